From an optimization exercise on the open Yosys and OpenROAD flow, aimed at small area, a short achievable clock period and few clock cycles; shortcuts taken in it are not production practice. RTL that was checked went through simulation tests only; none was proved equivalent to the original. Runs are listed by start time; runs that overlapped did not see each other's results, and the first one shown may already differ from the original design. Some runs may be left out. An edit can pass the tests and still lose a function that they never use. For runs 2 to 7 and 14, only the layout was checked, not whether the RTL still works. No activity file was given, so power comes from the tool's default toggle rates.

## flow/constraint.sdc

```tcl
create_clock -name core_clock -period 10.5 [get_ports {clock}]
set_input_delay 2.1000 -clock core_clock [delete_from_list [all_inputs] [get_ports {clock}]]
set_output_delay 2.1000 -clock core_clock [all_outputs]
set_load 0.01 [all_outputs]
```

## flow/config.mk

```make
export PLATFORM = sky130hd
export DESIGN_NAME = bf16_dual_lane_dot_product
export DESIGN_NICKNAME = bf16_dual_lane_dot_product
export VERILOG_FILES = /design/flow/design.v
export SDC_FILE = /design/flow/constraint.sdc
export NUM_CORES = 4
export LEC_CHECK = 0
export CAP_MARGIN = 20
export CORE_MARGIN = 2
export CORE_UTILIZATION = 40
export SLEW_MARGIN = 20
```

## flow/run.sh

```bash
#!/bin/bash
# synth_recipe.tcl (not shown) runs the flow's synth.tcl, then flattens the netlist and writes it again
# the make line also repeats each setting of config.mk as NAME=value (left out here)
make -C /OpenROAD-flow-scripts/flow DESIGN_CONFIG=/design/flow/config.mk WORK_HOME=/design/flow/orfs CLKGATE_MAP_FILE= SYNTH_SCRIPT=/design/flow/synth_recipe.tcl finish
```

## flow/design.v

```verilog
package bfdp_pkg;
   localparam logic [15:0] BF_NAN = 16'h7F81;
   localparam logic [15:0] BF_INF = 16'h7F80;
   localparam logic [10:0] BIAS   = 11'd127;
   typedef struct packed {
      logic pair_valid;
      logic last;
   } ctl_type;
   function automatic logic [15:0] bf_pack(input logic s, input logic signed [10:0] e,
                                           input logic [7:0] m);
      logic [15:0] r;
      if (e <= 0) r = {s, 15'd0};
      else if (e >= 255) r = {s, BF_INF[14:0]};
      else r = {s, e[7:0], m[6:0]};
      bf_pack = r;
   endfunction
   function automatic logic [15:0] bf_mul(input logic [15:0] x, input logic [15:0] y);
      logic              s;
      logic [7:0]        ex;
      logic [7:0]        ey;
      logic [15:0]       p;
      logic [7:0]        m;
      logic signed [10:0] e;
      logic [15:0]       r;
      s  = x[15] ^ y[15];
      ex = x[14:7];
      ey = y[14:7];
      p  = {1'b1, x[6:0]} * {1'b1, y[6:0]};
      e  = $signed({3'd0, ex} + {3'd0, ey} - BIAS);
      if (p[15]) begin
         m = p[15:8];
         e = e + 11'sd1;
      end else begin
         m = p[14:7];
      end
      if ((ex == 8'hFF && x[6:0] != 7'd0) || (ey == 8'hFF && y[6:0] != 7'd0)) r = BF_NAN;
      else if (ex == 8'hFF || ey == 8'hFF) r = (ex == 8'd0 || ey == 8'd0) ? BF_NAN :
                                              {s, BF_INF[14:0]};
      else if (ex == 8'd0 || ey == 8'd0) r = {s, 15'd0};
      else r = bf_pack(s, e, m);
      bf_mul = r;
   endfunction
   function automatic logic [15:0] bf_add(input logic [15:0] x, input logic [15:0] y);
      logic [7:0]         ex;
      logic [7:0]         ey;
      logic [7:0]         ma;
      logic [7:0]         mb;
      logic [7:0]         d;
      logic [8:0]         sum;
      logic [9:0]         rnd;
      logic               s;
      logic signed [10:0] e;
      logic [2:0]         pos;
      logic [7:0]         m;
      logic [15:0]        r;
      ex = x[14:7];
      ey = y[14:7];
      ma = {1'b1, x[6:0]};
      mb = {1'b1, y[6:0]};
      if (ex >= ey) begin
         d  = ex - ey;
         mb = (d >= 8'd8) ? 8'd0 : (mb >> d[2:0]);
         e  = $signed({3'd0, ex});
      end else begin
         d  = ey - ex;
         ma = (d >= 8'd8) ? 8'd0 : (ma >> d[2:0]);
         e  = $signed({3'd0, ey});
      end
      if (x[15] == y[15]) begin
         sum = {1'b0, ma} + {1'b0, mb};
         s   = x[15];
      end else if (ma >= mb) begin
         sum = {1'b0, ma - mb};
         s   = x[15];
      end else begin
         sum = {1'b0, mb - ma};
         s   = y[15];
      end
      pos = 3'd0;
      for (int i = 0; i < 8; i++) begin
         if (sum[i]) pos = 3'(i);
      end
      rnd = {1'b0, sum} + 10'd1;
      if (sum[8]) begin
         if (rnd[9]) begin
            m = 8'h80;
            e = e + 11'sd2;
         end else begin
            m = rnd[8:1];
            e = e + 11'sd1;
         end
      end else begin
         m = sum[7:0] << (3'd7 - pos);
         e = e - $signed({8'd0, 3'd7 - pos});
      end
      if ((ex == 8'hFF && x[6:0] != 7'd0) || (ey == 8'hFF && y[6:0] != 7'd0)) r = BF_NAN;
      else if (ex == 8'hFF && ey == 8'hFF) r = (x[15] != y[15]) ? BF_NAN : x;
      else if (ex == 8'hFF) r = x;
      else if (ey == 8'hFF) r = y;
      else if (ex == 8'd0 && ey == 8'd0) r = {x[15] & y[15], 15'd0};
      else if (ex == 8'd0) r = y;
      else if (ey == 8'd0) r = x;
      else if (sum == 9'd0) r = 16'd0;
      else r = bf_pack(s, e, m);
      bf_add = r;
   endfunction
endpackage
module bfdp_lane (
   input  logic        clock,
   input  logic        enable,
   input  logic [15:0] a,
   input  logic [15:0] b,
   output logic [15:0] product
);
   logic [15:0] product_ff;
   logic [15:0] product_in;
   assign product_in = bfdp_pkg::bf_mul(a, b);
   always_ff @(posedge clock) begin
      if (enable) product_ff <= product_in;
   end
   assign product = product_ff;
endmodule
module bfdp_merge (
   input  logic              clock,
   input  logic              enable,
   input  bfdp_pkg::ctl_type ctl,
   input  logic [15:0]       product_first,
   input  logic [15:0]       product_second,
   output logic [15:0]       term
);
   logic [15:0] term_ff;
   logic [15:0] term_in;
   assign term_in = ctl.pair_valid ? bfdp_pkg::bf_add(product_first, product_second) : product_first;
   always_ff @(posedge clock) begin
      if (enable) term_ff <= term_in;
   end
   assign term = term_ff;
endmodule
module bf16_dual_lane_dot_product (
   input  logic        clock,
   input  logic        reset,
   input  logic        req_valid,
   output logic        req_ready,
   input  logic [15:0] req_a_first,
   input  logic [15:0] req_b_first,
   input  logic [15:0] req_a_second,
   input  logic [15:0] req_b_second,
   input  logic        req_pair_valid,
   input  logic        req_last,
   output logic        rsp_valid,
   input  logic        rsp_ready,
   output logic [15:0] rsp_sum
);
   logic        s1_valid_ff;
   bfdp_pkg::ctl_type     s1_ctl_ff;
   logic        s2_valid_ff;
   logic        s2_last_ff;
   logic [15:0] acc_ff;
   logic [15:0] acc_in;
   logic        rsp_valid_ff;
   logic        rsp_valid_in;
   logic [15:0] rsp_sum_ff;
   logic [15:0] prod_first;
   logic [15:0] prod_second;
   logic [15:0] term;
   logic        stall;
   logic        advance;
   bfdp_pkg::ctl_type     req_ctl;
   assign stall   = s2_valid_ff && s2_last_ff && rsp_valid_ff && !rsp_ready;
   assign advance = !stall;
   assign req_ready = advance;
   assign req_ctl = {req_pair_valid, req_last};
   bfdp_lane u_lane_first (
      .clock(clock), .enable(advance), .a(req_a_first), .b(req_b_first),
      .product(prod_first)
   );
   bfdp_lane u_lane_second (
      .clock(clock), .enable(advance), .a(req_a_second), .b(req_b_second),
      .product(prod_second)
   );
   bfdp_merge u_merge (
      .clock(clock), .enable(advance), .ctl(s1_ctl_ff), .product_first(prod_first),
      .product_second(prod_second), .term(term)
   );
   assign acc_in = bfdp_pkg::bf_add(acc_ff, term);
   assign rsp_valid_in = (advance && s2_valid_ff && s2_last_ff) ||
                         (rsp_valid_ff && !rsp_ready);
   always_ff @(posedge clock) begin
      if (reset) begin
         s1_valid_ff  <= 1'b0;
         s2_valid_ff  <= 1'b0;
         s2_last_ff   <= 1'b0;
         acc_ff       <= 16'd0;
         rsp_valid_ff <= 1'b0;
      end else begin
         rsp_valid_ff <= rsp_valid_in;
         if (advance) begin
            s1_valid_ff <= req_valid;
            s1_ctl_ff   <= req_ctl;
            s2_valid_ff <= s1_valid_ff;
            s2_last_ff  <= s1_ctl_ff.last;
            if (s2_valid_ff) begin
               if (s2_last_ff) begin
                  acc_ff     <= 16'd0;
                  rsp_sum_ff <= acc_in;
               end else begin
                  acc_ff <= acc_in;
               end
            end
         end
      end
   end
   assign rsp_valid = rsp_valid_ff;
   assign rsp_sum   = rsp_sum_ff;
endmodule
```

==> results.cfg, run 1 <==
[floorplanning]
dieArea_mm2 = 0.0460
rows = 77
ios = 88
core_mm2 = 0.0440
initial_core_util = 0.403
die_w_um = 215
die_h_um = 215

[run_status]
status = timing/DRC/antenna clean

[grt]
grt_remaining_overflow = 0
grt_pass1_vias = 16600
antenna_found_initial = 0
grt_pass1_wl_um = 84900
grt_usage = 0.221
grt_max_degree = 50

[drt]
wl_per_cell_um = 17.9
vias_per_cell = 5.92
post-route-drc-count = 0
ant_nets = 0
dr.first_iter.drc_count = 1416
vias = 17100
drt-pass1-iter-count = 6
drt-total-wl_um = 51700

[flow_run]
maxCapViolations = 0

[clock_tree]
cts.sinks = 86
clk_pin_slew_ps = 70
cts_tree = done
cts-root-buf = clkbuf_16
htreeDepth = 3
cts_buffers = 9
post_cts_buffers = 0
cts_buffer_depth = 2
clk_latency_ps = 360

[timing]
fin_crit_sh = 0.943
grt_setup_unrepaired = false
max_slew_margin = 0.320
clock.fmax_ghz = 0.101
skew_ps = 13.1
report.final.slew_viol_count = 0
hold_viol_final = 0
tightest_slew_ps = 1010
min_period_ps = 9900
setup_violations = 0
layout_setup_ws_ps = 599
final.setup.tns_ps = 0

[finish]
nNetsFinal = 2633
drive_gt1_frac = 0.0478
final_area_mm2 = 0.0194
diodes = 0
syn_to_final_growth_pct = 9.41
final-instance-count-excl-fill = 2892

[critical_path]
end_kind = register
slowest_stage = or4_1
cp_num_buf_inv = 2
crit_cells = 33
critPathKind = reg2reg
cp.arrival_ps = 10020
cp-start-kind = register
cp_data_required_time_ps = 10620
cp_top_family = simple AND/OR/NAND/NOR gates
max_stage_delay_ps = 680
cp_common_cell = a21oi_1
critical_path.startpoint = acc_ff[7]
rr_startpoint = acc_ff[7]
reg2regPathDepth = 33
crit_fanout = 15

[hold_path]
hp-class = reg2reg
hold_start = s1_ctl_ff[0]
worst_hold_path.num_cells = 2

[place]
dp_hpwl_um = 41600
routabilityCongestion = 0.976
placedCellCount = 2876
pre_cts_ws_ps = 483
io_buffers = 87
placed_area_mm2 = 0.0191

[synth]
async_reset_ff_frac = 0
synth.net_count = 2610
synthTopCellsByArea = ha_1 13%, edfxtp_1 11%, fa_1 9.5%
synth_top_area_cell = ha_1
yosysMostFrequentCell = inv_1
yosys_warnings = 3
post_synth.cell_area_avg_um2 = 7.80
synth_edf_count = 66
synth.distinct_cells = 99
syn_inst = 2272
synth_area_mm2 = 0.0177
synth.cells.most_frequent = 198 x inv_1, 187 x nand2_1, 184 x ha_1
ys_ff_latch = 86
seq_area_frac_synth = 0.134
synthFlopType = edfxtp_1
synth_top_area_frac = 0.130
-- registers in the layout, indices dropped and copies added, names as in the netlist --
name	cells
s2_last_ff	1
u_lane_second.product_ff	16
s1_valid_ff	1
rsp_valid_ff	1
u_merge.term_ff	16
s2_valid_ff	1
acc_ff	16
rsp_sum_ff	16
s1_ctl_ff	2
u_lane_first.product_ff	16
-- layer usage --
| metal | wire, um | global-route usage |
|---|---|---|
| met2 | 25100 | 0.387 |
| met3 | 2830 | 0.0265 |
| met5 | 0 | 0 |
| met4 | 1390 | 0.0704 |
| met1 | 22400 | 0.281 |
-- cell usage in the layout (no fill, tap or decap), types with 16 or more instances in the layout --
cell,instances
inv_1,197
nand2_1,187
ha_1,184
nor2_1,174
a21oi_1,162
o21ai_0,118
xnor2_1,94
and2_1,91
clkdlybuf4s50_1,87
fa_1,84
nand3_1,75
nor3_1,67
edfxtp_1,66
mux2i_1,44
nor2b_1,42
o31ai_1,38
nand2b_1,33
a21o_1,31
xor2_1,31
and3_1,27
nor4_1,26
nand4_1,26
a31oi_1,21
a22o_1,20
dfxtp_1,20
buf_4,20
a211oi_1,19
mux2_2,17
o22ai_1,17
or4_1,16
-- worst min-delay path, cell delays in order, from the launching register on --
cell and delay, ps:
edfxtp_1 320, nor2_1 40, nor2_1 60
-- area by class of cell --
cell class	count	area, um^2
fill	4458	24600
multi-input combinational	1892	14200
sequential	86	2380
timing repair buffer	107	1020
inverter	199	747
tap	592	741
clock buffer	9	225
clock inverter	7	48.8
-- logic make-up after synthesis --
kind of cell | synth area share
muxes | 0.0445
DFF | 0.134
AOI/OAI and AO/OA | 0.231
buffers and inverters | 0.0651
and+or+nand+nor | 0.236
adders and majority gates | 0.225
xor gates and xnor gates | 0.0646
-- stage by stage --
step	hold WS [ps]	utilization
after floorplan	433	-
after CTS	462	0.440
final	458	0.441
after global routing	478	0.441
after global placement	453	0.434
after detailed placement	442	0.434
-- repair_timing --
item | in CTS | in global routing
hold buffers | 0 | 0
gates resized for setup | 0 | 5
setup endpoints to repair | 0 | 27
-- path summary, 6_finish.rpt --
check	slack (ps)	to
max	600	rsp_sum_ff[10]
min	460	s2_last_ff
max reg2reg	600	rsp_sum_ff[10]
min reg2reg	460	s2_last_ff
Testbench counts, summed over its fixed seeds: cycles 40,136.
Power of run 1 is not shown: the default activity estimate is doubtful for this run.
==> run 2: changes to the inputs <==
--- a/flow/design.v
+++ b/flow/design.v
@@ -107,34 +107,150 @@
 endpackage
 module bfdp_lane (
    input  logic        clock,
-   input  logic        enable,
+   input  logic        kill,
    input  logic [15:0] a,
    input  logic [15:0] b,
    output logic [15:0] product
 );
+   localparam logic [1:0] C_NORM = 2'd0, C_ZERO = 2'd1, C_INF = 2'd2, C_NAN = 2'd3;
+   logic       s1_s;
+   logic [8:0] s1_esum;
+   logic [1:0] s1_cls;
+   logic [6:0] s1_ma, s1_mb;
    logic [15:0] product_ff;
-   logic [15:0] product_in;
-   assign product_in = bfdp_pkg::bf_mul(a, b);
+   logic [7:0] ea, eb;
+   logic       nan_a, nan_b, inf_a, inf_b, z_a, z_b;
+   logic [1:0] cls_in;
+   assign ea = a[14:7];
+   assign eb = b[14:7];
+   assign inf_a = (ea == 8'hFF);
+   assign inf_b = (eb == 8'hFF);
+   assign nan_a = inf_a && (a[6:0] != 7'd0);
+   assign nan_b = inf_b && (b[6:0] != 7'd0);
+   assign z_a   = (ea == 8'd0);
+   assign z_b   = (eb == 8'd0);
+   always_comb begin
+      if (kill) cls_in = C_ZERO;
+      else if (nan_a || nan_b || (inf_a && z_b) || (z_a && inf_b)) cls_in = C_NAN;
+      else if (inf_a || inf_b) cls_in = C_INF;
+      else if (z_a || z_b) cls_in = C_ZERO;
+      else cls_in = C_NORM;
+   end
    always_ff @(posedge clock) begin
-      if (enable) product_ff <= product_in;
-   end
+      s1_s    <= kill | (a[15] ^ b[15]);
+      s1_esum <= {1'b0, ea} + {1'b0, eb};
+      s1_cls  <= cls_in;
+      s1_ma   <= a[6:0];
+      s1_mb   <= b[6:0];
+   end
+   logic [15:0] p;
+   logic        c;
+   logic [6:0]  m;
+   logic        z0, z1, i0, i1;
+   logic [7:0]  e;
+   logic [15:0] prod_in;
+   assign p  = {1'b1, s1_ma} * {1'b1, s1_mb};
+   assign c  = p[15];
+   assign m  = c ? p[14:8] : p[13:7];
+   assign z0 = (s1_esum <= 9'd127);
+   assign z1 = (s1_esum <= 9'd126);
+   assign i0 = (s1_esum >= 9'd382);
+   assign i1 = (s1_esum >= 9'd381);
+   assign e  = s1_esum[7:0] + 8'h81 + {7'd0, c};
+   always_comb begin
+      case (s1_cls)
+         C_NAN:  prod_in = 16'h7F81;
+         C_INF:  prod_in = {s1_s, 15'h7F80};
+         C_ZERO: prod_in = {s1_s, 15'd0};
+         default: begin
+            if (c ? z1 : z0) prod_in = {s1_s, 15'd0};
+            else if (c ? i1 : i0) prod_in = {s1_s, 15'h7F80};
+            else prod_in = {s1_s, e, m};
+         end
+      endcase
+   end
+   always_ff @(posedge clock) product_ff <= prod_in;
    assign product = product_ff;
 endmodule
-module bfdp_merge (
-   input  logic              clock,
-   input  logic              enable,
-   input  bfdp_pkg::ctl_type ctl,
-   input  logic [15:0]       product_first,
-   input  logic [15:0]       product_second,
-   output logic [15:0]       term
+module bfdp_add (
+   input  logic [15:0] x,
+   input  logic [15:0] y,
+   output logic [15:0] r
 );
-   logic [15:0] term_ff;
-   logic [15:0] term_in;
-   assign term_in = ctl.pair_valid ? bfdp_pkg::bf_add(product_first, product_second) : product_first;
-   always_ff @(posedge clock) begin
-      if (enable) term_ff <= term_in;
-   end
-   assign term = term_ff;
+   logic       sx, sy;
+   logic [7:0] ex, ey, mx, my;
+   logic [8:0] dxy, dyx;
+   logic       x_ge;
+   logic [7:0] mx_sh, my_sh, big, sml, e;
+   logic       sub;
+   logic [8:0] sum, sum1, dif, ndif;
+   logic [7:0] mag, nm;
+   logic [2:0] lz;
+   logic       s;
+   logic [8:0] en;
+   logic [7:0] mres;
+   logic       nan_x, nan_y, inf_x, inf_y, z_x, z_y;
+   assign sx = x[15];
+   assign sy = y[15];
+   assign ex = x[14:7];
+   assign ey = y[14:7];
+   assign mx = {1'b1, x[6:0]};
+   assign my = {1'b1, y[6:0]};
+   assign dxy  = {1'b0, ex} - {1'b0, ey};
+   assign dyx  = {1'b0, ey} - {1'b0, ex};
+   assign x_ge = ~dxy[8];
+   assign my_sh = (dxy[7:3] != 5'd0) ? 8'd0 : (my >> dxy[2:0]);
+   assign mx_sh = (dyx[7:3] != 5'd0) ? 8'd0 : (mx >> dyx[2:0]);
+   assign big  = x_ge ? mx : my;
+   assign sml  = x_ge ? my_sh : mx_sh;
+   assign e    = x_ge ? ex : ey;
+   assign sub  = sx ^ sy;
+   assign sum  = {1'b0, big} + {1'b0, sml};
+   assign sum1 = {1'b0, big} + {1'b0, sml} + 9'd1;
+   assign dif  = {1'b0, big} - {1'b0, sml};
+   assign ndif = {1'b0, sml} - {1'b0, big};
+   assign mag  = dif[8] ? ndif[7:0] : dif[7:0];
+   assign s    = sub ? ((x_ge && !dif[8]) ? sx : sy) : sx;
+   always_comb begin
+      casez (mag)
+         8'b1???????: lz = 3'd0;
+         8'b01??????: lz = 3'd1;
+         8'b001?????: lz = 3'd2;
+         8'b0001????: lz = 3'd3;
+         8'b00001???: lz = 3'd4;
+         8'b000001??: lz = 3'd5;
+         8'b0000001?: lz = 3'd6;
+         default:     lz = 3'd7;
+      endcase
+   end
+   assign nm = mag << lz;
+   assign nan_x = (ex == 8'hFF) && (x[6:0] != 7'd0);
+   assign nan_y = (ey == 8'hFF) && (y[6:0] != 7'd0);
+   assign inf_x = (ex == 8'hFF);
+   assign inf_y = (ey == 8'hFF);
+   assign z_x   = (ex == 8'd0);
+   assign z_y   = (ey == 8'd0);
+   always_comb begin
+      if (nan_x || nan_y) r = 16'h7F81;
+      else if (inf_x && inf_y) r = (sx != sy) ? 16'h7F81 : x;
+      else if (inf_x) r = x;
+      else if (inf_y) r = y;
+      else if (z_x && z_y) r = {sx & sy, 15'd0};
+      else if (z_x) r = y;
+      else if (z_y) r = x;
+      else if (!sub) begin
+         if (sum[8]) begin
+            if (e == 8'd254) r = {s, 15'h7F80};
+            else r = {s, e + 8'd1, sum1[7:1]};
+         end else begin
+            r = {s, e, sum[6:0]};
+         end
+      end else begin
+         if (mag == 8'd0) r = 16'd0;
+         else if ({1'b0, e} <= {6'd0, lz}) r = {s, 15'd0};
+         else r = {s, e - {5'd0, lz}, nm[6:0]};
+      end
+   end
 endmodule
 module bf16_dual_lane_dot_product (
    input  logic        clock,
@@ -151,65 +267,66 @@
    input  logic        rsp_ready,
    output logic [15:0] rsp_sum
 );
-   logic        s1_valid_ff;
-   bfdp_pkg::ctl_type     s1_ctl_ff;
-   logic        s2_valid_ff;
-   logic        s2_last_ff;
-   logic [15:0] acc_ff;
-   logic [15:0] acc_in;
-   logic        rsp_valid_ff;
-   logic        rsp_valid_in;
-   logic [15:0] rsp_sum_ff;
-   logic [15:0] prod_first;
-   logic [15:0] prod_second;
-   logic [15:0] term;
-   logic        stall;
-   logic        advance;
-   bfdp_pkg::ctl_type     req_ctl;
-   assign stall   = s2_valid_ff && s2_last_ff && rsp_valid_ff && !rsp_ready;
-   assign advance = !stall;
-   assign req_ready = advance;
-   assign req_ctl = {req_pair_valid, req_last};
+   logic        accept;
+   logic        s1_valid_ff, s1_last_ff;
+   logic        s2_valid_ff, s2_last_ff;
+   logic        s3_valid_ff, s3_last_ff;
+   logic [15:0] prod_first, prod_second, term_in, term_ff;
+   logic [15:0] acc_ff, acc_op, acc_in;
+   logic        fresh_ff;
+   logic        ready_ff;
+   logic        rsp_valid_ff, q1_valid_ff;
+   logic [15:0] rsp_sum_ff, q1_ff;
+   logic        res_valid, deq, head_free;
+   logic        rsp_valid_in, q1_valid_in;
+   logic [1:0]  pending;
+   assign accept = req_valid && ready_ff && !reset;
    bfdp_lane u_lane_first (
-      .clock(clock), .enable(advance), .a(req_a_first), .b(req_b_first),
+      .clock(clock), .kill(1'b0), .a(req_a_first), .b(req_b_first),
       .product(prod_first)
    );
    bfdp_lane u_lane_second (
-      .clock(clock), .enable(advance), .a(req_a_second), .b(req_b_second),
+      .clock(clock), .kill(!req_pair_valid), .a(req_a_second), .b(req_b_second),
       .product(prod_second)
    );
-   bfdp_merge u_merge (
-      .clock(clock), .enable(advance), .ctl(s1_ctl_ff), .product_first(prod_first),
-      .product_second(prod_second), .term(term)
-   );
-   assign acc_in = bfdp_pkg::bf_add(acc_ff, term);
-   assign rsp_valid_in = (advance && s2_valid_ff && s2_last_ff) ||
-                         (rsp_valid_ff && !rsp_ready);
+   bfdp_add u_merge (.x(prod_first), .y(prod_second), .r(term_in));
+   assign acc_op = fresh_ff ? 16'd0 : acc_ff;
+   bfdp_add u_acc (.x(acc_op), .y(term_ff), .r(acc_in));
+   assign res_valid = s3_valid_ff && s3_last_ff;
+   assign deq       = rsp_valid_ff && rsp_ready;
+   assign head_free = !rsp_valid_ff || deq;
+   assign rsp_valid_in = head_free ? (q1_valid_ff || res_valid) : 1'b1;
+   assign q1_valid_in  = head_free ? (q1_valid_ff && res_valid) : (q1_valid_ff || res_valid);
+   assign pending = {1'b0, rsp_valid_in} + {1'b0, q1_valid_in} +
+                    {1'b0, accept && req_last} + {1'b0, s1_valid_ff && s1_last_ff} +
+                    {1'b0, s2_valid_ff && s2_last_ff};
    always_ff @(posedge clock) begin
+      term_ff <= term_in;
+      if (s3_valid_ff) acc_ff <= acc_in;
+      if (head_free) rsp_sum_ff <= q1_valid_ff ? q1_ff : acc_in;
+      if (res_valid && (!head_free || q1_valid_ff)) q1_ff <= acc_in;
+      s1_last_ff <= req_last;
+      s2_last_ff <= s1_last_ff;
+      s3_last_ff <= s2_last_ff;
       if (reset) begin
          s1_valid_ff  <= 1'b0;
          s2_valid_ff  <= 1'b0;
-         s2_last_ff   <= 1'b0;
-         acc_ff       <= 16'd0;
+         s3_valid_ff  <= 1'b0;
+         fresh_ff     <= 1'b1;
+         ready_ff     <= 1'b1;
          rsp_valid_ff <= 1'b0;
-      end else begin
+         q1_valid_ff  <= 1'b0;
+      end else begin
+         s1_valid_ff  <= accept;
+         s2_valid_ff  <= s1_valid_ff;
+         s3_valid_ff  <= s2_valid_ff;
+         if (s3_valid_ff) fresh_ff <= s3_last_ff;
+         ready_ff     <= (pending <= 2'd1);
          rsp_valid_ff <= rsp_valid_in;
-         if (advance) begin
-            s1_valid_ff <= req_valid;
-            s1_ctl_ff   <= req_ctl;
-            s2_valid_ff <= s1_valid_ff;
-            s2_last_ff  <= s1_ctl_ff.last;
-            if (s2_valid_ff) begin
-               if (s2_last_ff) begin
-                  acc_ff     <= 16'd0;
-                  rsp_sum_ff <= acc_in;
-               end else begin
-                  acc_ff <= acc_in;
-               end
-            end
-         end
-      end
-   end
+         q1_valid_ff  <= q1_valid_in;
+      end
+   end
+   assign req_ready = ready_ff;
    assign rsp_valid = rsp_valid_ff;
    assign rsp_sum   = rsp_sum_ff;
 endmodule
==> run 2 against run 1 <==
Net effect: synthesized area is 2.6% higher; utilization rose by 0.86 points; worst hold slack lost 110 ps; count of clock-buffer cells in the layout is 12 higher; sequential share of layout area is 5.7 points higher; clock skew decreased by 2.2 ps; synthesized cell count is 1.8% lower; sequential cell count is 72 higher; routed wire length down 1.4%; critical path depth increased by 3; register-to-register slack gained 150 ps; highest routed layer unchanged.
==> results.cfg, run 2 <==
[timing]
clock.fmax_ghz = 0.103
min_period_ps = 9750
final.setup.tns_ps = 0
grt_setup_unrepaired = false
tightest_slew_ps = 1060
report.final.slew_viol_count = 0
hold_viol_final = 0
setup_violations = 0
max_slew_margin = 0.283
fin_crit_sh = 0.929
skew_ps = 10.9

[synth]
synth_top_area_frac = 0.121
async_reset_ff_frac = 0
synth_edf_count = 48
yosys_warnings = 3
post_synth.cell_area_avg_um2 = 8.15
syn_inst = 2232
synthFlopType = dfxtp_1
synth_top_area_cell = dfxtp_1
synth_simple_gate_area_frac = 0.221
yosysMostFrequentCell = inv_1
synth_area_mm2 = 0.0182
synth.distinct_cells = 105
synth.area.mux_share = 0.0448
seq_area_frac_synth = 0.200
ys_ff_latch = 158
synth_xor_area_frac = 0.0486
synth_compound_gate_area_share = 0.212
synth_fa_ha_area_frac = 0.208
synth.net_count = 2554
synthTopCellsByArea = dfxtp_1 12%, ha_1 12%, fa_1 9.2%
synth.cells.most_frequent = 222 x inv_1, 181 x nand2_1, 169 x a21oi_1
synth_comb_area_leader = simple AND/OR/NAND/NOR gates

[clock_tree]
clk_pin_slew_ps = 70
cts_buffers = 17
cts.sinks = 158
htreeDepth = 4
clk_latency_ps = 470
cts_tree = done
cts_buffer_depth = 2
cts-root-buf = clkbuf_16

[floorplanning]
dieArea_mm2 = 0.0472
die_h_um = 217
initial_core_util = 0.403
ios = 88
core_mm2 = 0.0451
die_w_um = 217
rows = 78

[finish]
nNetsFinal = 2598
drive_gt1_frac = 0.0677
syn_to_final_growth_pct = 11.3
layout_common_cells = 222 x inv_1, 181 x nand2_1, 169 x a21oi_1
final_area_mm2 = 0.0203
final_util = 0.449
diodes = 0
final_common_cell = inv_1

[critical_path]
end_kind = register
crit_fanout = 19
cp_data_required_time_ps = 10730
cp_top_family = compound AO/OA/AOI/OAI gates
reg2regPathDepth = 36
cp-start-kind = register
timing.rr.end = rsp_sum_ff[0]
critPathKind = reg2reg
cp_num_buf_inv = 5
rr_startpoint = fresh_ff
slowest_stage = dfxtp_1
cp.arrival_ps = 9980
max_stage_delay_ps = 700
reg2reg_slack_ps = 750
cp_common_cell = o21ai_0

[drt]
drt-pass1-iter-count = 6
dr.first_iter.drc_count = 1070
drt-total-wl_um = 51000
ant_nets = 0
vias_per_cell = 5.75
vias = 16600
wl_per_cell_um = 17.6
post-route-drc-count = 0

[hold_path]
hold_path_end = s3_last_ff
hp-class = reg2reg
worst_hold_path.num_cells = 0
hold_start = s2_last_ff

[run_status]
status = timing/DRC/antenna clean

[place]
io_buffers = 87
routabilityCongestion = 0.942
placed_area_mm2 = 0.0196
dp_hpwl_um = 40600

[grt]
grt_pass1_vias = 16100
grt_pass1_wl_um = 82900
grt_remaining_overflow = 0
antenna_found_initial = 0
grt_max_degree = 31
grt_usage = 0.217

[flow_run]
maxCapViolations = 0
-- run 2: changes by cell type after synthesis, moves of 14 or more --
cell / change
dfxtp_1: +90
xnor2_1: -28
inv_1: +24
o31ai_1: -22
nor3_1: -26
nand3_1: -18
o21bai_1: +17
ha_1: -16
edfxtp_1: -18
or2_2: +14
mux2i_1: -17
-- run 2: worst max path at each step --
stage	start	to	slack (ps)	depth (start not counted)
after CTS	fresh_ff	rsp_sum_ff[0]	860	37
after global placement	fresh_ff	rsp_sum_ff[0]	1010	36
after floorplan	fresh_ff	rsp_sum_ff[0]	1100	41
after detailed placement	fresh_ff	rsp_sum_ff[0]	880	37
after global routing	fresh_ff	rsp_sum_ff[0]	30	36
final	fresh_ff	rsp_sum_ff[0]	750	36
-- run 2: area by class of cell --
type	count	area (um^2)
Multi-Input combinational cell	1767	13400
Fill cell	4537	24800
Tap cell	600	751
Timing Repair Buffer	108	1030
Clock buffer	21	493
Sequential cell	158	3640
Clock inverter	11	118
Inverter	224	841
-- run 2: timing repair --
| item | 4_1_cts | 5_1_grt |
|---|---|---|
| resized for setup | 0 | 1 |
| endpoints found under the setup margin | 0 | 1 |
| setup buffers | 0 | 0 |
| hold buffers | 0 | 0 |
-- run 2: cells by family (layout without fill, tap and decap cells) --
family	count (synthesis)	in the layout
and+or+nand+nor	774	774
AOI/OAI and AO/OA	574	574
buffers and inverters	307	364
adders and majority gates	252	252
DFF	158	158
xor gates and xnor gates	101	101
muxes	66	66
-- run 2: per-stage QoR --
step | worst slack (ps) | instances | hold WS [ps]
2_1_floorplan | 1100 | 2232 | 323
3_3_place_gp | 1010 | 2857 | 332
3_5_place_dp | 882 | 2857 | 333
4_1_cts | 859 | 2889 | 351
5_1_grt | 27.0 | 2889 | 352
6_report | 748 | 2889 | 352
-- run 2: per-layer routing --
metal,GRT usage,part of all wire,vias up
met3,0.0313,0.043,104
met5,0,0,-
met4,0.0795,0.029,0
met1,0.269,0.43,7994
li1,-,-,8050
met2,0.382,0.49,459
Power of run 2 is not shown: the default activity estimate is doubtful for this run.
==> run 3: changes to the inputs <==
--- a/flow/config.mk
+++ b/flow/config.mk
@@ -5,7 +5,9 @@
 export SDC_FILE = /design/flow/constraint.sdc
 export NUM_CORES = 4
 export LEC_CHECK = 0
+export ABC_AREA = 1
 export CAP_MARGIN = 20
 export CORE_MARGIN = 2
 export CORE_UTILIZATION = 40
+export SETUP_SLACK_MARGIN = 5
 export SLEW_MARGIN = 20
==> run 3 against run 2 <==
Net effect: worst hold slack gained 1.6 ps; worst setup slack gained 3300 ps; critical path depth grew 6.
==> results.cfg, run 3 <==
[clock_tree]
clk_pin_slew_ps = 70
cts_buffer_depth = 2
clk_latency_ps = 460
cts_buffers = 17
cts-root-buf = clkbuf_16
cts.sinks = 158
htreeDepth = 4
cts_tree = done
postCtsHoldBufs = 0

[floorplanning]
rows = 77
ios = 88
core_mm2 = 0.0441
die_h_um = 215
die_w_um = 215
initial_core_util = 0.404
dieArea_mm2 = 0.0462

[finish]
final-instance-count-excl-fill = 3376
nNetsFinal = 3093
multi_input_area_mm2 = 0.0134
drive_gt1_frac = 0.182
final_common_cell = nand2_1
final_area_mm2 = 0.0222
nFillCells = 4407
diodes = 0
layout_common_cells = 587 x nand2_1, 437 x inv_1, 140 x ha_1
regArea_mm2 = 0.00371
syn_to_final_growth_pct = 24.7

[synth]
seq_area_frac_synth = 0.205
synthFlopType = dfxtp_1
yosysMostFrequentCell = nand2_1
ys_ff_latch = 158
syn_inst = 2588
synth.distinct_cells = 67
synth_top_area_frac = 0.132
synthTopCellsByArea = nand2_1 13%, dfxtp_1 12%, ha_1 12%
synth_edf_count = 48
post_synth.cell_area_avg_um2 = 6.88
synth_top_area_cell = nand2_1
yosys_warnings = 3
synth.net_count = 2910
async_reset_ff_frac = 0
synth_area_mm2 = 0.0178
synth.cells.most_frequent = 628 x nand2_1, 473 x inv_1, 173 x o21ai_0

[timing]
grt_setup_unrepaired = true
clock.fmax_ghz = 0.155
fin_crit_sh = 0.614
tightest_slew_ps = 1130
hold_viol_final = 0
skew_ps = 13.5
max_slew_margin = 0.244
final.setup.tns_ps = 0
setup_violations = 0
report.final.slew_viol_count = 0
min_period_ps = 6450

[critical_path]
reg2reg_slack_ps = 4050
cp-start-kind = register
timing.rr.end = acc_ff[7]
reg2regPathDepth = 42
critPathKind = reg2reg
max_stage_delay_ps = 500
slowest_stage = edfxtp_1
rr_startpoint = acc_ff[8]
end_kind = register
cp_data_required_time_ps = 10720
crit_fanout = 8
cp.arrival_ps = 6670

[drt]
drt-pass1-iter-count = 6
vias = 17500
dr.first_iter.drc_count = 1021
ant_nets = 0
drt-total-wl_um = 51200
vias_per_cell = 5.18
post-route-drc-count = 0
wl_per_cell_um = 15.2

[place]
placed_area_mm2 = 0.0194
io_buffers = 87
routabilityCongestion = 0.957
dp_hpwl_um = 39500
placedCellCount = 3218

[hold_path]
hold_start = s2_last_ff
worst_hold_path.num_cells = 0
hold_path_end = s3_last_ff
hp-class = reg2reg

[grt]
grt_pass1_wl_um = 82800
antenna_found_initial = 0
grt_remaining_overflow = 0
grt_usage = 0.218
grt_pass1_vias = 16800
grt_max_degree = 25

[flow_run]
maxCapViolations = 0

[run_status]
status = timing/DRC/antenna clean
[run 3: cell count changes after synthesis, moves of 29 or more]
cell / change
xor2_1: +44
nand2b_1: -29
nand3_1: +89
a21oi_1: -42
inv_1: +251
xnor2_1: -38
o21ai_0: +65
and2_1: -82
clkbuf_1: -37
nor2b_1: -40
nand2_1: +447
[run 3: stage by stage]
step | utilization | worst slack, ps | hold WS [ps]
2_1_floorplan | - | 4430 | 331
3_3_place_gp | 0.440 | 3170 | 337
3_5_place_dp | 0.440 | 2950 | 343
4_1_cts | 0.483 | 4240 | 356
5_1_grt | 0.503 | 3670 | 361
6_report | 0.503 | 4050 | 353
[run 3: logic make-up after synthesis]
group,after synthesis,share of synthesized area
AND/OR/NAND/NOR,1082,0.267
buffers and inverters,539,0.117
AO/OA/AOI/OAI,450,0.147
adder cells (fa/ha/maj),252,0.212
flip-flops,158,0.205
XOR/XNOR,107,0.0526
[run 3: worst max path at each step]
stage                                            from             to  slack [ps]  depth (start not counted)
after floorplan                             acc_ff[9]  rsp_sum_ff[4]        4430                         53
after global placement                      acc_ff[9]  rsp_sum_ff[7]        3170                         44
after detailed placement                    acc_ff[9]  rsp_sum_ff[7]        2950                         44
after CTS                 u_lane_second.product_ff[7]     term_ff[1]        4240                         45
after global routing                        acc_ff[8]      acc_ff[2]        3670                         44
final                                       acc_ff[8]      acc_ff[7]        4050                         42
[run 3: layout make-up]
type,count,share of cell area
flip-flops and latches,158,0.167
clock inverters,8,0.00355
inverters,486,0.0839
well taps,592,0.0333
multi-input cells,1895,0.605
clock buffers,24,0.0227
repair buffers,213,0.0838
[run 3: critical path, delay by kind of cell (launching register included)]
family | cells | cell delay [ps]
simple gates | 19 | 1940
compound gates | 9 | 1480
fa+ha+maj | 5 | 1410
buf+inv | 8 | 700
flops | 1 | 500
xor+xnor | 1 | 170
[run 3: routing by layer]
metal,part of all wire,global-route usage,up-vias
met5,0,0,-
met2,0.50,0.390,464
met3,0.042,0.0253,109
li1,-,-,8734
met4,0.031,0.0802,0
met1,0.43,0.271,8165
[run 3: timing repair]
item	in CTS	in global routing
pin swaps	92	106
gates resized for setup	188	148
cloned	4	0
setup endpoints to repair	92	91
setup buffers	75	47
Power of run 3 is not shown: the default activity estimate is doubtful for this run.
==> run 4: changes to the inputs <==
--- a/flow/config.mk
+++ b/flow/config.mk
@@ -5,7 +5,6 @@
 export SDC_FILE = /design/flow/constraint.sdc
 export NUM_CORES = 4
 export LEC_CHECK = 0
-export ABC_AREA = 1
 export CAP_MARGIN = 20
 export CORE_MARGIN = 2
 export CORE_UTILIZATION = 40
==> run 4 against run 3 <==
Net effect: critical endpoint is now rsp_sum_ff[13]; register-to-register slack lost 1000 ps; maximum frequency is 14% lower; non-clock buffer count increased by 51; routed wire length grew 9.9%; clock skew is 0.69 ps lower; count of clock-buffer cells in the layout fell by 2; critical path depth is 2 lower; sequential share of layout area is 0.77 points lower; utilization grew 1.5 points; sequential cell count did not move; first-iteration DRC count rose by 16%; still clean.
==> results.cfg, run 4 <==
[run_status]
status = timing/DRC/antenna clean

[finish]
layout_common_cells = 201 x inv_1, 171 x nand2_1, 152 x nor2_1
nNetsFinal = 2755
diodes = 0
regArea_mm2 = 0.00373
multi_input_area_mm2 = 0.0150
syn_to_final_growth_pct = 28.4
drive_gt1_frac = 0.239
final_util = 0.518
final_common_cell = inv_1
nFillCells = 4204

[floorplanning]
initial_core_util = 0.403
die_h_um = 217
ios = 88
core_mm2 = 0.0451
dieArea_mm2 = 0.0472
rows = 78
die_w_um = 217

[timing]
fin_crit_sh = 0.711
clock.fmax_ghz = 0.134
tightest_slew_ps = 1130
report.final.slew_viol_count = 0
final.setup.tns_ps = 0
setup_violations = 0
grt_setup_unrepaired = true
skew_ps = 12.8
min_period_ps = 7460
hold_viol_final = 0
max_slew_margin = 0.240

[clock_tree]
cts-root-buf = clkbuf_16
cts_buffer_depth = 2
htreeDepth = 4
cts_buffers = 17
cts.sinks = 158
clk_latency_ps = 460
cts_tree = done
clk_pin_slew_ps = 60

[synth]
synth.net_count = 2554
synth_top_area_frac = 0.121
yosysMostFrequentCell = inv_1
synth.area.mux_share = 0.0448
synth_top_area_cell = dfxtp_1
post_synth.cell_area_avg_um2 = 8.15
synth_simple_gate_area_frac = 0.221
ys_ff_latch = 158
yosys_warnings = 3
synth_fa_ha_area_frac = 0.208
synth_compound_gate_area_share = 0.212
synth.distinct_cells = 105
synthTopCellsByArea = dfxtp_1 12%, ha_1 12%, fa_1 9.2%
async_reset_ff_frac = 0
synth_comb_area_leader = simple AND/OR/NAND/NOR gates
synth_edf_count = 48
synth_xor_area_frac = 0.0486
syn_inst = 2232
synth_area_mm2 = 0.0182
synthFlopType = dfxtp_1
seq_area_frac_synth = 0.200
synth.cells.most_frequent = 222 x inv_1, 181 x nand2_1, 169 x a21oi_1

[drt]
wl_per_cell_um = 18.5
vias_per_cell = 5.73
wl_met2_um = 28500
dr.first_iter.drc_count = 1183
highest_layer = met4
vias = 17500
routedLengthMet1_um = 23300
drt-total-wl_um = 56200
ant_nets = 0
post-route-drc-count = 0
drt-pass1-iter-count = 7
wl_met3_um = 2570

[grt]
grt_pass1_vias = 17100
antenna_found_initial = 0
grt_pass1_wl_um = 90100
grt_usage = 0.236
grt_max_degree = 29
grt_remaining_overflow = 0

[critical_path]
critPathKind = reg2reg
reg2regPathDepth = 40
cp_data_required_time_ps = 10710
end_kind = register
max_stage_delay_ps = 440
slowest_stage = or4b_1
cp.arrival_ps = 7670
cp-start-kind = register
crit_fanout = 5

[hold_path]
worst_hold_path.num_cells = 0
hp-class = reg2reg

[flow_run]
maxCapViolations = 0

[place]
io_buffers = 87
routabilityCongestion = 0.952
dp_hpwl_um = 42300
[run 4: final timing paths]
kind	start	to	slack [ps]
worst max-delay path	fresh_ff	rsp_sum_ff[13]	3040
worst min-delay path	s1_last_ff	s2_last_ff	350
worst max register to register	fresh_ff	rsp_sum_ff[13]	3040
worst min register to register	s1_last_ff	s2_last_ff	350
[run 4: cell families after synthesis]
family / count (synthesis)
AND/OR/NAND/NOR: 774
AO/OA/AOI/OAI: 574
buffers and inverters: 307
adder cells (fa/ha/maj): 252
flip-flops: 158
XOR/XNOR: 101
multiplexers: 66
[run 4: layout make-up]
cell class,count,area share
well taps,600,0.0321
flip-flops and latches,158,0.160
inverters,224,0.0366
repair buffers,264,0.101
multi-input cells,1768,0.643
clock inverters,10,0.00525
clock buffers,22,0.0221
[run 4: stage by stage]
stage,hold WS [ps],cells,worst slack [ps],area (um^2)
after floorplan,323,2232,3040,18700
final,346,3046,3040,23400
after CTS,347,2994,3180,22600
after detailed placement,334,2848,1560,20000
after global routing,357,3046,2780,23400
after global placement,329,2848,1750,20000
[run 4: metal layers]
layer | track usage | up-vias
met4 | 0.0868 | 0
met1 | 0.287 | 8424
li1 | - | 8343
met3 | 0.0281 | 121
met2 | 0.427 | 569
met5 | 0 | -
[run 4: what timing repair did]
action | 4_1_cts | 5_1_grt
gates cloned | 2 | 0
endpoints found under the hold margin | 0 | 0
setup buffers | 112 | 52
setup endpoints to repair | 94 | 87
resized for setup | 242 | 100
hold buffers | 0 | 0
pin swaps | 88 | 65
[run 4: critical path, delay by kind of cell (launching register included)]
kind,cells,cell delay [ps]
fa+ha+maj,5,1370
buf+inv,8,720
flops,1,380
simple gates,11,1900
compound gates,14,2400
mux,1,300
xor+xnor,1,130
Power of run 4 is not shown: the default activity estimate is doubtful for this run.
==> run 5: changes to the inputs <==
--- a/flow/design.v
+++ b/flow/design.v
@@ -6,6 +6,46 @@
       logic pair_valid;
       logic last;
    } ctl_type;
+   function automatic logic [17:0] cadd8(input logic [7:0] a, input logic [7:0] b);
+      logic [7:0] g, p, gg, pp, g2, p2, g4, p4;
+      logic [8:0] s0, s1;
+      g = a & b;
+      p = a ^ b;
+      gg = g; pp = p;
+      for (int i = 0; i < 8; i++) begin
+         if (i % 2 == 1) begin
+            gg[i] = g[i] | (p[i] & g[i-1]);
+            pp[i] = p[i] & p[i-1];
+         end
+      end
+      g2 = gg; p2 = pp;
+      for (int i = 0; i < 8; i++) begin
+         if (i % 4 >= 2) begin
+            g2[i] = gg[i] | (pp[i] & gg[(i/4)*4+1]);
+            p2[i] = pp[i] & pp[(i/4)*4+1];
+         end
+      end
+      g4 = g2; p4 = p2;
+      for (int i = 4; i < 8; i++) begin
+         g4[i] = g2[i] | (p2[i] & g2[3]);
+         p4[i] = p2[i] & p2[3];
+      end
+      s0[0] = p[0];
+      s1[0] = ~p[0];
+      for (int i = 1; i < 8; i++) begin
+         s0[i] = p[i] ^ g4[i-1];
+         s1[i] = p[i] ^ (g4[i-1] | p4[i-1]);
+      end
+      s0[8] = g4[7];
+      s1[8] = g4[7] | p4[7];
+      cadd8 = {s1, s0};
+   endfunction
+   function automatic logic [8:0] add8(input logic [7:0] a, input logic [7:0] b,
+                                       input logic cin);
+      logic [17:0] t;
+      t = cadd8(a, b);
+      add8 = cin ? t[17:9] : t[8:0];
+   endfunction
    function automatic logic [15:0] bf_pack(input logic s, input logic signed [10:0] e,
                                            input logic [7:0] m);
       logic [15:0] r;
@@ -110,7 +150,9 @@
    input  logic        kill,
    input  logic [15:0] a,
    input  logic [15:0] b,
-   output logic [15:0] product
+   output logic [15:0] product,
+   output logic [8:0]  esum,
+   output logic        carry
 );
    localparam logic [1:0] C_NORM = 2'd0, C_ZERO = 2'd1, C_INF = 2'd2, C_NAN = 2'd3;
    logic       s1_s;
@@ -171,48 +213,70 @@
    end
    always_ff @(posedge clock) product_ff <= prod_in;
    assign product = product_ff;
+   assign esum    = s1_esum;
+   assign carry   = c;
 endmodule
 module bfdp_add (
    input  logic [15:0] x,
    input  logic [15:0] y,
-   output logic [15:0] r
+   input  logic [8:0]  d,
+   input  logic        xz,
+   output logic [15:0] r,
+   output logic        base_y,
+   output logic        inc,
+   output logic        dec,
+   output logic        near,
+   output logic [2:0]  lz
 );
-   logic       sx, sy;
+   logic       sx, sy, sub;
    logic [7:0] ex, ey, mx, my;
-   logic [8:0] dxy, dyx;
-   logic       x_ge;
-   logic [7:0] mx_sh, my_sh, big, sml, e;
-   logic       sub;
-   logic [8:0] sum, sum1, dif, ndif;
-   logic [7:0] mag, nm;
-   logic [2:0] lz;
-   logic       s;
-   logic [8:0] en;
-   logic [7:0] mres;
-   logic       nan_x, nan_y, inf_x, inf_y, z_x, z_y;
-   assign sx = x[15];
-   assign sy = y[15];
-   assign ex = x[14:7];
-   assign ey = y[14:7];
-   assign mx = {1'b1, x[6:0]};
-   assign my = {1'b1, y[6:0]};
-   assign dxy  = {1'b0, ex} - {1'b0, ey};
-   assign dyx  = {1'b0, ey} - {1'b0, ex};
-   assign x_ge = ~dxy[8];
-   assign my_sh = (dxy[7:3] != 5'd0) ? 8'd0 : (my >> dxy[2:0]);
-   assign mx_sh = (dyx[7:3] != 5'd0) ? 8'd0 : (mx >> dyx[2:0]);
-   assign big  = x_ge ? mx : my;
-   assign sml  = x_ge ? my_sh : mx_sh;
-   assign e    = x_ge ? ex : ey;
-   assign sub  = sx ^ sy;
-   assign sum  = {1'b0, big} + {1'b0, sml};
-   assign sum1 = {1'b0, big} + {1'b0, sml} + 9'd1;
-   assign dif  = {1'b0, big} - {1'b0, sml};
-   assign ndif = {1'b0, sml} - {1'b0, big};
-   assign mag  = dif[8] ? ndif[7:0] : dif[7:0];
-   assign s    = sub ? ((x_ge && !dif[8]) ? sx : sy) : sx;
+   assign sx  = x[15];
+   assign sy  = y[15];
+   assign ex  = x[14:7];
+   assign ey  = y[14:7];
+   assign mx  = {1'b1, x[6:0]};
+   assign my  = {1'b1, y[6:0]};
+   assign sub = sx ^ sy;
+   logic       y_gt, d_p1, d_m1, d_eq, d_ge8, nd_ge8, is_near;
+   logic [8:0] nd;
+   assign y_gt   = d[8];
+   assign nd     = ~d;                        
+   assign d_eq   = (d == 9'd0);
+   assign d_p1   = (d == 9'd1);
+   assign d_m1   = (d == 9'h1FF);
+   assign d_ge8  = (d[7:3] != 5'd0);          
+   assign nd_ge8 = (nd[7:3] != 5'd0);         
+   assign is_near = sub && (d_eq || d_p1 || d_m1);
+   logic [7:0] my_sh, mx_sh, big, sml, yop, e_far;
+   logic [8:0] f0, f1, e_p1, e_m1;
+   assign my_sh = d_ge8  ? 8'd0 : (my >> d[2:0]);
+   assign mx_sh = nd_ge8 ? 8'd0 : ({1'b0, mx[7:1]} >> nd[2:0]);
+   assign big   = y_gt ? my : mx;
+   assign sml   = y_gt ? mx_sh : my_sh;
+   assign e_far = y_gt ? ey : ex;
+   assign yop   = sml ^ {8{sub}};
+   assign {f1, f0} = bfdp_pkg::cadd8(big, yop);    
+   assign e_p1  = bfdp_pkg::add8(e_far, 8'h00, 1'b1);
+   assign e_m1  = bfdp_pkg::add8(e_far, 8'hFF, 1'b0);
+   logic [15:0] r_add, r_fsub;
+   logic        s_fsub;
+   assign r_add = !f0[8] ? {sx, e_far, f0[6:0]} :
+                  (e_far == 8'd254) ? {sx, 15'h7F80} : {sx, e_p1[7:0], f1[7:1]};
+   assign s_fsub = y_gt ? sy : sx;
+   assign r_fsub = f1[7] ? {s_fsub, e_far, f1[6:0]} :
+                   (e_far == 8'd1) ? {s_fsub, 15'd0} : {s_fsub, e_m1[7:0], f1[5:0], 1'b0};
+   logic [7:0] na, nb, nmag, nnorm, e_near;
+   logic [8:0] n0, n1;
+   logic       n_ge, s_near;
+   assign na = d_m1 ? my : mx;
+   assign nb = d_p1 ? {1'b0, my[7:1]} : (d_m1 ? {1'b0, mx[7:1]} : my);
+   assign {n1, n0} = bfdp_pkg::cadd8(na, ~nb);    
+   assign n_ge   = n1[8];
+   assign nmag   = n_ge ? n1[7:0] : ~n0[7:0];
+   assign s_near = d_m1 ? sy : ((d_p1 || n_ge) ? sx : sy);
+   assign e_near = d_m1 ? ey : ex;
    always_comb begin
-      casez (mag)
+      casez (nmag)
          8'b1???????: lz = 3'd0;
          8'b01??????: lz = 3'd1;
          8'b001?????: lz = 3'd2;
@@ -223,34 +287,46 @@
          default:     lz = 3'd7;
       endcase
    end
-   assign nm = mag << lz;
-   assign nan_x = (ex == 8'hFF) && (x[6:0] != 7'd0);
-   assign nan_y = (ey == 8'hFF) && (y[6:0] != 7'd0);
-   assign inf_x = (ex == 8'hFF);
+   assign nnorm = nmag << lz;
+   logic [3:0] el;
+   logic [4:0] eh, eh_m1;
+   logic [7:0] e_nl;
+   logic       e_nl_pos;
+   assign el    = {1'b0, e_near[2:0]} - {1'b0, lz};
+   assign eh    = e_near[7:3];
+   assign eh_m1 = eh - 5'd1;
+   assign e_nl  = {el[3] ? eh_m1 : eh, el[2:0]};
+   assign e_nl_pos = (eh != 5'd0) || (!el[3] && el[2:0] != 3'd0);
+   logic [15:0] r_near;
+   assign r_near = (nmag == 8'd0) ? 16'd0 :
+                   !e_nl_pos ? {s_near, 15'd0} : {s_near, e_nl, nnorm[6:0]};
+   logic nan_x, nan_y, inf_x, inf_y, z_x, z_y;
+   assign inf_x = (ex == 8'hFF) && !xz;
    assign inf_y = (ey == 8'hFF);
-   assign z_x   = (ex == 8'd0);
+   assign nan_x = inf_x && (x[6:0] != 7'd0);
+   assign nan_y = inf_y && (y[6:0] != 7'd0);
+   assign z_x   = (ex == 8'd0) || xz;
    assign z_y   = (ey == 8'd0);
+   logic pass_x, pass_y, special;
+   assign special = nan_x || nan_y || inf_x || inf_y || z_x || z_y;
+   assign pass_y  = !nan_x && !nan_y && !inf_x && (inf_y || (z_x && !z_y));
+   assign pass_x  = !nan_x && !nan_y && !pass_y && !(inf_x && inf_y && sub) &&
+                    (inf_x || (z_y && !z_x));
    always_comb begin
-      if (nan_x || nan_y) r = 16'h7F81;
-      else if (inf_x && inf_y) r = (sx != sy) ? 16'h7F81 : x;
+      if (nan_x || nan_y || (inf_x && inf_y && sub)) r = 16'h7F81;
       else if (inf_x) r = x;
       else if (inf_y) r = y;
-      else if (z_x && z_y) r = {sx & sy, 15'd0};
+      else if (z_x && z_y) r = {sx & sy & !xz, 15'd0};
       else if (z_x) r = y;
       else if (z_y) r = x;
-      else if (!sub) begin
-         if (sum[8]) begin
-            if (e == 8'd254) r = {s, 15'h7F80};
-            else r = {s, e + 8'd1, sum1[7:1]};
-         end else begin
-            r = {s, e, sum[6:0]};
-         end
-      end else begin
-         if (mag == 8'd0) r = 16'd0;
-         else if ({1'b0, e} <= {6'd0, lz}) r = {s, 15'd0};
-         else r = {s, e - {5'd0, lz}, nm[6:0]};
-      end
+      else if (!sub) r = r_add;
+      else if (!is_near) r = r_fsub;
+      else r = r_near;
    end
+   assign base_y = special ? pass_y : (is_near ? d_m1 : y_gt);
+   assign inc    = !special && !sub && f0[8];
+   assign dec    = !special && sub && !is_near && !f1[7];
+   assign near   = !special && is_near;
 endmodule
 module bf16_dual_lane_dot_product (
    input  logic        clock,
@@ -271,47 +347,93 @@
    logic        s1_valid_ff, s1_last_ff;
    logic        s2_valid_ff, s2_last_ff;
    logic        s3_valid_ff, s3_last_ff;
-   logic [15:0] prod_first, prod_second, term_in, term_ff;
-   logic [15:0] acc_ff, acc_op, acc_in;
+   logic        s4_valid_ff, s4_last_ff;
+   logic [15:0] prod_first, prod_second;
+   logic [8:0]  esum_first, esum_second;
+   logic        carry_first, carry_second;
+   logic [8:0]  pdiff_ff;
+   logic [15:0] term_in, term3_ff, term4_ff;
+   logic [15:0] acc_ff, acc_in;
+   logic [8:0]  diff_ff, diff_in;
    logic        fresh_ff;
    logic        ready_ff;
    logic        rsp_valid_ff, q1_valid_ff;
    logic [15:0] rsp_sum_ff, q1_ff;
    logic        res_valid, deq, head_free;
    logic        rsp_valid_in, q1_valid_in;
-   logic [1:0]  pending;
+   logic [2:0]  pending;
    assign accept = req_valid && ready_ff && !reset;
    bfdp_lane u_lane_first (
       .clock(clock), .kill(1'b0), .a(req_a_first), .b(req_b_first),
-      .product(prod_first)
+      .product(prod_first), .esum(esum_first), .carry(carry_first)
    );
    bfdp_lane u_lane_second (
       .clock(clock), .kill(!req_pair_valid), .a(req_a_second), .b(req_b_second),
-      .product(prod_second)
+      .product(prod_second), .esum(esum_second), .carry(carry_second)
+   );
+   logic [9:0] ed, ed_p1, ed_m1;
+   assign ed    = {1'b0, esum_first} - {1'b0, esum_second};
+   assign ed_p1 = ed + 10'd1;
+   assign ed_m1 = ed - 10'd1;
+   always_ff @(posedge clock) begin
+      if (carry_first && !carry_second) pdiff_ff <= ed_p1[8:0];
+      else if (!carry_first && carry_second) pdiff_ff <= ed_m1[8:0];
+      else pdiff_ff <= ed[8:0];
+   end
+   logic       m_by, m_inc, m_dec, m_near;
+   logic [2:0] m_lz;
+   bfdp_add u_merge (
+      .x(prod_first), .y(prod_second), .d(pdiff_ff), .xz(1'b0), .r(term_in),
+      .base_y(m_by), .inc(m_inc), .dec(m_dec), .near(m_near), .lz(m_lz)
+   );
+   logic       a_by, a_inc, a_dec, a_near;
+   logic [2:0] a_lz;
+   bfdp_add u_acc (
+      .x(acc_ff), .y(term4_ff), .d(diff_ff), .xz(fresh_ff), .r(acc_in),
+      .base_y(a_by), .inc(a_inc), .dec(a_dec), .near(a_near), .lz(a_lz)
    );
-   bfdp_add u_merge (.x(prod_first), .y(prod_second), .r(term_in));
-   assign acc_op = fresh_ff ? 16'd0 : acc_ff;
-   bfdp_add u_acc (.x(acc_op), .y(term_ff), .r(acc_in));
-   assign res_valid = s3_valid_ff && s3_last_ff;
+   logic [8:0] q_a, q_t, qb, qb_p1, qb_m1;
+   logic [3:0] ql;
+   logic [5:0] qh_m1;
+   logic [8:0] qn;
+   assign q_a   = bfdp_pkg::add8(acc_ff[14:7], ~term3_ff[14:7], 1'b1) ^ 9'h100;
+   assign q_t   = bfdp_pkg::add8(term4_ff[14:7], ~term3_ff[14:7], 1'b1) ^ 9'h100;
+   assign qb    = a_by ? q_t : q_a;
+   assign qb_p1 = qb + 9'd1;
+   assign qb_m1 = qb - 9'd1;
+   assign ql    = {1'b0, qb[2:0]} - {1'b0, a_lz};
+   assign qh_m1 = qb[8:3] - 6'd1;
+   assign qn    = {ql[3] ? qh_m1 : qb[8:3], ql[2:0]};
+   always_comb begin
+      if (a_inc) diff_in = qb_p1;
+      else if (a_dec) diff_in = qb_m1;
+      else if (a_near) diff_in = qn;
+      else diff_in = qb;
+   end
+   assign res_valid = s4_valid_ff && s4_last_ff;
    assign deq       = rsp_valid_ff && rsp_ready;
    assign head_free = !rsp_valid_ff || deq;
    assign rsp_valid_in = head_free ? (q1_valid_ff || res_valid) : 1'b1;
    assign q1_valid_in  = head_free ? (q1_valid_ff && res_valid) : (q1_valid_ff || res_valid);
-   assign pending = {1'b0, rsp_valid_in} + {1'b0, q1_valid_in} +
-                    {1'b0, accept && req_last} + {1'b0, s1_valid_ff && s1_last_ff} +
-                    {1'b0, s2_valid_ff && s2_last_ff};
+   assign pending = {2'b0, rsp_valid_in} + {2'b0, q1_valid_in} +
+                    {2'b0, accept && req_last} + {2'b0, s1_valid_ff && s1_last_ff} +
+                    {2'b0, s2_valid_ff && s2_last_ff} + {2'b0, s3_valid_ff && s3_last_ff};
    always_ff @(posedge clock) begin
-      term_ff <= term_in;
-      if (s3_valid_ff) acc_ff <= acc_in;
+      term3_ff <= term_in;
+      term4_ff <= s3_valid_ff ? term3_ff : 16'h8000;
+      acc_ff   <= acc_in;
+      diff_ff  <= diff_in;
       if (head_free) rsp_sum_ff <= q1_valid_ff ? q1_ff : acc_in;
       if (res_valid && (!head_free || q1_valid_ff)) q1_ff <= acc_in;
       s1_last_ff <= req_last;
       s2_last_ff <= s1_last_ff;
       s3_last_ff <= s2_last_ff;
+      s4_last_ff <= s3_last_ff;
       if (reset) begin
          s1_valid_ff  <= 1'b0;
          s2_valid_ff  <= 1'b0;
          s3_valid_ff  <= 1'b0;
+         s4_valid_ff  <= 1'b0;
          fresh_ff     <= 1'b1;
          ready_ff     <= 1'b1;
          rsp_valid_ff <= 1'b0;
@@ -320,8 +442,9 @@
          s1_valid_ff  <= accept;
          s2_valid_ff  <= s1_valid_ff;
          s3_valid_ff  <= s2_valid_ff;
-         if (s3_valid_ff) fresh_ff <= s3_last_ff;
-         ready_ff     <= (pending <= 2'd1);
+         s4_valid_ff  <= s3_valid_ff;
+         if (s4_valid_ff) fresh_ff <= s4_last_ff;
+         ready_ff     <= (pending <= 3'd1);
          rsp_valid_ff <= rsp_valid_in;
          q1_valid_ff  <= q1_valid_in;
       end
--- a/flow/config.mk
+++ b/flow/config.mk
@@ -5,6 +5,7 @@
 export SDC_FILE = /design/flow/constraint.sdc
 export NUM_CORES = 4
 export LEC_CHECK = 0
+export ABC_AREA = 1
 export CAP_MARGIN = 20
 export CORE_MARGIN = 2
 export CORE_UTILIZATION = 40
==> run 5 against run 4 <==
Net effect: still clean; maximum frequency increased by 37%; sequential share of layout area increased by 1.7 points; critical path depth decreased by 5; critical path type unchanged; largest cell class unchanged.
==> results.cfg, run 5 <==
[run_status]
status = timing/DRC/antenna clean

[drt]
dr.first_iter.drc_count = 1344
wl_per_cell_um = 16.0
post-route-drc-count = 0
drt-total-wl_um = 61700
vias = 20300
vias_per_cell = 5.25
drt-pass1-iter-count = 6
ant_nets = 0

[clock_tree]
cts.sinks = 194
cts-root-buf = clkbuf_16
htreeDepth = 4
clk_latency_ps = 520
clk_pin_slew_ps = 90
cts_tree = done
cts_buffers = 17
cts_buffer_depth = 2

[floorplanning]
ios = 88
dieArea_mm2 = 0.0527
die_w_um = 230
initial_core_util = 0.406
rows = 82
core_mm2 = 0.0502
die_h_um = 230

[grt]
grt_pass1_vias = 19600
grt_usage = 0.233
antenna_found_initial = 0
grt_pass1_wl_um = 99300
grt_max_degree = 24
grt_remaining_overflow = 0

[critical_path]
critical_path.startpoint = pdiff_ff[8]
cp.arrival_ps = 5860
max_stage_delay_ps = 530
cp_data_required_time_ps = 10900
reg2regPathDepth = 35
crit_fanout = 21
end_kind = register
crit_path_end = term3_ff[13]
cp-start-kind = register
critPathKind = reg2reg
reg2reg_slack_ps = 5040
slowest_stage = fa_2
timing.rr.end = term3_ff[13]
rr_startpoint = pdiff_ff[8]

[synth]
synth_top_area_cell = dfxtp_1
async_reset_ff_frac = 0
yosys_warnings = 3
synthFlopType = dfxtp_1
syn_inst = 3028
ys_ff_latch = 194
seq_area_frac_synth = 0.206
synth.distinct_cells = 65
yosysMostFrequentCell = nand2_1
post_synth.cell_area_avg_um2 = 6.72
synth.cells.most_frequent = 739 x nand2_1, 565 x inv_1, 242 x o21ai_0
synth.net_count = 3367
synth_area_mm2 = 0.0204
synth_edf_count = 32
synthTopCellsByArea = dfxtp_1 16%, nand2_1 14%, ha_1 11%
synth_top_area_frac = 0.159

[place]
placed_area_mm2 = 0.0219
io_buffers = 87
routabilityCongestion = 0.951
dp_hpwl_um = 47800
pre_cts_ws_ps = 3560
placedCellCount = 3732

[timing]
hold_viol_final = 0
tightest_slew_ps = 1000
clock.fmax_ghz = 0.183
max_slew_margin = 0.326
skew_ps = 35.7
layout_setup_ws_ps = 5040
report.final.slew_viol_count = 0
fin_crit_sh = 0.520
final.setup.tns_ps = 0
min_period_ps = 5460
setup_violations = 0
grt_setup_unrepaired = true

[finish]
layout_common_cells = 699 x nand2_1, 554 x inv_1, 219 x o21ai_0
final-instance-count-excl-fill = 3866
diodes = 0
final_area_mm2 = 0.0242
final_common_cell = nand2_1
nNetsFinal = 3520
drive_gt1_frac = 0.127
syn_to_final_growth_pct = 19.0

[hold_path]
worst_hold_path.num_cells = 0
hp-class = reg2reg

[flow_run]
maxCapViolations = 0
run 5: changes by cell type after synthesis, sizes merged, moves of 30 or more:
cell | previous run | this run
o21ai | 119 | 264
nand3 | 59 | 149
and2 | 87 | 6
nor2b | 40 | 0
dfxtp | 110 | 162
nor2 | 164 | 211
a21oi | 169 | 130
inv | 224 | 576
nand2b | 30 | 0
xor2 | 33 | 84
nand2 | 181 | 768
xnor2 | 68 | 34
run 5: worst min path at each step:
stage                     from    endpoint
CTS                 s3_last_ff  s4_last_ff
finish              s3_last_ff  s4_last_ff
global placement    s3_last_ff  s4_last_ff
floorplan           s1_last_ff  s2_last_ff
detailed placement  s3_last_ff  s4_last_ff
global route        s3_last_ff  s4_last_ff
run 5: cell type report:
class	instances	area [um^2]
Clock buffer	17	425
Clock inverter	15	213
Fill cell	5075	25900
Inverter	579	2200
Multi-Input combinational cell	2192	14400
Sequential cell	194	4290
Tap cell	672	841
Timing Repair Buffer	197	1860
run 5: timing repair:
item                                    in CTS  in global routing
pin swaps                                   18                 92
gates resized for setup                     90                174
setup buffers                               35                 59
hold buffers                                 0                  0
endpoints found under the setup margin     103                 99
cloned                                       6                  2
run 5: cell families (layout without fill, tap and decap cells):
family | after synthesis | after routing | share of synthesized area
flops | 194 | 194 | 0.206
mux | 2 | 2 | 0.000983
buf+inv | 645 | 808 | 0.121
simple gates | 1264 | 1267 | 0.271
xor+xnor | 118 | 118 | 0.0508
fa+ha+maj | 269 | 269 | 0.199
compound gates | 536 | 536 | 0.151
run 5: layer usage:
layer | vias up | wire, um | share of wire | global-route usage
met5 | - | 0 | 0 | 0
met1 | 9439 | 26100 | 0.42 | 0.278
li1 | 10100 | - | - | -
met4 | 0 | 2570 | 0.042 | 0.110
met3 | 150 | 3270 | 0.053 | 0.0376
met2 | 651 | 29700 | 0.48 | 0.408
run 5: stage by stage:
stage,utilization,hold slack (ps)
final,0.483,359
after detailed placement,0.436,346
after floorplan,-,331
after global routing,0.483,366
after CTS,0.463,362
after global placement,0.436,339
run 5: critical path, delay by kind of cell, from the launching register on:
kind                       cells  cell delay [ps]
and+or+nand+nor               17             1840
adders and majority gates      4             1460
AOI/OAI and AO/OA              7              860
buffers and inverters          6              680
DFF                            1              350
xor gates and xnor gates       1              150
Power of run 5 is not shown: the default activity estimate is doubtful for this run.
==> run 6: changes to the inputs <==
--- a/flow/design.v
+++ b/flow/design.v
@@ -275,28 +275,39 @@
    assign nmag   = n_ge ? n1[7:0] : ~n0[7:0];
    assign s_near = d_m1 ? sy : ((d_p1 || n_ge) ? sx : sy);
    assign e_near = d_m1 ? ey : ex;
+   logic [7:0] lead;
    always_comb begin
-      casez (nmag)
-         8'b1???????: lz = 3'd0;
-         8'b01??????: lz = 3'd1;
-         8'b001?????: lz = 3'd2;
-         8'b0001????: lz = 3'd3;
-         8'b00001???: lz = 3'd4;
-         8'b000001??: lz = 3'd5;
-         8'b0000001?: lz = 3'd6;
-         default:     lz = 3'd7;
-      endcase
+      logic seen;
+      seen = 1'b0;
+      for (int k = 0; k < 8; k++) begin
+         lead[k] = nmag[7-k] && !seen;
+         seen = seen | nmag[7-k];
+      end
    end
-   assign nnorm = nmag << lz;
-   logic [3:0] el;
+   always_comb begin
+      lz = 3'd0;
+      nnorm = 8'd0;
+      for (int k = 0; k < 8; k++) begin
+         if (lead[k]) lz = lz | 3'(k);
+         if (lead[k]) nnorm = nnorm | (nmag << k);
+      end
+   end
+   logic [2:0] e_lo;
+   logic       bor, e_nl_pos;
    logic [4:0] eh, eh_m1;
    logic [7:0] e_nl;
-   logic       e_nl_pos;
-   assign el    = {1'b0, e_near[2:0]} - {1'b0, lz};
+   always_comb begin
+      e_lo = 3'd0;
+      bor  = 1'b0;
+      for (int k = 0; k < 8; k++) begin
+         if (lead[k]) e_lo = e_lo | (e_near[2:0] - 3'(k));
+         if (lead[k] && (e_near[2:0] < 3'(k))) bor = 1'b1;
+      end
+   end
    assign eh    = e_near[7:3];
    assign eh_m1 = eh - 5'd1;
-   assign e_nl  = {el[3] ? eh_m1 : eh, el[2:0]};
-   assign e_nl_pos = (eh != 5'd0) || (!el[3] && el[2:0] != 3'd0);
+   assign e_nl  = {bor ? eh_m1 : eh, e_lo};
+   assign e_nl_pos = (eh != 5'd0) || (!bor && e_lo != 3'd0);
    logic [15:0] r_near;
    assign r_near = (nmag == 8'd0) ? 16'd0 :
                    !e_nl_pos ? {s_near, 15'd0} : {s_near, e_nl, nnorm[6:0]};
@@ -307,23 +318,24 @@
    assign nan_y = inf_y && (y[6:0] != 7'd0);
    assign z_x   = (ex == 8'd0) || xz;
    assign z_y   = (ey == 8'd0);
-   logic pass_x, pass_y, special;
+   logic special;
    assign special = nan_x || nan_y || inf_x || inf_y || z_x || z_y;
-   assign pass_y  = !nan_x && !nan_y && !inf_x && (inf_y || (z_x && !z_y));
-   assign pass_x  = !nan_x && !nan_y && !pass_y && !(inf_x && inf_y && sub) &&
-                    (inf_x || (z_y && !z_x));
-   always_comb begin
-      if (nan_x || nan_y || (inf_x && inf_y && sub)) r = 16'h7F81;
-      else if (inf_x) r = x;
-      else if (inf_y) r = y;
-      else if (z_x && z_y) r = {sx & sy & !xz, 15'd0};
-      else if (z_x) r = y;
-      else if (z_y) r = x;
-      else if (!sub) r = r_add;
-      else if (!is_near) r = r_fsub;
-      else r = r_near;
-   end
-   assign base_y = special ? pass_y : (is_near ? d_m1 : y_gt);
+   logic sel_nan, sel_x, sel_y, sel_z, sel_add, sel_fsub, sel_near;
+   assign sel_nan  = nan_x || nan_y || (inf_x && inf_y && sub);
+   assign sel_x    = !sel_nan && (inf_x || (z_y && !z_x));
+   assign sel_y    = !sel_nan && !inf_x && (inf_y || (z_x && !z_y));
+   assign sel_z    = !inf_x && !inf_y && z_x && z_y;
+   assign sel_add  = !special && !sub;
+   assign sel_fsub = !special && sub && !is_near;
+   assign sel_near = !special && is_near;
+   assign r = ({16{sel_nan}}  & 16'h7F81) |
+              ({16{sel_x}}    & x) |
+              ({16{sel_y}}    & y) |
+              ({16{sel_z}}    & {sx & sy & !xz, 15'd0}) |
+              ({16{sel_add}}  & r_add) |
+              ({16{sel_fsub}} & r_fsub) |
+              ({16{sel_near}} & r_near);
+   assign base_y = special ? sel_y : (is_near ? d_m1 : y_gt);
    assign inc    = !special && !sub && f0[8];
    assign dec    = !special && sub && !is_near && !f1[7];
    assign near   = !special && is_near;
==> run 6 against run 5 <==
Net effect: still clean; clock skew is 21 ps lower; non-clock buffer count is 80 lower; first-iteration DRC count is 10% lower; via count is 5.2% lower; highest routed layer unchanged.
==> results.cfg, run 6 <==
[run_status]
status = timing/DRC/antenna clean

[power_and_ir_drop]
ir_drop_v = 0.000174
p_per_area_mw_per_mm2 = 275
leakage_nw = 11.5
total_power_mw = 6.30

[floorplanning]
die_h_um = 229
ios = 88
dieArea_mm2 = 0.0525
rows = 82
core_mm2 = 0.0501
die_w_um = 229
initial_core_util = 0.405

[timing]
tightest_slew_ps = 1080
max_slew_margin = 0.274
grt_setup_unrepaired = true
final.setup.tns_ps = 0
hold_viol_final = 0
fin_crit_sh = 0.495
layout_setup_ws_ps = 5300
whs_ps = 358
skew_ps = 14.7
clock.fmax_ghz = 0.192
min_period_ps = 5200
setup_violations = 0
report.final.slew_viol_count = 0

[clock_tree]
cts-root-buf = clkbuf_16
clk_latency_ps = 500
cts.sinks = 194
htreeDepth = 4
postCtsHoldBufs = 0
clk_pin_slew_ps = 90
cts_buffer_depth = 2
cts_tree = done
cts_buffers = 17

[drt]
vias_per_cell = 5.12
ant_nets = 0
vias = 19200
drt-pass1-iter-count = 5
wl_per_cell_um = 15.0
dr.first_iter.drc_count = 1203
drt-total-wl_um = 56500
post-route-drc-count = 0

[synth]
synthFlopType = dfxtp_1
synth_edf_count = 32
synth_area_mm2 = 0.0203
synth.distinct_cells = 68
synthTopCellsByArea = dfxtp_1 16%, nand2_1 14%, ha_1 11%
yosys_warnings = 3
synth_top_area_frac = 0.160
synth_top_area_cell = dfxtp_1
synth.net_count = 3323
synth.cells.most_frequent = 735 x nand2_1, 554 x inv_1, 208 x o21ai_0
yosysMostFrequentCell = nand2_1
seq_area_frac_synth = 0.207
async_reset_ff_frac = 0
post_synth.cell_area_avg_um2 = 6.81
syn_inst = 2980
ys_ff_latch = 194

[place]
io_buffers = 87
pre_cts_ws_ps = 4420
placedCellCount = 3699
routabilityCongestion = 0.931
dp_hpwl_um = 45500
placed_area_mm2 = 0.0218

[finish]
nNetsFinal = 3415
drive_gt1_frac = 0.0797
diodes = 0
layout_common_cells = 730 x nand2_1, 551 x inv_1, 205 x o21ai_0
final_area_mm2 = 0.0229
final-instance-count-excl-fill = 3757
syn_to_final_growth_pct = 12.9
final_common_cell = nand2_1
final_util = 0.457

[grt]
grt_pass1_wl_um = 92100
grt_pass1_vias = 18400
grt_usage = 0.215
grt_max_degree = 42
antenna_found_initial = 0
grt_remaining_overflow = 0

[hold_path]
hp-class = reg2reg
hold_start = s3_last_ff

[critical_path]
cp_common_cell = nand2_1
cp-start-kind = register
cp.arrival_ps = 5590
critPathKind = reg2reg
slowest_stage = fa_1
critical_path.startpoint = u_lane_second.s1_ma[1]
reg2reg_slack_ps = 5300
end_kind = register
rr_startpoint = u_lane_second.s1_ma[1]
cp_top_family = adder cells
cp_num_buf_inv = 6
crit_fanout = 7
max_stage_delay_ps = 550
cp_data_required_time_ps = 10890

[flow_run]
maxCapViolations = 0
==> run 6: cell count changes in the layout (fill, tap and decap cells not counted), sizes merged, moves of 10 or more <==
cell,before,now
o21ai,264,233
nand2,768,778
o31ai,10,0
o22ai,4,18
o211ai,39,23
nand3,152,109
a221oi,4,20
buf,105,29
==> run 6: cell families after synthesis <==
family / count (synthesis) / synth area share
simple gates: 1259 / 0.274
compound gates: 511 / 0.148
buf+inv: 625 / 0.117
flops: 194 / 0.207
mux: 4 / 0.00197
xor+xnor: 114 / 0.0492
fa+ha+maj: 273 / 0.201
==> run 6: repair_timing <==
| item | 4_1_cts | 5_1_grt |
|---|---|---|
| resized for setup | 18 | 63 |
| pin swaps | 2 | 12 |
| setup buffers | 1 | 23 |
| gates cloned | 1 | 1 |
| hold endpoints to repair | 0 | 0 |
| endpoints found under the setup margin | 33 | 71 |
==> run 6: layout make-up <==
type	count	area [um^2]
Fill cell	5220	27200
Multi-Input combinational cell	2163	13900
Sequential cell	194	4280
Inverter	579	2180
Timing Repair Buffer	117	1100
Tap cell	672	841
Clock buffer	17	425
Clock inverter	15	221
==> run 6: metal layers <==
metal	vias to the layer above	global-route usage	share of wire
li1	9787	-	-
met1	8873	0.263	0.43
met2	488	0.384	0.49
met3	83	0.0271	0.044
met4	0	0.0773	0.027
met5	-	0	0
==> run 6: power by group <==
part / internal, mW / total, mW / switching, mW
sequential: 0.903 / 1.08 / 0.172
combinational: 1.55 / 4.51 / 2.96
clock: 0.337 / 0.715 / 0.378
==> run 6: final timing paths <==
check / to / cells past startpoint
hold / removal: s4_last_ff / 0
setup / recovery: u_lane_second.product_ff[14] / 28
setup reg to reg: u_lane_second.product_ff[14] / 28
hold reg to reg: s4_last_ff / 0
==> run 7: changes to the inputs <==
--- a/flow/config.mk
+++ b/flow/config.mk
@@ -8,6 +8,7 @@
 export ABC_AREA = 1
 export CAP_MARGIN = 20
 export CORE_MARGIN = 2
-export CORE_UTILIZATION = 40
+export CORE_UTILIZATION = 60
 export SETUP_SLACK_MARGIN = 5
 export SLEW_MARGIN = 20
+export TNS_END_PERCENT = 20
==> run 7 against run 6 <==
Net effect: clock skew fell by 1.4 ps; critical path depth shrank 15; first-iteration DRC count grew 24%; global-route usage rose by 11 points; final area is 2.0% lower; routed wire length grew 1.0%.
==> results.cfg, run 7 <==
[drt]
ant_nets = 0
vias_per_cell = 5.66
dr.first_iter.drc_count = 1486
wl_per_cell_um = 16.2
post-route-drc-count = 0
vias = 20000
drt-total-wl_um = 57100
drt-pass1-iter-count = 6

[finish]
multi_input_area_mm2 = 0.0139
regArea_mm2 = 0.00425
syn_to_final_growth_pct = 10.7
diodes = 0
nFillCells = 2832
final_common_cell = nand2_1
layout_common_cells = 731 x nand2_1, 551 x inv_1, 205 x o21ai_0
drive_gt1_frac = 0.0760
nNetsFinal = 3408

[grt]
grt_max_degree = 42
grt_usage = 0.321
grt_pass1_vias = 19200
grt_remaining_overflow = 0
grt_pass1_wl_um = 92300
antenna_found_initial = 0

[critical_path]
end_kind = register
rr_startpoint = u_lane_second.s1_ma[1]
cp_data_required_time_ps = 10850
cp-start-kind = input port
cp.arrival_ps = 5670
timing.rr.end = u_lane_second.product_ff[11]
reg2reg_slack_ps = 5200
critPathKind = in2reg
crit_fanout = 17
reg2regPathDepth = 28

[timing]
fin_crit_sh = 0.506
skew_ps = 13.2
min_period_ps = 5320
hold_viol_final = 0
clock.fmax_ghz = 0.188
final.setup.tns_ps = 0
setup_violations = 0
report.final.slew_viol_count = 0
max_slew_margin = 0.393
tightest_slew_ps = 905
grt_setup_unrepaired = true

[synth]
ys_ff_latch = 194
synth_edf_count = 32
synth.cells.most_frequent = 735 x nand2_1, 554 x inv_1, 208 x o21ai_0
syn_inst = 2980
synth.net_count = 3323
synth_comb_area_leader = simple AND/OR/NAND/NOR gates
synth_top_area_cell = dfxtp_1
synth_area_mm2 = 0.0203
synth_simple_gate_area_frac = 0.274
synth_xor_area_frac = 0.0492
synth_top_area_frac = 0.160
async_reset_ff_frac = 0
yosysMostFrequentCell = nand2_1
synth_compound_gate_area_share = 0.148
synth_fa_ha_area_frac = 0.201
seq_area_frac_synth = 0.207
yosys_warnings = 3
synthFlopType = dfxtp_1
post_synth.cell_area_avg_um2 = 6.81
synth.area.mux_share = 0.00197
synthTopCellsByArea = dfxtp_1 16%, nand2_1 14%, ha_1 11%
synth.distinct_cells = 68

[power_and_ir_drop]
leakage_nw = 11.4
total_power_mw = 6.27
p_per_area_mw_per_mm2 = 279
ir_drop_v = 0.000192

[clock_tree]
cts-root-buf = clkbuf_16
cts_buffers = 17
htreeDepth = 4
cts.sinks = 194
clk_pin_slew_ps = 70
clk_latency_ps = 470
cts_buffer_depth = 2
cts_tree = done

[floorplanning]
ios = 88
initial_core_util = 0.606
die_w_um = 188
dieArea_mm2 = 0.0353
die_h_um = 188
rows = 67
core_mm2 = 0.0334

[hold_path]
worst_hold_path.num_cells = 0
hp-class = reg2reg
hold_path_end = s3_last_ff
hold_start = s2_last_ff

[place]
dp_hpwl_um = 45800
io_buffers = 87
routabilityCongestion = 1.01

[run_status]
status = timing/DRC/antenna clean

[flow_run]
maxCapViolations = 0
[run 7: cell counts after synthesis]
Identical to the previous run, type by type.
[run 7: routing by layer]
layer	track usage	routed length [um]
met2	0.591	28600
met3	0.0346	3190
met5	0	0
met4	0.169	2900
met1	0.364	22400
[run 7: cell families after synthesis]
family                   count (synthesis)
AND/OR/NAND/NOR                       1259
buffers and inverters                  625
AO/OA/AOI/OAI                          511
adder cells (fa/ha/maj)                273
flip-flops                             194
XOR/XNOR                               114
multiplexers                             4
[run 7: worst max-delay path, stage by stage]
cell,delay [ps]
clkdlybuf4s50_1,400
nor2_1,160
inv_1,330
a21oi_4,590
a21oi_1,170
fa_1,530
fa_1,540
inv_1,40
ha_1,180
inv_1,60
fa_1,410
nand2_1,80
nand2_1,60
[run 7: how the worst max path moves through the flow]
stage | start | end | slack (ps)
after floorplan | diff_ff[0] | diff_ff[7] | 5260
after global placement | diff_ff[0] | diff_ff[7] | 4420
after detailed placement | diff_ff[0] | diff_ff[7] | 4290
after CTS | term4_ff[5] | rsp_sum_ff[8] | 4870
after global routing | u_lane_second.s1_ma[1] | u_lane_second.product_ff[14] | 4850
final | rsp_ready | ready_ff | 5180
[run 7: final cells by class]
class	count	area share
sequential	194	0.189
timing repair buffer	110	0.0468
inverter	579	0.0973
clock inverter	13	0.00468
clock buffer	19	0.0193
tap	448	0.0250
multi-input combinational	2163	0.618
[run 7: report_power, final]
part / switching (mW) / internal, mW
logic: 3.03 / 1.56
clock network: 0.308 / 0.307
registers: 0.158 / 0.906
[run 7: timing repair]
item                                    in CTS  in global routing
endpoints found under the setup margin      47                 88
cloned                                       1                  1
pin swaps                                    1                 11
hold buffers                                 0                  0
gates resized for setup                     14                 58
setup buffers                                1                 15
[run 7: per-stage QoR]
step / hold slack [ps] / utilization / area, um^2 / std cells / setup slack (ps)
after floorplan: 331 / - / 20300 / 2980 / 5260
after global placement: 335 / 0.645 / 21600 / 3476 / 4420
after detailed placement: 336 / 0.645 / 21600 / 3476 / 4290
after CTS: 352 / 0.663 / 22200 / 3510 / 4870
after global routing: 369 / 0.671 / 22500 / 3526 / 4850
final: 351 / 0.671 / 22500 / 3526 / 5180
==> run 8: changes to the inputs <==
--- a/flow/design.v
+++ b/flow/design.v
@@ -191,7 +191,8 @@
    logic        z0, z1, i0, i1;
    logic [7:0]  e;
    logic [15:0] prod_in;
-   assign p  = {1'b1, s1_ma} * {1'b1, s1_mb};
+   bfdp_mul8 u_mul (.a(s1_ma), .b(s1_mb), .p(p[15:7]));
+   assign p[6:0] = 7'd0;
    assign c  = p[15];
    assign m  = c ? p[14:8] : p[13:7];
    assign z0 = (s1_esum <= 9'd127);
@@ -216,6 +217,284 @@
    assign esum    = s1_esum;
    assign carry   = c;
 endmodule
+module bfdp_mul8 (
+   input  logic [6:0] a,
+   input  logic [6:0] b,
+   output logic [15:7] p
+);
+   logic pp_0_0;
+   logic pp_0_1;
+   logic pp_0_2;
+   logic pp_0_3;
+   logic pp_0_4;
+   logic pp_0_5;
+   logic pp_0_6;
+   logic pp_1_0;
+   logic pp_1_1;
+   logic pp_1_2;
+   logic pp_1_3;
+   logic pp_1_4;
+   logic pp_1_5;
+   logic pp_1_6;
+   logic pp_2_0;
+   logic pp_2_1;
+   logic pp_2_2;
+   logic pp_2_3;
+   logic pp_2_4;
+   logic pp_2_5;
+   logic pp_2_6;
+   logic pp_3_0;
+   logic pp_3_1;
+   logic pp_3_2;
+   logic pp_3_3;
+   logic pp_3_4;
+   logic pp_3_5;
+   logic pp_3_6;
+   logic pp_4_0;
+   logic pp_4_1;
+   logic pp_4_2;
+   logic pp_4_3;
+   logic pp_4_4;
+   logic pp_4_5;
+   logic pp_4_6;
+   logic pp_5_0;
+   logic pp_5_1;
+   logic pp_5_2;
+   logic pp_5_3;
+   logic pp_5_4;
+   logic pp_5_5;
+   logic pp_5_6;
+   logic pp_6_0;
+   logic pp_6_1;
+   logic pp_6_2;
+   logic pp_6_3;
+   logic pp_6_4;
+   logic pp_6_5;
+   logic pp_6_6;
+   logic s1;
+   logic c2;
+   logic s3;
+   logic c4;
+   logic s5;
+   logic c6;
+   logic s7;
+   logic c8;
+   logic s9;
+   logic c10;
+   logic s11;
+   logic c12;
+   logic s13;
+   logic c14;
+   logic s15;
+   logic c16;
+   logic s17;
+   logic c18;
+   logic s19;
+   logic c20;
+   logic s21;
+   logic c22;
+   logic s23;
+   logic c24;
+   logic s25;
+   logic c26;
+   logic s27;
+   logic c28;
+   logic s29;
+   logic c30;
+   logic s31;
+   logic c32;
+   logic s33;
+   logic c34;
+   logic s35;
+   logic c36;
+   logic s37;
+   logic c38;
+   logic s39;
+   logic c40;
+   logic s41;
+   logic c42;
+   logic s43;
+   logic c44;
+   logic s45;
+   logic c46;
+   logic s47;
+   logic c48;
+   logic s49;
+   logic c50;
+   logic s51;
+   logic c52;
+   logic s53;
+   logic c54;
+   logic s55;
+   logic c56;
+   logic s57;
+   logic c58;
+   logic s59;
+   logic c60;
+   logic s61;
+   logic c62;
+   logic s63;
+   logic c64;
+   logic s65;
+   logic c66;
+   logic s67;
+   logic c68;
+   logic s69;
+   logic c70;
+   logic s71;
+   logic c72;
+   logic s73;
+   logic c74;
+   logic s75;
+   logic c76;
+   logic s77;
+   logic c78;
+   logic s79;
+   logic c80;
+   logic s81;
+   logic c82;
+   logic s83;
+   logic c84;
+   logic [15:0] ra, rb;
+   assign pp_0_0 = a[0] & b[0];
+   assign pp_0_1 = a[1] & b[0];
+   assign pp_0_2 = a[2] & b[0];
+   assign pp_0_3 = a[3] & b[0];
+   assign pp_0_4 = a[4] & b[0];
+   assign pp_0_5 = a[5] & b[0];
+   assign pp_0_6 = a[6] & b[0];
+   assign pp_1_0 = a[0] & b[1];
+   assign pp_1_1 = a[1] & b[1];
+   assign pp_1_2 = a[2] & b[1];
+   assign pp_1_3 = a[3] & b[1];
+   assign pp_1_4 = a[4] & b[1];
+   assign pp_1_5 = a[5] & b[1];
+   assign pp_1_6 = a[6] & b[1];
+   assign pp_2_0 = a[0] & b[2];
+   assign pp_2_1 = a[1] & b[2];
+   assign pp_2_2 = a[2] & b[2];
+   assign pp_2_3 = a[3] & b[2];
+   assign pp_2_4 = a[4] & b[2];
+   assign pp_2_5 = a[5] & b[2];
+   assign pp_2_6 = a[6] & b[2];
+   assign pp_3_0 = a[0] & b[3];
+   assign pp_3_1 = a[1] & b[3];
+   assign pp_3_2 = a[2] & b[3];
+   assign pp_3_3 = a[3] & b[3];
+   assign pp_3_4 = a[4] & b[3];
+   assign pp_3_5 = a[5] & b[3];
+   assign pp_3_6 = a[6] & b[3];
+   assign pp_4_0 = a[0] & b[4];
+   assign pp_4_1 = a[1] & b[4];
+   assign pp_4_2 = a[2] & b[4];
+   assign pp_4_3 = a[3] & b[4];
+   assign pp_4_4 = a[4] & b[4];
+   assign pp_4_5 = a[5] & b[4];
+   assign pp_4_6 = a[6] & b[4];
+   assign pp_5_0 = a[0] & b[5];
+   assign pp_5_1 = a[1] & b[5];
+   assign pp_5_2 = a[2] & b[5];
+   assign pp_5_3 = a[3] & b[5];
+   assign pp_5_4 = a[4] & b[5];
+   assign pp_5_5 = a[5] & b[5];
+   assign pp_5_6 = a[6] & b[5];
+   assign pp_6_0 = a[0] & b[6];
+   assign pp_6_1 = a[1] & b[6];
+   assign pp_6_2 = a[2] & b[6];
+   assign pp_6_3 = a[3] & b[6];
+   assign pp_6_4 = a[4] & b[6];
+   assign pp_6_5 = a[5] & b[6];
+   assign pp_6_6 = a[6] & b[6];
+   assign s1 = pp_0_6 ^ pp_1_5;
+   assign c2 = pp_0_6 & pp_1_5;
+   assign s3 = b[0] ^ pp_1_6 ^ pp_2_5;
+   assign c4 = (b[0] & pp_1_6) | (b[0] & pp_2_5) | (pp_1_6 & pp_2_5);
+   assign s5 = pp_3_4 ^ pp_4_3;
+   assign c6 = pp_3_4 & pp_4_3;
+   assign s7 = b[1] ^ pp_2_6 ^ pp_3_5;
+   assign c8 = (b[1] & pp_2_6) | (b[1] & pp_3_5) | (pp_2_6 & pp_3_5);
+   assign s9 = pp_4_4 ^ pp_5_3;
+   assign c10 = pp_4_4 & pp_5_3;
+   assign s11 = b[2] ^ pp_3_6 ^ pp_4_5;
+   assign c12 = (b[2] & pp_3_6) | (b[2] & pp_4_5) | (pp_3_6 & pp_4_5);
+   assign s13 = pp_0_4 ^ pp_1_3;
+   assign c14 = pp_0_4 & pp_1_3;
+   assign s15 = pp_0_5 ^ pp_1_4 ^ pp_2_3;
+   assign c16 = (pp_0_5 & pp_1_4) | (pp_0_5 & pp_2_3) | (pp_1_4 & pp_2_3);
+   assign s17 = pp_3_2 ^ pp_4_1;
+   assign c18 = pp_3_2 & pp_4_1;
+   assign s19 = s1 ^ pp_2_4 ^ pp_3_3;
+   assign c20 = (s1 & pp_2_4) | (s1 & pp_3_3) | (pp_2_4 & pp_3_3);
+   assign s21 = pp_4_2 ^ pp_5_1 ^ pp_6_0;
+   assign c22 = (pp_4_2 & pp_5_1) | (pp_4_2 & pp_6_0) | (pp_5_1 & pp_6_0);
+   assign s23 = c2 ^ s3 ^ s5;
+   assign c24 = (c2 & s3) | (c2 & s5) | (s3 & s5);
+   assign s25 = pp_5_2 ^ pp_6_1 ^ a[0];
+   assign c26 = (pp_5_2 & pp_6_1) | (pp_5_2 & a[0]) | (pp_6_1 & a[0]);
+   assign s27 = c4 ^ c6 ^ s7;
+   assign c28 = (c4 & c6) | (c4 & s7) | (c6 & s7);
+   assign s29 = s9 ^ pp_6_2 ^ a[1];
+   assign c30 = (s9 & pp_6_2) | (s9 & a[1]) | (pp_6_2 & a[1]);
+   assign s31 = c8 ^ c10 ^ s11;
+   assign c32 = (c8 & c10) | (c8 & s11) | (c10 & s11);
+   assign s33 = pp_5_4 ^ pp_6_3 ^ a[2];
+   assign c34 = (pp_5_4 & pp_6_3) | (pp_5_4 & a[2]) | (pp_6_3 & a[2]);
+   assign s35 = c12 ^ b[3] ^ pp_4_6;
+   assign c36 = (c12 & b[3]) | (c12 & pp_4_6) | (b[3] & pp_4_6);
+   assign s37 = pp_5_5 ^ pp_6_4 ^ a[3];
+   assign c38 = (pp_5_5 & pp_6_4) | (pp_5_5 & a[3]) | (pp_6_4 & a[3]);
+   assign s39 = b[4] ^ pp_5_6 ^ pp_6_5;
+   assign c40 = (b[4] & pp_5_6) | (b[4] & pp_6_5) | (pp_5_6 & pp_6_5);
+   assign s41 = pp_0_3 ^ pp_1_2;
+   assign c42 = pp_0_3 & pp_1_2;
+   assign s43 = s13 ^ pp_2_2 ^ pp_3_1;
+   assign c44 = (s13 & pp_2_2) | (s13 & pp_3_1) | (pp_2_2 & pp_3_1);
+   assign s45 = c14 ^ s15 ^ s17;
+   assign c46 = (c14 & s15) | (c14 & s17) | (s15 & s17);
+   assign s47 = c16 ^ c18 ^ s19;
+   assign c48 = (c16 & c18) | (c16 & s19) | (c18 & s19);
+   assign s49 = c20 ^ c22 ^ s23;
+   assign c50 = (c20 & c22) | (c20 & s23) | (c22 & s23);
+   assign s51 = c24 ^ c26 ^ s27;
+   assign c52 = (c24 & c26) | (c24 & s27) | (c26 & s27);
+   assign s53 = c28 ^ c30 ^ s31;
+   assign c54 = (c28 & c30) | (c28 & s31) | (c30 & s31);
+   assign s55 = c32 ^ c34 ^ s35;
+   assign c56 = (c32 & c34) | (c32 & s35) | (c34 & s35);
+   assign s57 = c36 ^ c38 ^ s39;
+   assign c58 = (c36 & c38) | (c36 & s39) | (c38 & s39);
+   assign s59 = c40 ^ b[5] ^ pp_6_6;
+   assign c60 = (c40 & b[5]) | (c40 & pp_6_6) | (b[5] & pp_6_6);
+   assign s61 = pp_0_2 ^ pp_1_1;
+   assign c62 = pp_0_2 & pp_1_1;
+   assign s63 = s41 ^ pp_2_1 ^ pp_3_0;
+   assign c64 = (s41 & pp_2_1) | (s41 & pp_3_0) | (pp_2_1 & pp_3_0);
+   assign s65 = c42 ^ s43 ^ pp_4_0;
+   assign c66 = (c42 & s43) | (c42 & pp_4_0) | (s43 & pp_4_0);
+   assign s67 = c44 ^ s45 ^ pp_5_0;
+   assign c68 = (c44 & s45) | (c44 & pp_5_0) | (s45 & pp_5_0);
+   assign s69 = c46 ^ s47 ^ s21;
+   assign c70 = (c46 & s47) | (c46 & s21) | (s47 & s21);
+   assign s71 = c48 ^ s49 ^ s25;
+   assign c72 = (c48 & s49) | (c48 & s25) | (s49 & s25);
+   assign s73 = c50 ^ s51 ^ s29;
+   assign c74 = (c50 & s51) | (c50 & s29) | (s51 & s29);
+   assign s75 = c52 ^ s53 ^ s33;
+   assign c76 = (c52 & s53) | (c52 & s33) | (s53 & s33);
+   assign s77 = c54 ^ s55 ^ s37;
+   assign c78 = (c54 & s55) | (c54 & s37) | (s55 & s37);
+   assign s79 = c56 ^ s57 ^ a[4];
+   assign c80 = (c56 & s57) | (c56 & a[4]) | (s57 & a[4]);
+   assign s81 = c58 ^ s59 ^ a[5];
+   assign c82 = (c58 & s59) | (c58 & a[5]) | (s59 & a[5]);
+   assign s83 = c60 ^ b[6] ^ a[6];
+   assign c84 = (c60 & b[6]) | (c60 & a[6]) | (b[6] & a[6]);
+   assign ra = {1'b0, c84, c82, c80, c78, c76, c74, c72, c70, c68, c66, c64, c62, s61, pp_0_1, pp_0_0};
+   assign rb = {1'b0, 1'b1, s83, s81, s79, s77, s75, s73, s71, s69, s67, s65, s63, pp_2_0, pp_1_0, 1'b0};
+   logic [15:0] sum;
+   assign sum = ra + rb;
+   assign p = sum[15:7];
+endmodule
 module bfdp_add (
    input  logic [15:0] x,
    input  logic [15:0] y,
@@ -226,7 +505,8 @@
    output logic        inc,
    output logic        dec,
    output logic        near,
-   output logic [2:0]  lz
+   output logic [2:0]  lz,
+   output logic [7:0]  lead
 );
    logic       sx, sy, sub;
    logic [7:0] ex, ey, mx, my;
@@ -275,7 +555,6 @@
    assign nmag   = n_ge ? n1[7:0] : ~n0[7:0];
    assign s_near = d_m1 ? sy : ((d_p1 || n_ge) ? sx : sy);
    assign e_near = d_m1 ? ey : ex;
-   logic [7:0] lead;
    always_comb begin
       logic seen;
       seen = 1'b0;
@@ -374,7 +653,7 @@
    logic        res_valid, deq, head_free;
    logic        rsp_valid_in, q1_valid_in;
    logic [2:0]  pending;
-   assign accept = req_valid && ready_ff && !reset;
+   assign accept = req_valid && req_ready && !reset;
    bfdp_lane u_lane_first (
       .clock(clock), .kill(1'b0), .a(req_a_first), .b(req_b_first),
       .product(prod_first), .esum(esum_first), .carry(carry_first)
@@ -394,18 +673,22 @@
    end
    logic       m_by, m_inc, m_dec, m_near;
    logic [2:0] m_lz;
+   logic [7:0] m_lead;
    bfdp_add u_merge (
       .x(prod_first), .y(prod_second), .d(pdiff_ff), .xz(1'b0), .r(term_in),
-      .base_y(m_by), .inc(m_inc), .dec(m_dec), .near(m_near), .lz(m_lz)
+      .base_y(m_by), .inc(m_inc), .dec(m_dec), .near(m_near), .lz(m_lz),
+      .lead(m_lead)
    );
    logic       a_by, a_inc, a_dec, a_near;
    logic [2:0] a_lz;
+   logic [7:0] a_lead;
    bfdp_add u_acc (
       .x(acc_ff), .y(term4_ff), .d(diff_ff), .xz(fresh_ff), .r(acc_in),
-      .base_y(a_by), .inc(a_inc), .dec(a_dec), .near(a_near), .lz(a_lz)
+      .base_y(a_by), .inc(a_inc), .dec(a_dec), .near(a_near), .lz(a_lz),
+      .lead(a_lead)
    );
    logic [8:0] q_a, q_t, qb, qb_p1, qb_m1;
-   logic [3:0] ql;
+   logic [3:0] ql;   
    logic [5:0] qh_m1;
    logic [8:0] qn;
    assign q_a   = bfdp_pkg::add8(acc_ff[14:7], ~term3_ff[14:7], 1'b1) ^ 9'h100;
@@ -413,7 +696,12 @@
    assign qb    = a_by ? q_t : q_a;
    assign qb_p1 = qb + 9'd1;
    assign qb_m1 = qb - 9'd1;
-   assign ql    = {1'b0, qb[2:0]} - {1'b0, a_lz};
+   always_comb begin
+      ql = 4'd0;
+      for (int k = 0; k < 8; k++) begin
+         if (a_lead[k]) ql = ql | ({1'b0, qb[2:0]} - 4'(k));
+      end
+   end
    assign qh_m1 = qb[8:3] - 6'd1;
    assign qn    = {ql[3] ? qh_m1 : qb[8:3], ql[2:0]};
    always_comb begin
@@ -430,6 +718,7 @@
    assign pending = {2'b0, rsp_valid_in} + {2'b0, q1_valid_in} +
                     {2'b0, accept && req_last} + {2'b0, s1_valid_ff && s1_last_ff} +
                     {2'b0, s2_valid_ff && s2_last_ff} + {2'b0, s3_valid_ff && s3_last_ff};
+   assign req_ready = ready_ff || !req_last;
    always_ff @(posedge clock) begin
       term3_ff <= term_in;
       term4_ff <= s3_valid_ff ? term3_ff : 16'h8000;
@@ -461,7 +750,6 @@
          q1_valid_ff  <= q1_valid_in;
       end
    end
-   assign req_ready = ready_ff;
    assign rsp_valid = rsp_valid_ff;
    assign rsp_sum   = rsp_sum_ff;
 endmodule
--- a/flow/config.mk
+++ b/flow/config.mk
@@ -8,7 +8,6 @@
 export ABC_AREA = 1
 export CAP_MARGIN = 20
 export CORE_MARGIN = 2
-export CORE_UTILIZATION = 60
+export CORE_UTILIZATION = 40
 export SETUP_SLACK_MARGIN = 5
 export SLEW_MARGIN = 20
-export TNS_END_PERCENT = 20
==> run 8 against run 7 <==
Net effect: largest cell class unchanged; critical endpoint is now req_ready; non-clock buffer count down 7; sequential power about the same; count of clock-buffer cells in the layout down 2.
==> results.cfg, run 8 <==
[power_and_ir_drop]
combPwrFrac = 0.717
p_switching_mw = 3.53
swShare = 0.562
p_int_mw = 2.75
leakage_nw = 11.5
seq_power_share = 0.171
ir_drop_v = 0.000182
p_clk_frac = 0.112
p_per_area_mw_per_mm2 = 280

[place]
io_buffers = 87
pre_cts_ws_ps = 4390
routabilityCongestion = 0.970
dp_hpwl_um = 46300

[synth]
syn_inst = 3027
synth_edf_count = 32
ys_ff_latch = 194
synthTopCellsByArea = dfxtp_1 16%, nand2_1 14%, inv_1 11%
seq_area_frac_synth = 0.209
synth_compound_gate_area_share = 0.148
synth.area.mux_share = 0.000996
post_synth.cell_area_avg_um2 = 6.64
synthFlopType = dfxtp_1
synth_fa_ha_area_frac = 0.188
synth_xor_area_frac = 0.0440
synth_top_area_cell = dfxtp_1
yosysMostFrequentCell = nand2_1
synth_area_mm2 = 0.0201
synth.distinct_cells = 67
synth_simple_gate_area_frac = 0.283
synth.cells.most_frequent = 727 x nand2_1, 590 x inv_1, 231 x nor2_1
synth.net_count = 3346
yosys_warnings = 3
async_reset_ff_frac = 0
synth_comb_area_leader = simple AND/OR/NAND/NOR gates
synth_top_area_frac = 0.161

[drt]
vias_per_cell = 5.16
dr.first_iter.drc_count = 1361
wl_per_cell_um = 15.0
drt-total-wl_um = 56800
post-route-drc-count = 0
vias = 19500
ant_nets = 0
drt-pass1-iter-count = 6

[clock_tree]
cts_tree = done
postCtsHoldBufs = 0
cts_buffers = 17
cts.sinks = 194
clk_pin_slew_ps = 90
cts_buffer_depth = 2
cts-root-buf = clkbuf_16
htreeDepth = 4
clk_latency_ps = 500

[flow_run]
maxCapViolations = 0

[critical_path]
crit_fanout = 3
cp-start-kind = input port
reg2reg_slack_ps = 5210
critPathKind = in2out
end_kind = output port
timing.rr.end = rsp_sum_ff[9]
cp.arrival_ps = 3270
reg2regPathDepth = 27
rr_startpoint = acc_ff[4]
cp_data_required_time_ps = 8400

[timing]
layout_setup_ws_ps = 5130
skew_ps = 22.6
clock.fmax_ghz = 0.186
tightest_slew_ps = 748
report.final.slew_viol_count = 0
grt_setup_unrepaired = true
hold_viol_final = 0
fin_crit_sh = 0.511
setup_violations = 0
max_slew_margin = 0.500
final.setup.tns_ps = 0
min_period_ps = 5370

[floorplanning]
ios = 88
dieArea_mm2 = 0.0520
rows = 82
core_mm2 = 0.0499
die_w_um = 228
die_h_um = 228
initial_core_util = 0.403

[grt]
grt_pass1_wl_um = 93200
grt_usage = 0.218
antenna_found_initial = 0
grt_pass1_vias = 19000
grt_max_degree = 46
grt_remaining_overflow = 0

[run_status]
status = timing/DRC/antenna clean

[finish]
regArea_mm2 = 0.00421
nNetsFinal = 3410
diodes = 0
nFillCells = 5247
drive_gt1_frac = 0.0528
multi_input_area_mm2 = 0.0134
syn_to_final_growth_pct = 11.6
final_common_cell = nand2_1
layout_common_cells = 726 x nand2_1, 589 x inv_1, 227 x nor2_1

[hold_path]
hp-class = reg2reg
hold_path_end = s3_last_ff
worst_hold_path.num_cells = 0
hold_start = s2_last_ff
[run 8: critical path, cell delays in order]
cell and delay, ps:
clkdlybuf4s50_1 500, inv_1 50, nor2_1 110, inv_1 50, clkdlybuf4s50_1 460
[run 8: metal layers]
metal	up-vias	routed length [um]	global-route usage
met5	-	0	0
met4	0	1950	0.0921
met3	113	2650	0.0340
met2	550	27600	0.383
met1	8983	24600	0.265
li1	9821	-	-
[run 8: repair_timing]
item | in CTS | in global routing
endpoints found under the setup margin | 42 | 81
setup buffers | 0 | 10
pin swaps | 0 | 4
cloned | 0 | 1
gates resized for setup | 3 | 31
[run 8: power groups by stage]
stage	Clock, mW	Combinational (mW)	Sequential [mW]
final	0.701	4.50	1.07
after global placement	0	4.30	1.08
after floorplan	0	3.48	0.994
after global routing	0.744	5.12	1.09
after detailed placement	0	4.35	1.08
after CTS	0.719	4.38	1.07
[run 8: cells by family after synthesis]
logic type      Yosys count
compound gates          509
fa+ha+maj               249
mux                       2
xor+xnor                101
buf+inv                 668
flops                   194
simple gates           1304
[run 8: how the worst max path moves through the flow]
stage                    start             to  slack [ps]
finish                req_last      req_ready        5130
global route         acc_ff[4]  rsp_sum_ff[6]        4960
CTS                 diff_ff[0]  rsp_sum_ff[7]        5010
detailed placement   rsp_ready       ready_ff        4390
global placement     rsp_ready       ready_ff        4460
floorplan            rsp_ready       ready_ff        5290
[run 8: cell type report]
class,instances,area share
Sequential cell,194,0.188
Timing Repair Buffer,103,0.0444
Clock inverter,15,0.00949
Tap cell,672,0.0375
Multi-Input combinational cell,2166,0.599
Clock buffer,17,0.0190
Inverter,609,0.103
[run 8: per-stage QoR]
step	hold WS [ps]	power [mW]	instance area [um^2]	std cells	utilization
2_1_floorplan	331	4.48	20100	3027	-
3_3_place_gp	338	5.38	21600	3733	0.433
3_5_place_dp	337	5.44	21600	3733	0.433
4_1_cts	355	6.17	22200	3765	0.446
5_1_grt	366	6.96	22400	3776	0.450
6_report	354	6.27	22400	3776	0.450
Testbench counts for the RTL of run 8, summed over its fixed seeds: cycles 40,230.
==> run 9: changes to the inputs <==
--- a/flow/design.v
+++ b/flow/design.v
@@ -199,7 +199,10 @@
    assign z1 = (s1_esum <= 9'd126);
    assign i0 = (s1_esum >= 9'd382);
    assign i1 = (s1_esum >= 9'd381);
-   assign e  = s1_esum[7:0] + 8'h81 + {7'd0, c};
+   logic [7:0]  e0, e1;
+   assign e0 = s1_esum[7:0] + 8'h81;
+   assign e1 = s1_esum[7:0] + 8'h82;
+   assign e  = c ? e1 : e0;
    always_comb begin
       case (s1_cls)
          C_NAN:  prod_in = 16'h7F81;
==> flow/flow/run.sh (new file) <==
#!/bin/bash
# Standard layout (standard.sh), with the timing repair aimed at a
# shorter period than the clock's and plain buffers on the ports.  The clock
# and constraints are the design's.
export SETUP_SLACK_MARGIN=6
export BUFFER_PORTS_ARGS="-buffer_cell sky130_fd_sc_hd__buf_2"
bash standard.sh > standard.log 2>&1
==> flow/standard.sh (new file) <==
#!/bin/bash
# synth_recipe.tcl (not shown) runs the flow's synth.tcl, then flattens the netlist and writes it again
# the make line also repeats each setting of config.mk as NAME=value (left out here)
make -C /OpenROAD-flow-scripts/flow DESIGN_CONFIG=/design/flow/config.mk WORK_HOME=/design/flow/orfs CLKGATE_MAP_FILE= SYNTH_SCRIPT=/design/flow/synth_recipe.tcl "${@:-finish}"
--- a/flow/config.mk
+++ b/flow/config.mk
@@ -9,5 +9,5 @@
 export CAP_MARGIN = 20
 export CORE_MARGIN = 2
 export CORE_UTILIZATION = 40
-export SETUP_SLACK_MARGIN = 5
 export SLEW_MARGIN = 20
+export TNS_END_PERCENT = 30
removed: flow/run.sh
==> run 9 against run 8 <==
Net effect: via count is 2.6% higher; clock skew is 0.51 ps lower; routed wire length is 4.6% higher; worst setup slack better by 620 ps; utilization is 2.1 points higher; combinational power is 6.4% higher; count of clock-buffer cells in the layout stayed put; synthesized area is 0.27% higher; die area is 0.26% higher; critical path depth is 22 higher.
==> results.cfg, run 9 <==
[run_status]
status = timing/DRC/antenna clean

[synth]
ys_ff_latch = 194
yosysMostFrequentCell = nand2_1
synth_top_area_cell = dfxtp_1
synth.net_count = 3360
synth_area_mm2 = 0.0201
synth_top_area_frac = 0.161
syn_inst = 3035
synth_edf_count = 32
synth.distinct_cells = 65
post_synth.cell_area_avg_um2 = 6.64
synthFlopType = dfxtp_1
synth.cells.most_frequent = 772 x nand2_1, 556 x inv_1, 255 x nor2_1
yosys_warnings = 3
async_reset_ff_frac = 0
seq_area_frac_synth = 0.209
synthTopCellsByArea = dfxtp_1 16%, nand2_1 14%, ha_1 10%

[finish]
final_area_mm2 = 0.0235
layout_common_cells = 734 x nand2_1, 533 x inv_1, 235 x nor2_1
final_common_cell = nand2_1
regArea_mm2 = 0.00427
nNetsFinal = 3511
multi_input_area_mm2 = 0.0143
drive_gt1_frac = 0.151
syn_to_final_growth_pct = 16.7
nFillCells = 5047
diodes = 0

[hold_path]
hp-class = reg2reg

[place]
placed_area_mm2 = 0.0214
dp_hpwl_um = 46700
pre_cts_ws_ps = 4970
io_buffers = 87
routabilityCongestion = 0.944

[floorplanning]
dieArea_mm2 = 0.0522
rows = 82
ios = 88
die_h_um = 228
core_mm2 = 0.0500
die_w_um = 228
initial_core_util = 0.403

[clock_tree]
cts_tree = done
cts_buffers = 17
cts_buffer_depth = 2
clk_latency_ps = 510
htreeDepth = 4
clk_pin_slew_ps = 90
cts-root-buf = clkbuf_16
postCtsHoldBufs = 0
cts.sinks = 194

[grt]
grt_usage = 0.226
grt_remaining_overflow = 0
grt_pass1_vias = 19200
antenna_found_initial = 0
grt_pass1_wl_um = 96200
grt_max_degree = 43

[power_and_ir_drop]
p_switching_mw = 3.61
swShare = 0.550
combPwrFrac = 0.730
p_per_area_mw_per_mm2 = 279
p_int_mw = 2.96
total_power_mw = 6.56
leakage_nw = 11.8
seq_power_share = 0.161
p_clk_frac = 0.109
ir_drop_v = 0.000146

[timing]
final.setup.tns_ps = 0
max_slew_margin = 0.370
tightest_slew_ps = 936
fin_crit_sh = 0.453
layout_setup_ws_ps = 5750
skew_ps = 22.0
setup_violations = 0
min_period_ps = 4750
grt_setup_unrepaired = true
report.final.slew_viol_count = 0
hold_viol_final = 0
clock.fmax_ghz = 0.210

[drt]
post-route-drc-count = 0
vias = 20000
ant_nets = 0
wl_per_cell_um = 15.3
dr.first_iter.drc_count = 1396
drt-total-wl_um = 59400
vias_per_cell = 5.16
drt-pass1-iter-count = 6

[critical_path]
critPathKind = reg2reg
crit_fanout = 6
cp_data_required_time_ps = 10930
end_kind = register
cp-start-kind = register
cp.arrival_ps = 5180

[flow_run]
maxCapViolations = 0
[run 9: cell families after synthesis]
| family | count (synthesis) | share of synthesized area |
|---|---|---|
| and+or+nand+nor | 1341 | 0.287 |
| buffers and inverters | 631 | 0.119 |
| AOI/OAI and AO/OA | 508 | 0.148 |
| adders and majority gates | 255 | 0.191 |
| DFF | 194 | 0.209 |
| xor gates and xnor gates | 102 | 0.0443 |
| muxes | 4 | 0.00205 |
[run 9: worst paths after layout]
| path | start | end | slack (ps) | cells after the start |
|---|---|---|---|---|
| setup reg to reg | u_lane_second.s1_ma[5] | pdiff_ff[7] | 5750 | 27 |
| setup / recovery | u_lane_second.s1_ma[5] | pdiff_ff[7] | 5750 | 27 |
| hold reg to reg | s2_last_ff | s3_last_ff | 360 | 0 |
| hold / removal | s2_last_ff | s3_last_ff | 360 | 0 |
[run 9: layout make-up]
| cell class | instances | area share |
|---|---|---|
| multi-input cells | 2216 | 0.610 |
| clock inverters | 15 | 0.00931 |
| clock buffers | 17 | 0.0181 |
| flip-flops and latches | 194 | 0.182 |
| well taps | 672 | 0.0358 |
| repair buffers | 179 | 0.0512 |
| inverters | 578 | 0.0939 |
[run 9: repair_timing]
| item | CTS | global route |
|---|---|---|
| endpoints found under the setup margin | 114 | 112 |
| setup buffers | 38 | 46 |
| gates cloned | 3 | 5 |
| pin swaps | 34 | 55 |
| gates resized for setup | 120 | 128 |
[run 9: metrics by stage]
step / instances / hold WS [ps] / util
3_5_place_dp: 3747 / 342 / 0.428
4_1_cts: 3820 / 358 / 0.455
5_1_grt: 3871 / 366 / 0.471
3_3_place_gp: 3747 / 336 / 0.428
2_1_floorplan: 3035 / 331 / -
6_report: 3871 / 356 / 0.471
[run 9: worst max-delay path, cell delays in order (launching register included)]
cell and delay (ps):
dfxtp_4 380, nand2_2 60, inv_2 40, fa_1 540
inv_2 40, fa_1 510, inv_2 40, fa_1 520
fa_1 460, ha_4 310, nand2_4 50, nor3_4 190
nand3_2 100, nand3_2 120, nand2_2 60, nand2_2 70
nand2_2 60, nand2_4 70, nand2_4 60, nand2_8 110
inv_8 50, nor2_4 120, nand4_1 160, nor2_2 170
nand2_1 80, o21ai_1 150, nand3_1 90, o21ai_1 80
[run 9: power groups by stage]
stage,Clock [mW],Sequential [mW],Combinational [mW]
CTS,0.734,1.06,4.35
global route,0.764,1.08,5.37
global placement,0,1.07,4.07
detailed placement,0,1.07,4.10
floorplan,0,0.993,3.26
finish,0.715,1.06,4.79
[run 9: per-layer routing]
metal,GRT usage,part of all wire,vias to the layer above
met3,0.0314,0.044,140
li1,-,-,10100
met5,0,0,-
met1,0.269,0.42,9216
met2,0.403,0.49,553
met4,0.101,0.043,0
Testbench counts for the RTL of run 9, summed over its fixed seeds: cycles 40,230.
==> run 10: changes to the inputs <==
--- a/flow/config.mk
+++ b/flow/config.mk
@@ -8,6 +8,6 @@
 export ABC_AREA = 1
 export CAP_MARGIN = 20
 export CORE_MARGIN = 2
-export CORE_UTILIZATION = 40
+export CORE_UTILIZATION = 55
 export SLEW_MARGIN = 20
-export TNS_END_PERCENT = 30
+export TNS_END_PERCENT = 5
==> run 10 against run 9 <==
Net effect: die area fell by 27%; sequential power barely moved; clock skew fell by 3.7 ps; clock power fell by 0.7%; critical path type unchanged; synthesized cell count did not move; highest routed layer unchanged; still clean.
==> results.cfg, run 10 <==
[clock_tree]
cts-root-buf = clkbuf_16
cts_tree = done
postCtsHoldBufs = 0
cts.sinks = 194
clk_pin_slew_ps = 90
cts_buffers = 17
htreeDepth = 4
clk_latency_ps = 470
cts_buffer_depth = 2

[place]
io_buffers = 87
placed_area_mm2 = 0.0211
dp_hpwl_um = 47200
routabilityCongestion = 1.04

[critical_path]
reg2regPathDepth = 26
cp_data_required_time_ps = 10890
end_kind = register
max_stage_delay_ps = 560
crit_fanout = 11
reg2reg_slack_ps = 5730
critPathKind = reg2reg
cp_top_family = adder cells
slowest_stage = fa_1
timing.rr.end = pdiff_ff[7]
cp_common_cell = fa_1
rr_startpoint = u_lane_first.s1_ma[6]
cp_num_buf_inv = 3
cp-start-kind = register
cp.arrival_ps = 5160

[grt]
grt_pass1_vias = 19600
antenna_found_initial = 0
grt_max_degree = 43
grt_usage = 0.315
grt_pass1_wl_um = 96600
grt_remaining_overflow = 0

[drt]
dr.first_iter.drc_count = 1561
vias_per_cell = 5.55
ant_nets = 0
drt-total-wl_um = 60900
drt-pass1-iter-count = 6
post-route-drc-count = 0
vias = 20400
wl_per_cell_um = 16.6

[synth]
yosysMostFrequentCell = nand2_1
synth_top_area_cell = dfxtp_1
post_synth.cell_area_avg_um2 = 6.64
synth.net_count = 3360
syn_inst = 3035
seq_area_frac_synth = 0.209
synth_area_mm2 = 0.0201
synthTopCellsByArea = dfxtp_1 16%, nand2_1 14%, ha_1 10%
synth.cells.most_frequent = 772 x nand2_1, 556 x inv_1, 255 x nor2_1
ys_ff_latch = 194
synth.distinct_cells = 65
async_reset_ff_frac = 0
synth_top_area_frac = 0.161
synth_edf_count = 32
synthFlopType = dfxtp_1
yosys_warnings = 3

[floorplanning]
initial_core_util = 0.554
die_h_um = 195
rows = 70
core_mm2 = 0.0363
die_w_um = 195
dieArea_mm2 = 0.0382
ios = 88

[timing]
clock.fmax_ghz = 0.210
report.final.slew_viol_count = 0
grt_setup_unrepaired = true
tightest_slew_ps = 870
min_period_ps = 4770
skew_ps = 18.4
setup_violations = 0
hold_viol_final = 0
max_slew_margin = 0.414
fin_crit_sh = 0.454
final.setup.tns_ps = 0
whs_ps = 357

[finish]
drive_gt1_frac = 0.150
diodes = 0
nNetsFinal = 3514
syn_to_final_growth_pct = 15.4
final_area_mm2 = 0.0233
final_common_cell = nand2_1
layout_common_cells = 728 x nand2_1, 539 x inv_1, 237 x nor2_1

[power_and_ir_drop]
p_per_area_mw_per_mm2 = 287
total_power_mw = 6.67
leakage_nw = 11.9
ir_drop_v = 0.000189

[hold_path]
hold_path_end = s2_last_ff
worst_hold_path.num_cells = 0
hold_start = s1_last_ff
hp-class = reg2reg

[flow_run]
maxCapViolations = 0

[run_status]
status = timing/DRC/antenna clean
run 10: cell counts after synthesis:
Identical to the previous run, type by type.
run 10: worst reg2reg max path, cell delays in order (launching register included):
cell and delay, ps:
dfxtp_4 370, nand2_1 70, inv_1 50, fa_1 530
inv_1 50, fa_1 480, inv_1 50, fa_1 460
fa_1 560, ha_4 220, a21oi_2 110, nor2_1 60
a211oi_2 230, nand3_2 140, nand2_2 100, nand2_2 60
nand2_1 70, nand2_2 70, nand2_4 100, nand2_8 90
nor2_4 160, nand4_1 140, nor2_2 170, nand2_1 80
o21ai_1 130, nand3_1 70, o21ai_1 90
run 10: power breakdown:
group          internal [mW]  total, mW  switching (mW)
clock                  0.339      0.710           0.371
combinational           1.75       4.87            3.12
sequential             0.908       1.09           0.181
total                   3.00       6.67            3.67
run 10: routing by layer:
layer  global-route usage  part of all wire  wire (um)  up-vias
li1                     -                 -          -    10100
met1                0.358              0.39      23800     9391
met2                0.571              0.49      30100      714
met3               0.0373             0.051       3110      219
met4                0.182             0.063       3870        0
met5                    0                 0          0        -
run 10: worst max-delay path by stage:
stage	from	endpoint	slack, ps	depth (start not counted)
after detailed placement	pdiff_ff[8]	term3_ff[1]	4840	22
after global placement	pdiff_ff[8]	term3_ff[1]	5010	22
after global routing	u_lane_first.s1_ma[6]	pdiff_ff[8]	5440	26
final	u_lane_first.s1_ma[6]	pdiff_ff[7]	5730	26
after CTS	u_lane_second.s1_ma[5]	pdiff_ff[7]	5740	27
after floorplan	rsp_ready	ready_ff	5910	12
run 10: cell type report:
class	count	area, um^2
multi-input combinational	2214	14300
fill	3402	13100
sequential	194	4280
inverter	578	2210
timing repair buffer	184	1200
tap	468	586
clock buffer	17	425
clock inverter	15	226
run 10: stage by stage:
| step | std cells | setup slack (ps) | utilization |
|---|---|---|---|
| floorplan | 3035 | 5910 | - |
| global placement | 3543 | 5010 | 0.581 |
| detailed placement | 3543 | 4840 | 0.581 |
| CTS | 3607 | 5740 | 0.616 |
| global route | 3670 | 5440 | 0.640 |
| finish | 3670 | 5730 | 0.640 |
run 10: kinds of logic (layout without fill, tap and decap cells):
logic type               count (synthesis)  in the layout  share of synthesized area
adder cells (fa/ha/maj)                255            255                      0.191
flip-flops                             194            194                      0.209
multiplexers                             4              4                    0.00205
AND/OR/NAND/NOR                       1341           1345                      0.287
buffers and inverters                  631            794                      0.119
XOR/XNOR                               102            102                     0.0443
AO/OA/AOI/OAI                          508            508                      0.148
run 10: timing repair:
action / 4_1_cts / 5_1_grt
setup endpoints to repair: 114 / 114
setup buffers: 30 / 61
gates resized for setup: 116 / 120
pin swaps: 28 / 58
gates cloned: 2 / 2
==> run 11: changes to the inputs <==
==> flow/flow/run.sh (replaced) <==
#!/bin/bash
# Standard layout (standard.sh), with the timing repair aimed at a
# shorter period than the clock's and plain buffers on the ports.  The clock
# and constraints are the design's.
export SETUP_SLACK_MARGIN=6.5
export BUFFER_PORTS_ARGS="-buffer_cell sky130_fd_sc_hd__buf_2"
bash standard.sh > standard.log 2>&1
--- a/flow/config.mk
+++ b/flow/config.mk
@@ -8,6 +8,6 @@
 export ABC_AREA = 1
 export CAP_MARGIN = 20
 export CORE_MARGIN = 2
-export CORE_UTILIZATION = 55
+export CORE_UTILIZATION = 40
 export SLEW_MARGIN = 20
-export TNS_END_PERCENT = 5
+export TNS_END_PERCENT = 30
==> run 11 against run 10 <==
Net effect: sequential cell count unchanged; total power increased by 5.5%; synthesized area unchanged; die area increased by 37%; global-route usage decreased by 8.0 points; critical path type unchanged.
==> results.cfg, run 11 <==
[floorplanning]
core_mm2 = 0.0500
rows = 82
ios = 88
dieArea_mm2 = 0.0522
initial_core_util = 0.403
die_h_um = 228
die_w_um = 228

[synth]
syn_inst = 3035
async_reset_ff_frac = 0
ys_ff_latch = 194
synth_area_mm2 = 0.0201
synth.distinct_cells = 65
seq_area_frac_synth = 0.209
synth.net_count = 3360
synth.cells.most_frequent = 772 x nand2_1, 556 x inv_1, 255 x nor2_1
post_synth.cell_area_avg_um2 = 6.64
synthTopCellsByArea = dfxtp_1 16%, nand2_1 14%, ha_1 10%
synth_top_area_frac = 0.161
synth_edf_count = 32
synth_top_area_cell = dfxtp_1
yosys_warnings = 3
yosysMostFrequentCell = nand2_1
synthFlopType = dfxtp_1

[place]
routabilityCongestion = 0.985
io_buffers = 87
dp_hpwl_um = 48000

[timing]
min_period_ps = 4850
fin_crit_sh = 0.462
skew_ps = 32.5
tightest_slew_ps = 936
grt_setup_unrepaired = true
clock.fmax_ghz = 0.206
max_slew_margin = 0.369
report.final.slew_viol_count = 0
setup_violations = 0
hold_viol_final = 0
whs_ps = 342
final.setup.tns_ps = 0

[clock_tree]
cts.sinks = 194
htreeDepth = 4
cts_buffer_depth = 2
cts_buffers = 17
cts_tree = done
cts-root-buf = clkbuf_16
clk_latency_ps = 500
clk_pin_slew_ps = 90
postCtsHoldBufs = 0

[power_and_ir_drop]
p_per_area_mw_per_mm2 = 288
ir_drop_v = 0.000177
leakage_nw = 12.2

[finish]
drive_gt1_frac = 0.191
diodes = 0
layout_common_cells = 688 x nand2_1, 529 x inv_1, 230 x nor2_1
nNetsFinal = 3565
syn_to_final_growth_pct = 21.3
final_common_cell = nand2_1

[grt]
grt_usage = 0.235
antenna_found_initial = 0
grt_max_degree = 43
grt_remaining_overflow = 0
grt_pass1_wl_um = 99800
grt_pass1_vias = 19800

[drt]
ant_nets = 0
drt-pass1-iter-count = 7
drt-total-wl_um = 62500
wl_per_cell_um = 15.9
vias = 20500
dr.first_iter.drc_count = 1450
vias_per_cell = 5.22
post-route-drc-count = 0

[critical_path]
reg2regPathDepth = 24
end_kind = register
cp-start-kind = register
critPathKind = reg2reg
cp_data_required_time_ps = 10870
crit_fanout = 5
cp.arrival_ps = 5220

[run_status]
status = timing/DRC/antenna clean

[hold_path]
worst_hold_path.num_cells = 0
hp-class = reg2reg

[flow_run]
maxCapViolations = 0
## run 11: cell counts after synthesis
Identical to the previous run, type by type.
## run 11: final cells by class
class	instances	area [um^2]
Timing Repair inverter	1	7.51
Fill cell	5037	25500
Sequential cell	194	4280
Clock inverter	15	226
Multi-Input combinational cell	2215	14700
Clock buffer	17	425
Timing Repair Buffer	233	1740
Tap cell	672	841
Inverter	578	2230
## run 11: final timing paths
check                          from                           to  slack [ps]
max          u_lane_second.s1_ma[5]  u_lane_second.product_ff[6]        5650
min                      s1_last_ff                   s2_last_ff         340
max reg2reg  u_lane_second.s1_ma[5]  u_lane_second.product_ff[6]        5650
min reg2reg              s1_last_ff                   s2_last_ff         340
## run 11: worst max-delay path: stages (launching register included)
cell and delay (ps):
dfxtp_4 370, nand2_2 70, inv_2 40, fa_1 540
inv_2 40, fa_1 510, inv_2 40, fa_1 490
fa_1 580, ha_4 220, buf_6 110, a21oi_2 100
o21a_1 150, nand3_2 110, nand2_2 90, nand2_2 60
nand2_2 60, nand2_2 70, nand2_4 90, nand2_8 80
buf_6 150, a211oi_2 200, buf_6 180, nand2_8 70
a221oi_4 300
## run 11: through the flow
step                 util  setup WS, ps  cell area [um^2]  instances  total power [mW]
floorplan               -          5910             20400       3035              4.28
global placement    0.429          4620             21400       3746              5.20
detailed placement  0.429          4900             21400       3746              5.23
CTS                 0.469          5670             23400       3867              6.42
global route        0.489          5390             24400       3925              7.69
finish              0.489          5650             24400       3925              7.04
## run 11: power breakdown
group          internal, mW  total [mW]  switching, mW
registers             0.910        1.06          0.153
logic                  1.95        5.26           3.31
clock network         0.338       0.720          0.382
## run 11: logic make-up (layout without fill, tap and decap cells)
family                   Yosys count  after routing  share of synthesized area
AND/OR/NAND/NOR                 1341           1346                      0.287
buffers and inverters            631            844                      0.119
AO/OA/AOI/OAI                    508            508                      0.148
adder cells (fa/ha/maj)          255            255                      0.191
flip-flops                       194            194                      0.209
XOR/XNOR                         102            102                     0.0443
multiplexers                       4              4                    0.00205
## run 11: repair_timing
action	CTS	global route
gates resized for setup	196	160
gates cloned	4	6
pin swaps	73	57
endpoints found under the setup margin	114	114
setup buffers	85	51
## run 11: routing by layer
metal / share of wire / track usage / up-vias
li1: - / - / 10200
met1: 0.41 / 0.281 / 9455
met2: 0.49 / 0.419 / 674
met3: 0.046 / 0.0299 / 165
met4: 0.045 / 0.108 / 0
met5: 0 / 0 / -
==> run 12: changes to the inputs <==
==> flow/flow/run.sh (replaced) <==
#!/bin/bash
# Standard layout (standard.sh), with the timing repair aimed at a
# shorter period than the clock's and plain buffers on the ports.  The clock
# and constraints are the design's.
export SETUP_SLACK_MARGIN=5.5
export BUFFER_PORTS_ARGS="-buffer_cell sky130_fd_sc_hd__buf_2"
bash standard.sh > standard.log 2>&1
==> run 12 against run 11 <==
Net effect: synthesized cell count stayed put; final cell count down 2.6%; final area down 7.1%; maximum frequency down 3.0%; worst hold slack improved by 12 ps; clock skew fell by 3.5 ps; routed wire length decreased by 5.0%; first-iteration DRC count shrank 0.55%; clock power down 4.3%; combinational power shrank 15%; via count decreased by 3.4%; critical path depth up 3; critical path type unchanged.
==> results.cfg, run 12 <==
[timing]
setup_violations = 0
fin_crit_sh = 0.476
grt_setup_unrepaired = true
max_slew_margin = 0.428
report.final.slew_viol_count = 0
min_period_ps = 5000
clock.fmax_ghz = 0.200
skew_ps = 28.9
final.setup.tns_ps = 0
tightest_slew_ps = 857
hold_viol_final = 0

[synth]
synth_comb_area_leader = simple AND/OR/NAND/NOR gates
synth_xor_area_frac = 0.0443
synth_top_area_frac = 0.161
synth_area_mm2 = 0.0201
seq_area_frac_synth = 0.209
syn_inst = 3035
synthFlopType = dfxtp_1
yosysMostFrequentCell = nand2_1
synth_compound_gate_area_share = 0.148
synth.net_count = 3360
synthTopCellsByArea = dfxtp_1 16%, nand2_1 14%, ha_1 10%
synth_fa_ha_area_frac = 0.191
synth_top_area_cell = dfxtp_1
ys_ff_latch = 194
synth.distinct_cells = 65
post_synth.cell_area_avg_um2 = 6.64
synth.area.mux_share = 0.00205
synth_edf_count = 32
synth_simple_gate_area_frac = 0.287
async_reset_ff_frac = 0
yosys_warnings = 3
synth.cells.most_frequent = 772 x nand2_1, 556 x inv_1, 255 x nor2_1

[critical_path]
crit_fanout = 7
end_kind = register
critPathKind = reg2reg
cp.arrival_ps = 5420
cp-start-kind = register
cp_data_required_time_ps = 10920

[flow_run]
maxCapViolations = 0

[grt]
grt_util_met2 = 0.398
grt_pass1_vias = 18900
grt_remaining_overflow = 0
antenna_found_initial = 0
met3_usage = 0.0312
grt_max_degree = 43
grt_busiest_layer = met2
grt_use_met1 = 0.270
grt_usage = 0.226
grt_pass1_wl_um = 95400

[floorplanning]
ios = 88
rows = 82
dieArea_mm2 = 0.0522
die_w_um = 228
die_h_um = 228
initial_core_util = 0.403
core_mm2 = 0.0500

[clock_tree]
htreeDepth = 4
cts-root-buf = clkbuf_16
clk_pin_slew_ps = 80
cts_buffers = 17
clk_latency_ps = 510
cts.sinks = 194
cts_buffer_depth = 2
cts_tree = done

[place]
io_buffers = 87
dp_hpwl_um = 47600
routabilityCongestion = 0.956

[power_and_ir_drop]
ir_drop_v = 0.000158
leakage_nw = 11.5
p_per_area_mw_per_mm2 = 274
total_power_mw = 6.21

[run_status]
status = timing/DRC/antenna clean

[hold_path]
hp-class = reg2reg

[finish]
nNetsFinal = 3462
syn_to_final_growth_pct = 12.6
regArea_mm2 = 0.00426
diodes = 0
multi_input_area_mm2 = 0.0140
layout_common_cells = 750 x nand2_1, 542 x inv_1, 244 x nor2_1
final_util = 0.454
nFillCells = 5193
final_common_cell = nand2_1
drive_gt1_frac = 0.118

[drt]
wl_per_cell_um = 15.5
dr.first_iter.drc_count = 1442
drt-total-wl_um = 59300
ant_nets = 0
vias = 19800
drt-pass1-iter-count = 5
post-route-drc-count = 0
vias_per_cell = 5.17
-- run 12: power breakdown --
group          internal, mW  switching (mW)
Combinational          1.56            2.90
Clock                 0.325           0.365
Sequential            0.905           0.160
-- run 12: per-layer routing --
layer  wire [um]  up-vias
met3        2700      122
met5           0        -
met1       25100     9095
met2       29100      609
met4        2510        0
li1            -     9952
-- run 12: through the flow --
step / worst slack (ps) / instances / hold WS [ps] / instance area (um^2)
2_1_floorplan: 5500 / 3035 / 331 / 20200
3_3_place_gp: 4470 / 3747 / 333 / 21200
3_5_place_dp: 4410 / 3747 / 336 / 21200
4_1_cts: 5320 / 3788 / 354 / 22000
5_1_grt: 5260 / 3822 / 361 / 22700
6_report: 5500 / 3822 / 354 / 22700
-- run 12: critical path, stage by stage (launching register included) --
cell      delay [ps]
dfxtp_4          370
nand2_1           80
inv_2             40
fa_1             540
inv_2             40
fa_1             490
inv_2             40
fa_1             530
fa_1             460
ha_4             300
inv_1             60
nor3_4           220
nand3_2          130
nand3_4          100
nand2_2           60
nand2_2           70
nand2_1           50
nand2_1          100
nand2_2          100
nand2_4          130
clkinv_8          80
nor2_4           130
nand4_1          170
nor2_2           190
nand2_1           90
o21ai_1          160
nand3_1           80
o21ai_1          100
-- run 12: cell type report --
cell class              count  area share
flip-flops and latches    194       0.188
repair buffers            132      0.0347
clock buffers              18      0.0189
well taps                 672      0.0371
clock inverters            14     0.00772
multi-input cells        2213       0.617
repair inverters            1    0.000221
inverters                 578      0.0967
-- run 12: timing repair --
action                                  4_1_cts  5_1_grt
setup buffers                                 7       32
hold buffers                                  0        0
endpoints found under the setup margin      110      108
cloned                                        2        2
pin swaps                                     8       35
hold endpoints to repair                      0        0
resized for setup                            48      115
-- run 12: cells by family after synthesis --
| logic type | count (synthesis) |
|---|---|
| buf+inv | 631 |
| flops | 194 |
| fa+ha+maj | 255 |
| mux | 4 |
| xor+xnor | 102 |
| compound gates | 508 |
| simple gates | 1341 |
-- run 12: final timing paths --
kind                                from          end  slack (ps)  cells after the start
setup / recovery  u_lane_second.s1_mb[2]  pdiff_ff[7]        5500                     27
hold / removal                s3_last_ff   s4_last_ff         350                      0
setup reg to reg  u_lane_second.s1_mb[2]  pdiff_ff[7]        5500                     27
hold reg to reg               s3_last_ff   s4_last_ff         350                      0
==> run 13: changes to the inputs <==
==> flow/flow/run.sh (replaced) <==
#!/bin/bash
# Standard layout (standard.sh), with the timing repair aimed at a
# shorter period than the clock's and plain buffers on the ports.  The clock
# and constraints are the design's.
export SETUP_SLACK_MARGIN=6
export BUFFER_PORTS_ARGS="-buffer_cell sky130_fd_sc_hd__buf_2"
bash standard.sh > standard.log 2>&1
--- a/flow/config.mk
+++ b/flow/config.mk
@@ -5,7 +5,7 @@
 export SDC_FILE = /design/flow/constraint.sdc
 export NUM_CORES = 4
 export LEC_CHECK = 0
-export ABC_AREA = 1
+export ABC_AREA = 0
 export CAP_MARGIN = 20
 export CORE_MARGIN = 2
 export CORE_UTILIZATION = 40
==> run 13 against run 12 <==
Net effect: still clean; final cell count fell by 18%; die area fell by 3.7%; via count fell by 7.5%; critical path depth fell by 6; sequential cell count did not move; critical endpoint is now rsp_sum_ff[11]; largest cell class unchanged.
==> results.cfg, run 13 <==
[drt]
vias = 18300
ant_nets = 0
drt-pass1-iter-count = 6
post-route-drc-count = 0
vias_per_cell = 5.86
drt-total-wl_um = 59500
dr.first_iter.drc_count = 1424
wl_per_cell_um = 19.0

[critical_path]
cp-start-kind = register
reg2reg_slack_ps = 5380
cp_common_cell = buf_12
crit_chain = buf_12 > buf_4 > nor2_2 > nand4_1 > buf_4 > nor2b_4 > a221oi_4 > ha_4 > and4_1 > a211o_4 > a41o_2 > a211o_1 > o211ai_4 > and4b_4 > buf_12 > nand2_4 > a32oi_4 > nor4_4 > buf_12 > or4_1 > o211ai_1
slowest_stage = or4_1
cp.arrival_ps = 5450
end_kind = register
cp_data_required_time_ps = 10830
max_stage_delay_ps = 460
crit_fanout = 9
critPathKind = reg2reg

[clock_tree]
cts_buffers = 17
cts_tree = done
htreeDepth = 4
postCtsHoldBufs = 0
cts_buffer_depth = 2
clk_pin_slew_ps = 80
cts-root-buf = clkbuf_16
clk_latency_ps = 490
cts.sinks = 194

[timing]
hold_viol_final = 0
max_slew_margin = 0.282
final.setup.tns_ps = 0
report.final.slew_viol_count = 0
clock.fmax_ghz = 0.195
tightest_slew_ps = 1070
skew_ps = 14.2
whs_ps = 353
min_period_ps = 5120
grt_setup_unrepaired = true
setup_violations = 0
fin_crit_sh = 0.488

[floorplanning]
core_mm2 = 0.0478
ios = 88
initial_core_util = 0.405
dieArea_mm2 = 0.0503
die_w_um = 224
rows = 80
die_h_um = 224

[finish]
syn_to_final_growth_pct = 24.5
drive_gt1_frac = 0.250
nNetsFinal = 2819
diodes = 0
final_common_cell = inv_1
layout_common_cells = 173 x inv_1, 168 x nand2_1, 149 x ha_1

[hold_path]
hp-class = reg2reg

[synth]
syn_inst = 2281
synth.net_count = 2606
synth_top_area_frac = 0.167
ys_ff_latch = 194
synth.cells.most_frequent = 182 x inv_1, 178 x nand2_1, 167 x ha_1
synth_edf_count = 32
yosysMostFrequentCell = inv_1
seq_area_frac_synth = 0.217
synthFlopType = dfxtp_1
yosys_warnings = 3
synth_top_area_cell = dfxtp_1
synth.distinct_cells = 92
post_synth.cell_area_avg_um2 = 8.50
synth_area_mm2 = 0.0194
async_reset_ff_frac = 0
synthTopCellsByArea = dfxtp_1 17%, ha_1 11%, fa_1 9.1%

[place]
io_buffers = 87
dp_hpwl_um = 43900
routabilityCongestion = 0.904

[run_status]
status = timing/DRC/antenna clean

[grt]
grt_pass1_wl_um = 93400
grt_max_degree = 26
grt_remaining_overflow = 0
grt_usage = 0.231
grt_pass1_vias = 17900
antenna_found_initial = 0

[flow_run]
maxCapViolations = 0
-- run 13: changes by cell type in the layout (fill, tap and decap cells not counted), sizes merged, moves of 43 or more --
cell	change
mux2	+63
mux2i	+59
inv	-385
xnor2	+43
and2	+95
nor2	-109
nand2	-615
o21ai	-98
buf	+119
nand3	-73
-- run 13: area by class of cell --
| type | instances | area [um^2] |
|---|---|---|
| well taps | 615 | 769 |
| repair buffers | 255 | 1880 |
| fillers | 4493 | 23700 |
| clock buffers | 17 | 425 |
| clock inverters | 15 | 175 |
| flip-flops and latches | 194 | 4280 |
| multi-input cells | 1841 | 15900 |
| inverters | 185 | 702 |
-- run 13: routing by layer --
metal | part of all wire | wire (um) | vias up | track usage
li1 | - | - | 8743 | -
met1 | 0.41 | 24400 | 8796 | 0.278
met2 | 0.50 | 29500 | 605 | 0.403
met3 | 0.052 | 3070 | 148 | 0.0380
met4 | 0.042 | 2480 | 0 | 0.108
met5 | 0 | 0 | - | 0
-- run 13: per-stage QoR --
stage | utilization | worst slack [ps] | instances | area, um^2
after detailed placement | 0.433 | 3290 | 2925 | 20700
after global placement | 0.433 | 3520 | 2925 | 20700
final | 0.505 | 5380 | 3122 | 24100
after global routing | 0.505 | 5180 | 3122 | 24100
after floorplan | - | 5180 | 2281 | 19800
after CTS | 0.475 | 5430 | 3024 | 22700
-- run 13: repair_timing --
| action | CTS | global route |
|---|---|---|
| pin swaps | 36 | 77 |
| endpoints found under the setup margin | 114 | 114 |
| cloned | 3 | 7 |
| setup buffers | 64 | 91 |
| resized for setup | 185 | 141 |
-- run 13: logic make-up (layout without fill, tap and decap cells) --
group | after synthesis | count (layout) | share of synthesized area
compound gates | 601 | 605 | 0.213
xor+xnor | 124 | 124 | 0.0560
fa+ha+maj | 255 | 255 | 0.199
buf+inv | 250 | 472 | 0.0493
flops | 194 | 194 | 0.217
mux | 132 | 132 | 0.0761
simple gates | 725 | 725 | 0.190
-- run 13: worst paths after layout --
| path | endpoint | cells past startpoint | startpoint |
|---|---|---|---|
| worst max-delay path | rsp_sum_ff[11] | 21 | diff_ff[8] |
| worst min-delay path | s2_last_ff | 0 | s1_last_ff |
| worst max register to register | rsp_sum_ff[11] | 21 | diff_ff[8] |
| worst min register to register | s2_last_ff | 0 | s1_last_ff |
-- run 13: worst max-delay path: cells and delay by family, from the launching register on --
family | cells | cell delay [ps]
simple gates | 8 | 1670
fa+ha+maj | 1 | 270
flops | 1 | 360
buf+inv | 5 | 740
compound gates | 7 | 1920
Power of run 13 is not shown: the default activity estimate is doubtful for this run.
==> run 14: changes to the inputs <==
--- a/flow/design.v
+++ b/flow/design.v
@@ -187,14 +187,11 @@
    end
    logic [15:0] p;
    logic        c;
-   logic [6:0]  m;
    logic        z0, z1, i0, i1;
-   logic [7:0]  e;
    logic [15:0] prod_in;
    bfdp_mul8 u_mul (.a(s1_ma), .b(s1_mb), .p(p[15:7]));
    assign p[6:0] = 7'd0;
    assign c  = p[15];
-   assign m  = c ? p[14:8] : p[13:7];
    assign z0 = (s1_esum <= 9'd127);
    assign z1 = (s1_esum <= 9'd126);
    assign i0 = (s1_esum >= 9'd382);
@@ -202,19 +199,19 @@
    logic [7:0]  e0, e1;
    assign e0 = s1_esum[7:0] + 8'h81;
    assign e1 = s1_esum[7:0] + 8'h82;
-   assign e  = c ? e1 : e0;
+   logic [15:0] cand0, cand1;
    always_comb begin
       case (s1_cls)
-         C_NAN:  prod_in = 16'h7F81;
-         C_INF:  prod_in = {s1_s, 15'h7F80};
-         C_ZERO: prod_in = {s1_s, 15'd0};
+         C_NAN:  begin cand0 = 16'h7F81;           cand1 = 16'h7F81; end
+         C_INF:  begin cand0 = {s1_s, 15'h7F80};   cand1 = {s1_s, 15'h7F80}; end
+         C_ZERO: begin cand0 = {s1_s, 15'd0};      cand1 = {s1_s, 15'd0}; end
          default: begin
-            if (c ? z1 : z0) prod_in = {s1_s, 15'd0};
-            else if (c ? i1 : i0) prod_in = {s1_s, 15'h7F80};
-            else prod_in = {s1_s, e, m};
+            cand0 = z0 ? {s1_s, 15'd0} : i0 ? {s1_s, 15'h7F80} : {s1_s, e0, p[13:7]};
+            cand1 = z1 ? {s1_s, 15'd0} : i1 ? {s1_s, 15'h7F80} : {s1_s, e1, p[14:8]};
          end
       endcase
    end
+   assign prod_in = c ? cand1 : cand0;
    always_ff @(posedge clock) product_ff <= prod_in;
    assign product = product_ff;
    assign esum    = s1_esum;
--- a/flow/config.mk
+++ b/flow/config.mk
@@ -5,7 +5,7 @@
 export SDC_FILE = /design/flow/constraint.sdc
 export NUM_CORES = 4
 export LEC_CHECK = 0
-export ABC_AREA = 0
+export ABC_AREA = 1
 export CAP_MARGIN = 20
 export CORE_MARGIN = 2
 export CORE_UTILIZATION = 40
==> run 14 against run 13 <==
Net effect: still clean on timing, DRC and antenna; die area is 5.7% higher; final cell count is 27% higher; maximum frequency is 12% higher; global-route usage is 0.24 points lower; worst hold slack better by 4.9 ps; sequential cell count stayed put; synthesized area is 5.8% higher; final area is 1.0% higher; critical endpoint is now req_ready.
==> results.cfg, run 14 <==
[timing]
final.setup.tns_ps = 0
fin_crit_sh = 0.437
tightest_slew_ps = 1040
min_period_ps = 4590
skew_ps = 15.4
clock.fmax_ghz = 0.218
report.final.slew_viol_count = 0
grt_setup_unrepaired = true
max_slew_margin = 0.297
setup_violations = 0
hold_viol_final = 0

[synth]
syn_inst = 3106
yosys_warnings = 3
seq_area_frac_synth = 0.205
synth.net_count = 3431
post_synth.cell_area_avg_um2 = 6.61
synth_area_mm2 = 0.0205
async_reset_ff_frac = 0
synthFlopType = dfxtp_1
synthTopCellsByArea = dfxtp_1 16%, nand2_1 15%, inv_1 10%
yosysMostFrequentCell = nand2_1
synth_top_area_cell = dfxtp_1
synth_edf_count = 32
synth.distinct_cells = 64
synth_top_area_frac = 0.158
ys_ff_latch = 194
synth.cells.most_frequent = 794 x nand2_1, 557 x inv_1, 238 x nor2_1

[critical_path]
crit_fanout = 3
reg2regPathDepth = 19
end_kind = output port
rr_startpoint = u_lane_second.s1_ma[5]
cp_data_required_time_ps = 8400
cp.arrival_ps = 2490
reg2reg_slack_ps = 6040
timing.rr.end = u_lane_second.product_ff[2]
critPathKind = in2out
cp-start-kind = input port

[drt]
drt-total-wl_um = 61700
post-route-drc-count = 0
vias = 20700
wl_per_cell_um = 15.5
dr.first_iter.drc_count = 1398
ant_nets = 0
vias_per_cell = 5.20
drt-pass1-iter-count = 6

[run_status]
status = timing/DRC/antenna clean

[floorplanning]
die_h_um = 230
core_mm2 = 0.0510
dieArea_mm2 = 0.0531
die_w_um = 230
initial_core_util = 0.402
ios = 88
rows = 83

[grt]
grt_pass1_vias = 19400
antenna_found_initial = 0
grt_usage = 0.229
grt_pass1_wl_um = 98700
grt_remaining_overflow = 0
grt_max_degree = 46

[clock_tree]
cts-root-buf = clkbuf_16
postCtsHoldBufs = 0
clk_pin_slew_ps = 90
cts_buffers = 17
cts_tree = done
cts_buffer_depth = 2
htreeDepth = 4
clk_latency_ps = 500
cts.sinks = 194

[place]
routabilityCongestion = 0.974
io_buffers = 87
placedCellCount = 3822
dp_hpwl_um = 47600

[power_and_ir_drop]
leakage_nw = 12.4
p_per_area_mw_per_mm2 = 296
ir_drop_v = 0.000211

[hold_path]
worst_hold_path.num_cells = 0
hp-class = reg2reg
hold_start = s1_last_ff
hold_path_end = s2_last_ff

[finish]
syn_to_final_growth_pct = 18.9
final_common_cell = nand2_1
nNetsFinal = 3609
diodes = 0
layout_common_cells = 723 x nand2_1, 540 x inv_1, 212 x nor2_1
drive_gt1_frac = 0.164
final-instance-count-excl-fill = 3977

[flow_run]
maxCapViolations = 0
run 14: cell type report:
type                    count  area, um^2
flip-flops and latches    194        4280
multi-input cells        2281       14900
inverters                 581        2220
well taps                 680         851
clock inverters            15         226
fillers                  5213       26600
repair buffers            209        1450
clock buffers              17         425
run 14: kinds of logic (layout without fill, tap and decap cells):
kind of cell             Yosys count  count (layout)  share of synthesized area
AO/OA/AOI/OAI                    571             571                      0.161
XOR/XNOR                         118             118                     0.0504
adder cells (fa/ha/maj)          255             255                      0.188
buffers and inverters            638             822                      0.119
flip-flops                       194             194                      0.205
multiplexers                       2               2                   0.000976
AND/OR/NAND/NOR                 1328            1335                      0.276
run 14: routing by layer:
metal / track usage / routed length, um / vias to the layer above / share of wire
met2: 0.394 / 29800 / 686 / 0.48
met1: 0.280 / 26100 / 9447 / 0.42
met5: 0 / 0 / - / 0
met4: 0.116 / 2910 / 0 / 0.047
met3: 0.0289 / 2950 / 164 / 0.048
li1: - / - / 10400 / -
run 14: timing repair:
action                                  in CTS  in global routing
endpoints found under the setup margin     108                114
setup buffers                               32                 82
gates resized for setup                     99                236
pin swaps                                   15                 94
cloned                                       5                  4
run 14: worst max path at each step:
stage	cells past startpoint	from	endpoint
3_3_place_gp	25	pdiff_ff[0]	term3_ff[3]
2_1_floorplan	12	rsp_ready	ready_ff
4_1_cts	21	u_lane_second.s1_mb[2]	pdiff_ff[5]
3_5_place_dp	25	pdiff_ff[0]	term3_ff[12]
6_report	5	req_last	req_ready
5_1_grt	29	diff_ff[5]	rsp_sum_ff[2]
run 14: stage by stage:
stage          power, mW  instance area [um^2]  hold slack (ps)   util  worst slack, ps
2_1_floorplan       4.36                 20500              331      -             5910
3_3_place_gp        5.33                 21600              338  0.424             4950
3_5_place_dp        5.33                 21600              345  0.424             4920
4_1_cts             6.35                 22900              362  0.449             5830
5_1_grt             7.89                 24400              375  0.478             5710
6_report            7.21                 24400              358  0.478             5910
run 14: power breakdown:
| part | total [mW] | leakage, nW | internal (mW) | switching, mW |
|---|---|---|---|---|
| Sequential | 1.10 | 1.73 | 0.920 | 0.184 |
| Combinational | 5.39 | 10.3 | 2.01 | 3.38 |
| Clock | 0.723 | 0.314 | 0.339 | 0.384 |
| Total | 7.21 | 12.4 | 3.27 | 3.95 |
run 14: critical path, cell delays in order:
cell and delay (ps):
buf_2 90, inv_1 40, nor2_2 80, inv_1 40, buf_2 130
==> run 15: changes to the inputs <==
--- a/flow/design.v
+++ b/flow/design.v
@@ -687,13 +687,12 @@
       .base_y(a_by), .inc(a_inc), .dec(a_dec), .near(a_near), .lz(a_lz),
       .lead(a_lead)
    );
-   logic [8:0] q_a, q_t, qb, qb_p1, qb_m1;
+   logic [8:0] qb, qb_p1, qb_m1;
    logic [3:0] ql;   
    logic [5:0] qh_m1;
    logic [8:0] qn;
-   assign q_a   = bfdp_pkg::add8(acc_ff[14:7], ~term3_ff[14:7], 1'b1) ^ 9'h100;
-   assign q_t   = bfdp_pkg::add8(term4_ff[14:7], ~term3_ff[14:7], 1'b1) ^ 9'h100;
-   assign qb    = a_by ? q_t : q_a;
+   assign qb    = bfdp_pkg::add8(a_by ? term4_ff[14:7] : acc_ff[14:7], ~term3_ff[14:7], 1'b1) ^
+                  9'h100;
    assign qb_p1 = qb + 9'd1;
    assign qb_m1 = qb - 9'd1;
    always_comb begin
==> run 15 against run 14 <==
Net effect: largest cell class unchanged; highest routed layer unchanged; synthesized area is 1.6% lower; largest power group unchanged; sequential power barely moved; critical path type unchanged; count of clock-buffer cells in the layout stayed put; final cell count is 2.1% lower.
==> results.cfg, run 15 <==
[floorplanning]
die_h_um = 229
initial_core_util = 0.404
core_mm2 = 0.0500
die_w_um = 229
dieArea_mm2 = 0.0523
rows = 82
ios = 88

[critical_path]
critical_path.startpoint = req_last
rr_startpoint = diff_ff[7]
crit_chain = buf_8 > inv_2 > nor2_2 > inv_1 > buf_2
cp_data_required_time_ps = 8400
crit_cells = 5
slowest_stage = buf_2
critPathKind = in2out
cp_top_family = buffers and inverters
reg2regPathDepth = 30
cp-start-kind = input port
end_kind = output port
cp.arrival_ps = 2490
max_stage_delay_ps = 130
crit_fanout = 2
cp_num_buf_inv = 4

[clock_tree]
clk_pin_slew_ps = 90
clk_latency_ps = 520
htreeDepth = 4
cts_tree = done
cts_buffers = 17
cts-root-buf = clkbuf_16
cts.sinks = 194
cts_buffer_depth = 2

[synth]
synth_top_area_cell = dfxtp_1
syn_inst = 3044
yosys_warnings = 3
synth_edf_count = 32
synthTopCellsByArea = dfxtp_1 16%, nand2_1 14%, inv_1 10%
synth.net_count = 3359
yosysMostFrequentCell = nand2_1
synth.cells.most_frequent = 758 x nand2_1, 550 x inv_1, 231 x nor2_1
post_synth.cell_area_avg_um2 = 6.63
synthFlopType = dfxtp_1
synth_compound_gate_area_share = 0.157
synth_xor_area_frac = 0.0429
ys_ff_latch = 194
synth_simple_gate_area_frac = 0.287
synth.distinct_cells = 74
synth_area_mm2 = 0.0202
synth_fa_ha_area_frac = 0.184
synth_comb_area_leader = simple AND/OR/NAND/NOR gates
synth.area.mux_share = 0.00105
async_reset_ff_frac = 0
synth_top_area_frac = 0.161
seq_area_frac_synth = 0.208

[timing]
tightest_slew_ps = 939
hold_viol_final = 0
report.final.slew_viol_count = 0
min_period_ps = 4590
setup_violations = 0
whs_ps = 358
final.setup.tns_ps = 0
grt_setup_unrepaired = true
max_slew_margin = 0.370
fin_crit_sh = 0.437
clock.fmax_ghz = 0.218
skew_ps = 23.9

[drt]
ant_nets = 0
drt-total-wl_um = 63000
drt-pass1-iter-count = 6
wl_per_cell_um = 16.2
vias_per_cell = 5.31
post-route-drc-count = 0
dr.first_iter.drc_count = 1445
vias = 20700

[flow_run]
maxCapViolations = 0

[power_and_ir_drop]
ir_drop_v = 0.000172
leakage_nw = 12.1
p_per_area_mw_per_mm2 = 290

[hold_path]
hold_start = s3_last_ff
hp-class = reg2reg
worst_hold_path.num_cells = 0

[place]
dp_hpwl_um = 47800
routabilityCongestion = 0.973
placedCellCount = 3747
placed_area_mm2 = 0.0213
io_buffers = 87

[grt]
antenna_found_initial = 0
grt_remaining_overflow = 0
grt_usage = 0.235
grt_pass1_wl_um = 99900
grt_max_degree = 43
grt_pass1_vias = 19700

[finish]
final_util = 0.485
nNetsFinal = 3524
regArea_mm2 = 0.00428
diodes = 0
final-instance-count-excl-fill = 3894
final_area_mm2 = 0.0242
drive_gt1_frac = 0.173
multi_input_area_mm2 = 0.0148
nFillCells = 5043
final_common_cell = nand2_1
layout_common_cells = 705 x nand2_1, 533 x inv_1, 200 x o21ai_0
syn_to_final_growth_pct = 19.9

[run_status]
status = timing/DRC/antenna clean
==> run 15: path summary, 6_finish.rpt <==
kind | endpoint | slack (ps)
max | req_ready | 5910
min reg2reg | s4_last_ff | 360
min | s4_last_ff | 360
max reg2reg | rsp_sum_ff[7] | 5990
==> run 15: kinds of logic after synthesis <==
family	after synthesis
fa+ha+maj	245
mux	2
xor+xnor	99
buf+inv	629
simple gates	1331
compound gates	544
flops	194
==> run 15: area by class of cell <==
cell class,count,area share
Clock inverter,15,0.00842
Multi-Input combinational cell,2227,0.611
Tap cell,672,0.0347
Clock buffer,17,0.0176
Sequential cell,194,0.177
Timing Repair Buffer,200,0.0616
Inverter,569,0.0896
==> run 15: what timing repair did <==
| item | in CTS | in global routing |
|---|---|---|
| hold buffers | 0 | 0 |
| gates resized for setup | 158 | 188 |
| setup buffers | 45 | 59 |
| setup endpoints to repair | 111 | 99 |
| pin swaps | 33 | 71 |
| cloned | 6 | 5 |
==> run 15: report_power, final <==
group	total (mW)	switching, mW	leakage (nW)	internal, mW
Sequential	1.13	0.207	1.69	0.919
Clock	0.725	0.392	0.302	0.333
Combinational	5.18	3.31	10.1	1.87
Total	7.03	3.91	12.1	3.12
==> run 15: metrics by stage <==
stage / power [mW] / worst slack [ps]
after floorplan: 4.29 / 5910
after global placement: 5.22 / 4360
after detailed placement: 5.27 / 4450
after CTS: 6.41 / 5930
after global routing: 7.64 / 5750
final: 7.03 / 5910
==> run 15: per-layer routing <==
| layer | vias up | routed length [um] | GRT usage |
|---|---|---|---|
| li1 | 10200 | - | - |
| met1 | 9654 | 25600 | 0.274 |
| met2 | 659 | 31500 | 0.422 |
| met3 | 175 | 2830 | 0.0297 |
| met4 | 0 | 3020 | 0.117 |
| met5 | - | 0 | 0 |
Testbench counts for the RTL of run 15, summed over its fixed seeds: cycles 40,230.
==> run 16: changes to the inputs <==
==> flow/flow/run.sh (replaced) <==
#!/bin/bash
# Standard layout (standard.sh), with the timing repair aimed at a
# shorter period than the clock's and plain buffers on the ports.  The clock
# and constraints are the design's.
export SETUP_SLACK_MARGIN=5.85
export BUFFER_PORTS_ARGS="-buffer_cell sky130_fd_sc_hd__buf_2"
bash standard.sh > standard.log 2>&1
==> run 16 against run 15 <==
Net effect: critical path type unchanged; critical path depth stayed put; still clean on timing, DRC and antenna; largest power group unchanged; utilization is 1.7 points lower; worst hold slack lost 1.8 ps; sequential cell count unchanged; combinational power is 6.8% lower; maximum frequency down 1.1%; critical endpoint unchanged; first-iteration DRC count is 10% higher.
==> results.cfg, run 16 <==
[finish]
diodes = 0
regArea_mm2 = 0.00427
nNetsFinal = 3489
final_common_cell = nand2_1
nFillCells = 5159
final_util = 0.467
layout_common_cells = 724 x nand2_1, 544 x inv_1, 213 x nor2_1
syn_to_final_growth_pct = 15.6
final-instance-count-excl-fill = 3859
multi_input_area_mm2 = 0.0143
final_area_mm2 = 0.0234
drive_gt1_frac = 0.136

[timing]
grt_setup_unrepaired = true
setup_violations = 0
clock.fmax_ghz = 0.216
tightest_slew_ps = 975
fin_crit_sh = 0.442
final.setup.tns_ps = 0
min_period_ps = 4640
report.final.slew_viol_count = 0
max_slew_margin = 0.346
hold_viol_final = 0
skew_ps = 19.5

[clock_tree]
cts-root-buf = clkbuf_16
clk_pin_slew_ps = 80
cts.sinks = 194
clk_latency_ps = 510
cts_buffer_depth = 2
htreeDepth = 4
cts_tree = done
cts_buffers = 17

[floorplanning]
initial_core_util = 0.404
ios = 88
die_h_um = 229
rows = 82
die_w_um = 229
core_mm2 = 0.0500
dieArea_mm2 = 0.0523

[hold_path]
hp-class = reg2reg
hold_start = s2_last_ff

[drt]
drt-pass1-iter-count = 6
ant_nets = 0
drt-total-wl_um = 60900
post-route-drc-count = 0
dr.first_iter.drc_count = 1596
vias_per_cell = 5.25
wl_per_cell_um = 15.8
vias = 20300

[critical_path]
end_kind = output port
cp.arrival_ps = 2540
crit_fanout = 3
slowest_stage = buf_2
max_stage_delay_ps = 130
crit_chain = buf_2 > inv_1 > nor2_1 > inv_1 > buf_2
rr_startpoint = u_lane_second.s1_mb[1]
cp_data_required_time_ps = 8400
critical_path.startpoint = req_last
cp-start-kind = input port
critPathKind = in2out

[power_and_ir_drop]
combPwrFrac = 0.727
p_per_area_mw_per_mm2 = 285
leakage_nw = 11.8
p_switching_mw = 3.72
total_power_mw = 6.65
seq_power_share = 0.165
swShare = 0.559
p_clk_frac = 0.108
ir_drop_v = 0.000176
p_int_mw = 2.93

[grt]
grt_max_degree = 44
grt_usage = 0.228
grt_pass1_wl_um = 97200
grt_pass1_vias = 19100
grt_remaining_overflow = 0
antenna_found_initial = 0

[synth]
synth.cells.most_frequent = 758 x nand2_1, 550 x inv_1, 231 x nor2_1
ys_ff_latch = 194
seq_area_frac_synth = 0.208
synthTopCellsByArea = dfxtp_1 16%, nand2_1 14%, inv_1 10%
post_synth.cell_area_avg_um2 = 6.63
synth_edf_count = 32
yosys_warnings = 3
synth.distinct_cells = 74
synth_top_area_cell = dfxtp_1
synth_top_area_frac = 0.161
synthFlopType = dfxtp_1
synth_area_mm2 = 0.0202
syn_inst = 3044
yosysMostFrequentCell = nand2_1
async_reset_ff_frac = 0
synth.net_count = 3359

[place]
io_buffers = 87
placed_area_mm2 = 0.0213
placedCellCount = 3748
routabilityCongestion = 0.947
dp_hpwl_um = 47700

[run_status]
status = timing/DRC/antenna clean

[flow_run]
maxCapViolations = 0
-- run 16: changes by cell type in the layout (fill, tap and decap cells not counted), moves of 7 or more --
cell	before	now
buf_4	95	68
ha_1	145	155
inv_1	533	544
inv_2	23	11
nand2_1	705	724
nand2_4	31	16
nor2_1	199	213
nor2_2	26	15
nor3_1	37	45
nor3_2	12	4
o21ai_0	200	207
-- run 16: logic make-up (layout without fill, tap and decap cells) --
family	count (synthesis)	count (layout)	synth area share
mux	2	2	0.00105
compound gates	544	544	0.157
xor+xnor	99	99	0.0429
buf+inv	629	764	0.119
fa+ha+maj	245	245	0.184
simple gates	1331	1339	0.287
flops	194	194	0.208
-- run 16: timing repair --
action	in CTS	in global routing
setup endpoints to repair	100	104
gates cloned	4	7
resized for setup	80	142
hold buffers	0	0
setup buffers	14	54
pin swaps	10	48
-- run 16: area by class of cell --
cell class / instances / share of cell area
flip-flops and latches: 194 / 0.183
repair buffers: 163 / 0.0464
clock buffers: 17 / 0.0182
inverters: 569 / 0.0932
well taps: 672 / 0.0360
clock inverters: 15 / 0.00932
multi-input cells: 2229 / 0.614
-- run 16: critical path: cells and delay by family --
family / cells / cell delay [ps]
buffers and inverters: 4 / 330
and+or+nand+nor: 1 / 110
-- run 16: metal layers --
layer,vias up,wire length (um),share of wire,track usage
li1,10100,-,-,-
met1,9422,25600,0.42,0.274
met2,569,30200,0.50,0.408
met3,153,2570,0.042,0.0246
met4,0,2650,0.043,0.102
met5,-,0,0,0
-- run 16: worst paths after layout --
kind	endpoint	slack, ps	cells past startpoint
min reg2reg	s3_last_ff	360	0
max reg2reg	pdiff_ff[8]	5910	20
max	req_ready	5860	5
min	s3_last_ff	360	0
-- run 16: power by group through the flow --
stage                     Sequential (mW)  Clock, mW  Combinational, mW
after floorplan                      1.02          0               3.28
after global placement               1.11          0               4.14
after detailed placement             1.11          0               4.16
after CTS                            1.09      0.738               4.32
after global routing                 1.11      0.762               5.40
final                                1.10      0.718               4.83
-- run 16: through the flow --
stage | hold slack (ps) | setup WS (ps)
2_1_floorplan | 331 | 5810
4_1_cts | 359 | 5820
3_3_place_gp | 334 | 4560
6_report | 356 | 5860
5_1_grt | 361 | 5670
3_5_place_dp | 343 | 4530
==> run 17: changes to the inputs <==
==> flow/flow/run.sh (replaced) <==
#!/bin/bash
# Standard layout (standard.sh), with the timing repair aimed at a
# shorter period than the clock's and plain buffers on the ports.  The clock
# and constraints are the design's.
export SETUP_SLACK_MARGIN=5.7
export BUFFER_PORTS_ARGS="-buffer_cell sky130_fd_sc_hd__buf_2"
bash standard.sh > standard.log 2>&1
==> run 17 against run 16 <==
Net effect: still clean; final area shrank 0.60%; die area stayed put; combinational power decreased by 1%; clock skew is 3.7 ps higher; non-clock buffer count fell by 14; critical path depth did not move; total power down 0.99%; clock power decreased by 1%; via count shrank 0.30%; critical path type unchanged; highest routed layer unchanged.
==> results.cfg, run 17 <==
[run_status]
status = timing/DRC/antenna clean

[timing]
grt_setup_unrepaired = true
final.setup.tns_ps = 0
setup_violations = 0
report.final.slew_viol_count = 0
fin_crit_sh = 0.441
whs_ps = 354
min_period_ps = 4630
tightest_slew_ps = 1040
hold_viol_final = 0
layout_setup_ws_ps = 5870
clock.fmax_ghz = 0.216
max_slew_margin = 0.309
skew_ps = 23.1

[hold_path]
hold_path_end = s4_last_ff
worst_hold_path.num_cells = 0
hold_start = s3_last_ff
hp-class = reg2reg

[synth]
yosysMostFrequentCell = nand2_1
synth_top_area_frac = 0.161
synth.cells.most_frequent = 758 x nand2_1, 550 x inv_1, 231 x nor2_1
async_reset_ff_frac = 0
yosys_warnings = 3
synthFlopType = dfxtp_1
synth_top_area_cell = dfxtp_1
synth_edf_count = 32
seq_area_frac_synth = 0.208
synthTopCellsByArea = dfxtp_1 16%, nand2_1 14%, inv_1 10%
ys_ff_latch = 194
synth.distinct_cells = 74
post_synth.cell_area_avg_um2 = 6.63
synth.net_count = 3359
synth_area_mm2 = 0.0202
syn_inst = 3044

[floorplanning]
rows = 82
ios = 88
dieArea_mm2 = 0.0523
die_h_um = 229
core_mm2 = 0.0500
initial_core_util = 0.404
die_w_um = 229

[drt]
wl_per_cell_um = 16.0
vias_per_cell = 5.26
ant_nets = 0
drt-total-wl_um = 61500
dr.first_iter.drc_count = 1340
post-route-drc-count = 0
drt-pass1-iter-count = 5
vias = 20200

[finish]
syn_to_final_growth_pct = 15.0
layout_common_cells = 732 x nand2_1, 544 x inv_1, 213 x nor2_1
nFillCells = 5164
drive_gt1_frac = 0.130
nNetsFinal = 3474
final_util = 0.465
final-instance-count-excl-fill = 3844
final_common_cell = nand2_1
final_area_mm2 = 0.0232
diodes = 0

[clock_tree]
cts_buffer_depth = 2
clk_latency_ps = 500
htreeDepth = 4
cts-root-buf = clkbuf_16
clk_pin_slew_ps = 90
cts_buffers = 17
cts.sinks = 194
cts_tree = done

[flow_run]
maxCapViolations = 0

[grt]
grt_pass1_vias = 19200
antenna_found_initial = 0
grt_max_degree = 43
grt_pass1_wl_um = 98200
grt_usage = 0.231
grt_remaining_overflow = 0

[power_and_ir_drop]
ir_drop_v = 0.000207
p_per_area_mw_per_mm2 = 284
leakage_nw = 11.7
total_power_mw = 6.58

[place]
placed_area_mm2 = 0.0213
routabilityCongestion = 0.987
placedCellCount = 3749
dp_hpwl_um = 48400
pre_cts_ws_ps = 4430
io_buffers = 87

[critical_path]
reg2regPathDepth = 24
rr_startpoint = u_lane_first.s1_mb[0]
timing.rr.end = pdiff_ff[8]
crit_fanout = 3
cp.arrival_ps = 2530
critPathKind = in2out
end_kind = output port
cp-start-kind = input port
reg2reg_slack_ps = 5910
cp_data_required_time_ps = 8400
critical_path.startpoint = req_last
[run 17: cell families after synthesis]
family          Yosys count  synth area share
simple gates           1331             0.287
buf+inv                 629             0.119
compound gates          544             0.157
fa+ha+maj               245             0.184
flops                   194             0.208
xor+xnor                 99            0.0429
mux                       2           0.00105
[run 17: worst max path at each step]
stage,endpoint,depth (start not counted)
floorplan,ready_ff,12
global placement,term3_ff[7],27
detailed placement,term3_ff[7],27
CTS,term3_ff[7],27
global route,rsp_sum_ff[4],28
finish,req_ready,5
[run 17: routing by layer]
layer | wire [um] | vias to the layer above | GRT usage
met1 | 25900 | 9355 | 0.282
met5 | 0 | - | 0
met4 | 2810 | 0 | 0.116
met3 | 2720 | 151 | 0.0236
li1 | - | 10100 | -
met2 | 30100 | 618 | 0.405
[run 17: repair_timing]
action,in CTS,in global routing
cloned,2,7
resized for setup,62,138
pin swaps,4,37
setup endpoints to repair,97,96
hold buffers,0,0
setup buffers,8,46
[run 17: worst max-delay path, stage by stage]
cell,delay (ps)
buf_2,100
inv_1,40
nor2_1,110
inv_1,50
buf_2,130
[run 17: power breakdown]
part,internal (mW),switching [mW]
clock,0.333,0.376
sequential,0.916,0.184
combinational,1.65,3.12
[run 17: layout make-up]
type | count | area, um^2 | share of cell area
Sequential cell | 194 | 4260 | 0.184
Timing Repair Buffer | 149 | 1000 | 0.0431
Tap cell | 672 | 841 | 0.0362
Inverter | 569 | 2160 | 0.0931
Multi-Input combinational cell | 2228 | 14300 | 0.617
Clock buffer | 17 | 425 | 0.0183
Clock inverter | 15 | 213 | 0.00916

==> static timing again, ports no longer ideal <==
The flow's constraints put no driver on any port. The routed layouts listed below were extracted and timed again, unchanged, in two steps.
Step 1 (the two cells are an assumption about what drives the block):
set clk [get_ports {clock}]
set_driving_cell -lib_cell sky130_fd_sc_hd__clkbuf_16 $clk
set_driving_cell -lib_cell sky130_fd_sc_hd__buf_2 [delete_from_list [all_inputs] $clk]
Step 2 times the ports against the registers' clock, not the clock port: input delays grow and output delays shrink by t, the midpoint of the rising clock arrivals with the driver on.
Slacks: no drivers / after step 1 / after step 2; pairs: no drivers / after step 1.
run	t (ns)	setup slack, ns	worst data-port slew with drivers (ns)
run 1	0.414	0.599 / 0.599 / 0.599	0.03
run 2	0.521	0.748 / 0.748 / 0.748	0.05
run 3	0.509	4.050 / 4.050 / 4.050	0.04
run 4	0.510	3.038 / 3.038 / 3.038	0.04
run 5	0.561	5.039 / 5.039 / 4.935	0.04
run 6	0.554	5.303 / 5.303 / 5.079	0.04
run 7	0.514	5.184 / 5.197 / 4.703	0.04
run 8	0.548	5.132 / 5.099 / 4.997	0.04
run 9	0.554	5.748 / 5.748 / 5.509	0.03
run 10	0.514	5.732 / 5.732 / 5.488	0.04
run 11	0.549	5.651 / 5.651 / 5.530	0.03
run 12	0.552	5.499 / 5.499 / 5.325	0.03
run 13	0.538	5.379 / 5.379 / 5.222	0.05
run 14	0.552	5.911 / 5.892 / 5.513	0.06
run 15	0.563	5.913 / 5.862 / 5.523	0.05
run 16	0.553	5.861 / 5.839 / 5.808	0.05
run 17	0.548	5.867 / 5.847 / 5.686	0.05
After both steps every run listed still meets setup and hold. The setup slack of run 7, which loses most, moves by +0.013 ns with the drivers and by -0.481 ns with both steps.
